What follows belongs to an exercise in optimizing a design on an open flow for small area; a production flow would make more cautious choices. Where RTL was checked, it was by simulation tests only, not by an equivalence proof against the original. Runs are listed by start time; runs that overlapped did not see each other's results, and the first one shown may already differ from the original design. The series may have gaps, and a smaller design here may also do less where the tests do not look. Only the layout flow was run in runs 8, 9 and 12; the RTL was not checked for function there.

==> design.v <==
module led_cube_scan_driver #(
  parameter int          N            = 8,
  parameter int          LAYER_DWELL  = 50000,
  parameter int          BLANK_CYCLES = 500,
  parameter logic [7:0]  SYNC_BYTE    = 8'hA5
) (
  input  logic             clk,
  input  logic             reset_n,
  input  logic             enable,
  input  logic [7:0]       in_data,
  input  logic             in_valid,
  output logic             in_ready,
  output logic [N*N-1:0]   col_out,
  output logic [N-1:0]     layer_out,
  output logic             frame_tick,
  output logic [7:0]       frame_count,
  output logic             sync_err
);
  localparam int NBYTES = N * N * N / 8;    
  localparam int LBYTES = N * N / 8;        
  localparam int AW     = (NBYTES > 1) ? $clog2(NBYTES) : 1;
  localparam int BW     = $clog2(NBYTES + 1);
  localparam int LW     = (N > 1) ? $clog2(N) : 1;
  localparam int CMAX   = (LAYER_DWELL > BLANK_CYCLES) ? LAYER_DWELL : BLANK_CYCLES;
  localparam int CW     = $clog2(CMAX + 1);
  typedef enum logic {L_SYNC, L_DATA} load_state_t;
  typedef enum logic {S_BLANK, S_ON}  scan_state_t;
  load_state_t     r_lstate;
  load_state_t     w_lstate_next;
  logic [BW-1:0]   r_bidx;
  logic [BW-1:0]   w_bidx_next;
  logic            r_pending;
  logic            r_sync_err;
  logic            w_xfer;
  logic            w_wr_en;
  logic            w_last;
  logic            w_sync_err;
  logic [7:0]      r_mem [2][NBYTES];
  logic            r_front_sel;
  logic            w_rd_sel;
  logic [AW-1:0]   w_base;
  logic [N*N-1:0]  w_slice;
  scan_state_t     r_sstate;
  scan_state_t     w_sstate_next;
  logic [CW-1:0]   r_cnt;
  logic [CW-1:0]   w_cnt_next;
  logic [LW-1:0]   r_layer;
  logic [LW-1:0]   w_layer_next;
  logic            w_blank_first;
  logic            w_swap;
  logic [N*N-1:0]  r_col;
  logic            r_tick;
  logic [7:0]      r_count;
  logic [N-1:0]    w_onehot;
  assign in_ready = ~r_pending;
  assign w_xfer   = in_valid & ~r_pending;
  always_comb begin
    w_lstate_next = r_lstate;
    w_bidx_next   = r_bidx;
    w_wr_en       = 1'b0;
    w_last        = 1'b0;
    w_sync_err    = 1'b0;
    case (r_lstate)
      L_SYNC: begin
        if (w_xfer) begin
          if (in_data == SYNC_BYTE) begin
            w_lstate_next = L_DATA;
            w_bidx_next   = '0;
          end else begin
            w_sync_err = 1'b1;
          end
        end
      end
      L_DATA: begin
        if (w_xfer) begin
          w_wr_en     = 1'b1;
          w_bidx_next = r_bidx + BW'(1);
          if (r_bidx == BW'(NBYTES - 1)) begin
            w_last        = 1'b1;
            w_lstate_next = L_SYNC;
          end
        end
      end
      default: w_lstate_next = L_SYNC;
    endcase
  end
  always_ff @(posedge clk or negedge reset_n) begin
    if (!reset_n) begin
      r_lstate   <= L_SYNC;
      r_bidx     <= '0;
      r_sync_err <= 1'b0;
    end else begin
      r_lstate   <= w_lstate_next;
      r_bidx     <= w_bidx_next;
      r_sync_err <= w_sync_err;
    end
  end
  always_ff @(posedge clk or negedge reset_n) begin
    if (!reset_n) begin
      r_pending <= 1'b0;
    end else if (w_last) begin
      r_pending <= 1'b1;
    end else if (w_swap) begin
      r_pending <= 1'b0;
    end
  end
  always_ff @(posedge clk or negedge reset_n) begin
    if (!reset_n) begin
      for (int b = 0; b < 2; b++) begin
        for (int k = 0; k < NBYTES; k++) begin
          r_mem[b][k] <= '0;
        end
      end
    end else if (w_wr_en) begin
      r_mem[~r_front_sel][AW'(r_bidx)] <= in_data;
    end
  end
  assign w_rd_sel = r_front_sel ^ w_swap;
  assign w_base   = AW'(LBYTES * int'(r_layer));
  genvar gi;
  generate
    for (gi = 0; gi < LBYTES; gi++) begin : g_slice
      assign w_slice[gi*8 +: 8] = r_mem[w_rd_sel][w_base + AW'(gi)];
    end
  endgenerate
  assign w_blank_first = (r_sstate == S_BLANK) && (r_cnt == '0);
  assign w_swap        = enable && w_blank_first && (r_layer == '0) && r_pending;
  always_comb begin
    w_sstate_next = r_sstate;
    w_cnt_next    = r_cnt;
    w_layer_next  = r_layer;
    if (!enable) begin
      w_sstate_next = S_BLANK;
      w_cnt_next    = '0;
      w_layer_next  = '0;
    end else begin
      case (r_sstate)
        S_BLANK: begin
          if (r_cnt == CW'(BLANK_CYCLES - 1)) begin
            w_sstate_next = S_ON;
            w_cnt_next    = '0;
          end else begin
            w_cnt_next = r_cnt + CW'(1);
          end
        end
        S_ON: begin
          if (r_cnt == CW'(LAYER_DWELL - 1)) begin
            w_sstate_next = S_BLANK;
            w_cnt_next    = '0;
            w_layer_next  = (r_layer == LW'(N - 1)) ? '0 : r_layer + LW'(1);
          end else begin
            w_cnt_next = r_cnt + CW'(1);
          end
        end
        default: begin
          w_sstate_next = S_BLANK;
          w_cnt_next    = '0;
          w_layer_next  = '0;
        end
      endcase
    end
  end
  always_ff @(posedge clk or negedge reset_n) begin
    if (!reset_n) begin
      r_sstate <= S_BLANK;
      r_cnt    <= '0;
      r_layer  <= '0;
    end else begin
      r_sstate <= w_sstate_next;
      r_cnt    <= w_cnt_next;
      r_layer  <= w_layer_next;
    end
  end
  always_ff @(posedge clk or negedge reset_n) begin
    if (!reset_n) begin
      r_front_sel <= 1'b0;
      r_tick      <= 1'b0;
      r_count     <= '0;
      r_col       <= '0;
    end else begin
      r_tick  <= w_swap;
      r_count <= r_count + {7'd0, w_swap};
      if (w_swap) begin
        r_front_sel <= ~r_front_sel;
      end
      if (!enable) begin
        r_col <= '0;
      end else if (w_blank_first) begin
        r_col <= w_slice;
      end
    end
  end
  assign w_onehot    = {{(N-1){1'b0}}, 1'b1} << r_layer;
  assign layer_out   = (r_sstate == S_ON) ? w_onehot : '0;
  assign col_out     = r_col;
  assign frame_tick  = r_tick;
  assign frame_count = r_count;
  assign sync_err    = r_sync_err;
endmodule
==> run.sh <==
#!/bin/bash
# synth_recipe.tcl (not shown) runs the flow's synth.tcl, then flattens the netlist and writes it again
# the make line also repeats each setting of config.mk as NAME=value (left out here)
make -C /OpenROAD-flow-scripts/flow DESIGN_CONFIG=/design/flow/config.mk WORK_HOME=/design/flow/orfs CLKGATE_MAP_FILE= SYNTH_SCRIPT=/design/flow/synth_recipe.tcl finish
==> config.mk <==
export PLATFORM = sky130hd
export DESIGN_NAME = led_cube_scan_driver
export DESIGN_NICKNAME = led_cube_scan_driver
export VERILOG_FILES = /design/flow/design.v
export SDC_FILE = /design/flow/constraint.sdc
export NUM_CORES = 4
export LEC_CHECK = 0
export CAP_MARGIN = 20
export CORE_MARGIN = 2
export CORE_UTILIZATION = 45
export PLACE_DENSITY = 0.6
export SLEW_MARGIN = 20
==> constraint.sdc <==
create_clock -name core_clock -period 20.0 [get_ports {clk}]
set_input_delay 4.0000 -clock core_clock [delete_from_list [all_inputs] [get_ports {clk}]]
set_output_delay 4.0000 -clock core_clock [all_outputs]
set_load 0.01 [all_outputs]
==> key figures, run 1 <==
Critical path
  – Crit-path max cell delay: 720 ps
  – Startpoint types: register
  – Setup Crit Path Kind: reg2out
  – Crit path max fanout: 17
  – Crit path arrival time: 3620 ps
  – Worst Path Required: 16000 ps
  – Crit-path cells: clkinv_1 > ha_1 > buf_4 > nor2b_1 > and2_1 > clkdlybuf4s50_1
  – Critical path capture point type: output pin
  – Slowest cell on crit path: clkinv_1

Yosys
  – YS warnings: 2
  – Synthesized-area fraction occupied by adder cells: 0.346%
  – Synth unique cells: 89
  – Post-synth top area share: 55.7%
  – Post-synthesis mux area share: 24.6%
  – Post-Syn Instances: 3927
  – Main combinational cell family by area after synthesis: multiplexers
  – Ys flop type: dfrtp_1
  – Synth area leaders: dfrtp_1, mux2_2, a22oi_1
  – Post-synthesis sequential element count: 1128
  – Seq/Total Area, Yosys: 55.7%
  – Cell Area, Synth: 50700 µm²
  – Area leader, netlist: dfrtp_1
  – Ys async rst share: 100%
  – Post-synth EDFFs: 0
  – Simple logic cell fraction of the synthesized area: 6.02%
  – XOR/XNOR Fraction of Synth Area: 0.432%
  – Syn_area_per_cell: 12.9 µm²
  – Compound-Gate Fraction of Synth Area: 10.2%
  – Syn_nets: 3953
  – Most common cell in the netlist: dfrtp_1
  – Top cells by count, synth: dfrtp_1, mux2_2, clkbuf_1, nand2_1, a22oi_1

GRT
  – Gr usage total: 29.2%
  – GR Overflow Total: 0
  – Vias in the first global route: 35100
  – Global-route wire length before repair: 251 mm
  – Met1 usage: 40.5%
  – GRT busiest layer: met2
  – Pin count of the biggest net entering global routing: 171
  – Grt met2 use: 45.4%
  – Initial antenna violation count: 3
  – M3 GR Usage: 4.70%

Clocking
  – Clock buffer depth: 3
  – CTS Hold Bufs: 0
  – Sink Count: 1128
  – TritonCTS clock tree: done
  – Reg clk slew, reported paths: 60 ps
  – Root Buffer Master: clkbuf_16
  – Num CTS Buffers: 114
  – CTS resizes: 0
  – H-tree Lvls: 3
  – Worst-skew pair later-pin latency: 720 ps
  – Post-CTS setup repair buffer count: 0

Routing
  – DR DRC count: 0
  – DR iter-0 viols: 3748
  – Via count: 35200
  – Vias/cell: 6.38
  – Final antenna-violating net count: 0
  – Detailed Route WL: 170 mm
  – WL/cell: 30.8 µm
  – Drt pass-1 iters: 8

Placement
  – GP Congestion: 0.885
  – HPWL after DPL: 104 mm
  – Buffers added on ports: 94

Layout
  – Area of the multi-input gates: 21300 µm²
  – Ratio of cells with drive above 1 in the final layout: 35.6%
  – Area grow syn2layout: 12.7%
  – # nets final: 3945
  – FF+latch area: 28200 µm²
  – Fill count: 9829

Timing
  – Slew headroom: 19.9%
  – Worst Skew: 24.7 ps
  – Final hold vios: 0
  – Fmax achieved: 131 MHz
  – Final Max Slew Viols: 0
  – Fin crit share: 38.1%
  – Final min period: 7620 ps
  – Final setup viols: 0
  – Worst Tran Pin Value: 1190 ps
  – Setup TNS: 0 ps
  – RSZ-0062 raised after global routing: no

Die
  – Die height: 340 µm
  – Row cnt: 123
  – Core area: 112000 µm²
  – IO Count: 95
  – Area of the die: 115000 µm²
  – Initial core utilization: 45.2%
  – Die X: 340 µm

Status
  – Status: timing/DRC/antenna clean

Run
  – Max Cap Viol: 0

Hold path
  – Worst min-delay path class: reg2reg
-- stage by stage --
step	cells	hold WS [ps]	instance area (µm²)	util [%]	worst slack (ps)
after floorplan	3927	470	50700	-	13570
after global placement	5300	469	53100	47.4	11860
after detailed placement	5300	481	53100	47.4	11880
after CTS	5514	489	57000	50.9	12380
after global routing	5517	509	57100	51.0	12310
final	5521	486	57100	51.0	12380
-- cell families after synthesis --
| logic type | after synthesis |
|---|---|
| mux | 1114 |
| flops | 1128 |
| xor+xnor | 25 |
| simple gates | 611 |
| buf+inv | 327 |
| fa+ha+maj | 14 |
| compound gates | 708 |
-- layout by cell type (no fill, tap or decap), drive strengths merged, types with 6 or more instances in the layout --
cell / n
o221a: 8
buf: 105
nor3: 25
o211a: 6
a311oi: 6
clkbuf: 177
nand4: 38
nor4b: 6
clkdlybuf4s50: 84
o211ai: 8
mux2i: 58
a22oi: 135
nor4: 6
bufinv: 8
a21oi: 116
o2111ai: 12
o22ai: 7
a221o: 9
a221oi: 79
xor2: 10
xnor2: 15
a31oi: 42
and3: 42
dfrtp: 1128
nor2: 155
mux2: 1056
a211oi: 14
inv: 15
ha: 14
clkinv: 24
and2: 25
o21ai: 109
nand2: 177
nor2b: 11
a2111oi: 8
a222oi: 54
a22o: 54
nand3: 99
-- metal layers --
metal / wire (µm) / part of all wire [%]
met5: 0 / 0
met4: 8520 / 5.0
met3: 11700 / 6.9
met2: 77900 / 46
met1: 72100 / 42
-- sequential cells by signal (all words and copies together), names as in the netlist, 3 cells and up --
register / cells
r_count: 8
r_bidx: 7
r_mem: 1024
r_cnt: 16
r_layer: 3
r_col: 64
-- layout make-up --
cell class                      count  share of cell area, %
Antenna cell                        4                 0.0175
Timing Repair Buffer              189                   3.02
Clock inverter                     37                  0.764
Inverter                           14                 0.0964
Multi-Input combinational cell   2472                   37.2
Clock buffer                      177                   6.15
Tap cell                         1500                   3.29
Sequential cell                  1128                   49.4
-- final timing paths --
check	start	end	slack, ps	cells after the start
max reg2reg	r_layer[1]	r_col[6]	14980	12
max	r_layer[1]	layer_out[1]	12380	6
min in group asynchronous	reset_n	r_mem[104][6]	3330	1
max in group asynchronous	reset_n	r_mem[123][2]	13130	6
min	r_count[7]	r_count[7]	490	1
min reg2reg	r_count[7]	r_count[7]	490	1
-- critical path, delay by kind of cell, from the launching register on --
kind                       cells  cell delay, ps
DFF                            1             640
and+or+nand+nor                2             370
buffers and inverters          3            1420
adders and majority gates      1             460
Power of run 1 is not shown: the default activity estimate is doubtful for this run.
==> inputs of run 2 (changes only) <==
==> design.v (replaced) <==
module led_cube_scan_driver #(
  parameter int          N            = 8,
  parameter int          LAYER_DWELL  = 50000,
  parameter int          BLANK_CYCLES = 500,
  parameter logic [7:0]  SYNC_BYTE    = 8'hA5
) (
  input  logic             clk,
  input  logic             reset_n,
  input  logic             enable,
  input  logic [7:0]       in_data,
  input  logic             in_valid,
  output logic             in_ready,
  output logic [N*N-1:0]   col_out,
  output logic [N-1:0]     layer_out,
  output logic             frame_tick,
  output logic [7:0]       frame_count,
  output logic             sync_err
);
  localparam int NBITS  = N * N * N;
  localparam int NBYTES = NBITS / 8;        
  localparam int AW     = (NBYTES > 1) ? $clog2(NBYTES) : 1;
  localparam int LW     = (N > 1) ? $clog2(N) : 1;
  localparam int CMAX   = (LAYER_DWELL > BLANK_CYCLES) ? LAYER_DWELL : BLANK_CYCLES;
  localparam int CW     = $clog2(CMAX + 1);
  logic            r_data;       
  logic [AW-1:0]   r_bidx;       
  logic            r_pending;
  logic            r_sync_err;
  logic            w_xfer;
  logic            w_last;
  logic [NBITS-1:0] r_back;
  logic [NBITS-1:0] r_front;
  logic             r_fvalid;    
  logic            r_on;
  logic [CW-1:0]   r_cnt;
  logic [LW-1:0]   r_layer;
  logic            w_blank_first;
  logic            w_swap;
  logic [N-1:0]    r_dsel;       
  logic            r_tick;
  logic [7:0]      r_count;
  assign in_ready = ~r_pending;
  assign w_xfer   = in_valid & ~r_pending;
  assign w_last   = w_xfer & r_data & (r_bidx == AW'(NBYTES - 1));
  always_ff @(posedge clk or negedge reset_n) begin
    if (!reset_n) begin
      r_data     <= 1'b0;
      r_bidx     <= '0;
      r_sync_err <= 1'b0;
      r_pending  <= 1'b0;
    end else begin
      r_sync_err <= w_xfer & ~r_data & (in_data != SYNC_BYTE);
      if (w_xfer) begin
        if (!r_data) begin
          r_data <= (in_data == SYNC_BYTE);
        end else begin
          r_bidx <= r_bidx + AW'(1);
          if (r_bidx == AW'(NBYTES - 1)) r_data <= 1'b0;
        end
      end
      if (w_last) begin
        r_pending <= 1'b1;
      end else if (w_swap) begin
        r_pending <= 1'b0;
      end
    end
  end
  always_ff @(posedge clk) begin
    if (w_xfer & r_data) begin
      r_back <= {in_data, r_back[NBITS-1:8]};
    end
  end
  always_ff @(posedge clk) begin
    if (w_swap) begin
      r_front <= r_back;
    end
  end
  assign w_blank_first = ~r_on && (r_cnt == '0);
  assign w_swap        = enable && w_blank_first && (r_layer == '0) && r_pending;
  always_ff @(posedge clk or negedge reset_n) begin
    if (!reset_n) begin
      r_on    <= 1'b0;
      r_cnt   <= '0;
      r_layer <= '0;
    end else if (!enable) begin
      r_on    <= 1'b0;
      r_cnt   <= '0;
      r_layer <= '0;
    end else if (!r_on) begin
      if (r_cnt == CW'(BLANK_CYCLES - 1)) begin
        r_on  <= 1'b1;
        r_cnt <= '0;
      end else begin
        r_cnt <= r_cnt + CW'(1);
      end
    end else begin
      if (r_cnt == CW'(LAYER_DWELL - 1)) begin
        r_on    <= 1'b0;
        r_cnt   <= '0;
        r_layer <= (r_layer == LW'(N - 1)) ? '0 : r_layer + LW'(1);
      end else begin
        r_cnt <= r_cnt + CW'(1);
      end
    end
  end
  always_ff @(posedge clk or negedge reset_n) begin
    if (!reset_n) begin
      r_fvalid <= 1'b0;
      r_tick   <= 1'b0;
      r_count  <= '0;
      r_dsel   <= '0;
    end else begin
      r_tick  <= w_swap;
      r_count <= r_count + {7'd0, w_swap};
      if (w_swap) begin
        r_fvalid <= 1'b1;
      end
      if (!enable) begin
        r_dsel <= '0;
      end else if (w_blank_first) begin
        r_dsel <= (r_fvalid | w_swap) ? (N'(1) << r_layer) : '0;
      end
    end
  end
  always_comb begin
    col_out = '0;
    for (int l = 0; l < N; l++) begin
      col_out = col_out | ({(N*N){r_dsel[l]}} & r_front[l*N*N +: N*N]);
    end
  end
  assign layer_out   = r_on ? (N'(1) << r_layer) : '0;
  assign frame_tick  = r_tick;
  assign frame_count = r_count;
  assign sync_err    = r_sync_err;
endmodule
==> run 2 against run 1 <==
Effect of this change:
- critical endpoint is now r_back[120]
- utilization increased by 1.3 points
- register-to-register slack got worse by 50 ps
- highest routed layer unchanged
- final area shrank 28%
- critical path type is now in2reg
==> key figures, run 2 <==
Status
  – Status: timing/DRC/antenna clean

Die
  – Core area: 78700 µm² (-30%)
  – IO Count: 95 (unchanged)
  – Row cnt: 103 (-16%)
  – Die height: 286 µm (-16%)
  – Area of the die: 81700 µm² (-29%)
  – Die X: 286 µm (-16%)
  – Initial core utilization: 45.4% (+0.13 points)

Yosys
  – Simple logic cell fraction of the synthesized area: 2.95% (-3.1 points)
  – Seq/Total Area, Yosys: 89.4% (+34 points)
  – Compound-Gate Fraction of Synth Area: 5.87% (-4.3 points)
  – Synth area leaders: edfxtp_1, a22oi_1, dfrtp_1
  – Area leader, netlist: edfxtp_1
  – Synthesized-area fraction occupied by adder cells: 0.385% (+0.040 points)
  – XOR/XNOR Fraction of Synth Area: 0.588% (+0.16 points)
  – Main combinational cell family by area after synthesis: compound AO/OA/AOI/OAI gates
  – Syn_area_per_cell: 21.7 µm² (+68%)
  – Ys async rst share: 4.39% (-96 points)
  – Post-synth top area share: 86.1% (+30 points)
  – Most common cell in the netlist: edfxtp_1
  – YS warnings: 1 (-1)
  – Ys flop type: edfxtp_1
  – Post-synthesis sequential element count: 1071 (-5.1%)
  – Post-Syn Instances: 1644 (-58%)
  – Post-synthesis mux area share: 0% (-25 points)
  – Synth unique cells: 42 (-53%)
  – Post-synth EDFFs: 1024 (+1024)
  – Cell Area, Synth: 35700 µm² (-30%)
  – Top cells by count, synth: edfxtp_1, a22oi_1, nand4_1, dfrtp_1, clkbuf_1
  – Syn_nets: 1667 (-58%)

Timing
  – Final Max Slew Viols: 0 (unchanged)
  – Final min period: 7840 ps (+226 ps)
  – Fmax achieved: 127 MHz (-2.9%)
  – Worst Tran Pin Value: 1120 ps (-74.6 ps)
  – Slew headroom: 25.5% (+5.6 points)
  – Final hold vios: 0 (unchanged)
  – Setup TNS: 0 ps (unchanged)
  – Worst Skew: 26.8 ps (+2.08 ps)
  – RSZ-0062 raised after global routing: no
  – Final setup viols: 0 (unchanged)
  – Fin crit share: 39.2% (+1.1 points)

Clocking
  – Reg clk slew, reported paths: 60 ps (about the same)
  – Clock buffer depth: 3 (unchanged)
  – Sink Count: 1071 (-5.1%)
  – Root Buffer Master: clkbuf_16
  – CTS Hold Bufs: 0 (unchanged)
  – Worst-skew pair later-pin latency: 650 ps (-70 ps)
  – H-tree Lvls: 3 (unchanged)
  – Post-CTS setup repair buffer count: 0 (unchanged)
  – TritonCTS clock tree: done
  – CTS resizes: 0 (unchanged)
  – Num CTS Buffers: 101 (-11%)

GRT
  – Global-route wire length before repair: 100 mm (-60%)
  – Initial antenna violation count: 4 (+1)
  – GR Overflow Total: 0 (unchanged)
  – Gr usage total: 16.3% (-13 points)
  – Pin count of the biggest net entering global routing: 185 (+8.2%)
  – Vias in the first global route: 16300 (-54%)

Placement
  – GP Congestion: 0.750 (-15%)
  – HPWL after DPL: 36.3 mm (-65%)
  – Buffers added on ports: 94 (unchanged)

Layout
  – Most common cell after layout, fill and taps aside: edfxtp_1
  – # nets final: 1811 (-54%)
  – Area grow syn2layout: 15.3%
  – Most frequent cells in the layout: edfxtp_1, a22oi_1, clkbuf_16
  – Ratio of cells with drive above 1 in the final layout: 9.22% (-26 points)
  – Fill count: 6040 (-39%)
  – N_diodes: 0 (-4)
  – Largest registers: r_back x512, r_front x512, r_cnt x16

Critical path
  – Critical path capture point type: register
  – Crit path max fanout: 156 (+139)
  – Startpoint types: primary input
  – R2R setup slack: 14930 ps (-50 ps)
  – Worst Path Required: 20320 ps (+4320 ps)
  – Crit path arrival time: 8160 ps (+4540 ps)
  – Setup Crit Path Kind: in2reg

Routing
  – Detailed Route WL: 66.7 mm (-61%)
  – Metal-1 WL: 29.9 mm (-59%)
  – Metal3 WL: 3.02 mm (-74%)
  – DR iter-0 viols: 1616 (-57%)
  – Met2 WL post-DR: 32.4 mm (-58%)
  – Max Used Layer: met4
  – WL/cell: 22.9 µm (-26%)
  – Vias/cell: 5.45 (-15%)
  – DR DRC count: 0 (unchanged)
  – Via count: 15900 (-55%)
  – Drt pass-1 iters: 5 (-3)
  – Final antenna-violating net count: 0 (unchanged)

Run
  – Max Cap Viol: 0 (unchanged)

Hold path
  – Worst min-delay path class: reg2reg
run 2: kinds of logic (layout without fill, tap and decap cells):
group                    Yosys count  in the layout
adder cells (fa/ha/maj)           11             11
AO/OA/AOI/OAI                    287            287
buffers and inverters             77            298
flip-flops                      1071           1071
AND/OR/NAND/NOR                  174            174
XOR/XNOR                          24             24
run 2: final timing paths:
kind / startpoint / end / cells after the start
min: r_back[6] / r_front[6] / 0
min reg2reg: r_back[6] / r_front[6] / 0
max reg2reg: r_cnt[11] / r_front[484] / 8
min in group asynchronous: reset_n / r_count[2] / 1
max in group asynchronous: reset_n / r_dsel[7] / 1
max: in_valid / r_back[120] / 7
run 2: worst max-delay path: stages:
cell and delay [ps]:
clkdlybuf4s50_1 500, nand3b_1 270, inv_8 790, buf_12 650, buf_4 840, buf_4 530
buf_16 320
run 2: metal layers:
metal | vias up | global-route usage, %
met3 | 93 | 2.71
met5 | - | 0
met2 | 387 | 25.9
met4 | 0 | 4.97
li1 | 7093 | -
met1 | 8323 | 23.4
run 2: layout make-up:
type	instances	area, µm²	area share (%)
Clock buffer	119	2660	6.46
Tap cell	1050	1310	3.19
Clock inverter	61	594	1.44
Sequential cell	1071	31900	77.6
Inverter	10	45.0	0.109
Multi-Input combinational cell	496	3510	8.52
Timing Repair Buffer	108	1120	2.72
run 2: stage by stage:
step | hold WS, ps | std cells | worst slack (ps) | cell area, µm² | util (%)
after floorplan | 400 | 1644 | 1910 | 35700 | -
after global placement | 401 | 2733 | 11280 | 37900 | 48.1
after detailed placement | 406 | 2733 | 11120 | 37900 | 48.1
after CTS | 421 | 2913 | 11800 | 41100 | 52.2
after global routing | 427 | 2915 | 11780 | 41200 | 52.3
final | 421 | 2915 | 12160 | 41200 | 52.3
Power of run 2 is not shown: the default activity estimate is doubtful for this run.
==> inputs of run 3 (changes only) <==
--- a/config.mk
+++ b/config.mk
@@ -10,2 +10,3 @@
 export CORE_UTILIZATION = 45
+export CTS_BUF_LIST = sky130_fd_sc_hd__clkbuf_4
 export PLACE_DENSITY = 0.6
==> run 3 against run 2 <==
Effect of this change:
- worst hold slack got worse by 24 ps
- utilization about the same
- first-iteration DRC count decreased by 7.7%
- routed wire length increased by 2.6%
- maximum frequency increased by 3.1%
- register-to-register slack got worse by 270 ps
- global-route usage increased by 0.60 points
- still clean on timing, DRC and antenna
- final cell count increased by 9.3%
- synthesized cell count unchanged
- sequential cell count unchanged
==> key figures, run 3 <==
GRT
  – Global-route wire length before repair: 104 mm (+3.3%)
  – Gr usage total: 16.9% (+0.60 points)
  – Vias in the first global route: 17800 (+9.4%)
  – Initial antenna violation count: 5 (+1)
  – GR Overflow Total: 0 (unchanged)
  – Pin count of the biggest net entering global routing: 185 (unchanged)

Yosys
  – Post-synthesis sequential element count: 1071 (unchanged)
  – Synth area leaders: edfxtp_1, a22oi_1, dfrtp_1
  – Seq/Total Area, Yosys: 89.4% (unchanged)
  – Syn_area_per_cell: 21.7 µm² (unchanged)
  – Ys async rst share: 4.39% (unchanged)
  – Area leader, netlist: edfxtp_1
  – Synth unique cells: 42 (unchanged)
  – Ys flop type: edfxtp_1
  – Post-Syn Instances: 1644 (unchanged)
  – YS warnings: 1 (unchanged)
  – Cell Area, Synth: 35700 µm² (unchanged)
  – Post-synth top area share: 86.1% (unchanged)
  – Top cells by count, synth: edfxtp_1, a22oi_1, nand4_1, dfrtp_1, clkbuf_1
  – Syn_nets: 1667 (unchanged)
  – Post-synth EDFFs: 1024 (unchanged)
  – Most common cell in the netlist: edfxtp_1

Clocking
  – Clock buffer depth: 4 (+1)
  – TritonCTS clock tree: done
  – Sink Count: 1071 (unchanged)
  – H-tree Lvls: 5 (+2)
  – CTS Hold Bufs: 0 (unchanged)
  – Root Buffer Master: clkbuf_4
  – CTS resizes: 0 (unchanged)
  – Post-CTS setup repair buffer count: 0 (unchanged)
  – Worst-skew pair later-pin latency: 1070 ps (+420 ps)
  – Reg clk slew, reported paths: 60 ps (about the same)
  – Num CTS Buffers: 281 (+180%)

Placement
  – GP Congestion: 0.750 (unchanged)
  – Setup Slack @ Placement: 11120 ps (unchanged)
  – HPWL after DPL: 36.3 mm (unchanged)
  – DP Cell Count: 2733 (unchanged)
  – Buffers added on ports: 94 (unchanged)

Layout
  – Most frequent cells in the layout: edfxtp_1, clkbuf_4, a22oi_1
  – # nets final: 1991 (+9.9%)
  – Most common cell after layout, fill and taps aside: edfxtp_1
  – Ratio of cells with drive above 1 in the final layout: 20.7% (+11 points)
  – Post-Layout Cell Count: 3186 (+9.3%)
  – Largest registers: r_back x512, r_front x512, r_cnt x16
  – Area grow syn2layout: 15.3% (about the same)

Critical path
  – Crit-path leading delay family: buffers and inverters
  – Slowest cell on crit path: dfrtp_2
  – Crit path max fanout: 47 (-70%)
  – Crit-path max cell delay: 730 ps (-110 ps)
  – Worst Path Required: 16000 ps (-4320 ps)
  – Startpoint types: register
  – Critical path capture point type: output pin
  – Crit path arrival time: 3600 ps (-4560 ps)
  – Worst reg-to-reg path cell count: 9 (+1)
  – Critical path depth in cells: 4 (-3)
  – Setup Crit Path Kind: reg2out
  – Crit-path cells: buf_4 > a22oi_1 > nand4_1 > clkdlybuf4s50_1
  – Crit path buffers/inverters: 2 (-4)

Die
  – Die height: 286 µm (unchanged)
  – IO Count: 95 (unchanged)
  – Initial core utilization: 45.4% (unchanged)
  – Row cnt: 103 (unchanged)
  – Area of the die: 81700 µm² (unchanged)
  – Core area: 78700 µm² (unchanged)
  – Die X: 286 µm (unchanged)

Timing
  – RSZ-0062 raised after global routing: no
  – Post-route worst setup slack: 12400 ps (+239 ps)
  – Slew headroom: 26.0% (+0.47 points)
  – Worst Skew: 78.4 ps (+51.6 ps)
  – Fin crit share: 38.0% (-1.2 points)
  – Fmax achieved: 131 MHz (+3.1%)
  – Final setup viols: 0 (unchanged)
  – Final Max Slew Viols: 0 (unchanged)
  – Final hold vios: 0 (unchanged)
  – Final min period: 7600 ps (-239 ps)
  – Setup TNS: 0 ps (unchanged)
  – Worst Tran Pin Value: 1110 ps (-7.08 ps)

Routing
  – Drt pass-1 iters: 6 (+1)
  – WL/cell: 21.5 µm (-6.1%)
  – Final antenna-violating net count: 0 (unchanged)
  – Detailed Route WL: 68.4 mm (+2.6%)
  – DR DRC count: 0 (unchanged)
  – DR iter-0 viols: 1491 (-7.7%)
  – Via count: 16900 (+6.5%)
  – Vias/cell: 5.31 (-2.6%)

Status
  – Status: timing/DRC/antenna clean

Hold path
  – Hold Crit Depth: 0 (unchanged)
  – Worst min-delay path class: reg2reg

Run
  – Max Cap Viol: 0 (unchanged)
[run 3: path summary, 6_finish.rpt]
| check | end | slack [ps] | from |
|---|---|---|---|
| worst min register to register | r_back[37] | 400 | r_back[45] |
| max in group asynchronous | r_dsel[7] | 16550 | reset_n |
| worst min-delay path | r_back[37] | 400 | r_back[45] |
| worst max register to register | r_front[468] | 14660 | r_cnt[11] |
| min in group asynchronous | r_bidx[5] | 2940 | reset_n |
| worst max-delay path | col_out[61] | 12400 | r_dsel[4] |
[run 3: through the flow]
stage / hold slack, ps / util (%) / cell area, µm²
global route: 400 / 52.3 / 41200
floorplan: 400 / - / 35700
CTS: 381 / 52.2 / 41100
global placement: 401 / 48.1 / 37900
finish: 396 / 52.3 / 41200
detailed placement: 406 / 48.1 / 37900
[run 3: layer usage]
metal  routed length, µm  GRT usage (%)  vias up
li1                    -              -     7610
met1               30000           22.8     8687
met2               33100           26.3      528
met3                4120           4.96      100
met4                1180           6.06        2
met5                  11              0        -
[run 3: area by class of cell]
type | instances | area [µm²]
Fill cell | 6198 | 37600
Sequential cell | 1071 | 31900
Multi-Input combinational cell | 496 | 3510
Clock buffer | 393 | 2950
Tap cell | 1050 | 1310
Timing Repair Buffer | 108 | 1120
Clock inverter | 57 | 302
Inverter | 10 | 45.0
Antenna cell | 1 | 2.50
[run 3: cell families (layout without fill, tap and decap cells)]
logic type	after synthesis	after routing	synth area share (%)
compound gates	287	287	5.87
buf+inv	77	568	0.844
flops	1071	1071	89.4
fa+ha+maj	11	11	0.385
other cells	0	1	0
xor+xnor	24	24	0.588
simple gates	174	174	2.95
Power of run 3 is not shown: the default activity estimate is doubtful for this run.
==> inputs of run 4 (changes only) <==
--- a/config.mk
+++ b/config.mk
@@ -10,3 +10,3 @@
 export CORE_UTILIZATION = 45
-export CTS_BUF_LIST = sky130_fd_sc_hd__clkbuf_4
+export CTS_BUF_LIST = sky130_fd_sc_hd__clkbuf_8
 export PLACE_DENSITY = 0.6
==> run 4 against run 3 <==
Effect of this change:
- still clean on timing, DRC and antenna
- clock skew fell by 46 ps
- register-to-register slack better by 240 ps
- largest cell class unchanged
- highest routed layer is now met4
- critical path type is now in2reg
- first-iteration DRC count fell by 0.67%
- global-route usage decreased by 0.32 points
- synthesized cell count is the same
- setup slack worse by 150 ps
- utilization fell by 0.35 points
- maximum frequency shrank 2.0%
- final cell count fell by 5.1%
- die area unchanged
- sequential share of layout area grew 0.52 points
==> key figures, run 4 <==
Clocking
  – CTS resizes: 0 (unchanged)
  – Root Buffer Master: clkbuf_8
  – Clock buffer depth: 3 (-1)
  – Post-CTS setup repair buffer count: 0 (unchanged)
  – CTS Hold Bufs: 0 (unchanged)
  – TritonCTS clock tree: done
  – Worst-skew pair later-pin latency: 790 ps (-280 ps)
  – H-tree Lvls: 4 (-1)
  – Reg clk slew, reported paths: 60 ps (about the same)
  – Num CTS Buffers: 162 (-42%)
  – Sink Count: 1071 (unchanged)

Layout
  – Most common cell after layout, fill and taps aside: edfxtp_1
  – Final Core Density: 52.0% (-0.35 points)
  – Area grow syn2layout: 14.5%
  – Ratio of cells with drive above 1 in the final layout: 12.2% (-8.5 points)
  – Fill count: 6118 (-1.3%)
  – Post-Layout Cell Count: 3025 (-5.1%)
  – Most frequent cells in the layout: edfxtp_1, a22oi_1, clkbuf_8
  – Largest registers: r_back x512, r_front x512, r_cnt x16
  – # nets final: 1872 (-6.0%)

Critical path
  – Most frequent CP cell: buf_4
  – FF-to-FF Start: r_cnt[11]
  – Crit path buffers/inverters: 6 (+4)
  – FF-to-FF End: r_front[468]
  – Critical path depth in cells: 7 (+3)
  – Worst Path Required: 20450 ps (+4450 ps)
  – Critical path capture point type: register
  – Setup Crit Path Kind: in2reg
  – Crit. Startpoint: in_valid
  – Crit path to: r_back[208]
  – Worst reg-to-reg path cell count: 8 (-1)
  – Crit path arrival time: 8200 ps (+4600 ps)
  – Crit-path leading delay family: buffers and inverters
  – R2R setup slack: 14900 ps (+240 ps)
  – Slowest cell on crit path: buf_4
  – Crit-path cells: clkdlybuf4s50_1 > nand3b_1 > inv_8 > buf_12 > buf_4 > buf_4 > buf_16
  – Startpoint types: primary input
  – Crit path max fanout: 156 (+230%)
  – Crit-path max cell delay: 840 ps (+110 ps)

Routing
  – WL/cell: 22.3 µm (+3.8%)
  – Vias/cell: 5.33 (+0.31%)
  – Final antenna-violating net count: 0 (unchanged)
  – Detailed Route WL: 67.4 mm (-1.5%)
  – DR DRC count: 0 (unchanged)
  – Drt pass-1 iters: 6 (unchanged)
  – DR iter-0 viols: 1481 (-0.67%)
  – Via count: 16100 (-4.8%)

GRT
  – Pin count of the biggest net entering global routing: 185 (unchanged)
  – Initial antenna violation count: 6 (+1)
  – Vias in the first global route: 16800 (-5.5%)
  – GR Overflow Total: 0 (unchanged)
  – Global-route wire length before repair: 101 mm (-2.1%)
  – Gr usage total: 16.6% (-0.32 points)

Yosys
  – Syn_area_per_cell: 21.7 µm² (unchanged)
  – Synth area leaders: edfxtp_1, a22oi_1, dfrtp_1
  – Post-synth top area share: 86.1% (unchanged)
  – Post-Syn Instances: 1644 (unchanged)
  – Post-synth EDFFs: 1024 (unchanged)
  – Seq/Total Area, Yosys: 89.4% (unchanged)
  – Ys async rst share: 4.39% (unchanged)
  – YS warnings: 1 (unchanged)
  – Post-synthesis sequential element count: 1071 (unchanged)
  – Area leader, netlist: edfxtp_1
  – Cell Area, Synth: 35700 µm² (unchanged)
  – Top cells by count, synth: edfxtp_1, a22oi_1, nand4_1, dfrtp_1, clkbuf_1
  – Synth unique cells: 42 (unchanged)
  – Most common cell in the netlist: edfxtp_1
  – Syn_nets: 1667 (unchanged)
  – Ys flop type: edfxtp_1

Timing
  – Fin crit share: 38.8% (+0.76 points)
  – RSZ-0062 raised after global routing: no
  – Final min period: 7760 ps (+153 ps)
  – Final setup viols: 0 (unchanged)
  – Worst Skew: 32.2 ps (-46.2 ps)
  – Fmax achieved: 129 MHz (-2.0%)
  – Final hold vios: 0 (unchanged)
  – Slew headroom: 23.1% (-2.9 points)
  – Final Max Slew Viols: 0 (unchanged)
  – Setup TNS: 0 ps (unchanged)
  – Worst Tran Pin Value: 1150 ps (+42.9 ps)

Die
  – Die height: 286 µm (unchanged)
  – Initial core utilization: 45.4% (unchanged)
  – IO Count: 95 (unchanged)
  – Core area: 78700 µm² (unchanged)
  – Area of the die: 81700 µm² (unchanged)
  – Die X: 286 µm (unchanged)
  – Row cnt: 103 (unchanged)

Run
  – Max Cap Viol: 0 (unchanged)

Status
  – Status: timing/DRC/antenna clean

Placement
  – HPWL after DPL: 36.3 mm (unchanged)
  – DP Cell Count: 2733 (unchanged)
  – Buffers added on ports: 94 (unchanged)
  – GP Congestion: 0.750 (unchanged)

Hold path
  – Worst min-delay path class: reg2reg
run 4: cell count changes in the layout (fill, tap and decap cells not counted), sizes merged:
cell	delta
clkbuf	-222
inv	+43
clkinv	+10
clkinvlp	+7
bufinv	+1
run 4: area by class of cell:
| cell class | count | area, µm² | share of cell area (%) |
|---|---|---|---|
| Tap cell | 1050 | 1310 | 3.21 |
| Inverter | 10 | 45.0 | 0.110 |
| Timing Repair Buffer | 108 | 1120 | 2.74 |
| Antenna cell | 1 | 2.50 | 0.00612 |
| Clock buffer | 171 | 2350 | 5.75 |
| Sequential cell | 1071 | 31900 | 78.1 |
| Multi-Input combinational cell | 496 | 3510 | 8.57 |
| Clock inverter | 118 | 624 | 1.53 |
run 4: worst min-delay path by stage:
stage	start	end	slack, ps	cells past startpoint
after floorplan	r_back[0]	r_front[0]	400	0
after global placement	r_back[6]	r_front[6]	400	0
after detailed placement	r_back[0]	r_front[0]	410	0
after CTS	r_back[6]	r_front[6]	420	0
after global routing	r_back[4]	r_front[4]	430	0
final	r_back[6]	r_front[6]	420	0
run 4: layer usage:
metal	vias to the layer above	GRT usage (%)	part of all wire (%)
met5	-	0	0
met4	0	5.31	1.7
met3	91	3.92	5.1
met2	428	26.1	48
met1	8357	23.1	45
li1	7246	-	-
run 4: per-stage QoR:
stage | hold slack (ps) | cell area, µm² | worst slack (ps)
2_1_floorplan | 400 | 35700 | 1910
3_3_place_gp | 401 | 37900 | 11280
3_5_place_dp | 406 | 37900 | 11120
4_1_cts | 419 | 40900 | 11990
5_1_grt | 425 | 40900 | 11930
6_report | 417 | 40900 | 12240
run 4: cells by family after synthesis:
group	after synthesis	share of synthesized area, %
adders and majority gates	11	0.385
DFF	1071	89.4
AOI/OAI and AO/OA	287	5.87
xor gates and xnor gates	24	0.588
and+or+nand+nor	174	2.95
buffers and inverters	77	0.844
Power of run 4 is not shown: the default activity estimate is doubtful for this run.
==> inputs of run 5 (changes only) <==
--- a/config.mk
+++ b/config.mk
@@ -11,2 +11,4 @@
 export CTS_BUF_LIST = sky130_fd_sc_hd__clkbuf_8
+export CTS_CLUSTER_DIAMETER = 60
+export CTS_CLUSTER_SIZE = 16
 export PLACE_DENSITY = 0.6
==> run 5 against run 4 <==
Effect of this change:
- utilization is 2.1 points lower
- final area is 4.1% lower
- synthesized area stayed put
- worst hold slack worse by 1.4 ps
- final cell count is 6.1% lower
- maximum frequency is 0.62% lower
- routed wire length is 2.2% lower
- sequential cell count stayed put
- register-to-register slack better by 140 ps
- global-route usage is 0.51 points lower
- sequential share of layout area is 3.4 points higher
- critical path type unchanged
==> key figures, run 5 <==
Status
  – Status: timing/DRC/antenna clean

Routing
  – WL/cell: 23.2 µm (+4.1%)
  – DR iter-0 viols: 1468 (-0.88%)
  – Final antenna-violating net count: 0 (unchanged)
  – DR DRC count: 0 (unchanged)
  – Via count: 15600 (-3.3%)
  – Drt pass-1 iters: 7 (+1)
  – Vias/cell: 5.49 (+2.9%)
  – Detailed Route WL: 65.9 mm (-2.2%)

Timing
  – RSZ-0062 raised after global routing: no
  – Post-route worst setup slack: 12190 ps (-48.6 ps)
  – Final setup viols: 0 (unchanged)
  – Worst Tran Pin Value: 1120 ps (-34.2 ps)
  – Fmax achieved: 128 MHz (-0.62%)
  – Setup TNS: 0 ps (unchanged)
  – Final Max Slew Viols: 0 (unchanged)
  – Final hold vios: 0 (unchanged)
  – Worst Skew: 34.0 ps (+1.86 ps)
  – Fin Hold WS: 416 ps (-1.39 ps)
  – Final min period: 7810 ps (+48.6 ps)
  – Slew headroom: 25.4% (+2.3 points)
  – Fin crit share: 39.0% (+0.24 points)

Clocking
  – Post-CTS setup repair buffer count: 0 (unchanged)
  – Root Buffer Master: clkbuf_8
  – CTS resizes: 0 (unchanged)
  – Worst-skew pair later-pin latency: 690 ps (-100 ps)
  – Reg clk slew, reported paths: 90 ps (+30 ps)
  – CTS Hold Bufs: 0 (unchanged)
  – H-tree Lvls: 3 (-1)
  – TritonCTS clock tree: done
  – Clock buffer depth: 3 (unchanged)
  – Sink Count: 1071 (unchanged)
  – Num CTS Buffers: 78 (-52%)

Layout
  – Area grow syn2layout: 9.81%
  – Most common cell after layout, fill and taps aside: edfxtp_1
  – Ratio of cells with drive above 1 in the final layout: 6.93% (-5.2 points)
  – Largest registers: r_back x512, r_front x512, r_cnt x16
  – # nets final: 1788 (-4.5%)
  – Final Cell Area: 39200 µm² (-4.1%)
  – Most frequent cells in the layout: edfxtp_1, a22oi_1, clkdlybuf4s50_1

Yosys
  – Area leader, netlist: edfxtp_1
  – Most common cell in the netlist: edfxtp_1
  – Synth unique cells: 42 (unchanged)
  – Ys flop type: edfxtp_1
  – Post-synth top area share: 86.1% (unchanged)
  – Post-Syn Instances: 1644 (unchanged)
  – Syn_nets: 1667 (unchanged)
  – Syn_area_per_cell: 21.7 µm² (unchanged)
  – Post-synth EDFFs: 1024 (unchanged)
  – Synth area leaders: edfxtp_1, a22oi_1, dfrtp_1
  – Cell Area, Synth: 35700 µm² (unchanged)
  – Post-synthesis sequential element count: 1071 (unchanged)
  – YS warnings: 1 (unchanged)
  – Seq/Total Area, Yosys: 89.4% (unchanged)
  – Top cells by count, synth: edfxtp_1, a22oi_1, nand4_1, dfrtp_1, clkbuf_1
  – Ys async rst share: 4.39% (unchanged)

Die
  – Die X: 286 µm (unchanged)
  – Core area: 78700 µm² (unchanged)
  – IO Count: 95 (unchanged)
  – Initial core utilization: 45.4% (unchanged)
  – Area of the die: 81700 µm² (unchanged)
  – Die height: 286 µm (unchanged)
  – Row cnt: 103 (unchanged)

GRT
  – Gr usage total: 16.1% (-0.51 points)
  – Global-route wire length before repair: 98.6 mm (-2.7%)
  – Vias in the first global route: 16000 (-5.0%)
  – Initial antenna violation count: 5 (-1)
  – GR Overflow Total: 0 (unchanged)
  – Pin count of the biggest net entering global routing: 185 (unchanged)

Critical path
  – Crit path buffers/inverters: 6 (unchanged)
  – Startpoint types: primary input
  – Most frequent CP cell: buf_4
  – Crit-path max cell delay: 840 ps (about the same)
  – Worst Path Required: 20350 ps (-100 ps)
  – Crit-path leading delay family: buffers and inverters
  – Slowest cell on crit path: buf_4
  – Crit path max fanout: 156 (unchanged)
  – Critical path depth in cells: 7 (unchanged)
  – Critical path capture point type: register
  – Setup Crit Path Kind: in2reg
  – Crit path arrival time: 8160 ps (-40 ps)
  – Crit-path cells: clkdlybuf4s50_1 > nand3b_1 > inv_8 > buf_12 > buf_4 > buf_4 > buf_16
  – Worst reg-to-reg path cell count: 8 (unchanged)

Placement
  – GP Congestion: 0.750 (unchanged)
  – Setup Slack @ Placement: 11120 ps (unchanged)
  – HPWL after DPL: 36.3 mm (unchanged)
  – Buffers added on ports: 94 (unchanged)
  – Area after DPL: 37900 µm² (unchanged)

Run
  – Max Cap Viol: 0 (unchanged)

Hold path
  – Hold Crit Depth: 0 (unchanged)
  – Worst min-delay path class: reg2reg
## run 5: final timing paths
| kind | from | end | slack (ps) |
|---|---|---|---|
| min | r_back[0] | r_front[0] | 420 |
| min reg2reg | r_back[0] | r_front[0] | 420 |
| max in group asynchronous | reset_n | r_dsel[5] | 16190 |
| max reg2reg | r_cnt[11] | r_front[484] | 15040 |
| min in group asynchronous | reset_n | r_count[5] | 3330 |
| max | in_valid | r_back[0] | 12190 |
## run 5: cells by family (layout without fill, tap and decap cells)
| group | Yosys count | after routing | synth area share, % |
|---|---|---|---|
| flops | 1071 | 1071 | 89.4 |
| compound gates | 287 | 287 | 5.87 |
| simple gates | 174 | 174 | 2.95 |
| buf+inv | 77 | 223 | 0.844 |
| xor+xnor | 24 | 24 | 0.588 |
| fa+ha+maj | 11 | 11 | 0.385 |
| other cells | 0 | 1 | 0 |
## run 5: routing by layer
layer / GRT usage [%] / part of all wire, % / vias to the layer above / wire length [µm]
met4: 4.41 / 1.8 / 0 / 1170
met3: 2.74 / 5.3 / 75 / 3490
met1: 22.9 / 44 / 8147 / 29200
met5: 0 / 0 / - / 0
li1: - / - / 6958 / -
met2: 25.9 / 49 / 408 / 32000
## run 5: cell type report
type,count,area [µm²]
antenna,1,2.50
clock buffer,82,1130
clock inverter,23,165
fill,6228,39500
inverter,10,45.0
multi-input combinational,496,3510
sequential,1071,31900
tap,1050,1310
timing repair buffer,108,1120
## run 5: per-stage QoR
step           util [%]  std cells
6_report           49.8       2841
2_1_floorplan         -       1644
3_5_place_dp       48.1       2733
5_1_grt            49.8       2841
4_1_cts            49.7       2838
3_3_place_gp       48.1       2733
Power of run 5 is not shown: the default activity estimate is doubtful for this run.
==> inputs of run 6 (changes only) <==
--- a/config.mk
+++ b/config.mk
@@ -10,5 +10,5 @@
 export CORE_UTILIZATION = 45
-export CTS_BUF_LIST = sky130_fd_sc_hd__clkbuf_8
-export CTS_CLUSTER_DIAMETER = 60
-export CTS_CLUSTER_SIZE = 16
+export CTS_BUF_LIST = sky130_fd_sc_hd__clkbuf_4
+export CTS_CLUSTER_DIAMETER = 50
+export CTS_CLUSTER_SIZE = 10
 export PLACE_DENSITY = 0.6
==> run 6 against run 5 <==
Effect of this change:
- final cell count increased by 2.4%
- synthesized area stayed put
- first-iteration DRC count down 1.1%
- largest cell class unchanged
- highest routed layer unchanged
- register-to-register slack gained 50 ps
- still clean on timing, DRC and antenna
- clock skew up 34 ps
- sequential cell count did not move
- global-route usage increased by 0.18 points
- routed wire length up 1.0%
==> key figures, run 6 <==
Critical path
  – Startpoint types: primary input
  – Critical path capture point type: register
  – Crit-path leading delay family: buffers and inverters
  – Crit path buffers/inverters: 5 (-1)
  – Worst reg-to-reg path cell count: 8 (unchanged)
  – R2R setup slack: 15090 ps (+50 ps)
  – FF-to-FF End: r_front[484]
  – Crit path max fanout: 156 (unchanged)
  – Worst Path Required: 20490 ps (+140 ps)
  – FF-to-FF Start: r_cnt[10]
  – Most frequent CP cell: buf_4
  – Slowest cell on crit path: buf_4
  – Crit-path max cell delay: 960 ps (+120 ps)
  – Setup Crit Path Kind: in2reg
  – Crit path arrival time: 8260 ps (+100 ps)
  – Crit-path cells: clkdlybuf4s50_1 > nand3b_1 > inv_8 > buf_12 > buf_4 > buf_4

Die
  – Area of the die: 81700 µm² (unchanged)
  – Row cnt: 103 (unchanged)
  – Core area: 78700 µm² (unchanged)
  – Die height: 286 µm (unchanged)
  – Die X: 286 µm (unchanged)
  – Initial core utilization: 45.4% (unchanged)
  – IO Count: 95 (unchanged)

Clocking
  – Num CTS Buffers: 121 (+55%)
  – Sink Count: 1071 (unchanged)
  – CTS resizes: 0 (unchanged)
  – Clock buffer depth: 3 (unchanged)
  – Reg clk slew, reported paths: 110 ps (+20 ps)
  – H-tree Lvls: 3 (unchanged)
  – TritonCTS clock tree: done
  – CTS Hold Bufs: 0 (unchanged)
  – Root Buffer Master: clkbuf_4
  – Post-CTS setup repair buffer count: 0 (unchanged)
  – Worst-skew pair later-pin latency: 920 ps (+230 ps)

Placement
  – Buffers added on ports: 94 (unchanged)
  – HPWL after DPL: 36.3 mm (unchanged)
  – GP Congestion: 0.750 (unchanged)

Timing
  – Final setup viols: 0 (unchanged)
  – Final min period: 7770 ps (-35.3 ps)
  – Slew headroom: 21.8% (-3.6 points)
  – Fin crit share: 38.9% (-0.18 points)
  – RSZ-0062 raised after global routing: no
  – Worst Skew: 68.3 ps (+34.3 ps)
  – Setup TNS: 0 ps (unchanged)
  – Worst Tran Pin Value: 1170 ps (+53.5 ps)
  – Fmax achieved: 129 MHz (+0.45%)
  – Final hold vios: 0 (unchanged)
  – Final Max Slew Viols: 0 (unchanged)

Yosys
  – YS warnings: 1 (unchanged)
  – Post-synth EDFFs: 1024 (unchanged)
  – Most common cell in the netlist: edfxtp_1
  – Ys async rst share: 4.39% (unchanged)
  – Seq/Total Area, Yosys: 89.4% (unchanged)
  – Cell Area, Synth: 35700 µm² (unchanged)
  – Ys flop type: edfxtp_1
  – Post-Syn Instances: 1644 (unchanged)
  – Syn_nets: 1667 (unchanged)
  – Synth area leaders: edfxtp_1, a22oi_1, dfrtp_1
  – Synth unique cells: 42 (unchanged)
  – Area leader, netlist: edfxtp_1
  – Syn_area_per_cell: 21.7 µm² (unchanged)
  – Post-synthesis sequential element count: 1071 (unchanged)
  – Post-synth top area share: 86.1% (unchanged)
  – Top cells by count, synth: edfxtp_1, a22oi_1, nand4_1, dfrtp_1, clkbuf_1

Routing
  – WL/cell: 22.9 µm (-1.4%)
  – DR DRC count: 0 (unchanged)
  – Via count: 15900 (+2.0%)
  – Detailed Route WL: 66.5 mm (+1.0%)
  – Vias/cell: 5.46 (-0.47%)
  – DR iter-0 viols: 1452 (-1.1%)
  – Drt pass-1 iters: 7 (unchanged)
  – Final antenna-violating net count: 0 (unchanged)

Layout
  – FF+latch area: 31900 µm² (unchanged)
  – # nets final: 1830 (+2.3%)
  – Most common cell after layout, fill and taps aside: edfxtp_1
  – Most frequent cells in the layout: edfxtp_1, a22oi_1, clkbuf_4
  – Area grow syn2layout: 9.98%
  – Largest registers: r_back x512, r_front x512, r_cnt x16
  – Ratio of cells with drive above 1 in the final layout: 10.9% (+4.0 points)
  – Area of the multi-input gates: 3510 µm² (unchanged)
  – Fill count: 6275 (+0.75%)

GRT
  – Gr usage total: 16.3% (+0.18 points)
  – Global-route wire length before repair: 100 mm (+1.4%)
  – Vias in the first global route: 16400 (+2.8%)
  – Initial antenna violation count: 5 (unchanged)
  – Pin count of the biggest net entering global routing: 185 (unchanged)
  – GR Overflow Total: 0 (unchanged)

Run
  – Max Cap Viol: 0 (unchanged)

Hold path
  – Hold Crit Depth: 0 (unchanged)
  – Worst min-delay path class: reg2reg
  – Hold Crit Start: r_back[45]
  – Hold endpoint: r_back[37]

Status
  – Status: timing/DRC/antenna clean
==> run 6: cell counts after synthesis <==
No cell type changed its count.
==> run 6: metal layers <==
| layer | vias up | track usage [%] | part of all wire [%] |
|---|---|---|---|
| li1 | 7126 | - | - |
| met1 | 8268 | 23.2 | 45 |
| met2 | 430 | 25.9 | 48 |
| met3 | 68 | 2.90 | 5.2 |
| met4 | 0 | 4.67 | 1.4 |
| met5 | - | 0 | 0 |
==> run 6: how the worst max path moves through the flow <==
stage	slack, ps	end	depth (start not counted)	from
finish	12230	r_back[12]	6	in_valid
CTS	12130	r_front[484]	7	enable
detailed placement	11120	r_front[381]	7	enable
global placement	11280	r_front[381]	7	enable
global route	11890	r_back[12]	6	in_valid
floorplan	1910	r_count[7]	7	enable
==> run 6: cell type report <==
cell class	count	share of cell area (%)
clock inverters	16	0.475
repair buffers	107	2.78
well taps	1050	3.34
diodes	1	0.00637
clock buffers	159	3.04
inverters	10	0.115
flip-flops and latches	1071	81.3
multi-input cells	496	8.93
==> run 6: per-stage QoR <==
| stage | hold WS (ps) | util [%] | worst slack (ps) | cell area [µm²] | instances |
|---|---|---|---|---|---|
| CTS | 388 | 49.9 | 12130 | 39300 | 2908 |
| floorplan | 400 | - | 1910 | 35700 | 1644 |
| detailed placement | 406 | 48.1 | 11120 | 37900 | 2733 |
| global route | 381 | 49.9 | 11890 | 39300 | 2910 |
| global placement | 401 | 48.1 | 11280 | 37900 | 2733 |
| finish | 399 | 49.9 | 12230 | 39300 | 2910 |
==> run 6: logic make-up (layout without fill, tap and decap cells) <==
group / count (synthesis) / count (layout) / synth area share [%]
other: 0 / 1 / 0
XOR/XNOR: 24 / 24 / 0.588
buffers and inverters: 77 / 292 / 0.844
flip-flops: 1071 / 1071 / 89.4
adder cells (fa/ha/maj): 11 / 11 / 0.385
AND/OR/NAND/NOR: 174 / 174 / 2.95
AO/OA/AOI/OAI: 287 / 287 / 5.87
Power of run 6 is not shown: the default activity estimate is doubtful for this run.
==> inputs of run 7 (changes only) <==
--- a/config.mk
+++ b/config.mk
@@ -9,7 +9,7 @@
 export CORE_MARGIN = 2
-export CORE_UTILIZATION = 45
-export CTS_BUF_LIST = sky130_fd_sc_hd__clkbuf_4
-export CTS_CLUSTER_DIAMETER = 50
-export CTS_CLUSTER_SIZE = 10
-export PLACE_DENSITY = 0.6
+export CORE_UTILIZATION = 70
+export CTS_BUF_LIST = sky130_fd_sc_hd__clkbuf_8
+export CTS_CLUSTER_DIAMETER = 60
+export CTS_CLUSTER_SIZE = 20
+export PLACE_DENSITY = 0.8
 export SLEW_MARGIN = 20
==> run 7 against run 6 <==
Effect of this change:
- still clean on timing, DRC and antenna
- critical path depth increased by 1
- via count decreased by 0.30%
- setup slack got worse by 66 ps
- register-to-register slack got worse by 400 ps
==> key figures, run 7 <==
Clocking
  – Reg clk slew, reported paths: 100 ps (about the same)
  – TritonCTS clock tree: done
  – H-tree Lvls: 2 (-1)
  – Num CTS Buffers: 61 (-50%)
  – Root Buffer Master: clkbuf_8
  – CTS Hold Bufs: 0 (unchanged)
  – Sink Count: 1071 (unchanged)
  – Post-CTS setup repair buffer count: 0 (unchanged)
  – Clock buffer depth: 3 (unchanged)
  – Worst-skew pair later-pin latency: 720 ps (-200 ps)
  – CTS resizes: 0 (unchanged)

Routing
  – Vias/cell: 6.47 (+19%)
  – DR DRC count: 0 (unchanged)
  – Final antenna-violating net count: 0 (unchanged)
  – DR iter-0 viols: 1759 (+21%)
  – Detailed Route WL: 61.4 mm (-7.7%)
  – Drt pass-1 iters: 5 (-2)
  – Via count: 15800 (-0.30%)
  – WL/cell: 25.1 µm (+9.7%)

Die
  – Initial core utilization: 71.1% (+26 points)
  – Die height: 230 µm (-20%)
  – Row cnt: 82 (-20%)
  – Area of the die: 52900 µm² (-35%)
  – Die X: 230 µm (-20%)
  – IO Count: 95 (unchanged)
  – Core area: 50300 µm² (-36%)

Timing
  – Worst Tran Pin Value: 1090 ps (-84.6 ps)
  – Final min period: 7840 ps (+65.6 ps)
  – Final setup viols: 0 (unchanged)
  – RSZ-0062 raised after global routing: no
  – Post-route worst setup slack: 12160 ps (-65.6 ps)
  – Fin crit share: 39.2% (+0.33 points)
  – Fmax achieved: 128 MHz (-0.84%)
  – Final Max Slew Viols: 0 (unchanged)
  – Slew headroom: 27.5% (+5.6 points)
  – Worst Skew: 21.6 ps (-46.7 ps)
  – Setup TNS: 0 ps (unchanged)
  – Final hold vios: 0 (unchanged)

Yosys
  – Post-synth EDFFs: 1024 (unchanged)
  – Syn_area_per_cell: 21.7 µm² (unchanged)
  – Post-synthesis sequential element count: 1071 (unchanged)
  – Syn_nets: 1667 (unchanged)
  – Synth area leaders: edfxtp_1, a22oi_1, dfrtp_1
  – Post-synth top area share: 86.1% (unchanged)
  – Cell Area, Synth: 35700 µm² (unchanged)
  – Most common cell in the netlist: edfxtp_1
  – Ys flop type: edfxtp_1
  – Post-Syn Instances: 1644 (unchanged)
  – Seq/Total Area, Yosys: 89.4% (unchanged)
  – Top cells by count, synth: edfxtp_1, a22oi_1, nand4_1, dfrtp_1, clkbuf_1
  – Synth unique cells: 42 (unchanged)
  – Area leader, netlist: edfxtp_1
  – Ys async rst share: 4.39% (unchanged)
  – YS warnings: 1 (unchanged)

GRT
  – GR Overflow Total: 0 (unchanged)
  – Pin count of the biggest net entering global routing: 197 (+6.5%)
  – Gr usage total: 23.3% (+7.0 points)
  – Initial antenna violation count: 4 (-1)
  – Global-route wire length before repair: 91.8 mm (-8.2%)
  – Vias in the first global route: 15900 (-3.1%)

Run
  – Max Cap Viol: 0 (unchanged)

Hold path
  – Worst min-delay path class: reg2reg

Layout
  – Ratio of cells with drive above 1 in the final layout: 6.14% (-4.8 points)
  – Area grow syn2layout: 7.67%
  – Largest registers: r_back x512, r_front x512, r_cnt x16
  – Most common cell after layout, fill and taps aside: edfxtp_1
  – Most frequent cells in the layout: edfxtp_1, a22oi_1, clkdlybuf4s50_1
  – # nets final: 1777 (-2.9%)

Critical path
  – Critical path capture point type: register
  – Crit path arrival time: 8180 ps (-80 ps)
  – Crit path max fanout: 79 (-49%)
  – Setup Crit Path Kind: in2reg
  – Worst Path Required: 20340 ps (-150 ps)
  – Startpoint types: primary input

Placement
  – Setup Slack @ Placement: 11450 ps (+328 ps)
  – GP Congestion: 0.781 (+4.2%)
  – HPWL after DPL: 35.4 mm (-2.3%)
  – Buffers added on ports: 94 (unchanged)

Status
  – Status: timing/DRC/antenna clean
-- run 7: cell counts after synthesis --
Identical to the previous run, type by type.
-- run 7: stage by stage --
step | std cells | utilization [%] | cell area (µm²) | hold WS (ps)
CTS | 2445 | 76.5 | 38400 | 430
floorplan | 1644 | - | 35700 | 400
finish | 2447 | 76.5 | 38500 | 439
global route | 2447 | 76.5 | 38500 | 438
detailed placement | 2362 | 74.4 | 37400 | 405
global placement | 2362 | 74.4 | 37400 | 401
-- run 7: final cells by class --
type,count,area [µm²]
fill,2602,11800
sequential,1071,31900
clock buffer,61,840
timing repair buffer,114,1120
inverter,10,45.0
multi-input combinational,496,3510
tap,672,841
clock inverter,22,174
antenna,1,2.50
-- run 7: worst max-delay path, stage by stage --
cell and delay [ps]:
clkdlybuf4s50_1 560, nand2_1 130, nor3_4 160, buf_4 580, buf_4 870, buf_4 880, buf_4 770
-- run 7: logic make-up (layout without fill, tap and decap cells) --
kind of cell / after synthesis / after routing / share of synthesized area (%)
flops: 1071 / 1071 / 89.4
compound gates: 287 / 287 / 5.87
simple gates: 174 / 174 / 2.95
buf+inv: 77 / 207 / 0.844
xor+xnor: 24 / 24 / 0.588
fa+ha+maj: 11 / 11 / 0.385
other cells: 0 / 1 / 0
-- run 7: worst paths after layout --
path	from	to	slack, ps	cells after the start
setup / recovery	enable	r_front[463]	12160	7
hold / removal	r_back[6]	r_front[6]	440	0
min in group asynchronous	reset_n	r_cnt[7]	3280	1
setup reg to reg	r_cnt[4]	r_front[463]	14690	8
hold reg to reg	r_back[6]	r_front[6]	440	0
max in group asynchronous	reset_n	r_dsel[5]	16270	1
-- run 7: routing by layer --
layer  global-route usage, %  vias to the layer above  wire [µm]
li1                        -                     6937          -
met2                    37.1                      633      30000
met5                       0                        -         13
met4                    6.33                        2       1230
met1                    34.4                     8188      25700
met3                    4.10                       84       4470
Power of run 7 is not shown: the default activity estimate is doubtful for this run.
==> inputs of run 8 (changes only) <==
--- a/design.v
+++ b/design.v
@@ -22,2 +22,6 @@
   localparam int LW     = (N > 1) ? $clog2(N) : 1;
+  localparam int WB     = N * N;            
+  localparam int NL     = WB / 8;           
+  localparam int JW     = (NL > 1) ? $clog2(NL) : 1;
+  localparam int NR     = N - 1;            
   localparam int CMAX   = (LAYER_DWELL > BLANK_CYCLES) ? LAYER_DWELL : BLANK_CYCLES;
@@ -29,6 +33,17 @@
   logic            w_xfer;
+  logic            w_wdata;
   logic            w_last;
-  logic [NBITS-1:0] r_back;
-  logic [NBITS-1:0] r_front;
-  logic             r_fvalid;    
+  logic [LW-1:0]   w_word;       
+  logic [JW-1:0]   w_lane;       
+  logic [WB-1:0]   r_bw0;
+  logic [NR-1:0][WB-1:0] r_bk;
+  logic [LW-1:0]   r_ph;
+  logic [7:0]      r_stg [NL];   
+  logic            w_hit_cur;    
+  logic            w_hit_prev;   
+  logic [WB-1:0]   w_bins;       
+  logic [N-1:0][WB-1:0] r_front;
+  logic            r_fvalid;     
+  logic [LW-1:0]   r_cpn;        
+  logic            w_copy;
   logic            r_on;
@@ -43,3 +58,6 @@
   assign w_xfer   = in_valid & ~r_pending;
-  assign w_last   = w_xfer & r_data & (r_bidx == AW'(NBYTES - 1));
+  assign w_wdata  = w_xfer & r_data;
+  assign w_last   = w_wdata & (r_bidx == AW'(NBYTES - 1));
+  assign w_word   = r_bidx[AW-1 -: LW];
+  assign w_lane   = r_bidx[JW-1:0];
   always_ff @(posedge clk or negedge reset_n) begin
@@ -68,4 +86,6 @@
   always_ff @(posedge clk) begin
-    if (w_xfer & r_data) begin
-      r_back <= {in_data, r_back[NBITS-1:8]};
+    for (int j = 0; j < NL; j++) begin
+      if (w_wdata && (w_word == '0) && (w_lane == JW'(j))) begin
+        r_bw0[j*8 +: 8] <= in_data;
+      end
     end
@@ -73,4 +93,41 @@
   always_ff @(posedge clk) begin
+    if (w_wdata) begin
+      r_stg[w_lane] <= in_data;
+    end
+  end
+  assign w_hit_cur  = (w_word != LW'(0)) && (r_ph == w_word - LW'(1));
+  assign w_hit_prev = (w_word != LW'(1)) && (r_ph == w_word - LW'(2));
+  always_comb begin
+    for (int j = 0; j < NL; j++) begin
+      w_bins[j*8 +: 8] = ((JW'(j) < w_lane) ? w_hit_cur : w_hit_prev) ? r_stg[j] : r_bk[0][j*8 +: 8];
+    end
+  end
+  always_ff @(posedge clk) begin
+    for (int p = 0; p < NR - 1; p++) begin
+      r_bk[p] <= r_bk[p+1];
+    end
+    r_bk[NR-1] <= w_bins;
+  end
+  always_ff @(posedge clk or negedge reset_n) begin
+    if (!reset_n) begin
+      r_ph  <= '0;
+      r_cpn <= '0;
+    end else begin
+      r_ph <= (r_ph == LW'(NR - 1)) ? '0 : r_ph + LW'(1);
+      if (w_swap) begin
+        r_cpn <= LW'(NR - 1);
+      end else if (r_cpn != '0) begin
+        r_cpn <= r_cpn - LW'(1);
+      end
+    end
+  end
+  assign w_copy = w_swap | (r_cpn != '0);
+  always_ff @(posedge clk) begin
     if (w_swap) begin
-      r_front <= r_back;
+      r_front[0] <= r_bw0;
+    end
+    for (int w = 1; w < N; w++) begin
+      if (w_copy && (r_ph == LW'(w - 1))) begin
+        r_front[w] <= w_bins;
+      end
     end
@@ -127,3 +184,3 @@
     for (int l = 0; l < N; l++) begin
-      col_out = col_out | ({(N*N){r_dsel[l]}} & r_front[l*N*N +: N*N]);
+      col_out = col_out | ({WB{r_dsel[l]}} & r_front[l]);
     end
--- a/config.mk
+++ b/config.mk
@@ -9,7 +9,7 @@
 export CORE_MARGIN = 2
-export CORE_UTILIZATION = 70
+export CORE_UTILIZATION = 45
 export CTS_BUF_LIST = sky130_fd_sc_hd__clkbuf_8
 export CTS_CLUSTER_DIAMETER = 60
-export CTS_CLUSTER_SIZE = 20
-export PLACE_DENSITY = 0.8
+export CTS_CLUSTER_SIZE = 16
+export PLACE_DENSITY = 0.6
 export SLEW_MARGIN = 20
==> run 8 against run 7 <==
Effect of this change:
- critical path type is now reg2out
- sequential cell count grew 70
- global-route usage shrank 4.5 points
- clock-buffer cell count grew 29
- final cell count grew 27%
- critical path depth shrank 3
- sequential share of layout area shrank 6.6 points
- maximum frequency grew 6.5%
- utilization shrank 26 points
- final area grew 0.47%
- first-iteration DRC count shrank 16%
- highest routed layer unchanged
- critical endpoint is now col_out[13]
- via count grew 5.4%
- still clean on timing, DRC and antenna
- register-to-register slack gained 1400 ps
==> key figures, run 8 <==
Timing
  – Fmax achieved: 136 MHz (+6.5%)
  – Fin crit share: 36.8% (-2.4 points)
  – Final min period: 7360 ps (-476 ps)
  – Final Max Slew Viols: 0 (unchanged)
  – Slew headroom: 23.3% (-4.2 points)
  – Setup TNS: 0 ps (unchanged)
  – Final hold vios: 0 (unchanged)
  – Final setup viols: 0 (unchanged)
  – Worst Skew: 36.3 ps (+14.8 ps)
  – Worst Tran Pin Value: 1150 ps (+62.6 ps)
  – RSZ-0062 raised after global routing: no

Die
  – Die height: 282 µm (+23%)
  – Die X: 282 µm (+23%)
  – Row cnt: 101 (+23%)
  – Area of the die: 79400 µm² (+50%)
  – IO Count: 95 (unchanged)
  – Initial core utilization: 45.6% (-26 points)
  – Core area: 76200 µm² (+52%)

Clocking
  – Sink Count: 1141 (+6.5%)
  – Worst-skew pair later-pin latency: 710 ps (about the same)
  – CTS Hold Bufs: 0 (unchanged)
  – Num CTS Buffers: 83 (+36%)
  – Reg clk slew, reported paths: 100 ps (about the same)
  – Clock buffer depth: 3 (unchanged)
  – Post-CTS setup repair buffer count: 0 (unchanged)
  – Root Buffer Master: clkbuf_8
  – H-tree Lvls: 3 (+1)
  – CTS resizes: 0 (unchanged)
  – TritonCTS clock tree: done

GRT
  – Vias in the first global route: 17000 (+6.5%)
  – Global-route wire length before repair: 109 mm (+19%)
  – Pin count of the biggest net entering global routing: 66 (-66%)
  – Gr usage total: 18.8% (-4.5 points)
  – GR Overflow Total: 0 (unchanged)
  – Initial antenna violation count: 4 (unchanged)

Placement
  – GP Congestion: 0.725 (-7.2%)
  – Buffers added on ports: 94 (unchanged)
  – HPWL after DPL: 37.7 mm (+6.2%)

Yosys
  – Seq/Total Area, Yosys: 85.0% (-4.3 points)
  – Syn_nets: 1898 (+14%)
  – Top cells by count, synth: edfxtp_1, dfxtp_1, a22oi_1, nand4_1, mux2_2
  – Syn_area_per_cell: 18.6 µm² (-14%)
  – Synth unique cells: 44 (+4.8%)
  – Post-synth top area share: 55.4% (-31 points)
  – Synth area leaders: edfxtp_1, dfxtp_1, a22oi_1
  – Cell Area, Synth: 34700 µm² (-2.8%)
  – Ys flop type: edfxtp_1
  – Post-synthesis sequential element count: 1141 (+6.5%)
  – Area leader, netlist: edfxtp_1
  – YS warnings: 1 (unchanged)
  – Most common cell in the netlist: edfxtp_1
  – Post-Syn Instances: 1864 (+13%)
  – Ys async rst share: 4.65% (+0.26 points)
  – Post-synth EDFFs: 640 (-38%)

Layout
  – Largest registers: r_front x512, r_bk x448
  – Ratio of cells with drive above 1 in the final layout: 11.4% (+5.3 points)
  – # nets final: 2043 (+15%)
  – Biggest register: r_front
  – Most common cell after layout, fill and taps aside: edfxtp_1
  – Most frequent cells in the layout: edfxtp_1, dfxtp_1, a22oi_1
  – Largest register FFs: 512
  – Area grow syn2layout: 11.3%

Routing
  – Vias/cell: 5.36 (-17%)
  – Final antenna-violating net count: 0 (unchanged)
  – Via count: 16700 (+5.4%)
  – Drt pass-1 iters: 5 (unchanged)
  – DR iter-0 viols: 1484 (-16%)
  – Detailed Route WL: 74.3 mm (+21%)
  – WL/cell: 23.9 µm (-4.9%)
  – DR DRC count: 0 (unchanged)

Hold path
  – Worst min-delay path class: reg2reg

Critical path
  – Critical path capture point type: output pin
  – Crit path arrival time: 3360 ps (-4820 ps)
  – Startpoint types: register
  – Setup Crit Path Kind: reg2out
  – Worst Path Required: 16000 ps (-4340 ps)
  – Crit path max fanout: 37 (-53%)

Status
  – Status: timing/DRC/antenna clean

Run
  – Max Cap Viol: 0 (unchanged)
run 8: changes by cell type after synthesis, moves of 12 or more:
cell,change
xnor2_1,+12
mux2_2,+64
nor3_1,+13
edfxtp_1,-384
dfxtp_1,+448
run 8: path summary, 6_finish.rpt:
check / cells after the start / startpoint / end / slack [ps]
max: 4 / r_dsel[5] / col_out[13] / 12640
max reg2reg: 6 / r_cnt[10] / r_front[299] / 16090
min reg2reg: 0 / r_bk[135] / r_bk[71] / 300
min: 0 / r_bk[135] / r_bk[71] / 300
min in group asynchronous: 2 / reset_n / r_sync_err / 3440
max in group asynchronous: 2 / reset_n / r_dsel[5] / 16040
run 8: routing by layer:
| metal | GRT usage (%) | up-vias | share of wire (%) |
|---|---|---|---|
| li1 | - | 7437 | - |
| met1 | 25.1 | 8620 | 43 |
| met2 | 31.2 | 511 | 49 |
| met3 | 3.39 | 121 | 5.4 |
| met4 | 6.31 | 4 | 2.4 |
| met5 | 0 | - | 0.046 |
run 8: kinds of logic after synthesis:
logic type                 after synthesis  share of synthesized area, %
AOI/OAI and AO/OA                      294                          6.22
muxes                                   72                          2.56
xor gates and xnor gates                31                         0.825
buffers and inverters                   95                          1.09
adders and majority gates               22                         0.793
DFF                                   1141                          85.0
and+or+nand+nor                        209                          3.49
run 8: critical path, stage by stage, from the launching register on:
cell	delay, ps
dfrtp_2	960
buf_4	650
a22oi_1	180
nand4_1	270
clkdlybuf4s50_1	590
run 8: per-stage QoR:
stage	utilization (%)	setup slack, ps	instances	instance area [µm²]	hold WS (ps)
2_1_floorplan	-	8910	1864	34700	310
5_1_grt	50.7	12470	3110	38600	316
3_3_place_gp	48.6	12630	2954	37000	310
6_report	50.7	12640	3113	38600	305
3_5_place_dp	48.6	12620	2954	37000	312
4_1_cts	50.7	12570	3109	38600	307
run 8: cell type report:
type                    count  area, µm²
well taps                1030       1290
inverters                  18       68.8
flip-flops and latches   1141      29500
multi-input cells         628       4890
clock buffers              90       1240
clock inverters            65        360
fillers                  6128      37600
diodes                      4       10.0
repair buffers            137       1260
Power of run 8 is not shown: the default activity estimate is doubtful for this run.
==> inputs of run 9 (changes only) <==
--- a/config.mk
+++ b/config.mk
@@ -9,7 +9,7 @@
 export CORE_MARGIN = 2
-export CORE_UTILIZATION = 45
+export CORE_UTILIZATION = 70
 export CTS_BUF_LIST = sky130_fd_sc_hd__clkbuf_8
-export CTS_CLUSTER_DIAMETER = 60
+export CTS_CLUSTER_DIAMETER = 50
 export CTS_CLUSTER_SIZE = 16
-export PLACE_DENSITY = 0.6
+export PLACE_DENSITY = 0.8
 export SLEW_MARGIN = 20
==> run 9 against run 8 <==
Effect of this change:
- still clean
- maximum frequency increased by 2.1%
- synthesized area unchanged
- final cell count down 12%
- setup slack better by 150 ps
- non-clock buffer count down 3
- utilization grew 27 points
- final area down 1.3%
- sequential share of layout area rose by 1.0 points
- via count up 2.8%
- register-to-register slack gained 70 ps
- critical path type unchanged
==> key figures, run 9 <==
Critical path
  – Worst Path Required: 16000 ps (about the same)
  – Critical path capture point type: output pin
  – Startpoint types: register
  – Worst reg-to-reg path cell count: 6 (unchanged)
  – Crit path max fanout: 41 (+11%)
  – Crit-path max cell delay: 790 ps (-170 ps)
  – Crit path arrival time: 3210 ps (-150 ps)
  – R2R setup slack: 16160 ps (+70 ps)
  – FF-to-FF End: r_front[309]
  – Slowest cell on crit path: dfrtp_2
  – FF-to-FF Start: r_cnt[11]
  – Setup Crit Path Kind: reg2out
  – Crit path buffers/inverters: 2 (unchanged)
  – Crit-path leading delay family: buffers and inverters
  – Crit-path cells: buf_4 > a22oi_1 > nand4_1 > clkdlybuf4s50_1

Routing
  – Vias/cell: 6.26 (+17%)
  – Drt pass-1 iters: 5 (unchanged)
  – Via count: 17200 (+2.8%)
  – Final antenna-violating net count: 0 (unchanged)
  – WL/cell: 25.5 µm (+6.8%)
  – Detailed Route WL: 69.9 mm (-5.9%)
  – DR DRC count: 0 (unchanged)
  – DR iter-0 viols: 2100 (+42%)

Die
  – Row cnt: 81 (-20%)
  – Core area: 49000 µm² (-36%)
  – Area of the die: 51400 µm² (-35%)
  – Die height: 227 µm (-20%)
  – IO Count: 95 (unchanged)
  – Die X: 227 µm (-20%)
  – Initial core utilization: 70.9% (+25 points)

Yosys
  – Synth unique cells: 44 (unchanged)
  – Syn_area_per_cell: 18.6 µm² (unchanged)
  – Synth area leaders: edfxtp_1, dfxtp_1, a22oi_1
  – Syn_nets: 1898 (unchanged)
  – Most common cell in the netlist: edfxtp_1
  – Post-Syn Instances: 1864 (unchanged)
  – Post-synthesis sequential element count: 1141 (unchanged)
  – Post-synth top area share: 55.4% (unchanged)
  – Ys flop type: edfxtp_1
  – Seq/Total Area, Yosys: 85.0% (unchanged)
  – Top cells by count, synth: edfxtp_1, dfxtp_1, a22oi_1, nand4_1, mux2_2
  – Area leader, netlist: edfxtp_1
  – Cell Area, Synth: 34700 µm² (unchanged)
  – Post-synth EDFFs: 640 (unchanged)
  – Ys async rst share: 4.65% (unchanged)
  – YS warnings: 1 (unchanged)

Hold path
  – Worst min-delay path class: reg2reg
  – Hold Crit Depth: 0 (unchanged)
  – Hold Crit Start: r_bk[71]
  – Hold endpoint: r_bk[7]

Clocking
  – CTS resizes: 0 (unchanged)
  – Root Buffer Master: clkbuf_8
  – Num CTS Buffers: 85 (+2.4%)
  – TritonCTS clock tree: done
  – Sink Count: 1141 (unchanged)
  – H-tree Lvls: 3 (unchanged)
  – Reg clk slew, reported paths: 100 ps (about the same)
  – Worst-skew pair later-pin latency: 720 ps (about the same)
  – Clock buffer depth: 3 (unchanged)
  – CTS Hold Bufs: 0 (unchanged)
  – Post-CTS setup repair buffer count: 0 (unchanged)

Layout
  – Ratio of cells with drive above 1 in the final layout: 11.6% (+0.14 points)
  – # nets final: 2042 (-0.049%)
  – N_diodes: 0 (-4)
  – Biggest register: r_front
  – Largest register FFs: 512 (unchanged)
  – Area grow syn2layout: 9.84%
  – Most common cell after layout, fill and taps aside: edfxtp_1
  – Most frequent cells in the layout: edfxtp_1, dfxtp_1, a22oi_1
  – Largest registers: r_front x512, r_bk x448

Placement
  – HPWL after DPL: 37.2 mm (-1.1%)
  – Buffers added on ports: 94 (unchanged)
  – GP Congestion: 0.813 (+12%)

Timing
  – Final hold vios: 0 (unchanged)
  – Slew headroom: 25.0% (+1.7 points)
  – Final min period: 7210 ps (-151 ps)
  – Final setup viols: 0 (unchanged)
  – Fin crit share: 36.0% (-0.75 points)
  – Worst Skew: 41.5 ps (+5.11 ps)
  – Worst Tran Pin Value: 1120 ps (-25.5 ps)
  – Setup TNS: 0 ps (unchanged)
  – Final Max Slew Viols: 0 (unchanged)
  – Fmax achieved: 139 MHz (+2.1%)
  – RSZ-0062 raised after global routing: no

GRT
  – Initial antenna violation count: 2 (-2)
  – GR Overflow Total: 0 (unchanged)
  – Gr usage total: 28.1% (+9.3 points)
  – Vias in the first global route: 17500 (+3.2%)
  – Pin count of the biggest net entering global routing: 67 (+1.5%)
  – Global-route wire length before repair: 104 mm (-4.4%)

Status
  – Status: timing/DRC/antenna clean

Run
  – Max Cap Viol: 0 (unchanged)
run 9: cell counts after synthesis:
Identical to the previous run, type by type.
run 9: worst max path at each step:
stage,slack [ps],endpoint,from,cells past startpoint
4_1_cts,12790,col_out[13],r_dsel[1],4
6_report,12790,col_out[13],r_dsel[1],4
5_1_grt,12690,col_out[25],r_dsel[1],4
3_3_place_gp,12840,r_front[317],enable,5
3_5_place_dp,12730,r_front[316],enable,5
2_1_floorplan,8910,r_front[100],enable,3
run 9: logic make-up (layout without fill, tap and decap cells):
kind of cell | Yosys count | count (layout) | synth area share, %
AO/OA/AOI/OAI | 294 | 294 | 6.22
AND/OR/NAND/NOR | 209 | 209 | 3.49
multiplexers | 72 | 72 | 2.56
adder cells (fa/ha/maj) | 22 | 22 | 0.793
XOR/XNOR | 31 | 31 | 0.825
buffers and inverters | 95 | 310 | 1.09
flip-flops | 1141 | 1141 | 85.0
run 9: cell type report:
class	instances	area [µm²]
Clock buffer	88	1210
Clock inverter	70	368
Fill cell	2538	10800
Inverter	18	67.6
Multi-Input combinational cell	628	4890
Sequential cell	1141	29500
Tap cell	664	831
Timing Repair Buffer	134	1240
run 9: routing by layer:
layer	track usage, %	vias up	wire length [µm]
li1	-	7423	-
met1	38.3	8588	27100
met2	46.2	959	34500
met3	4.56	194	5690
met4	10.6	0	2570
met5	0	-	0
run 9: through the flow:
stage          util (%)  setup slack, ps  hold slack (ps)  instances  area, µm²
6_report           77.9            12790              312       2743      38100
3_3_place_gp       74.7            12840              310       2585      36500
3_5_place_dp       74.7            12730              312       2585      36600
5_1_grt            77.9            12690              317       2743      38100
4_1_cts            77.9            12790              301       2743      38100
2_1_floorplan         -             8910              310       1864      34700
Power of run 9 is not shown: the default activity estimate is doubtful for this run.
==> inputs of run 10 (changes only) <==
--- a/design.v
+++ b/design.v
@@ -46,3 +46,3 @@
   logic            r_fvalid;     
-  logic [LW-1:0]   r_cpn;        
+  logic            r_cpy;        
   logic            w_copy;
@@ -113,3 +113,3 @@
       r_ph  <= '0;
-      r_cpn <= '0;
+      r_cpy <= 1'b0;
     end else begin
@@ -117,5 +117,5 @@
       if (w_swap) begin
-        r_cpn <= LW'(NR - 1);
-      end else if (r_cpn != '0) begin
-        r_cpn <= r_cpn - LW'(1);
+        r_cpy <= 1'b1;
+      end else if (w_wdata && (r_bidx == AW'(NL - 1))) begin
+        r_cpy <= 1'b0;
       end
@@ -123,3 +123,3 @@
   end
-  assign w_copy = w_swap | (r_cpn != '0);
+  assign w_copy = w_swap | r_cpy;
   always_ff @(posedge clk) begin
==> run 10 against run 9 <==
Effect of this change:
- global-route usage down 0.22 points
- critical path depth unchanged
- utilization is essentially flat
- final area decreased by 0.48%
- routed wire length is 0.69% lower
- first-iteration DRC count decreased by 7.0%
- maximum frequency about the same
- final cell count shrank 0.84%
- synthesized area shrank 0.83%
- clock-buffer cell count rose by 6
- synthesized cell count fell by 1.8%
- setup slack got worse by 6.6 ps
- critical path type unchanged
- largest cell class unchanged
- highest routed layer is now met5
==> key figures, run 10 <==
Routing
  – WL/cell: 25.5 µm (+0.15%)
  – Via count: 16900 (-1.6%)
  – DR iter-0 viols: 1953 (-7.0%)
  – Final antenna-violating net count: 0 (unchanged)
  – DR DRC count: 0 (unchanged)
  – Detailed Route WL: 69.4 mm (-0.69%)
  – Drt pass-1 iters: 5 (unchanged)
  – Vias/cell: 6.21 (-0.75%)

Die
  – Row cnt: 81 (unchanged)
  – Initial core utilization: 70.6% (-0.30 points)
  – Die X: 226 µm (-0.41%)
  – Core area: 48700 µm² (-0.41%)
  – IO Count: 95 (unchanged)
  – Die height: 226 µm (-0.41%)
  – Area of the die: 51000 µm² (-0.81%)

Timing
  – Final min period: 7220 ps (+6.60 ps)
  – Setup TNS: 0 ps (unchanged)
  – Final hold vios: 0 (unchanged)
  – Final Max Slew Viols: 0 (unchanged)
  – Worst Tran Pin Value: 1130 ps (+5.47 ps)
  – Slew headroom: 22.5% (-2.5 points)
  – Final setup viols: 0 (unchanged)
  – Fmax achieved: 139 MHz (about the same)
  – Fin crit share: 36.1% (about the same)
  – RSZ-0062 raised after global routing: no
  – Worst Skew: 37.6 ps (-3.82 ps)

Clocking
  – CTS resizes: 0 (unchanged)
  – TritonCTS clock tree: done
  – CTS Hold Bufs: 0 (unchanged)
  – Post-CTS setup repair buffer count: 0 (unchanged)
  – H-tree Lvls: 3 (unchanged)
  – Num CTS Buffers: 87 (+2.4%)
  – Reg clk slew, reported paths: 90 ps (about the same)
  – Root Buffer Master: clkbuf_8
  – Worst-skew pair later-pin latency: 720 ps (about the same)
  – Clock buffer depth: 3 (unchanged)
  – Sink Count: 1139 (-0.18%)

Layout
  – Ratio of cells with drive above 1 in the final layout: 12.1% (+0.52 points)
  – Area grow syn2layout: 10.2%
  – N_diodes: 0 (unchanged)
  – Most common cell after layout, fill and taps aside: edfxtp_1
  – Largest register FFs: 512 (unchanged)
  – # nets final: 2015 (-1.3%)
  – Biggest register: r_front
  – Most frequent cells in the layout: edfxtp_1, dfxtp_1, a22oi_1
  – Fill count: 2549 (+0.43%)
  – Area of the multi-input gates: 4690 µm² (-4.2%)
  – FF+latch area: 29500 µm² (-0.17%)
  – Largest registers: r_front x512, r_bk x448

Yosys
  – Area leader, netlist: edfxtp_1
  – Post-synth top area share: 55.8% (+0.46 points)
  – Synth unique cells: 54 (+23%)
  – Post-synthesis sequential element count: 1139 (-0.18%)
  – Top cells by count, synth: edfxtp_1, dfxtp_1, a22oi_1, nand4_1, mux2_2
  – Seq/Total Area, Yosys: 85.6% (+0.57 points)
  – Synthesized-area fraction occupied by adder cells: 0.763% (-0.030 points)
  – Synth area leaders: edfxtp_1, dfxtp_1, a22oi_1
  – XOR/XNOR Fraction of Synth Area: 0.676% (-0.15 points)
  – Ys flop type: edfxtp_1
  – Post-synthesis mux area share: 2.36% (-0.20 points)
  – Syn_nets: 1864 (-1.8%)
  – Most common cell in the netlist: edfxtp_1
  – Ys async rst share: 4.48% (-0.17 points)
  – Post-Syn Instances: 1831 (-1.8%)
  – Post-synth EDFFs: 640 (unchanged)
  – Cell Area, Synth: 34400 µm² (-0.83%)
  – Compound-Gate Fraction of Synth Area: 6.38% (+0.15 points)
  – YS warnings: 1 (unchanged)
  – Simple logic cell fraction of the synthesized area: 3.23% (-0.26 points)
  – Syn_area_per_cell: 18.8 µm² (+0.96%)
  – Main combinational cell family by area after synthesis: compound AO/OA/AOI/OAI gates

Placement
  – HPWL after DPL: 36.0 mm (-3.3%)
  – GP Congestion: 0.777 (-4.4%)
  – Buffers added on ports: 94 (unchanged)

Critical path
  – Setup Crit Path Kind: reg2out
  – Crit path max fanout: 41 (unchanged)
  – Worst Path Required: 16000 ps (about the same)
  – Startpoint types: register
  – Crit. Startpoint: r_dsel[5]
  – FF-to-FF Start: r_cnt[10]
  – Critical path capture point type: output pin
  – Crit path arrival time: 3220 ps (about the same)

Hold path
  – Hold Crit Start: r_bk[375]
  – Worst min-delay path class: reg2reg

GRT
  – Gr usage total: 27.8% (-0.22 points)
  – Initial antenna violation count: 3 (+1)
  – Pin count of the biggest net entering global routing: 66 (-1.5%)
  – GR Overflow Total: 0 (unchanged)
  – Vias in the first global route: 17100 (-2.5%)
  – Global-route wire length before repair: 103 mm (-1.3%)

Run
  – Max Cap Viol: 0 (unchanged)

Status
  – Status: timing/DRC/antenna clean
run 10: changes by cell type in the layout (fill, tap and decap cells not counted), moves of 5 or more:
cell / delta
clkbuf_8: +6
mux2i_4: -7
a32o_1: +5
nor3_1: -7
inv_1: -5
a21boi_0: -11
nand2_1: -7
o21ai_0: -9
xnor2_1: -7
run 10: cell families after synthesis:
family          after synthesis
flops                      1139
compound gates              295
simple gates                189
buf+inv                      89
mux                          73
xor+xnor                     25
fa+ha+maj                    21
run 10: final cells by class:
type	instances	area share [%]
multi-input cells	603	12.4
inverters	17	0.168
well taps	664	2.19
flip-flops and latches	1139	77.7
clock inverters	69	0.953
clock buffers	94	3.41
repair buffers	134	3.26
run 10: worst max-delay path, stage by stage, from the launching register on:
cell and delay (ps):
dfrtp_2 840, buf_4 630, a22oi_1 210, nand4_1 220, clkdlybuf4s50_1 570
run 10: path summary, 6_finish.rpt:
check	to	slack, ps	cells past startpoint
worst min register to register	r_bk[311]	320	0
min in group asynchronous	r_cnt[15]	3400	2
worst max register to register	r_count[7]	16520	9
worst max-delay path	col_out[59]	12780	4
worst min-delay path	r_bk[311]	320	0
max in group asynchronous	r_dsel[7]	16130	2
run 10: routing by layer:
layer | vias to the layer above | global-route usage [%] | routed length, µm
li1 | 7361 | - | -
met1 | 8560 | 37.8 | 27200
met2 | 816 | 46.6 | 34700
met3 | 154 | 4.75 | 5320
met4 | 2 | 9.14 | 2130
met5 | - | 0 | 16
run 10: stage by stage:
stage               util (%)  area, µm²  setup slack [ps]  hold WS, ps  std cells
finish                  77.8      38000             12780          315       2720
floorplan                  -      34400              8930          310       1831
detailed placement      74.4      36300             13330          312       2557
global placement        74.4      36300             13360          310       2557
global route            77.8      38000             12660          313       2720
CTS                     77.8      37900             12760          318       2720
Power of run 10 is not shown: the default activity estimate is doubtful for this run.
==> inputs of run 11 (changes only) <==
==> flow/run.sh (new file) <==
#!/bin/bash
# The standard layout (standard.sh: standard synthesis, ORFS floorplan to
# finish), with one change: the port buffers that ORFS inserts on every input and
# output are sky130_fd_sc_hd__buf_1 instead of the resizer's default choice.
set -euo pipefail
bash standard.sh "BUFFER_PORTS_ARGS=-buffer_cell sky130_fd_sc_hd__buf_1" finish > standard.log 2>&1
==> standard.sh (new file) <==
#!/bin/bash
# synth_recipe.tcl (not shown) runs the flow's synth.tcl, then flattens the netlist and writes it again
# the make line also repeats each setting of config.mk as NAME=value (left out here)
make -C /OpenROAD-flow-scripts/flow DESIGN_CONFIG=/design/flow/config.mk WORK_HOME=/design/flow/orfs CLKGATE_MAP_FILE= SYNTH_SCRIPT=/design/flow/synth_recipe.tcl "${@:-finish}"
removed: run.sh
==> run 11 against run 10 <==
Effect of this change:
- still clean on timing, DRC and antenna
- clock skew is essentially flat
- final area decreased by 1.6%
- synthesized cell count is the same
- clock-buffer cell count down 5
- register-to-register slack got worse by 100 ps
- utilization is 1.2 points lower
- critical path depth unchanged
- die area unchanged
- worst hold slack about the same
- maximum frequency increased by 4.1%
- largest cell class unchanged
==> key figures, run 11 <==
Timing
  – Setup TNS: 0 ps (unchanged)
  – Slew headroom: 23.3% (+0.83 points)
  – Fin crit share: 34.7% (-1.4 points)
  – Worst Skew: 38.1 ps (+0.435 ps)
  – Final setup viols: 0 (unchanged)
  – Final Max Slew Viols: 0 (unchanged)
  – Final hold vios: 0 (unchanged)
  – RSZ-0062 raised after global routing: no
  – Worst Tran Pin Value: 1150 ps (+15.6 ps)
  – Fmax achieved: 144 MHz (+4.1%)
  – Final min period: 6930 ps (-283 ps)

Yosys
  – Post-synth top area share: 55.8% (unchanged)
  – Post-Syn Instances: 1831 (unchanged)
  – Ys flop type: edfxtp_1
  – Syn_nets: 1864 (unchanged)
  – Post-synthesis sequential element count: 1139 (unchanged)
  – Cell Area, Synth: 34400 µm² (unchanged)
  – Ys async rst share: 4.48% (unchanged)
  – Area leader, netlist: edfxtp_1
  – Post-synth EDFFs: 640 (unchanged)
  – YS warnings: 1 (unchanged)
  – Seq/Total Area, Yosys: 85.6% (unchanged)
  – Top cells by count, synth: edfxtp_1, dfxtp_1, a22oi_1, nand4_1, mux2_2
  – Synth area leaders: edfxtp_1, dfxtp_1, a22oi_1
  – Syn_area_per_cell: 18.8 µm² (unchanged)
  – Most common cell in the netlist: edfxtp_1
  – Synth unique cells: 54 (unchanged)

GRT
  – Initial antenna violation count: 4 (+1)
  – Pin count of the biggest net entering global routing: 66 (unchanged)
  – Gr usage total: 28.1% (+0.22 points)
  – GR Overflow Total: 0 (unchanged)
  – Vias in the first global route: 17100 (+0.18%)
  – Global-route wire length before repair: 103 mm (+0.32%)

Die
  – Area of the die: 51000 µm² (unchanged)
  – Die height: 226 µm (unchanged)
  – Core area: 48700 µm² (unchanged)
  – Die X: 226 µm (unchanged)
  – IO Count: 95 (unchanged)
  – Row cnt: 81 (unchanged)
  – Initial core utilization: 70.6% (unchanged)

Critical path
  – Crit path arrival time: 2930 ps (-290 ps)
  – Setup Crit Path Kind: reg2out
  – Crit path buffers/inverters: 2 (unchanged)
  – FF-to-FF Start: r_cnt[10]
  – Startpoint types: register
  – Crit path max fanout: 42 (+2.4%)
  – Slowest cell on crit path: dfrtp_2
  – R2R setup slack: 16420 ps (-100 ps)
  – Critical path capture point type: output pin
  – Worst Path Required: 16000 ps (about the same)
  – Crit-path max cell delay: 890 ps (+50 ps)
  – FF-to-FF End: r_front[268]
  – Worst reg-to-reg path cell count: 6 (-3)
  – Crit-path leading delay family: flip-flops
  – Crit-path cells: buf_4 > a22oi_1 > nand4_1 > buf_1

Routing
  – WL/cell: 25.7 µm (+0.87%)
  – Vias/cell: 6.23 (+0.31%)
  – Via count: 16900 (+0.047%)
  – DR DRC count: 0 (unchanged)
  – DR iter-0 viols: 2242 (+15%)
  – Detailed Route WL: 69.8 mm (+0.61%)
  – Final antenna-violating net count: 0 (unchanged)
  – Drt pass-1 iters: 7 (+2)

Clocking
  – Clock buffer depth: 3 (unchanged)
  – Root Buffer Master: clkbuf_8
  – TritonCTS clock tree: done
  – Post-CTS setup repair buffer count: 0 (unchanged)
  – Num CTS Buffers: 84 (-3.4%)
  – Worst-skew pair later-pin latency: 710 ps (about the same)
  – CTS resizes: 0 (unchanged)
  – CTS Hold Bufs: 0 (unchanged)
  – Reg clk slew, reported paths: 90 ps (about the same)
  – H-tree Lvls: 3 (unchanged)
  – Sink Count: 1139 (unchanged)

Layout
  – N_diodes: 0 (unchanged)
  – Largest registers: r_front x512, r_bk x448
  – Ratio of cells with drive above 1 in the final layout: 11.9% (-0.25 points)
  – # nets final: 2012 (-0.15%)
  – Area grow syn2layout: 8.52%
  – Most frequent cells in the layout: edfxtp_1, dfxtp_1, a22oi_1
  – Largest register FFs: 512 (unchanged)
  – Biggest register: r_front
  – Fill count: 2650 (+4.0%)
  – Most common cell after layout, fill and taps aside: edfxtp_1

Hold path
  – Hold endpoint: r_bk[305]
  – Hold Crit Start: r_bk[369]
  – Worst min-delay path class: reg2reg
  – Hold Crit Depth: 0 (unchanged)

Placement
  – GP Congestion: 0.775 (-0.28%)
  – HPWL after DPL: 36.9 mm (+2.7%)
  – Buffers added on ports: 94 (unchanged)

Status
  – Status: timing/DRC/antenna clean

Run
  – Max Cap Viol: 0 (unchanged)
## run 11: cell counts after synthesis
Identical to the previous run, type by type.
## run 11: metal layers
layer	vias to the layer above	GRT usage, %	part of all wire, %
met2	909	46.5	50
met4	2	9.78	2.9
met1	8488	37.4	38
met5	-	0	0.023
met3	141	5.96	9.0
li1	7361	-	-
## run 11: cell type report
class                           instances  area (µm²)  share of cell area (%)
Clock buffer                           89        1220                    3.28
Clock inverter                         67         409                    1.10
Inverter                               17        63.8                   0.171
Multi-Input combinational cell        603        4700                    12.6
Sequential cell                      1139       29500                    78.9
Tap cell                              664         831                    2.22
Timing Repair Buffer                  134         654                    1.75
## run 11: logic make-up (layout without fill, tap and decap cells)
group	after synthesis	in the layout	share of synthesized area, %
DFF	1139	1139	85.6
buffers and inverters	89	307	1.01
and+or+nand+nor	189	189	3.23
adders and majority gates	21	21	0.763
AOI/OAI and AO/OA	295	295	6.38
xor gates and xnor gates	25	25	0.676
muxes	73	73	2.36
## run 11: through the flow
step	utilization (%)	hold WS [ps]	setup WS (ps)	cell area, µm²	std cells
floorplan	-	310	8930	34400	1831
global placement	73.2	310	13360	35700	2556
detailed placement	73.2	312	13290	35700	2556
CTS	76.6	318	13110	37300	2712
global route	76.6	328	13000	37400	2713
finish	76.6	315	13070	37400	2713
## run 11: how the worst max path moves through the flow
| stage | from | end | slack, ps | cells past startpoint |
|---|---|---|---|---|
| final | r_dsel[5] | col_out[59] | 13070 | 4 |
| after global routing | r_dsel[5] | col_out[59] | 13000 | 4 |
| after CTS | r_dsel[5] | col_out[59] | 13110 | 4 |
| after detailed placement | enable | r_front[266] | 13290 | 5 |
| after global placement | enable | r_front[269] | 13360 | 5 |
| after floorplan | enable | r_front[100] | 8930 | 3 |
Power of run 11 is not shown: the default activity estimate is doubtful for this run.
==> inputs of run 12 (changes only) <==
--- a/design.v
+++ b/design.v
@@ -44,3 +44,4 @@
   logic [WB-1:0]   w_bins;       
-  logic [N-1:0][WB-1:0] r_front;
+  logic [WB-1:0]   r_fw0;
+  logic [NR-1:0][WB-1:0] r_ft;
   logic            r_fvalid;     
@@ -53,3 +54,5 @@
   logic            w_swap;
-  logic [N-1:0]    r_dsel;       
+  logic [NR:0]     r_dsel;       
+  logic [NR-1:0]   w_pos;        
+  logic [LW+1:0]   w_pos_n;
   logic            r_tick;
@@ -107,4 +110,6 @@
       r_bk[p] <= r_bk[p+1];
+      r_ft[p] <= r_ft[p+1];
     end
     r_bk[NR-1] <= w_bins;
+    r_ft[NR-1] <= w_copy ? w_bins : r_ft[0];
   end
@@ -126,8 +131,3 @@
     if (w_swap) begin
-      r_front[0] <= r_bw0;
-    end
-    for (int w = 1; w < N; w++) begin
-      if (w_copy && (r_ph == LW'(w - 1))) begin
-        r_front[w] <= w_bins;
-      end
+      r_fw0 <= r_bw0;
     end
@@ -177,10 +177,20 @@
       end else if (w_blank_first) begin
-        r_dsel <= (r_fvalid | w_swap) ? (N'(1) << r_layer) : '0;
-      end
-    end
-  end
+        if (!(r_fvalid | w_swap)) begin
+          r_dsel <= '0;
+        end else if (r_layer == '0) begin
+          r_dsel <= {1'b1, {NR{1'b0}}};
+        end else begin
+          r_dsel <= {1'b0, w_pos};
+        end
+      end else begin
+        r_dsel <= {r_dsel[NR], r_dsel[0], r_dsel[NR-1:1]};
+      end
+    end
+  end
+  assign w_pos_n = (LW + 2)'(r_layer) + (LW + 2)'(2 * NR - 2) - (LW + 2)'(r_ph);
+  assign w_pos   = NR'(1) << (w_pos_n % (LW + 2)'(NR));
   always_comb begin
-    col_out = '0;
-    for (int l = 0; l < N; l++) begin
-      col_out = col_out | ({WB{r_dsel[l]}} & r_front[l]);
+    col_out = {WB{r_dsel[NR]}} & r_fw0;
+    for (int p = 0; p < NR; p++) begin
+      col_out = col_out | ({WB{r_dsel[p]}} & r_ft[p]);
     end
==> run 12 against run 11 <==
Effect of this change:
- sequential cell count stayed put
- register-to-register slack worse by 1200 ps
- routed wire length fell by 12%
- clock-buffer cell count is 2 lower
- final area decreased by 9.7%
- first-iteration DRC count is 31% lower
- largest cell class unchanged
==> key figures, run 12 <==
Critical path
  – Crit path arrival time: 2920 ps (about the same)
  – Critical path capture point type: output pin
  – Setup Crit Path Kind: reg2out
  – Worst Path Required: 16000 ps (about the same)
  – Crit path max fanout: 35 (-17%)
  – Startpoint types: register

Die
  – Die X: 215 µm (-4.6%)
  – Die height: 215 µm (-4.6%)
  – Core area: 44200 µm² (-9.3%)
  – IO Count: 95 (unchanged)
  – Initial core utilization: 70.8% (+0.15 points)
  – Row cnt: 77 (-4.9%)
  – Area of the die: 46400 µm² (-8.9%)

Timing
  – Slew headroom: 25.9% (+2.6 points)
  – Fmax achieved: 145 MHz (+0.25%)
  – Final hold vios: 0 (unchanged)
  – Fin crit share: 34.6% (-0.087 points)
  – Final min period: 6920 ps (-17.4 ps)
  – Final Max Slew Viols: 0 (unchanged)
  – Worst Skew: 49.3 ps (+11.2 ps)
  – Worst Tran Pin Value: 1110 ps (-34.9 ps)
  – Final setup viols: 0 (unchanged)
  – Setup TNS: 0 ps (unchanged)
  – RSZ-0062 raised after global routing: no
  – Post-route worst setup slack: 13080 ps (+17.4 ps)

Yosys
  – Area leader, netlist: dfxtp_1
  – Synth unique cells: 60 (+11%)
  – Synth area leaders: dfxtp_1, edfxtp_1, a22oi_1
  – Post-synth EDFFs: 192 (-70%)
  – Top cells by count, synth: dfxtp_1, a22oi_1, edfxtp_1, mux2_2, nand4_1
  – Post-synthesis sequential element count: 1139 (unchanged)
  – Syn_nets: 2015 (+8.1%)
  – Syn_area_per_cell: 15.9 µm² (-16%)
  – Ys flop type: dfxtp_1
  – YS warnings: 1 (unchanged)
  – Cell Area, Synth: 31300 µm² (-9.1%)
  – Post-synth top area share: 57.3% (+1.5 points)
  – Post-Syn Instances: 1974 (+7.8%)
  – Most common cell in the netlist: dfxtp_1
  – Seq/Total Area, Yosys: 79.8% (-5.8 points)
  – Ys async rst share: 4.48% (unchanged)

Placement
  – Area after DPL: 32200 µm² (-9.7%)
  – Buffers added on ports: 94 (unchanged)
  – HPWL after DPL: 34.5 mm (-6.7%)
  – Setup Slack @ Placement: 13400 ps (+114 ps)
  – GP Congestion: 0.794 (+2.5%)

GRT
  – Met1 usage: 37.9% (+0.51 points)
  – GRT busiest layer: met2
  – Grt met2 use: 42.0% (-4.6 points)
  – Pin count of the biggest net entering global routing: 67 (+1.5%)
  – GR Overflow Total: 0 (unchanged)
  – M3 GR Usage: 4.74% (-1.2 points)
  – Gr usage total: 26.6% (-1.4 points)
  – Global-route wire length before repair: 94.3 mm (-8.8%)
  – Vias in the first global route: 16500 (-3.6%)
  – Initial antenna violation count: 1 (-3)

Routing
  – Vias/cell: 5.85 (-6.0%)
  – DR iter-0 viols: 1539 (-31%)
  – Drt pass-1 iters: 5 (-2)
  – WL/cell: 22.3 µm (-13%)
  – DR DRC count: 0 (unchanged)
  – Final antenna-violating net count: 0 (unchanged)
  – Via count: 16100 (-4.5%)
  – Detailed Route WL: 61.6 mm (-12%)

Clocking
  – H-tree Lvls: 3 (unchanged)
  – Sink Count: 1139 (unchanged)
  – Worst-skew pair later-pin latency: 710 ps (about the same)
  – Reg clk slew, reported paths: 100 ps (about the same)
  – CTS resizes: 0 (unchanged)
  – Root Buffer Master: clkbuf_8
  – Clock buffer depth: 3 (unchanged)
  – CTS Hold Bufs: 0 (unchanged)
  – Num CTS Buffers: 82 (-2.4%)
  – TritonCTS clock tree: done
  – Post-CTS setup repair buffer count: 0 (unchanged)

Layout
  – Largest registers: r_bk x448, r_ft x448
  – Most common cell after layout, fill and taps aside: dfxtp_1
  – Ratio of cells with drive above 1 in the final layout: 12.6% (+0.69 points)
  – Most frequent cells in the layout: dfxtp_1, a22oi_1, edfxtp_1
  – Fill count: 2522 (-4.8%)
  – Final Cell Area: 33700 µm² (-9.7%)
  – # nets final: 2146 (+6.7%)
  – Area grow syn2layout: 7.74%
  – N_diodes: 0 (unchanged)

Run
  – Max Cap Viol: 0 (unchanged)

Status
  – Status: timing/DRC/antenna clean

Hold path
  – Worst min-delay path class: reg2reg
run 12: path summary, 6_finish.rpt:
kind / startpoint / slack (ps) / endpoint / depth (start not counted)
setup / recovery: r_dsel[0] / 13080 / col_out[43] / 4
hold / removal: r_bk[131] / 300 / r_bk[67] / 0
setup reg to reg: r_ph[1] / 15210 / r_dsel[4] / 18
hold reg to reg: r_bk[131] / 300 / r_bk[67] / 0
max in group asynchronous: reset_n / 16060 / r_dsel[7] / 2
min in group asynchronous: reset_n / 3410 / r_bidx[4] / 2
run 12: per-stage QoR:
| stage | std cells | hold slack [ps] | util [%] |
|---|---|---|---|
| 2_1_floorplan | 1974 | 310 | - |
| 3_3_place_gp | 2610 | 310 | 72.8 |
| 3_5_place_dp | 2611 | 312 | 72.9 |
| 4_1_cts | 2757 | 319 | 76.2 |
| 5_1_grt | 2759 | 320 | 76.2 |
| 6_report | 2759 | 302 | 76.2 |
run 12: logic make-up (layout without fill, tap and decap cells):
logic type,after synthesis,in the layout,synth area share (%)
mux,133,133,5.37
flops,1139,1139,79.8
buf+inv,103,296,1.57
compound gates,308,308,7.31
simple gates,233,233,3.94
xor+xnor,29,29,0.812
fa+ha+maj,29,29,1.18
run 12: area by class of cell:
class	count	area (µm²)	area share, %
Clock inverter	59	267	0.790
Inverter	29	109	0.323
Tap cell	592	741	2.20
Multi-Input combinational cell	732	5850	17.3
Clock buffer	87	1200	3.55
Timing Repair Buffer	121	567	1.68
Sequential cell	1139	25000	74.1
run 12: worst max-delay path, stage by stage (launching register included):
cell     delay (ps)
dfrtp_2         990
buf_4           630
a22oi_1         180
nand4_1         240
buf_1           180
run 12: per-layer routing:
layer,up-vias,share of wire (%)
met4,0,2.8
met2,568,47
li1,7330,-
met5,-,0
met3,122,6.5
met1,8128,44
Power of run 12 is not shown: the default activity estimate is doubtful for this run.
==> inputs of run 13 (changes only) <==
--- a/design.v
+++ b/design.v
@@ -55,4 +55,3 @@
   logic [NR:0]     r_dsel;       
-  logic [NR-1:0]   w_pos;        
-  logic [LW+1:0]   w_pos_n;
+  logic [NR-1:0]   w_pos1;       
   logic            r_tick;
@@ -113,3 +112,3 @@
     r_bk[NR-1] <= w_bins;
-    r_ft[NR-1] <= w_copy ? w_bins : r_ft[0];
+    r_ft[NR-1] <= w_copy ? r_bk[NR-1] : r_ft[0];
   end
@@ -177,8 +176,6 @@
       end else if (w_blank_first) begin
-        if (!(r_fvalid | w_swap)) begin
-          r_dsel <= '0;
-        end else if (r_layer == '0) begin
-          r_dsel <= {1'b1, {NR{1'b0}}};
-        end else begin
-          r_dsel <= {1'b0, w_pos};
+        if (r_layer == '0) begin
+          r_dsel <= {r_fvalid | w_swap, {NR{1'b0}}};
+        end else if (r_layer == LW'(1)) begin
+          r_dsel <= {1'b0, r_dsel[NR] ? w_pos1 : {NR{1'b0}}};
         end
@@ -189,4 +186,3 @@
   end
-  assign w_pos_n = (LW + 2)'(r_layer) + (LW + 2)'(2 * NR - 2) - (LW + 2)'(r_ph);
-  assign w_pos   = NR'(1) << (w_pos_n % (LW + 2)'(NR));
+  assign w_pos1 = NR'(1) << ((r_ph == '0) ? '0 : LW'(NR) - r_ph);
   always_comb begin
==> run.sh (new file) <==
#!/bin/bash
# synth_recipe.tcl (not shown) runs the flow's synth.tcl, then flattens the netlist and writes it again
# the make line also repeats each setting of config.mk as NAME=value (left out here)
make -C /OpenROAD-flow-scripts/flow DESIGN_CONFIG=/design/flow/config.mk WORK_HOME=/design/flow/orfs CLKGATE_MAP_FILE= SYNTH_SCRIPT=/design/flow/synth_recipe.tcl finish
removed: flow/run.sh
removed: standard.sh
==> run 13 against run 12 <==
Effect of this change:
- clock skew decreased by 24 ps
- via count decreased by 4.0%
- maximum frequency decreased by 4.3%
- worst hold slack improved by 13 ps
- final cell count decreased by 2.8%
- utilization increased by 1.9 points
- largest cell class unchanged
- sequential cell count unchanged
- critical endpoint is now col_out[51]
- critical path depth unchanged
- die area decreased by 1.9%
- critical path type unchanged
==> key figures, run 13 <==
Status
  – Status: timing/DRC/antenna clean

GRT
  – Vias in the first global route: 15800 (-4.1%)
  – GR Overflow Total: 0 (unchanged)
  – Gr usage total: 26.3% (-0.35 points)
  – Initial antenna violation count: 0 (-1)
  – Global-route wire length before repair: 90.1 mm (-4.5%)
  – Pin count of the biggest net entering global routing: 67 (unchanged)

Critical path
  – Worst reg-to-reg path cell count: 6 (-12)
  – Crit-path cells: buf_4 > a22oi_1 > nand4_1 > clkdlybuf4s50_1
  – Worst Path Required: 16000 ps (about the same)
  – Slowest cell on crit path: dfrtp_2
  – Crit path max fanout: 39 (+11%)
  – FF-to-FF End: r_bk[390]
  – FF-to-FF Start: r_bidx[4]
  – Crit. Startpoint: r_dsel[7]
  – Setup Crit Path Kind: reg2out
  – R2R setup slack: 16540 ps (+1330 ps)
  – Crit path arrival time: 3230 ps (+310 ps)
  – Crit path to: col_out[51]
  – Critical path capture point type: output pin
  – Crit-path max cell delay: 920 ps (-70 ps)
  – Startpoint types: register

Die
  – Die height: 213 µm (-0.94%)
  – Core area: 43200 µm² (-2.4%)
  – Initial core utilization: 71.1% (+0.34 points)
  – Row cnt: 76 (-1.3%)
  – IO Count: 95 (unchanged)
  – Die X: 213 µm (-0.94%)
  – Area of the die: 45600 µm² (-1.9%)

Layout
  – # nets final: 2066 (-3.7%)
  – Most common cell after layout, fill and taps aside: dfxtp_1
  – Final Cell Area: 33800 µm² (+0.10%)
  – N_diodes: 0 (unchanged)
  – Most frequent cells in the layout: dfxtp_1, a22oi_1, edfxtp_1
  – Ratio of cells with drive above 1 in the final layout: 10.4% (-2.1 points)
  – Area grow syn2layout: 9.94%
  – Largest registers: r_bk x448, r_ft x448
  – Post-Layout Cell Count: 2681 (-2.8%)
  – FF+latch area: 25000 µm² (about the same)
  – Area of the multi-input gates: 5370 µm² (-8.1%)
  – Fill count: 2492 (-1.2%)

Hold path
  – Hold Crit Depth: 0 (unchanged)
  – Worst min-delay path class: reg2reg

Clocking
  – Clock buffer depth: 3 (unchanged)
  – Sink Count: 1139 (unchanged)
  – Worst-skew pair later-pin latency: 660 ps (-50 ps)
  – Root Buffer Master: clkbuf_8
  – Reg clk slew, reported paths: 100 ps (about the same)
  – H-tree Lvls: 3 (unchanged)
  – CTS Hold Bufs: 0 (unchanged)
  – TritonCTS clock tree: done
  – Post-CTS setup repair buffer count: 0 (unchanged)
  – CTS resizes: 0 (unchanged)
  – Num CTS Buffers: 82 (unchanged)

Placement
  – Area after DPL: 32200 µm² (about the same)
  – Buffers added on ports: 94 (unchanged)
  – DP Cell Count: 2535 (-2.9%)
  – HPWL after DPL: 32.9 mm (-4.6%)
  – GP Congestion: 0.784 (-1.3%)

Routing
  – DR iter-0 viols: 1430 (-7.1%)
  – Drt pass-1 iters: 6 (+1)
  – WL/cell: 22.0 µm (-1.2%)
  – Final antenna-violating net count: 0 (unchanged)
  – Via count: 15500 (-4.0%)
  – DR DRC count: 0 (unchanged)
  – Detailed Route WL: 59.1 mm (-4.0%)
  – Vias/cell: 5.78 (-1.2%)

Timing
  – Final min period: 7230 ps (+314 ps)
  – Setup TNS: 0 ps (unchanged)
  – Worst Tran Pin Value: 1070 ps (-41.9 ps)
  – Fmax achieved: 138 MHz (-4.3%)
  – RSZ-0062 raised after global routing: no
  – Worst Skew: 25.5 ps (-23.8 ps)
  – Fin crit share: 36.2% (+1.6 points)
  – Final hold vios: 0 (unchanged)
  – Final setup viols: 0 (unchanged)
  – Final Max Slew Viols: 0 (unchanged)
  – Slew headroom: 26.7% (+0.75 points)

Yosys
  – Synth unique cells: 47 (-22%)
  – Most common cell in the netlist: dfxtp_1
  – Synth area leaders: dfxtp_1, edfxtp_1, a22oi_1
  – Top cells by count, synth: dfxtp_1, a22oi_1, edfxtp_1, mux2_2, nand4_1
  – Cell Area, Synth: 30700 µm² (-1.9%)
  – Area leader, netlist: dfxtp_1
  – Post-Syn Instances: 1910 (-3.2%)
  – Ys flop type: dfxtp_1
  – Post-synth top area share: 58.4% (+1.1 points)
  – Seq/Total Area, Yosys: 81.4% (+1.5 points)
  – Syn_nets: 1942 (-3.6%)
  – YS warnings: 1 (unchanged)
  – Post-synthesis sequential element count: 1139 (unchanged)
  – Post-synth EDFFs: 192 (unchanged)
  – Syn_area_per_cell: 16.1 µm² (+1.4%)
  – Ys async rst share: 4.48% (unchanged)

Run
  – Max Cap Viol: 0 (unchanged)
## run 13: metal layers
layer | share of wire [%] | track usage, %
met1 | 45 | 37.6
met2 | 47 | 41.1
met3 | 5.4 | 4.69
met4 | 3.2 | 9.63
met5 | 0 | 0
## run 13: worst max-delay path, delay by kind of cell (launching register included)
family,cells,cell delay (ps)
buffers and inverters,2,1200
DFF,1,920
and+or+nand+nor,1,210
AOI/OAI and AO/OA,1,200
## run 13: cell families (layout without fill, tap and decap cells)
group / Yosys count / after routing / synth area share [%]
AOI/OAI and AO/OA: 285 / 285 / 7.01
xor gates and xnor gates: 30 / 30 / 0.856
adders and majority gates: 20 / 20 / 0.815
buffers and inverters: 92 / 278 / 1.28
DFF: 1139 / 1139 / 81.4
muxes: 139 / 139 / 5.06
and+or+nand+nor: 205 / 205 / 3.62
## run 13: metrics by stage
stage	utilization, %	hold WS (ps)	setup slack, ps
floorplan	-	310	8010
global placement	74.7	310	13150
detailed placement	74.7	312	13060
CTS	78.1	327	12760
global route	78.2	327	12700
finish	78.2	316	12770
## run 13: worst min path at each step
| stage | from | to | slack [ps] |
|---|---|---|---|
| after floorplan | r_bk[64] | r_bk[0] | 310 |
| after global placement | r_bk[172] | r_bk[108] | 310 |
| after detailed placement | r_bk[325] | r_bk[261] | 310 |
| after CTS | r_bk[383] | r_bk[319] | 330 |
| after global routing | r_bk[383] | r_bk[319] | 330 |
| final | r_bk[383] | r_bk[319] | 320 |
## run 13: layout make-up
cell class                      instances  share of cell area, %
Clock buffer                           87                   3.55
Clock inverter                         59                  0.867
Inverter                               15                  0.167
Multi-Input combinational cell        679                   15.9
Sequential cell                      1139                   74.1
Tap cell                              585                   2.17
Timing Repair Buffer                  117                   3.28
Power of run 13 is not shown: the default activity estimate is doubtful for this run.
==> inputs of run 14 (changes only) <==
==> flow/run.sh (new file) <==
#!/bin/bash
# The standard layout (standard.sh: standard synthesis, ORFS floorplan to
# finish), with two changes: the port buffers that ORFS inserts on every input
# and output are sky130_fd_sc_hd__buf_1 instead of the resizer's default choice,
# and clock tree synthesis adds no dummy loads.
set -euo pipefail
CTS="-sink_clustering_enable -repair_clock_nets -sink_clustering_size 16 -sink_clustering_max_diameter 50 -buf_list sky130_fd_sc_hd__clkbuf_8 -dont_use_dummy_load"
bash standard.sh "BUFFER_PORTS_ARGS=-buffer_cell sky130_fd_sc_hd__buf_1" "CTS_ARGS=$CTS" finish > standard.log 2>&1
==> standard.sh (new file) <==
#!/bin/bash
# synth_recipe.tcl (not shown) runs the flow's synth.tcl, then flattens the netlist and writes it again
# the make line also repeats each setting of config.mk as NAME=value (left out here)
make -C /OpenROAD-flow-scripts/flow DESIGN_CONFIG=/design/flow/config.mk WORK_HOME=/design/flow/orfs CLKGATE_MAP_FILE= SYNTH_SCRIPT=/design/flow/synth_recipe.tcl "${@:-finish}"
removed: run.sh
==> run 14 against run 13 <==
Effect of this change:
- largest cell class unchanged
- clock-buffer cell count shrank 5
- sequential cell count is the same
- synthesized area is the same
- still clean
==> key figures, run 14 <==
Status
  – Status: timing/DRC/antenna clean

Die
  – Core area: 43200 µm² (unchanged)
  – Row cnt: 76 (unchanged)
  – IO Count: 95 (unchanged)
  – Die X: 213 µm (unchanged)
  – Die height: 213 µm (unchanged)
  – Area of the die: 45600 µm² (unchanged)
  – Initial core utilization: 71.1% (unchanged)

GRT
  – Gr usage total: 26.3% (+0.048 points)
  – Grt met2 use: 40.5% (-0.57 points)
  – Vias in the first global route: 15900 (+0.35%)
  – Initial antenna violation count: 1 (+1)
  – Met1 usage: 38.3% (+0.67 points)
  – Pin count of the biggest net entering global routing: 67 (unchanged)
  – Global-route wire length before repair: 90.2 mm (about the same)
  – GR Overflow Total: 0 (unchanged)
  – GRT busiest layer: met2
  – M3 GR Usage: 4.39% (-0.29 points)

Critical path
  – Worst reg-to-reg path cell count: 6 (unchanged)
  – Crit path buffers/inverters: 2 (unchanged)
  – R2R setup slack: 16610 ps (+70 ps)
  – Crit path arrival time: 2860 ps (-370 ps)
  – FF-to-FF End: r_bk[393]
  – Startpoint types: register
  – Critical path capture point type: output pin
  – Crit path max fanout: 39 (unchanged)
  – Slowest cell on crit path: dfrtp_2
  – Worst Path Required: 16000 ps (about the same)
  – Crit. Startpoint: r_dsel[5]
  – Crit-path leading delay family: flip-flops
  – Crit-path cells: buf_4 > a22oi_1 > nand4_1 > buf_1
  – Setup Crit Path Kind: reg2out
  – FF-to-FF Start: r_bidx[4]
  – Crit-path max cell delay: 910 ps (about the same)

Yosys
  – Synth unique cells: 47 (unchanged)
  – Ys flop type: dfxtp_1
  – Post-synth EDFFs: 192 (unchanged)
  – Syn_nets: 1942 (unchanged)
  – YS warnings: 1 (unchanged)
  – Top cells by count, synth: dfxtp_1, a22oi_1, edfxtp_1, mux2_2, nand4_1
  – Post-Syn Instances: 1910 (unchanged)
  – Synth area leaders: dfxtp_1, edfxtp_1, a22oi_1
  – Ys async rst share: 4.48% (unchanged)
  – Cell Area, Synth: 30700 µm² (unchanged)
  – Post-synthesis sequential element count: 1139 (unchanged)
  – Syn_area_per_cell: 16.1 µm² (unchanged)
  – Area leader, netlist: dfxtp_1
  – Seq/Total Area, Yosys: 81.4% (unchanged)
  – Most common cell in the netlist: dfxtp_1
  – Post-synth top area share: 58.4% (unchanged)

Timing
  – RSZ-0062 raised after global routing: no
  – Worst Skew: 69.8 ps (+44.3 ps)
  – Final Max Slew Viols: 0 (unchanged)
  – Fmax achieved: 146 MHz (+5.4%)
  – Post-route worst setup slack: 13140 ps (+370 ps)
  – Slew headroom: 26.0% (-0.65 points)
  – Final setup viols: 0 (unchanged)
  – Final hold vios: 0 (unchanged)
  – Final min period: 6860 ps (-370 ps)
  – Setup TNS: 0 ps (unchanged)
  – Worst Tran Pin Value: 1110 ps (+40.4 ps)
  – Fin crit share: 34.3% (-1.8 points)

Routing
  – DR iter-0 viols: 1423 (-0.49%)
  – Drt pass-1 iters: 5 (-1)
  – WL/cell: 22.6 µm (+2.7%)
  – Detailed Route WL: 59.3 mm (+0.33%)
  – Final antenna-violating net count: 0 (unchanged)
  – Vias/cell: 5.95 (+2.9%)
  – DR DRC count: 0 (unchanged)
  – Via count: 15600 (+0.55%)

Run
  – Max Cap Viol: 0 (unchanged)

Hold path
  – Hold Crit Start: r_bk[353]
  – Worst min-delay path class: reg2reg
  – Hold endpoint: r_bk[289]
  – Hold Crit Depth: 0 (unchanged)

Clocking
  – Num CTS Buffers: 82 (unchanged)
  – H-tree Lvls: 3 (unchanged)
  – TritonCTS clock tree: done
  – Post-CTS setup repair buffer count: 0 (unchanged)
  – Sink Count: 1139 (unchanged)
  – CTS Hold Bufs: 0 (unchanged)
  – Worst-skew pair later-pin latency: 670 ps (about the same)
  – Root Buffer Master: clkbuf_8
  – CTS resizes: 0 (unchanged)
  – Reg clk slew, reported paths: 90 ps (about the same)
  – Clock buffer depth: 3 (unchanged)

Layout
  – Largest registers: r_bk x448, r_ft x448
  – Most common cell after layout, fill and taps aside: dfxtp_1
  – Most frequent cells in the layout: dfxtp_1, a22oi_1, edfxtp_1
  – Ratio of cells with drive above 1 in the final layout: 10.2% (-0.22 points)
  – Area grow syn2layout: 6.88%
  – # nets final: 2068 (+0.097%)
  – N_diodes: 0 (unchanged)

Placement
  – GP Congestion: 0.796 (+1.5%)
  – Buffers added on ports: 94 (unchanged)
  – Setup Slack @ Placement: 13300 ps (+246 ps)
  – HPWL after DPL: 32.4 mm (-1.4%)
==> run 14: cell counts after synthesis <==
Identical to the previous run, type by type.
==> run 14: worst max-delay path by stage <==
stage / to / slack [ps] / cells after the start
after detailed placement: r_ft[392] / 13300 / 6
after CTS: col_out[28] / 13130 / 4
after floorplan: r_count[7] / 8010 / 7
after global routing: col_out[32] / 13050 / 4
after global placement: r_ft[395] / 13380 / 6
final: col_out[48] / 13140 / 4
==> run 14: per-stage QoR <==
stage          area, µm²  utilization [%]  hold WS, ps  cells
2_1_floorplan      30700                -          310   1910
3_3_place_gp       31700             73.3          310   2537
3_5_place_dp       31700             73.4          312   2537
4_1_cts            32800             76.0          279   2619
5_1_grt            32800             76.0          291   2619
6_report           32800             76.0          292   2619
==> run 14: cell families after synthesis <==
| logic type | Yosys count | share of synthesized area, % |
|---|---|---|
| DFF | 1139 | 81.4 |
| AOI/OAI and AO/OA | 285 | 7.01 |
| muxes | 139 | 5.06 |
| adders and majority gates | 20 | 0.815 |
| and+or+nand+nor | 205 | 3.62 |
| buffers and inverters | 92 | 1.28 |
| xor gates and xnor gates | 30 | 0.856 |
==> run 14: final cells by class <==
cell class | count | area, µm²
fill | 2534 | 10400
sequential | 1139 | 25000
tap | 585 | 732
timing repair buffer | 119 | 542
multi-input combinational | 679 | 5360
clock buffer | 82 | 1130
inverter | 15 | 56.3
==> run 14: worst register-to-register path: cells and delay by family, from the launching register on <==
family / cells / cell delay (ps)
DFF: 1 / 470
xor gates and xnor gates: 1 / 150
and+or+nand+nor: 1 / 680
adders and majority gates: 1 / 330
buffers and inverters: 1 / 140
muxes: 2 / 1530
==> run 14: metal layers <==
layer,up-vias,part of all wire (%),routed length (µm)
met5,-,0,0
met4,0,3.2,1920
met3,137,6.5,3830
met2,603,46,27200
met1,7803,44,26400
li1,7038,-,-
Power of run 14 is not shown: the default activity estimate is doubtful for this run.
==> inputs of run 15 (changes only) <==
--- a/flow/run.sh
+++ b/flow/run.sh
@@ -6,3 +6,3 @@
 set -euo pipefail
-CTS="-sink_clustering_enable -repair_clock_nets -sink_clustering_size 16 -sink_clustering_max_diameter 50 -buf_list sky130_fd_sc_hd__clkbuf_8 -dont_use_dummy_load"
+CTS="-sink_clustering_enable -repair_clock_nets -sink_clustering_size 32 -sink_clustering_max_diameter 60 -buf_list sky130_fd_sc_hd__clkbuf_16 -dont_use_dummy_load"
 bash standard.sh "BUFFER_PORTS_ARGS=-buffer_cell sky130_fd_sc_hd__buf_1" "CTS_ARGS=$CTS" finish > standard.log 2>&1
==> run 15 against run 14 <==
Effect of this change:
- synthesized area stayed put
- setup slack better by 13 ps
- clock skew is 25 ps lower
- final area hardly changed
- global-route usage is 0.34 points higher
- first-iteration DRC count is 2.4% higher
- critical path type unchanged
- non-clock buffer count stayed put
- clock-buffer cell count is 36 lower
- register-to-register slack worse by 60 ps
- critical path depth stayed put
- sequential share of layout area is 0.061 points lower
- sequential cell count stayed put
==> key figures, run 15 <==
Die
  – IO Count: 95 (unchanged)
  – Row cnt: 76 (unchanged)
  – Core area: 43200 µm² (unchanged)
  – Die X: 213 µm (unchanged)
  – Initial core utilization: 71.1% (unchanged)
  – Area of the die: 45600 µm² (unchanged)
  – Die height: 213 µm (unchanged)

GRT
  – Initial antenna violation count: 1 (unchanged)
  – GR Overflow Total: 0 (unchanged)
  – Pin count of the biggest net entering global routing: 67 (unchanged)
  – Global-route wire length before repair: 90.8 mm (+0.70%)
  – Vias in the first global route: 15500 (-2.1%)
  – Gr usage total: 26.7% (+0.34 points)

Clocking
  – Num CTS Buffers: 46 (-44%)
  – TritonCTS clock tree: done
  – CTS resizes: 0 (unchanged)
  – Post-CTS setup repair buffer count: 0 (unchanged)
  – H-tree Lvls: 2 (-1)
  – Clock buffer depth: 3 (unchanged)
  – Reg clk slew, reported paths: 110 ps (+20 ps)
  – Root Buffer Master: clkbuf_16
  – CTS Hold Bufs: 0 (unchanged)
  – Sink Count: 1139 (unchanged)
  – Worst-skew pair later-pin latency: 610 ps (-60 ps)

Layout
  – Most frequent cells in the layout: dfxtp_1, a22oi_1, edfxtp_1
  – # nets final: 2032 (-1.7%)
  – Fill count: 2524 (-0.39%)
  – Area grow syn2layout: 6.96% (about the same)
  – Most common cell after layout, fill and taps aside: dfxtp_1
  – Ratio of cells with drive above 1 in the final layout: 8.66% (-1.6 points)
  – N_diodes: 0 (unchanged)
  – Largest registers: r_bk x448, r_ft x448

Timing
  – Worst Skew: 44.6 ps (-25.2 ps)
  – Final Max Slew Viols: 0 (unchanged)
  – RSZ-0062 raised after global routing: no
  – Setup TNS: 0 ps (unchanged)
  – Slew headroom: 25.6% (-0.45 points)
  – Final setup viols: 0 (unchanged)
  – Worst Tran Pin Value: 1120 ps (+6.73 ps)
  – Final min period: 6850 ps (-12.7 ps)
  – Fin crit share: 34.2% (-0.063 points)
  – Fmax achieved: 146 MHz (+0.19%)
  – Final hold vios: 0 (unchanged)

Yosys
  – Post-synthesis sequential element count: 1139 (unchanged)
  – Seq/Total Area, Yosys: 81.4% (unchanged)
  – Cell Area, Synth: 30700 µm² (unchanged)
  – Syn_nets: 1942 (unchanged)
  – Synth area leaders: dfxtp_1, edfxtp_1, a22oi_1
  – Post-Syn Instances: 1910 (unchanged)
  – Post-synth EDFFs: 192 (unchanged)
  – Synth unique cells: 47 (unchanged)
  – YS warnings: 1 (unchanged)
  – Top cells by count, synth: dfxtp_1, a22oi_1, edfxtp_1, mux2_2, nand4_1
  – Post-synth top area share: 58.4% (unchanged)
  – Area leader, netlist: dfxtp_1
  – Syn_area_per_cell: 16.1 µm² (unchanged)
  – Ys async rst share: 4.48% (unchanged)
  – Ys flop type: dfxtp_1
  – Most common cell in the netlist: dfxtp_1

Critical path
  – Critical path capture point type: output pin
  – Startpoint types: register
  – Crit path max fanout: 39 (unchanged)
  – Setup Crit Path Kind: reg2out
  – Worst Path Required: 16000 ps (about the same)
  – Crit path arrival time: 2850 ps (about the same)

Routing
  – DR iter-0 viols: 1457 (+2.4%)
  – DR DRC count: 0 (unchanged)
  – Final antenna-violating net count: 0 (unchanged)
  – Drt pass-1 iters: 6 (+1)
  – Via count: 15300 (-1.8%)
  – Vias/cell: 5.93 (-0.39%)
  – Detailed Route WL: 60.3 mm (+1.6%)
  – WL/cell: 23.3 µm (+3.0%)

Run
  – Max Cap Viol: 0 (unchanged)

Hold path
  – Worst min-delay path class: reg2reg

Placement
  – GP Congestion: 0.796 (unchanged)
  – Buffers added on ports: 94 (unchanged)
  – HPWL after DPL: 32.4 mm (unchanged)

Status
  – Status: timing/DRC/antenna clean
[run 15: cell types whose count changed in the layout (fill, tap and decap cells not counted), sizes merged]
cell    delta
clkbuf    -36
[run 15: worst max-delay path: stages (launching register included)]
cell     delay [ps]
dfrtp_2         890
buf_4           700
a22oi_1         200
nand4_1         240
buf_1           170
[run 15: cell type report]
| cell class | instances | area (µm²) | area share [%] |
|---|---|---|---|
| Timing Repair Buffer | 119 | 542 | 1.65 |
| Tap cell | 585 | 732 | 2.23 |
| Clock buffer | 46 | 1150 | 3.51 |
| Inverter | 15 | 56.3 | 0.171 |
| Sequential cell | 1139 | 25000 | 76.1 |
| Multi-Input combinational cell | 679 | 5370 | 16.3 |
[run 15: cell families after synthesis]
kind of cell	after synthesis	synth area share, %
DFF	1139	81.4
AOI/OAI and AO/OA	285	7.01
and+or+nand+nor	205	3.62
muxes	139	5.06
buffers and inverters	92	1.28
xor gates and xnor gates	30	0.856
adders and majority gates	20	0.815
[run 15: worst paths after layout]
kind | cells after the start | endpoint | startpoint | slack [ps]
max in group asynchronous | 2 | r_dsel[0] | reset_n | 15980
worst max-delay path | 4 | col_out[40] | r_dsel[2] | 13150
worst min-delay path | 0 | r_bk[188] | r_bk[252] | 300
worst max register to register | 6 | r_bk[437] | r_bidx[4] | 16550
min in group asynchronous | 2 | r_cnt[13] | reset_n | 3510
worst min register to register | 0 | r_bk[188] | r_bk[252] | 300
[run 15: metal layers]
metal	up-vias	part of all wire (%)	global-route usage (%)
li1	6978	-	-
met1	7716	45	39.2
met2	500	46	41.4
met3	113	5.6	3.63
met4	0	3.2	9.91
met5	-	0	0
[run 15: metrics by stage]
stage	std cells	utilization (%)	worst slack, ps	hold slack (ps)	cell area [µm²]
3_5_place_dp	2537	73.4	13300	312	31700
3_3_place_gp	2537	73.3	13380	310	31700
2_1_floorplan	1910	-	8010	310	30700
6_report	2583	76.1	13150	302	32800
5_1_grt	2583	76.1	13090	312	32800
4_1_cts	2583	76.0	13200	309	32800
Power of run 15 is not shown: the default activity estimate is doubtful for this run.
==> inputs of run 16 (changes only) <==
--- a/flow/run.sh
+++ b/flow/run.sh
@@ -6,3 +6,3 @@
 set -euo pipefail
-CTS="-sink_clustering_enable -repair_clock_nets -sink_clustering_size 32 -sink_clustering_max_diameter 60 -buf_list sky130_fd_sc_hd__clkbuf_16 -dont_use_dummy_load"
+CTS="-sink_clustering_enable -repair_clock_nets -sink_clustering_size 8 -sink_clustering_max_diameter 40 -buf_list sky130_fd_sc_hd__clkbuf_4 -dont_use_dummy_load"
 bash standard.sh "BUFFER_PORTS_ARGS=-buffer_cell sky130_fd_sc_hd__buf_1" "CTS_ARGS=$CTS" finish > standard.log 2>&1
==> run 16 against run 15 <==
Effect of this change:
- still clean on timing, DRC and antenna
- largest cell class unchanged
- sequential cell count unchanged
- critical path depth unchanged
- clock-buffer cell count up 115
- synthesized cell count unchanged
- non-clock buffer count unchanged
- via count up 4.2%
- worst hold slack worse by 33 ps
- register-to-register slack better by 40 ps
- utilization up 0.14 points
==> key figures, run 16 <==
Status
  – Status: timing/DRC/antenna clean

Yosys
  – Seq/Total Area, Yosys: 81.4% (unchanged)
  – YS warnings: 1 (unchanged)
  – Post-synthesis mux area share: 5.06% (unchanged)
  – Synth area leaders: dfxtp_1, edfxtp_1, a22oi_1
  – Syn_area_per_cell: 16.1 µm² (unchanged)
  – Simple logic cell fraction of the synthesized area: 3.62% (unchanged)
  – Area leader, netlist: dfxtp_1
  – Main combinational cell family by area after synthesis: compound AO/OA/AOI/OAI gates
  – Post-Syn Instances: 1910 (unchanged)
  – Top cells by count, synth: dfxtp_1, a22oi_1, edfxtp_1, mux2_2, nand4_1
  – XOR/XNOR Fraction of Synth Area: 0.856% (unchanged)
  – Syn_nets: 1942 (unchanged)
  – Post-synthesis sequential element count: 1139 (unchanged)
  – Cell Area, Synth: 30700 µm² (unchanged)
  – Post-synth top area share: 58.4% (unchanged)
  – Most common cell in the netlist: dfxtp_1
  – Synthesized-area fraction occupied by adder cells: 0.815% (unchanged)
  – Ys async rst share: 4.48% (unchanged)
  – Ys flop type: dfxtp_1
  – Post-synth EDFFs: 192 (unchanged)
  – Compound-Gate Fraction of Synth Area: 7.01% (unchanged)
  – Synth unique cells: 47 (unchanged)

Die
  – IO Count: 95 (unchanged)
  – Row cnt: 76 (unchanged)
  – Die X: 213 µm (unchanged)
  – Core area: 43200 µm² (unchanged)
  – Initial core utilization: 71.1% (unchanged)
  – Die height: 213 µm (unchanged)
  – Area of the die: 45600 µm² (unchanged)

Layout
  – Most frequent cells in the layout: dfxtp_1, a22oi_1, edfxtp_1
  – Ratio of cells with drive above 1 in the final layout: 13.6% (+4.9 points)
  – Area grow syn2layout: 7.16%
  – Most common cell after layout, fill and taps aside: dfxtp_1
  – Largest registers: r_bk x448, r_ft x448
  – # nets final: 2147 (+5.7%)

Critical path
  – Critical path capture point type: output pin
  – FF-to-FF Start: r_bidx[4]
  – R2R setup slack: 16590 ps (+40 ps)
  – Crit-path max cell delay: 970 ps (+80 ps)
  – Worst reg-to-reg path cell count: 6 (unchanged)
  – Slowest cell on crit path: dfrtp_2
  – FF-to-FF End: r_bk[393]
  – Setup Crit Path Kind: reg2out
  – Crit-path cells: buf_4 > a22oi_1 > nand4_1 > buf_1
  – Startpoint types: register
  – Crit path arrival time: 3200 ps (+350 ps)
  – Worst Path Required: 16000 ps (about the same)
  – Crit path max fanout: 37 (-5.1%)

Clocking
  – Post-CTS setup repair buffer count: 0 (unchanged)
  – Reg clk slew, reported paths: 80 ps (-30 ps)
  – CTS Hold Bufs: 0 (unchanged)
  – H-tree Lvls: 4 (+2)
  – CTS resizes: 0 (unchanged)
  – Clock buffer depth: 3 (unchanged)
  – Num CTS Buffers: 161 (+250%)
  – Sink Count: 1139 (unchanged)
  – TritonCTS clock tree: done
  – Root Buffer Master: clkbuf_4
  – Worst-skew pair later-pin latency: 990 ps (+380 ps)

Routing
  – Max Used Layer: met4
  – Vias/cell: 5.91 (-0.33%)
  – Drt pass-1 iters: 5 (-1)
  – Final antenna-violating net count: 0 (unchanged)
  – Metal3 WL: 4.30 mm (+26%)
  – Detailed Route WL: 59.9 mm (-0.60%)
  – DR DRC count: 0 (unchanged)
  – Metal-1 WL: 26.2 mm (-3.1%)
  – Via count: 15900 (+4.2%)
  – DR iter-0 viols: 1432 (-1.7%)
  – Met2 WL post-DR: 27.7 mm (-0.70%)
  – WL/cell: 22.2 µm (-4.9%)

Timing
  – Setup TNS: 0 ps (unchanged)
  – Fin crit share: 36.0% (+1.8 points)
  – Worst Skew: 70.7 ps (+26.1 ps)
  – Final Max Slew Viols: 0 (unchanged)
  – RSZ-0062 raised after global routing: no
  – Fmax achieved: 139 MHz (-4.9%)
  – Final hold vios: 0 (unchanged)
  – Final min period: 7200 ps (+354 ps)
  – Final setup viols: 0 (unchanged)
  – Worst Tran Pin Value: 1110 ps (-1.47 ps)
  – Slew headroom: 25.7% (+0.098 points)

GRT
  – Vias in the first global route: 16600 (+6.7%)
  – Pin count of the biggest net entering global routing: 67 (unchanged)
  – GR Overflow Total: 0 (unchanged)
  – Initial antenna violation count: 3 (+2)
  – Gr usage total: 27.1% (+0.39 points)
  – Global-route wire length before repair: 91.8 mm (+1.0%)

Hold path
  – Hold Crit Depth: 0 (unchanged)
  – Worst min-delay path class: reg2reg
  – Hold endpoint: r_bk[309]
  – Hold Crit Start: r_bk[373]

Placement
  – GP Congestion: 0.796 (unchanged)
  – HPWL after DPL: 32.4 mm (unchanged)
  – Buffers added on ports: 94 (unchanged)

Run
  – Max Cap Viol: 0 (unchanged)
[run 16: worst max-delay path, delay by kind of cell, from the launching register on]
kind            cells  cell delay (ps)
buf+inv             2              820
compound gates      1              160
simple gates        1              260
flops               1              970
[run 16: area by class of cell]
type | instances | area [µm²]
tap | 585 | 732
multi-input combinational | 679 | 5360
sequential | 1139 | 25000
fill | 2569 | 10300
timing repair buffer | 119 | 542
clock buffer | 161 | 1210
antenna | 2 | 5.00
inverter | 15 | 56.3
[run 16: kinds of logic (layout without fill, tap and decap cells)]
family,count (synthesis),in the layout
compound gates,285,285
mux,139,139
flops,1139,1139
simple gates,205,205
fa+ha+maj,20,20
xor+xnor,30,30
buf+inv,92,295
other cells,0,2
[run 16: worst max path at each step]
stage | from | end | slack, ps | depth (start not counted)
after global placement | enable | r_ft[395] | 13380 | 6
after floorplan | enable | r_count[7] | 8010 | 7
after CTS | r_dsel[1] | col_out[28] | 12740 | 4
after global routing | r_dsel[2] | col_out[32] | 12690 | 4
after detailed placement | enable | r_ft[392] | 13300 | 6
final | r_dsel[1] | col_out[28] | 12800 | 4
[run 16: layer usage]
metal | global-route usage (%) | vias to the layer above
met5 | 0 | -
met4 | 11.7 | 0
met3 | 6.90 | 129
met2 | 40.9 | 643
met1 | 37.7 | 7917
li1 | - | 7258
[run 16: per-stage QoR]
| step | setup slack [ps] | hold slack, ps | utilization, % | cell area, µm² | std cells |
|---|---|---|---|---|---|
| global route | 12690 | 277 | 76.2 | 32900 | 2700 |
| floorplan | 8010 | 310 | - | 30700 | 1910 |
| finish | 12800 | 270 | 76.2 | 32900 | 2700 |
| CTS | 12740 | 279 | 76.2 | 32900 | 2698 |
| detailed placement | 13300 | 312 | 73.4 | 31700 | 2537 |
| global placement | 13380 | 310 | 73.3 | 31700 | 2537 |
Power of run 16 is not shown: the default activity estimate is doubtful for this run.
==> inputs of run 17 (changes only) <==
==> flow/run.sh (replaced) <==
#!/bin/bash
# The standard layout (standard.sh: the standard synthesis, then ORFS from
# floorplan to finish) with three changes:
# * after the standard synthesis, its combinational logic is re-mapped by ABC
#   for area (flow/remap.ys); every flip-flop instance is kept as it is, and
#   flow/equiv.ys checks the new netlist against the standard one (if that
#   check fails, the standard netlist is used);
# * the port buffers ORFS puts on every input and output are buf_1;
# * clock tree synthesis clusters 16 sinks per clkbuf_8 and adds no dummy loads.
# Each tool's output goes to a log file of its own in this folder.
set -euo pipefail
LIB=$FLOW_HOME/platforms/sky130hd/lib/sky130_fd_sc_hd__tt_025C_1v80.lib
R=$PWD/orfs/results/sky130hd/led_cube_scan_driver/base
YOSYS=$FLOW_HOME/../tools/install/yosys/bin/yosys
[[ -x $YOSYS ]] || YOSYS=yosys
CTS="-sink_clustering_enable -repair_clock_nets -sink_clustering_size 16 -sink_clustering_max_diameter 50 -buf_list sky130_fd_sc_hd__clkbuf_8 -dont_use_dummy_load"
ARGS=("BUFFER_PORTS_ARGS=-buffer_cell sky130_fd_sc_hd__buf_1" "CTS_ARGS=$CTS")

bash standard.sh "${ARGS[@]}" synth > synth.log 2>&1

cp "$R/1_2_yosys.v" std_1_2_yosys.v
sed -e "s#@LIB@#$LIB#g" -e "s#@IN@#std_1_2_yosys.v#" -e "s#@OUT@#remap_1_2_yosys.v#" flow/remap.ys > remap_run.ys
sed -e "s#@LIB@#$LIB#g" -e "s#@GOLD@#std_1_2_yosys.v#" -e "s#@GATE@#remap_1_2_yosys.v#" flow/equiv.ys > equiv_run.ys
if "$YOSYS" -s remap_run.ys > remap.log 2>&1 && "$YOSYS" -s equiv_run.ys > equiv.log 2>&1; then
  cp remap_1_2_yosys.v "$R/1_2_yosys.v"
  touch "$R/1_2_yosys.v"
  echo "using the re-mapped netlist" > netlist_choice.log
else
  echo "re-map or its check failed: using the standard netlist" > netlist_choice.log
fi

bash standard.sh "${ARGS[@]}" finish > finish.log 2>&1
==> flow/equiv.ys (new file) <==
# Check that the re-mapped netlist equals the standard one: the flip-flops are
# the same instances in both, so the logic between them must be equivalent.
read_liberty -ignore_miss_func @LIB@
blackbox sky130_fd_sc_hd__*df*
read_verilog @GOLD@
rename led_cube_scan_driver gold
read_verilog @GATE@
rename led_cube_scan_driver gate
flatten gold gate
rename -hide w:_* w:*.*
opt_clean
equiv_make gold gate equiv
hierarchy -top equiv
equiv_simple
equiv_status -assert
==> flow/remap.ys (new file) <==
# Re-map the combinational logic of the standard synthesis netlist for area.
# Every flip-flop instance stays as it is (name, cell type and connections).
read_liberty -ignore_miss_func @LIB@
read_verilog @IN@
hierarchy -top led_cube_scan_driver
setattr -mod -set keep_hierarchy 1 sky130_fd_sc_hd__*df*
flatten
rename -hide w:*.*
opt_clean -purge
abc -liberty @LIB@ -dont_use *lpflow* -dont_use *probe* -script "+strash;ifraig;scorr;dc2;strash;dch,-f;amap;topo"
opt_clean -purge
hilomap -singleton -hicell sky130_fd_sc_hd__conb_1 HI -locell sky130_fd_sc_hd__conb_1 LO
splitnets
opt_clean -purge
insbuf -buf sky130_fd_sc_hd__buf_4 A X
hierarchy -top led_cube_scan_driver
blackbox sky130_fd_sc_hd__*df*
stat -liberty @LIB@
write_verilog -noattr -noexpr -nohex -nodec @OUT@
==> run 17 against run 16 <==
Effect of this change:
- first-iteration DRC count grew 43%
- register-to-register slack lost 940 ps
- synthesized cell count shrank 2.4%
- synthesized area shrank 3.5%
- sequential share of layout area grew 2.0 points
- non-clock buffer count grew 7
- utilization grew 0.37 points
- sequential cell count is the same
- critical endpoint is now col_out[11]
- largest cell class unchanged
==> key figures, run 17 <==
Status
  – Status: timing/DRC/antenna clean

Clocking
  – Clock buffer depth: 3 (unchanged)
  – Num CTS Buffers: 81 (-50%)
  – Worst-skew pair later-pin latency: 650 ps (-340 ps)
  – CTS Hold Bufs: 0 (unchanged)
  – TritonCTS clock tree: done
  – Root Buffer Master: clkbuf_8
  – H-tree Lvls: 3 (-1)
  – Post-CTS setup repair buffer count: 0 (unchanged)
  – Reg clk slew, reported paths: 100 ps (+20 ps)
  – CTS resizes: 0 (unchanged)
  – Sink Count: 1139 (unchanged)

Timing
  – Final min period: 7660 ps (+461 ps)
  – Final setup viols: 0 (unchanged)
  – Worst Skew: 30.6 ps (-40.0 ps)
  – Fin crit share: 38.3% (+2.3 points)
  – Final hold vios: 0 (unchanged)
  – Slew headroom: 34.3% (+8.6 points)
  – Worst Tran Pin Value: 977 ps (-138 ps)
  – RSZ-0062 raised after global routing: no
  – Setup TNS: 0 ps (unchanged)
  – Final Max Slew Viols: 0 (unchanged)
  – Fmax achieved: 130 MHz (-6.0%)

GRT
  – Gr usage total: 28.1% (+1.1 points)
  – Global-route wire length before repair: 93.8 mm (+2.3%)
  – Initial antenna violation count: 0 (-3)
  – GR Overflow Total: 0 (unchanged)
  – Vias in the first global route: 16400 (-1.2%)
  – Pin count of the biggest net entering global routing: 57 (-15%)

Routing
  – WL/cell: 23.3 µm (+5.3%)
  – Detailed Route WL: 60.9 mm (+1.7%)
  – Final antenna-violating net count: 0 (unchanged)
  – DR DRC count: 0 (unchanged)
  – Via count: 16100 (+0.97%)
  – Vias/cell: 6.17 (+4.4%)
  – DR iter-0 viols: 2053 (+43%)
  – Drt pass-1 iters: 9 (+4)

Layout
  – Largest registers: r_bk x448, r_ft x448
  – Most frequent cells in the layout: dfxtp_1, edfxtp_1, a22o_1
  – Fill count: 2406 (-6.3%)
  – Ratio of cells with drive above 1 in the final layout: 6.18% (-7.4 points)
  – Area grow syn2layout: 8.18%
  – N_diodes: 0 (-2)
  – Most common cell after layout, fill and taps aside: dfxtp_1
  – # nets final: 2085 (-2.9%)
  – FF+latch area: 25000 µm² (about the same)
  – Area of the multi-input gates: 4420 µm² (-18%)

Yosys
  – Cell Area, Synth: 29600 µm² (-3.5%)
  – Post-Syn Instances: 1864 (-2.4%)
  – YS warnings: 1 (unchanged)
  – Syn_nets: 1876 (-3.4%)
  – Syn_area_per_cell: 15.9 µm² (-1.1%)

Critical path
  – Worst reg-to-reg path cell count: 12 (+6)
  – Slowest cell on crit path: clkinv_1
  – Crit-path leading delay family: buffers and inverters
  – Startpoint types: register
  – Crit path buffers/inverters: 3 (+1)
  – Crit path arrival time: 3660 ps (+460 ps)
  – R2R setup slack: 15650 ps (-940 ps)
  – FF-to-FF Start: r_cnt[13]
  – Critical path capture point type: output pin
  – Setup Crit Path Kind: reg2out
  – FF-to-FF End: r_ft[399]
  – Worst Path Required: 16000 ps (about the same)
  – Crit-path max cell delay: 990 ps (+20 ps)
  – Crit path max fanout: 52 (+41%)
  – Crit-path cells: buf_4 > clkinv_1 > o21ai_0 > a221oi_1 > nand3_1 > buf_1

Die
  – Die height: 210 µm (-1.7%)
  – Area of the die: 44000 µm² (-3.4%)
  – Initial core utilization: 70.8% (-0.33 points)
  – Die X: 210 µm (-1.7%)
  – Core area: 41900 µm² (-3.1%)
  – IO Count: 95 (unchanged)
  – Row cnt: 75 (-1.3%)

Run
  – Max Cap Viol: 0 (unchanged)

Placement
  – Buffers added on ports: 94 (unchanged)
  – GP Congestion: 0.862 (+8.3%)
  – HPWL after DPL: 33.6 mm (+3.5%)

Hold path
  – Hold Crit Start: r_bk[125]
  – Hold endpoint: r_bk[61]
  – Hold Crit Depth: 0 (unchanged)
  – Worst min-delay path class: reg2reg
run 17: area by class of cell:
class                   instances  share of cell area (%)
flip-flops and latches       1139                    78.0
multi-input cells             656                    13.8
well taps                     539                    2.10
repair buffers                126                    1.85
clock buffers                  81                    3.48
inverters                      69                   0.808
run 17: through the flow:
stage / worst slack [ps] / utilization (%) / area, µm² / std cells / hold slack [ps]
2_1_floorplan: 6740 / - / 29600 / 1864 / 310
3_3_place_gp: 13170 / 73.9 / 30900 / 2529 / 309
3_5_place_dp: 13080 / 73.9 / 30900 / 2529 / 312
4_1_cts: 12370 / 76.6 / 32000 / 2610 / 310
5_1_grt: 12260 / 76.6 / 32000 / 2610 / 321
6_report: 12340 / 76.6 / 32000 / 2610 / 315
run 17: routing by layer:
layer	global-route usage, %	vias up	share of wire, %
li1	-	7249	-
met1	40.6	7976	43
met4	9.39	0	2.5
met3	4.88	123	8.0
met2	44.2	753	47
met5	0	-	0
run 17: worst max path at each step:
stage          depth (start not counted)           to  slack, ps      start
5_1_grt                                6  col_out[11]      12260  r_dsel[0]
4_1_cts                                6  col_out[11]      12370  r_dsel[0]
3_3_place_gp                           4  col_out[15]      13170  r_dsel[0]
6_report                               6  col_out[11]      12340  r_dsel[0]
3_5_place_dp                           6  col_out[11]      13080  r_dsel[0]
2_1_floorplan                          5    r_ft[392]       6740     enable
run 17: worst reg2reg max path: cells and delay by family (launching register included):
| kind | cells | cell delay (ps) |
|---|---|---|
| buf+inv | 4 | 1870 |
| compound gates | 1 | 180 |
| simple gates | 7 | 1830 |
| flops | 1 | 370 |
Power of run 17 is not shown: the default activity estimate is doubtful for this run.
==> inputs of run 18 (changes only) <==
--- a/config.mk
+++ b/config.mk
@@ -7,3 +7,3 @@
 export LEC_CHECK = 0
-export CAP_MARGIN = 20
+export CAP_MARGIN = 0
 export CORE_MARGIN = 2
@@ -14,2 +14,2 @@
 export PLACE_DENSITY = 0.8
-export SLEW_MARGIN = 20
+export SLEW_MARGIN = 0
==> run 18 against run 17 <==
Effect of this change:
- critical path depth unchanged
- first-iteration DRC count decreased by 0.15%
- non-clock buffer count unchanged
- worst hold slack about the same
- die area unchanged
- via count about the same
- clock-buffer cell count unchanged
- routed wire length about the same
- sequential share of layout area about the same
- maximum frequency increased by 0.25%
- highest routed layer unchanged
==> key figures, run 18 <==
Critical path
  – Worst Path Required: 16000 ps (about the same)
  – Startpoint types: register
  – Crit path arrival time: 3640 ps (-20 ps)
  – Critical path capture point type: output pin
  – Crit path max fanout: 52 (unchanged)
  – Setup Crit Path Kind: reg2out

GRT
  – GR Overflow Total: 0 (unchanged)
  – Global-route wire length before repair: 93.8 mm (unchanged)
  – GRT busiest layer: met2
  – Pin count of the biggest net entering global routing: 57 (unchanged)
  – Gr usage total: 28.1% (unchanged)
  – Grt met2 use: 44.2% (unchanged)
  – Met1 usage: 40.6% (unchanged)
  – Initial antenna violation count: 0 (unchanged)
  – Vias in the first global route: 16400 (unchanged)
  – M3 GR Usage: 4.88% (unchanged)

Routing
  – Vias/cell: 6.16 (about the same)
  – WL/cell: 23.3 µm (about the same)
  – Final antenna-violating net count: 0 (unchanged)
  – Detailed Route WL: 60.9 mm (about the same)
  – DR iter-0 viols: 2050 (-0.15%)
  – Drt pass-1 iters: 7 (-2)
  – Via count: 16100 (-0.099%)
  – DR DRC count: 0 (unchanged)

Die
  – Area of the die: 44000 µm² (unchanged)
  – Die X: 210 µm (unchanged)
  – Row cnt: 75 (unchanged)
  – IO Count: 95 (unchanged)
  – Die height: 210 µm (unchanged)
  – Initial core utilization: 70.8% (unchanged)
  – Core area: 41900 µm² (unchanged)

Placement
  – Area after DPL: 30900 µm² (unchanged)
  – GP Congestion: 0.862 (unchanged)
  – Buffers added on ports: 94 (unchanged)
  – HPWL after DPL: 33.6 mm (unchanged)

Clocking
  – Num CTS Buffers: 81 (unchanged)
  – TritonCTS clock tree: done
  – Sink Count: 1139 (unchanged)
  – Post-CTS setup repair buffer count: 0 (unchanged)
  – Worst-skew pair later-pin latency: 650 ps (about the same)
  – CTS Hold Bufs: 0 (unchanged)
  – Root Buffer Master: clkbuf_8
  – H-tree Lvls: 3 (unchanged)
  – Clock buffer depth: 3 (unchanged)
  – CTS resizes: 0 (unchanged)
  – Reg clk slew, reported paths: 100 ps (about the same)

Timing
  – Final min period: 7640 ps (-19.3 ps)
  – Fin Hold WS: 314 ps (-0.459 ps)
  – RSZ-0062 raised after global routing: no
  – Slew headroom: 22.3% (-12 points)
  – Worst Tran Pin Value: 1160 ps (+187 ps)
  – Setup TNS: 0 ps (unchanged)
  – Fmax achieved: 131 MHz (+0.25%)
  – Fin crit share: 38.2% (-0.096 points)
  – Final hold vios: 0 (unchanged)
  – Final Max Slew Viols: 0 (unchanged)
  – Worst Skew: 27.4 ps (-3.23 ps)
  – Final setup viols: 0 (unchanged)

Layout
  – Most frequent cells in the layout: dfxtp_1, edfxtp_1, a22o_1
  – N_diodes: 0 (unchanged)
  – Area grow syn2layout: 8.16% (about the same)
  – Final Cell Area: 32000 µm² (about the same)
  – Most common cell after layout, fill and taps aside: dfxtp_1
  – Largest registers: r_bk x448, r_ft x448
  – # nets final: 2085 (unchanged)
  – Ratio of cells with drive above 1 in the final layout: 6.13% (-0.048 points)

Status
  – Status: timing/DRC/antenna clean

Run
  – Max Cap Viol: 0 (unchanged)

Yosys
  – YS warnings: 1 (unchanged)
  – Post-Syn Instances: 1864 (unchanged)
  – Syn_area_per_cell: 15.9 µm² (unchanged)
  – Cell Area, Synth: 29600 µm² (unchanged)
  – Syn_nets: 1876 (unchanged)

Hold path
  – Worst min-delay path class: reg2reg
-- run 18: metrics by stage --
step	std cells	setup WS, ps	utilization (%)
after global routing	2610	12260	76.6
final	2610	12360	76.6
after detailed placement	2529	13080	73.9
after CTS	2610	12370	76.6
after global placement	2529	13170	73.9
after floorplan	1864	6740	-
-- run 18: per-layer routing --
layer,vias to the layer above,share of wire [%]
met5,-,0
met4,0,2.3
met3,119,7.3
met2,688,47
met1,8022,43
li1,7256,-
-- run 18: worst max-delay path, cell delays in order (launching register included) --
cell and delay [ps]:
dfrtp_2 350, buf_4 690, clkinv_1 980, o21ai_0 500, a221oi_1 90, nand3_1 190, buf_1 170
-- run 18: area by class of cell --
cell class,instances,area (µm²)
fill,2407,9810
sequential,1139,25000
inverter,69,259
multi-input combinational,656,4410
clock buffer,81,1110
tap,539,674
timing repair buffer,126,594
-- run 18: final timing paths --
check / startpoint / depth (start not counted) / slack (ps) / end
worst max-delay path: r_dsel[0] / 6 / 12360 / col_out[11]
worst min-delay path: r_bk[268] / 0 / 310 / r_bk[204]
worst max register to register: r_cnt[13] / 12 / 15630 / r_ft[399]
worst min register to register: r_bk[268] / 0 / 310 / r_bk[204]
max in group asynchronous: reset_n / 2 / 16060 / r_dsel[3]
min in group asynchronous: reset_n / 2 / 3460 / r_cnt[6]
Power of run 18 is not shown: the default activity estimate is doubtful for this run.
==> inputs of run 19 (changes only) <==
--- a/config.mk
+++ b/config.mk
@@ -7,5 +7,5 @@
 export LEC_CHECK = 0
-export CAP_MARGIN = 0
+export CAP_MARGIN = 20
 export CORE_MARGIN = 2
-export CORE_UTILIZATION = 70
+export CORE_UTILIZATION = 85
 export CTS_BUF_LIST = sky130_fd_sc_hd__clkbuf_8
@@ -13,3 +13,3 @@
 export CTS_CLUSTER_SIZE = 16
-export PLACE_DENSITY = 0.8
-export SLEW_MARGIN = 0
+export PLACE_DENSITY = 0.92
+export SLEW_MARGIN = 20
==> run 19 against run 18 <==
Effect of this change:
- setup slack improved by 460 ps
- via count rose by 17%
- die area fell by 17%
- first-iteration DRC count rose by 80%
- clock skew rose by 41 ps
- synthesized area did not move
- sequential cell count did not move
- utilization rose by 16 points
- worst hold slack got worse by 27 ps
- sequential share of layout area rose by 0.22 points
- global-route usage rose by 17 points
- critical path type unchanged
- critical endpoint is now col_out[17]
- largest cell class unchanged
- highest routed layer is now met5
==> key figures, run 19 <==
Status
  – Status: timing/DRC/antenna clean

Critical path
  – Startpoint types: register
  – Slowest cell on crit path: dfrtp_2
  – Worst reg-to-reg path cell count: 11 (-1)
  – Crit path max fanout: 41 (-21%)
  – Crit path arrival time: 3190 ps (-450 ps)
  – FF-to-FF End: r_ft[440]
  – FF-to-FF Start: r_cnt[5]
  – Crit-path leading delay family: flip-flops
  – R2R setup slack: 15430 ps (-200 ps)
  – Critical path capture point type: output pin
  – Crit-path max cell delay: 970 ps (about the same)
  – Worst Path Required: 16000 ps (about the same)
  – Crit path buffers/inverters: 2 (-1)
  – Crit-path cells: buf_4 > a22oi_1 > o2111ai_1 > buf_1
  – Setup Crit Path Kind: reg2out

Routing
  – Detailed Route WL: 86.5 mm (+42%)
  – DR iter-0 viols: 3697 (+80%)
  – Final antenna-violating net count: 0 (unchanged)
  – WL/cell: 34.2 µm (+47%)
  – Drt pass-1 iters: 14 (+7)
  – Vias/cell: 7.46 (+21%)
  – DR DRC count: 0 (unchanged)
  – Via count: 18800 (+17%)

Timing
  – RSZ-0062 raised after global routing: no
  – Setup TNS: 0 ps (unchanged)
  – Final hold vios: 0 (unchanged)
  – Post-route worst setup slack: 12810 ps (+455 ps)
  – Worst Tran Pin Value: 1070 ps (-94.2 ps)
  – Worst Skew: 68.7 ps (+41.3 ps)
  – Fin Hold WS: 287 ps (-27.0 ps)
  – Slew headroom: 28.7% (+6.4 points)
  – Final setup viols: 0 (unchanged)
  – Final Max Slew Viols: 0 (unchanged)
  – Fin crit share: 35.9% (-2.3 points)
  – Fmax achieved: 139 MHz (+6.3%)
  – Final min period: 7190 ps (-455 ps)

Clocking
  – Worst-skew pair later-pin latency: 700 ps (+50 ps)
  – TritonCTS clock tree: done
  – CTS resizes: 0 (unchanged)
  – CTS Hold Bufs: 0 (unchanged)
  – Num CTS Buffers: 81 (unchanged)
  – Reg clk slew, reported paths: 100 ps (about the same)
  – Clock buffer depth: 3 (unchanged)
  – Root Buffer Master: clkbuf_8
  – Post-CTS setup repair buffer count: 0 (unchanged)
  – Sink Count: 1139 (unchanged)
  – H-tree Lvls: 3 (unchanged)

GRT
  – Pin count of the biggest net entering global routing: 65 (+14%)
  – GR Overflow Total: 0 (unchanged)
  – Vias in the first global route: 19100 (+17%)
  – Gr usage total: 45.4% (+17 points)
  – Initial antenna violation count: 4 (+4)
  – Global-route wire length before repair: 119 mm (+27%)

Die
  – Die height: 191 µm (-9.1%)
  – Initial core utilization: 86.0% (+15 points)
  – IO Count: 95 (unchanged)
  – Area of the die: 36400 µm² (-17%)
  – Row cnt: 68 (-9.3%)
  – Die X: 191 µm (-9.1%)
  – Core area: 34500 µm² (-18%)

Yosys
  – YS warnings: 1 (unchanged)
  – Post-Syn Instances: 1864 (unchanged)
  – Cell Area, Synth: 29600 µm² (unchanged)
  – Syn_area_per_cell: 15.9 µm² (unchanged)
  – Syn_nets: 1876 (unchanged)

Layout
  – # nets final: 2083 (-0.096%)
  – Ratio of cells with drive above 1 in the final layout: 6.19% (+0.054 points)
  – Most frequent cells in the layout: dfxtp_1, edfxtp_1, a22o_1
  – Final Cell Area: 32000 µm² (-0.28%)
  – Largest registers: r_bk x448, r_ft x448
  – Fill count: 880 (-63%)
  – Area of the multi-input gates: 4440 µm² (+0.60%)
  – Most common cell after layout, fill and taps aside: dfxtp_1
  – FF+latch area: 25000 µm² (unchanged)
  – Area grow syn2layout: 7.86%

Hold path
  – Hold Crit Depth: 0 (unchanged)
  – Worst min-delay path class: reg2reg
  – Hold Crit Start: r_bk[236]
  – Hold endpoint: r_bk[172]

Placement
  – GP Congestion: 0.853 (-1.0%)
  – Buffers added on ports: 94 (unchanged)
  – Setup Slack @ Placement: 13310 ps (+228 ps)
  – HPWL after DPL: 40.5 mm (+21%)
  – Area after DPL: 30800 µm² (-0.38%)

Run
  – Max Cap Viol: 0 (unchanged)
[run 19: how the worst max path moves through the flow]
stage                         start     endpoint  cells past startpoint
after floorplan              enable    r_ft[392]                      5
after global placement       enable    r_ft[415]                      8
after detailed placement   in_valid    r_bw0[57]                      7
after CTS                 r_dsel[6]  col_out[18]                      5
after global routing      r_dsel[7]   col_out[8]                      5
final                     r_dsel[7]  col_out[17]                      4
[run 19: cell type report]
class                      count  area share, %
timing repair buffer         124           1.81
clock buffer                  81           3.49
sequential                  1139           78.2
inverter                      69          0.811
multi-input combinational    656           13.9
antenna                        2         0.0157
tap                          455           1.78
[run 19: worst reg2reg max path, cell delays in order, from the launching register on]
cell and delay, ps:
dfrtp_1 450, nor3_1 200, nand3_1 130, nor4_1 830, nand2_1 300, nor3_2 260
buf_4 490, nor2_4 100, inv_2 490, buf_4 700, nand2_1 340, o21ai_0 190
[run 19: per-stage QoR]
stage                     instances  utilization [%]
after detailed placement       2443             89.4
after floorplan                1864                -
final                          2526             92.7
after global routing           2524             92.7
after CTS                      2524             92.6
after global placement         2443             89.4
[run 19: layer usage]
metal  GRT usage, %  vias up  part of all wire [%]
met2           72.4     2073                    47
met4           28.4        4                   7.9
met1           56.4     8968                    32
met5              0        -                 0.030
met3           11.3      547                    13
li1               -     7250                     -
Power of run 19 is not shown: the default activity estimate is doubtful for this run.
==> inputs of run 20 (changes only) <==
--- a/flow/run.sh
+++ b/flow/run.sh
@@ -15,3 +15,3 @@
 [[ -x $YOSYS ]] || YOSYS=yosys
-CTS="-sink_clustering_enable -repair_clock_nets -sink_clustering_size 16 -sink_clustering_max_diameter 50 -buf_list sky130_fd_sc_hd__clkbuf_8 -dont_use_dummy_load"
+CTS="-sink_clustering_enable -repair_clock_nets -sink_clustering_size 20 -sink_clustering_max_diameter 40 -buf_list sky130_fd_sc_hd__clkbuf_8 -dont_use_dummy_load"
 ARGS=("BUFFER_PORTS_ARGS=-buffer_cell sky130_fd_sc_hd__buf_1" "CTS_ARGS=$CTS")
--- a/config.mk
+++ b/config.mk
@@ -9,3 +9,3 @@
 export CORE_MARGIN = 2
-export CORE_UTILIZATION = 85
+export CORE_UTILIZATION = 70
 export CTS_BUF_LIST = sky130_fd_sc_hd__clkbuf_8
@@ -13,3 +13,3 @@
 export CTS_CLUSTER_SIZE = 16
-export PLACE_DENSITY = 0.92
+export PLACE_DENSITY = 0.8
 export SLEW_MARGIN = 20
==> run 20 against run 19 <==
Effect of this change:
- critical path depth increased by 2
- critical path type unchanged
- global-route usage decreased by 17 points
- still clean
- register-to-register slack improved by 240 ps
==> key figures, run 20 <==
Die
  – IO Count: 95 (unchanged)
  – Area of the die: 44000 µm² (+21%)
  – Row cnt: 75 (+10%)
  – Die height: 210 µm (+10%)
  – Die X: 210 µm (+10%)
  – Initial core utilization: 70.8% (-15 points)
  – Core area: 41900 µm² (+21%)

Hold path
  – Hold Crit Start: r_bk[169]
  – Worst min-delay path class: reg2reg
  – Hold Crit Depth: 0 (unchanged)

Critical path
  – Critical path capture point type: output pin
  – Crit path max fanout: 52 (+27%)
  – Crit path arrival time: 3660 ps (+470 ps)
  – Setup Crit Path Kind: reg2out
  – Worst Path Required: 16000 ps (about the same)
  – Slowest cell on crit path: clkinv_1
  – Startpoint types: register
  – Worst reg-to-reg path cell count: 12 (+1)
  – Crit. Startpoint: r_dsel[0]
  – Crit-path max cell delay: 1000 ps (+30 ps)
  – Crit-path cells: buf_4 > clkinv_1 > o21ai_0 > a221oi_1 > nand3_1 > buf_1
  – FF-to-FF Start: r_cnt[13]

Routing
  – Met2 WL post-DR: 28.9 mm (-28%)
  – Drt pass-1 iters: 8 (-6)
  – Detailed Route WL: 61.4 mm (-29%)
  – Max Used Layer: met4
  – Metal-1 WL: 26.3 mm (-5.9%)
  – DR iter-0 viols: 2020 (-45%)
  – WL/cell: 23.4 µm (-32%)
  – Metal3 WL: 4.77 mm (-58%)
  – Via count: 16200 (-14%)
  – DR DRC count: 0 (unchanged)
  – Vias/cell: 6.19 (-17%)
  – Final antenna-violating net count: 0 (unchanged)

Timing
  – Slew headroom: 33.1% (+4.4 points)
  – Final setup viols: 0 (unchanged)
  – Post-route worst setup slack: 12340 ps (-472 ps)
  – Worst Tran Pin Value: 994 ps (-75.9 ps)
  – Setup TNS: 0 ps (unchanged)
  – Final Max Slew Viols: 0 (unchanged)
  – Final hold vios: 0 (unchanged)
  – RSZ-0062 raised after global routing: no
  – Worst Skew: 50.9 ps (-17.9 ps)
  – Fin crit share: 38.3% (+2.4 points)
  – Final min period: 7660 ps (+472 ps)
  – Fmax achieved: 131 MHz (-6.2%)

Yosys
  – YS warnings: 1 (unchanged)
  – Post-Syn Instances: 1864 (unchanged)
  – Syn_area_per_cell: 15.9 µm² (unchanged)
  – Syn_nets: 1876 (unchanged)
  – Cell Area, Synth: 29600 µm² (unchanged)

Layout
  – Most frequent cells in the layout: dfxtp_1, edfxtp_1, a22o_1
  – Most common cell after layout, fill and taps aside: dfxtp_1
  – N_diodes: 0 (-2)
  – Largest registers: r_bk x448, r_ft x448
  – # nets final: 2095 (+0.58%)
  – Ratio of cells with drive above 1 in the final layout: 6.63% (+0.44 points)
  – Area grow syn2layout: 8.65%

Clocking
  – Num CTS Buffers: 91 (+12%)
  – H-tree Lvls: 3 (unchanged)
  – Clock buffer depth: 3 (unchanged)
  – CTS resizes: 0 (unchanged)
  – Post-CTS setup repair buffer count: 0 (unchanged)
  – TritonCTS clock tree: done
  – Sink Count: 1139 (unchanged)
  – CTS Hold Bufs: 0 (unchanged)
  – Root Buffer Master: clkbuf_8
  – Worst-skew pair later-pin latency: 670 ps (-30 ps)
  – Reg clk slew, reported paths: 110 ps (about the same)

Placement
  – Buffers added on ports: 94 (unchanged)
  – GP Congestion: 0.862 (+1.0%)
  – Setup Slack @ Placement: 13080 ps (-228 ps)
  – HPWL after DPL: 33.6 mm (-17%)

GRT
  – Global-route wire length before repair: 93.9 mm (-21%)
  – Vias in the first global route: 16500 (-14%)
  – Pin count of the biggest net entering global routing: 57 (-12%)
  – Initial antenna violation count: 0 (-4)
  – GR Overflow Total: 0 (unchanged)
  – Gr usage total: 28.2% (-17 points)

Run
  – Max Cap Viol: 0 (unchanged)

Status
  – Status: timing/DRC/antenna clean
## run 20: path summary, 6_finish.rpt
kind | end | slack (ps)
setup / recovery | col_out[11] | 12340
hold / removal | r_bk[105] | 300
hold reg to reg | r_bk[105] | 300
setup reg to reg | r_ft[399] | 15670
min in group asynchronous | r_cnt[1] | 3440
max in group asynchronous | r_dsel[2] | 16060
## run 20: cell type report
cell class | count | area, µm²
flip-flops and latches | 1139 | 25000
multi-input cells | 656 | 4420
well taps | 539 | 674
fillers | 2389 | 9670
clock buffers | 91 | 1250
inverters | 69 | 259
repair buffers | 126 | 594
## run 20: through the flow
stage               cells  instance area, µm²  hold slack, ps  utilization, %
floorplan            1864               29600             310               -
global placement     2529               30900             309            73.9
detailed placement   2529               30900             312            73.9
CTS                  2620               32200             298            76.9
global route         2620               32200             290            76.9
finish               2620               32200             296            76.9
## run 20: critical path: cells and delay by family, from the launching register on
family                 cells  cell delay, ps
AOI/OAI and AO/OA          2             580
buffers and inverters      3            1850
DFF                        1             340
and+or+nand+nor            1             190
## run 20: layer usage
metal | up-vias | GRT usage (%)
met5 | - | 0
met4 | 0 | 10.1
met3 | 111 | 4.70
met2 | 754 | 44.5
met1 | 8083 | 40.5
li1 | 7282 | -
Power of run 20 is not shown: the default activity estimate is doubtful for this run.
==> inputs of run 21 (changes only) <==
--- a/flow/run.sh
+++ b/flow/run.sh
@@ -15,3 +15,3 @@
 [[ -x $YOSYS ]] || YOSYS=yosys
-CTS="-sink_clustering_enable -repair_clock_nets -sink_clustering_size 20 -sink_clustering_max_diameter 40 -buf_list sky130_fd_sc_hd__clkbuf_8 -dont_use_dummy_load"
+CTS="-sink_clustering_enable -repair_clock_nets -sink_clustering_size 40 -sink_clustering_max_diameter 45 -buf_list sky130_fd_sc_hd__clkbuf_16 -dont_use_dummy_load"
 ARGS=("BUFFER_PORTS_ARGS=-buffer_cell sky130_fd_sc_hd__buf_1" "CTS_ARGS=$CTS")
==> run 21 against run 20 <==
Effect of this change:
- register-to-register slack lost 80 ps
- non-clock buffer count is the same
- via count grew 0.99%
- synthesized cell count is the same
- die area is the same
- final area grew 1.6%
- critical endpoint unchanged
- critical path type unchanged
- utilization grew 1.3 points
- sequential cell count is the same
- synthesized area is the same
==> key figures, run 21 <==
Critical path
  – Setup Crit Path Kind: reg2out
  – Crit path max fanout: 52 (unchanged)
  – R2R setup slack: 15590 ps (-80 ps)
  – Critical path capture point type: output pin
  – FF-to-FF Start: r_cnt[13]
  – Worst Path Required: 16000 ps (about the same)
  – Crit path arrival time: 3680 ps (+20 ps)
  – Crit. Startpoint: r_dsel[0]
  – Startpoint types: register

Clocking
  – Clock buffer depth: 3 (unchanged)
  – TritonCTS clock tree: done
  – Sink Count: 1139 (unchanged)
  – Worst-skew pair later-pin latency: 600 ps (-70 ps)
  – Root Buffer Master: clkbuf_16
  – Post-CTS setup repair buffer count: 0 (unchanged)
  – H-tree Lvls: 3 (unchanged)
  – CTS resizes: 0 (unchanged)
  – Num CTS Buffers: 71 (-22%)
  – CTS Hold Bufs: 0 (unchanged)
  – Reg clk slew, reported paths: 90 ps (-20 ps)

Yosys
  – Syn_nets: 1876 (unchanged)
  – Cell Area, Synth: 29600 µm² (unchanged)
  – Syn_area_per_cell: 15.9 µm² (unchanged)
  – Post-Syn Instances: 1864 (unchanged)
  – YS warnings: 1 (unchanged)

Routing
  – Final antenna-violating net count: 0 (unchanged)
  – Drt pass-1 iters: 7 (-1)
  – Detailed Route WL: 64.0 mm (+4.2%)
  – Vias/cell: 6.30 (+1.8%)
  – DR DRC count: 0 (unchanged)
  – Via count: 16400 (+0.99%)
  – DR iter-0 viols: 2292 (+13%)
  – WL/cell: 24.6 µm (+5.0%)

Timing
  – Final Max Slew Viols: 0 (unchanged)
  – Worst Skew: 38.2 ps (-12.7 ps)
  – Fin crit share: 38.4% (+0.11 points)
  – Worst Tran Pin Value: 1050 ps (+60.2 ps)
  – Setup TNS: 0 ps (unchanged)
  – Final min period: 7680 ps (+22.6 ps)
  – Final setup viols: 0 (unchanged)
  – Fmax achieved: 130 MHz (-0.29%)
  – RSZ-0062 raised after global routing: no
  – Slew headroom: 29.4% (-3.8 points)
  – Final hold vios: 0 (unchanged)

Placement
  – Buffers added on ports: 94 (unchanged)
  – GP Congestion: 0.862 (unchanged)
  – Area after DPL: 30900 µm² (unchanged)
  – HPWL after DPL: 33.6 mm (unchanged)

Layout
  – Largest registers: r_bk x448, r_ft x448
  – Final Cell Area: 32700 µm² (+1.6%)
  – # nets final: 2075 (-0.95%)
  – N_diodes: 0 (unchanged)
  – Ratio of cells with drive above 1 in the final layout: 5.73% (-0.91 points)
  – Area grow syn2layout: 10.4%
  – Most frequent cells in the layout: dfxtp_1, edfxtp_1, a22o_1
  – Most common cell after layout, fill and taps aside: dfxtp_1

Die
  – Die X: 210 µm (unchanged)
  – Core area: 41900 µm² (unchanged)
  – Area of the die: 44000 µm² (unchanged)
  – IO Count: 95 (unchanged)
  – Die height: 210 µm (unchanged)
  – Row cnt: 75 (unchanged)
  – Initial core utilization: 70.8% (unchanged)

GRT
  – Pin count of the biggest net entering global routing: 57 (unchanged)
  – Gr usage total: 29.6% (+1.3 points)
  – Global-route wire length before repair: 97.9 mm (+4.2%)
  – GR Overflow Total: 0 (unchanged)
  – Initial antenna violation count: 1 (+1)
  – Vias in the first global route: 16700 (+1.8%)

Hold path
  – Hold Crit Start: r_bk[217]
  – Worst min-delay path class: reg2reg

Status
  – Status: timing/DRC/antenna clean

Run
  – Max Cap Viol: 0 (unchanged)
==> run 21: cell types whose count changed in the layout (fill, tap and decap cells not counted) <==
cell       previous run  this run
clkbuf_8             91         0
clkbuf_16             0        71
==> run 21: area by class of cell <==
class                           instances  area [µm²]
Inverter                               69         259
Fill cell                            2274        9140
Tap cell                              539         674
Clock buffer                           71        1780
Timing Repair Buffer                  126         594
Multi-Input combinational cell        656        4420
Sequential cell                      1139       25000
==> run 21: through the flow <==
step                std cells  util [%]  hold slack [ps]  worst slack, ps
detailed placement       2529      73.9              312            13080
finish                   2600      78.2              302            12320
global placement         2529      73.9              309            13170
CTS                      2600      78.1              302            12390
floorplan                1864         -              310             6740
global route             2600      78.2              295            12280
==> run 21: worst paths after layout <==
| kind | to | cells after the start |
|---|---|---|
| worst min-delay path | r_bk[153] | 0 |
| min in group asynchronous | r_cnt[9] | 2 |
| worst max-delay path | col_out[11] | 6 |
| worst min register to register | r_bk[153] | 0 |
| max in group asynchronous | r_dsel[7] | 2 |
| worst max register to register | r_ft[399] | 13 |
==> run 21: routing by layer <==
layer	vias up	track usage, %	wire, µm
met5	-	0	13
met4	2	11.6	1960
met1	8182	41.0	26300
met3	137	4.59	5210
li1	7259	-	-
met2	811	47.8	30500
==> run 21: critical path, stage by stage (launching register included) <==
cell      delay, ps
dfrtp_2         330
buf_4           680
clkinv_1       1000
o21ai_0         580
a221oi_1        120
nand3_1         190
buf_1           170
Power of run 21 is not shown: the default activity estimate is doubtful for this run.
==> inputs of run 22 (changes only) <==
--- a/flow/run.sh
+++ b/flow/run.sh
@@ -15,3 +15,3 @@
 [[ -x $YOSYS ]] || YOSYS=yosys
-CTS="-sink_clustering_enable -repair_clock_nets -sink_clustering_size 40 -sink_clustering_max_diameter 45 -buf_list sky130_fd_sc_hd__clkbuf_16 -dont_use_dummy_load"
+CTS="-sink_clustering_enable -repair_clock_nets -sink_clustering_size 16 -sink_clustering_max_diameter 50 -buf_list sky130_fd_sc_hd__clkbuf_8 -dont_use_dummy_load"
 ARGS=("BUFFER_PORTS_ARGS=-buffer_cell sky130_fd_sc_hd__buf_1" "CTS_ARGS=$CTS")
--- a/config.mk
+++ b/config.mk
@@ -13,2 +13,4 @@
 export CTS_CLUSTER_SIZE = 16
+export GPL_ROUTABILITY_DRIVEN = 0
+export GPL_TIMING_DRIVEN = 0
 export PLACE_DENSITY = 0.8
==> run 22 against run 21 <==
Effect of this change:
- maximum frequency grew 4.4%
- worst hold slack lost 7.1 ps
- register-to-register slack gained 20 ps
- clock skew shrank 3.1 ps
- via count shrank 1.4%
- routed wire length shrank 2.2%
- first-iteration DRC count shrank 14%
- largest cell class unchanged
- highest routed layer is now met4
==> key figures, run 22 <==
Hold path
  – Hold endpoint: r_bk[175]
  – Worst min-delay path class: reg2reg
  – Hold Crit Depth: 0 (unchanged)
  – Hold Crit Start: r_bk[239]

GRT
  – GR Overflow Total: 0 (unchanged)
  – Initial antenna violation count: 3 (+2)
  – Global-route wire length before repair: 95.2 mm (-2.7%)
  – Gr usage total: 28.8% (-0.75 points)
  – Vias in the first global route: 16700 (-0.39%)
  – Pin count of the biggest net entering global routing: 80 (+40%)

Timing
  – Fin crit share: 36.8% (-1.6 points)
  – RSZ-0062 raised after global routing: no
  – Worst Tran Pin Value: 1010 ps (-41.2 ps)
  – Setup TNS: 0 ps (unchanged)
  – Slew headroom: 32.2% (+2.9 points)
  – Worst Skew: 35.2 ps (-3.06 ps)
  – Fin Hold WS: 295 ps (-7.07 ps)
  – Fmax achieved: 136 MHz (+4.4%)
  – Final min period: 7360 ps (-322 ps)
  – Final setup viols: 0 (unchanged)
  – Final Max Slew Viols: 0 (unchanged)
  – Final hold vios: 0 (unchanged)
  – Post-route worst setup slack: 12640 ps (+322 ps)

Critical path
  – Crit-path cells: buf_12 > clkinv_1 > o2111ai_1 > buf_1
  – Slowest cell on crit path: dfrtp_4
  – Crit-path leading delay family: buffers and inverters
  – Worst reg-to-reg path cell count: 13 (unchanged)
  – Crit path arrival time: 3360 ps (-320 ps)
  – Worst Path Required: 16000 ps (about the same)
  – Critical path capture point type: output pin
  – FF-to-FF Start: r_cnt[13]
  – Startpoint types: register
  – Setup Crit Path Kind: reg2out
  – Crit-path max cell delay: 760 ps (-240 ps)
  – Crit path buffers/inverters: 3 (unchanged)
  – R2R setup slack: 15610 ps (+20 ps)
  – Crit path max fanout: 28 (-46%)
  – FF-to-FF End: r_ft[401]

Routing
  – Via count: 16200 (-1.4%)
  – Detailed Route WL: 62.6 mm (-2.2%)
  – WL/cell: 24.0 µm (-2.5%)
  – DR DRC count: 0 (unchanged)
  – Drt pass-1 iters: 8 (+1)
  – Final antenna-violating net count: 0 (unchanged)
  – DR iter-0 viols: 1976 (-14%)
  – Vias/cell: 6.20 (-1.7%)

Clocking
  – CTS Hold Bufs: 0 (unchanged)
  – Root Buffer Master: clkbuf_8
  – Reg clk slew, reported paths: 100 ps (about the same)
  – CTS resizes: 0 (unchanged)
  – Worst-skew pair later-pin latency: 660 ps (+60 ps)
  – Clock buffer depth: 3 (unchanged)
  – Num CTS Buffers: 82 (+15%)
  – H-tree Lvls: 3 (unchanged)
  – TritonCTS clock tree: done
  – Post-CTS setup repair buffer count: 0 (unchanged)
  – Sink Count: 1139 (unchanged)

Layout
  – Ratio of cells with drive above 1 in the final layout: 6.81% (+1.1 points)
  – # nets final: 2083 (+0.39%)
  – Most frequent cells in the layout: dfxtp_1, edfxtp_1, a22o_1
  – Most common cell after layout, fill and taps aside: dfxtp_1
  – Area grow syn2layout: 9.10%
  – Largest registers: r_bk x448, r_ft x448
  – Fill count: 2345 (+3.1%)
  – Final Cell Area: 32300 µm² (-1.2%)

Yosys
  – Syn_area_per_cell: 15.9 µm² (unchanged)
  – Syn_nets: 1876 (unchanged)
  – Cell Area, Synth: 29600 µm² (unchanged)
  – YS warnings: 1 (unchanged)
  – Post-Syn Instances: 1864 (unchanged)

Placement
  – Setup Slack @ Placement: 12980 ps (-105 ps)
  – Buffers added on ports: 94 (unchanged)
  – HPWL after DPL: 35.6 mm (+6.0%)
  – Area after DPL: 31200 µm² (+0.81%)

Run
  – Max Cap Viol: 0 (unchanged)

Die
  – Die height: 210 µm (unchanged)
  – Initial core utilization: 70.8% (unchanged)
  – IO Count: 95 (unchanged)
  – Area of the die: 44000 µm² (unchanged)
  – Row cnt: 75 (unchanged)
  – Core area: 41900 µm² (unchanged)
  – Die X: 210 µm (unchanged)

Status
  – Status: timing/DRC/antenna clean
[run 22: worst reg2reg max path: stages (launching register included)]
cell      delay, ps
dfrtp_1         380
clkinv_1         80
nand2_1          70
nor3_1          170
nand3_1         130
nor4_1          810
nand2_1         280
nor3_2          660
buf_4           330
nor2_4          150
buf_16          190
buf_16          170
clkinv_4        570
o21ai_0         240
[run 22: area by class of cell]
cell class                      count  area, µm²  share of cell area [%]
Antenna cell                        1       2.50                 0.00774
Clock buffer                       82       1130                    3.49
Inverter                           69        264                   0.817
Multi-Input combinational cell    656       4450                    13.8
Sequential cell                  1139      25000                    77.4
Tap cell                          539        674                    2.09
Timing Repair Buffer              123        788                    2.44
[run 22: routing by layer]
| metal | share of wire, % | GRT usage, % | routed length (µm) | vias to the layer above |
|---|---|---|---|---|
| met1 | 41 | 39.9 | 25800 | 8050 |
| li1 | - | - | - | 7248 |
| met2 | 47 | 45.6 | 29600 | 736 |
| met3 | 8.3 | 5.58 | 5210 | 135 |
| met5 | 0 | 0 | 0 | - |
| met4 | 3.2 | 11.7 | 1980 | 0 |
[run 22: worst max path at each step]
stage                     cells after the start      start          end  slack [ps]
after floorplan                               5     enable    r_ft[392]        6740
after global placement                        7     enable    r_ft[437]      -11430
after detailed placement                      7   in_valid    r_bw0[63]       12980
after CTS                                     4  r_dsel[0]  col_out[15]       12640
after global routing                          6  r_dsel[0]  col_out[11]       12560
final                                         4  r_dsel[0]  col_out[15]       12640
[run 22: stage by stage]
step	cells	utilization (%)
2_1_floorplan	1864	-
3_3_place_gp	2497	73.2
3_5_place_dp	2526	74.5
4_1_cts	2608	77.2
5_1_grt	2608	77.2
6_report	2609	77.2
Power of run 22 is not shown: the default activity estimate is doubtful for this run.
==> inputs of run 23 (changes only) <==
--- a/config.mk
+++ b/config.mk
@@ -9,3 +9,3 @@
 export CORE_MARGIN = 2
-export CORE_UTILIZATION = 70
+export CORE_UTILIZATION = 60
 export CTS_BUF_LIST = sky130_fd_sc_hd__clkbuf_8
@@ -13,5 +13,3 @@
 export CTS_CLUSTER_SIZE = 16
-export GPL_ROUTABILITY_DRIVEN = 0
-export GPL_TIMING_DRIVEN = 0
-export PLACE_DENSITY = 0.8
+export PLACE_DENSITY = 0.7
 export SLEW_MARGIN = 20
==> run 23 against run 22 <==
Effect of this change:
- routed wire length shrank 3.8%
- clock-buffer cell count grew 1
- final area shrank 0.22%
- maximum frequency grew 2.7%
- synthesized area is the same
- non-clock buffer count grew 4
- sequential share of layout area grew 0.11 points
- critical path depth is the same
- clock skew grew 25 ps
- highest routed layer unchanged
- sequential cell count is the same
- die area grew 16%
- setup slack gained 200 ps
==> key figures, run 23 <==
Status
  – Status: timing/DRC/antenna clean

Hold path
  – Worst min-delay path class: reg2reg
  – Hold Crit Depth: 0 (unchanged)
  – Hold Crit Start: r_bk[323]
  – Hold endpoint: r_bk[259]

Die
  – Core area: 48800 µm² (+17%)
  – Row cnt: 81 (+8.0%)
  – IO Count: 95 (unchanged)
  – Die height: 226 µm (+7.9%)
  – Area of the die: 51200 µm² (+16%)
  – Initial core utilization: 60.6% (-10 points)
  – Die X: 226 µm (+7.9%)

Routing
  – DR iter-0 viols: 1601 (-19%)
  – Final antenna-violating net count: 0 (unchanged)
  – DR DRC count: 0 (unchanged)
  – Via count: 15900 (-1.9%)
  – WL/cell: 22.0 µm (-8.4%)
  – Vias/cell: 5.79 (-6.6%)
  – Drt pass-1 iters: 9 (+1)
  – Detailed Route WL: 60.2 mm (-3.8%)

Yosys
  – Syn_nets: 1876 (unchanged)
  – Cell Area, Synth: 29600 µm² (unchanged)
  – Post-Syn Instances: 1864 (unchanged)
  – YS warnings: 1 (unchanged)
  – Syn_area_per_cell: 15.9 µm² (unchanged)

Critical path
  – Setup Crit Path Kind: reg2out
  – FF-to-FF Start: r_cnt[12]
  – Crit path max fanout: 24 (-14%)
  – Crit-path max cell delay: 890 ps (+130 ps)
  – Startpoint types: register
  – Critical path capture point type: output pin
  – Worst reg-to-reg path cell count: 12 (-1)
  – Crit path arrival time: 3170 ps (-190 ps)
  – Crit-path cells: buf_4 > clkinv_1 > o2111ai_1 > buf_1
  – R2R setup slack: 16010 ps (+400 ps)
  – Worst Path Required: 16000 ps (about the same)
  – Slowest cell on crit path: clkinv_1
  – FF-to-FF End: r_ft[406]

Timing
  – Final hold vios: 0 (unchanged)
  – Final min period: 7170 ps (-196 ps)
  – Fin Hold WS: 286 ps (-8.89 ps)
  – Fmax achieved: 140 MHz (+2.7%)
  – Worst Skew: 59.7 ps (+24.5 ps)
  – Final setup viols: 0 (unchanged)
  – Final Max Slew Viols: 0 (unchanged)
  – Setup TNS: 0 ps (unchanged)
  – RSZ-0062 raised after global routing: no
  – Slew headroom: 25.8% (-6.4 points)
  – Worst Tran Pin Value: 1110 ps (+100 ps)
  – Fin crit share: 35.8% (-0.98 points)

Layout
  – Largest registers: r_bk x448, r_ft x448
  – Most common cell after layout, fill and taps aside: dfxtp_1
  – Final Core Density: 66.0% (-11 points)
  – # nets final: 2088 (+0.24%)
  – Most frequent cells in the layout: dfxtp_1, edfxtp_1, a22o_1
  – Area grow syn2layout: 8.87%
  – Ratio of cells with drive above 1 in the final layout: 6.32% (-0.50 points)
  – Fill count: 3474 (+48%)
  – Area of the multi-input gates: 4430 µm² (-0.65%)
  – FF+latch area: 25000 µm² (about the same)

GRT
  – Global-route wire length before repair: 91.9 mm (-3.5%)
  – Met1 usage: 34.9% (-5.0 points)
  – Initial antenna violation count: 0 (-3)
  – GR Overflow Total: 0 (unchanged)
  – Grt met2 use: 36.5% (-9.1 points)
  – M3 GR Usage: 4.15% (-1.4 points)
  – GRT busiest layer: met2
  – Gr usage total: 23.9% (-4.9 points)
  – Vias in the first global route: 15700 (-5.7%)
  – Pin count of the biggest net entering global routing: 69 (-14%)

Clocking
  – Root Buffer Master: clkbuf_8
  – CTS Hold Bufs: 0 (unchanged)
  – Reg clk slew, reported paths: 90 ps (about the same)
  – Post-CTS setup repair buffer count: 0 (unchanged)
  – Worst-skew pair later-pin latency: 690 ps (+30 ps)
  – H-tree Lvls: 3 (unchanged)
  – Num CTS Buffers: 83 (+1.2%)
  – Clock buffer depth: 3 (unchanged)
  – CTS resizes: 0 (unchanged)
  – Sink Count: 1139 (unchanged)
  – TritonCTS clock tree: done

Placement
  – HPWL after DPL: 32.8 mm (-8.0%)
  – GP Congestion: 0.852
  – Buffers added on ports: 94 (unchanged)

Run
  – Max Cap Viol: 0 (unchanged)
run 23: changes by cell type in the layout (fill, tap and decap cells not counted), moves of 2 or more:
cell and delta:
nor3_1 +5, buf_1 +8, buf_2 -12, nor3_2 -5
dfrtp_4 -8, buf_12 -4, buf_16 -8, dfrtp_2 +8
buf_4 +20, nor4_2 -2
run 23: worst max-delay path, delay by kind of cell, from the launching register on:
family | cells | cell delay [ps]
flip-flops | 1 | 350
buffers and inverters | 3 | 1480
AO/OA/AOI/OAI | 1 | 660
run 23: how the worst max path moves through the flow:
stage | startpoint | endpoint | slack (ps) | cells after the start
after CTS | r_dsel[0] | col_out[58] | 12800 | 4
after global placement | enable | r_ft[406] | 13500 | 8
after detailed placement | enable | r_ft[409] | 13370 | 8
final | r_dsel[0] | col_out[58] | 12830 | 4
after global routing | r_dsel[0] | col_out[11] | 12730 | 6
after floorplan | enable | r_ft[392] | 6740 | 5
run 23: per-layer routing:
metal  wire, µm  share of wire [%]
met1      27600                 46
met2      27300                 45
met3       4030                6.7
met4       1220                2.0
met5          0                  0
run 23: layout make-up:
class / count / share of cell area, %
antenna: 1 / 0.00776
clock buffer: 83 / 3.54
inverter: 69 / 0.803
multi-input combinational: 656 / 13.7
sequential: 1139 / 77.5
tap: 664 / 2.58
timing repair buffer: 127 / 1.87
run 23: metrics by stage:
stage | worst slack, ps | std cells | instance area [µm²]
after global placement | 13500 | 2655 | 31100
after floorplan | 6740 | 1864 | 29600
after detailed placement | 13370 | 2655 | 31100
after global routing | 12730 | 2738 | 32200
final | 12830 | 2739 | 32300
after CTS | 12800 | 2738 | 32200
Power of run 23 is not shown: the default activity estimate is doubtful for this run.
==> inputs of run 24 (changes only) <==
--- a/flow/run.sh
+++ b/flow/run.sh
@@ -15,3 +15,3 @@
 [[ -x $YOSYS ]] || YOSYS=yosys
-CTS="-sink_clustering_enable -repair_clock_nets -sink_clustering_size 16 -sink_clustering_max_diameter 50 -buf_list sky130_fd_sc_hd__clkbuf_8 -dont_use_dummy_load"
+CTS="-sink_clustering_enable -repair_clock_nets -sink_clustering_size 16 -sink_clustering_max_diameter 50 -buf_list {sky130_fd_sc_hd__clkbuf_4 sky130_fd_sc_hd__clkbuf_8 sky130_fd_sc_hd__clkbuf_16} -dont_use_dummy_load"
 ARGS=("BUFFER_PORTS_ARGS=-buffer_cell sky130_fd_sc_hd__buf_1" "CTS_ARGS=$CTS")
--- a/config.mk
+++ b/config.mk
@@ -9,3 +9,3 @@
 export CORE_MARGIN = 2
-export CORE_UTILIZATION = 60
+export CORE_UTILIZATION = 70
 export CTS_BUF_LIST = sky130_fd_sc_hd__clkbuf_8
@@ -13,3 +13,3 @@
 export CTS_CLUSTER_SIZE = 16
-export PLACE_DENSITY = 0.7
+export PLACE_DENSITY = 0.8
 export SLEW_MARGIN = 20
==> run 24 against run 23 <==
Effect of this change:
- sequential share of layout area fell by 1.7 points
- worst hold slack better by 24 ps
- critical endpoint is now col_out[11]
- setup slack got worse by 530 ps
- routed wire length grew 6.8%
- synthesized area is the same
- synthesized cell count unchanged
- utilization grew 13 points
- maximum frequency shrank 6.9%
==> key figures, run 24 <==
Status
  – Status: timing/DRC/antenna clean

Timing
  – Final hold vios: 0 (unchanged)
  – Final Max Slew Viols: 0 (unchanged)
  – Slew headroom: 30.5% (+4.7 points)
  – Fmax achieved: 130 MHz (-6.9%)
  – Worst Tran Pin Value: 1030 ps (-78.5 ps)
  – RSZ-0062 raised after global routing: no
  – Final setup viols: 0 (unchanged)
  – Fin crit share: 38.5% (+2.7 points)
  – Setup TNS: 0 ps (unchanged)
  – Worst Skew: 25.7 ps (-34.0 ps)
  – Final min period: 7700 ps (+530 ps)

Layout
  – Post-Layout Cell Count: 2610 (-4.7%)
  – Largest registers: r_bk x448, r_ft x448
  – Most frequent cells in the layout: dfxtp_1, edfxtp_1, a22o_1
  – Most common cell after layout, fill and taps aside: dfxtp_1
  – Area grow syn2layout: 11.3%
  – N_diodes: 0 (-1)
  – Fill count: 2231 (-36%)
  – # nets final: 2085 (-0.14%)
  – Ratio of cells with drive above 1 in the final layout: 6.18% (-0.14 points)

GRT
  – Gr usage total: 29.8% (+5.9 points)
  – GR Overflow Total: 0 (unchanged)
  – Initial antenna violation count: 0 (unchanged)
  – Pin count of the biggest net entering global routing: 57 (-17%)
  – Vias in the first global route: 16900 (+7.5%)
  – Global-route wire length before repair: 98.9 mm (+7.6%)

Clocking
  – CTS resizes: 0 (unchanged)
  – TritonCTS clock tree: done
  – Root Buffer Master: clkbuf_16
  – Num CTS Buffers: 81 (-2.4%)
  – Worst-skew pair later-pin latency: 600 ps (-90 ps)
  – H-tree Lvls: 3 (unchanged)
  – CTS Hold Bufs: 0 (unchanged)
  – Reg clk slew, reported paths: 70 ps (-20 ps)
  – Post-CTS setup repair buffer count: 0 (unchanged)
  – Clock buffer depth: 3 (unchanged)
  – Sink Count: 1139 (unchanged)

Critical path
  – Crit-path cells: buf_4 > clkinv_1 > o21ai_0 > a221oi_1 > nand3_1 > buf_1
  – Critical path capture point type: output pin
  – Crit-path max cell delay: 1010 ps (+120 ps)
  – Worst Path Required: 16000 ps (about the same)
  – Crit path max fanout: 52 (+120%)
  – Setup Crit Path Kind: reg2out
  – Startpoint types: register
  – Crit path arrival time: 3700 ps (+530 ps)
  – Slowest cell on crit path: clkinv_1

Routing
  – Detailed Route WL: 64.3 mm (+6.8%)
  – Final antenna-violating net count: 0 (unchanged)
  – Vias/cell: 6.31 (+9.0%)
  – Drt pass-1 iters: 6 (-3)
  – WL/cell: 24.6 µm (+12%)
  – Via count: 16500 (+3.9%)
  – DR iter-0 viols: 2229 (+39%)
  – DR DRC count: 0 (unchanged)

Hold path
  – Worst min-delay path class: reg2reg

Die
  – Die X: 210 µm (-7.3%)
  – Row cnt: 75 (-7.4%)
  – Area of the die: 44000 µm² (-14%)
  – Die height: 210 µm (-7.3%)
  – Initial core utilization: 70.8% (+10 points)
  – Core area: 41900 µm² (-14%)
  – IO Count: 95 (unchanged)

Yosys
  – Syn_area_per_cell: 15.9 µm² (unchanged)
  – YS warnings: 1 (unchanged)
  – Post-Syn Instances: 1864 (unchanged)
  – Cell Area, Synth: 29600 µm² (unchanged)
  – Syn_nets: 1876 (unchanged)

Placement
  – GP Congestion: 0.862 (+1.2%)
  – HPWL after DPL: 33.6 mm (+2.5%)
  – DP Cell Count: 2529 (-4.7%)
  – Buffers added on ports: 94 (unchanged)

Run
  – Max Cap Viol: 0 (unchanged)
run 24: path summary, 6_finish.rpt:
kind,startpoint,slack (ps),cells after the start,endpoint
min,r_bk[268],310,0,r_bk[204]
max in group asynchronous,reset_n,15990,2,r_dsel[3]
min in group asynchronous,reset_n,3520,2,r_cnt[15]
min reg2reg,r_bk[268],310,0,r_bk[204]
max,r_dsel[0],12300,6,col_out[11]
max reg2reg,r_cnt[13],15620,13,r_ft[395]
run 24: metrics by stage:
stage	instance area (µm²)	setup WS, ps	utilization, %	hold WS, ps
detailed placement	30900	13080	73.9	312
global route	33000	12250	78.8	310
CTS	33000	12400	78.7	312
global placement	30900	13170	73.9	309
finish	33000	12300	78.8	310
floorplan	29600	6740	-	310
run 24: cell type report:
class                   instances  area, µm²  area share (%)
inverters                      69        259           0.786
flip-flops and latches       1139      25000            75.8
multi-input cells             656       4420            13.4
well taps                     539        674            2.05
clock buffers                  81       2030            6.15
repair buffers                126        594            1.80
run 24: critical path: cells and delay by family, from the launching register on:
kind | cells | cell delay (ps)
flops | 1 | 340
simple gates | 1 | 200
buf+inv | 3 | 1880
compound gates | 2 | 660
run 24: metal layers:
metal  share of wire, %  up-vias  GRT usage, %
li1                   -     7278             -
met1                 41     8204          41.4
met2                 48      833          47.8
met3                8.0      157          5.25
met4                3.2        0          11.4
met5                  0        -             0
Power of run 24 is not shown: the default activity estimate is doubtful for this run.
==> inputs of run 25 (changes only) <==
--- a/flow/run.sh
+++ b/flow/run.sh
@@ -15,3 +15,3 @@
 [[ -x $YOSYS ]] || YOSYS=yosys
-CTS="-sink_clustering_enable -repair_clock_nets -sink_clustering_size 16 -sink_clustering_max_diameter 50 -buf_list {sky130_fd_sc_hd__clkbuf_4 sky130_fd_sc_hd__clkbuf_8 sky130_fd_sc_hd__clkbuf_16} -dont_use_dummy_load"
+CTS="-sink_clustering_enable -repair_clock_nets -sink_clustering_size 18 -sink_clustering_max_diameter 60 -buf_list sky130_fd_sc_hd__clkbuf_8 -dont_use_dummy_load"
 ARGS=("BUFFER_PORTS_ARGS=-buffer_cell sky130_fd_sc_hd__buf_1" "CTS_ARGS=$CTS")
==> run 25 against run 24 <==
Effect of this change:
- sequential share of layout area up 2.4 points
- non-clock buffer count stayed put
- largest cell class unchanged
- global-route usage is 1.7 points lower
- highest routed layer unchanged
- critical path depth unchanged
- synthesized cell count is the same
- first-iteration DRC count decreased by 9.7%
- worst hold slack gained 13 ps
- sequential cell count is the same
==> key figures, run 25 <==
Run
  – Max Cap Viol: 0 (unchanged)

Routing
  – Final antenna-violating net count: 0 (unchanged)
  – DR DRC count: 0 (unchanged)
  – DR iter-0 viols: 2013 (-9.7%)
  – WL/cell: 23.4 µm (-4.8%)
  – Vias/cell: 6.14 (-2.8%)
  – Detailed Route WL: 61.0 mm (-5.0%)
  – Drt pass-1 iters: 6 (unchanged)
  – Via count: 16000 (-3.0%)

Timing
  – RSZ-0062 raised after global routing: no
  – Final hold vios: 0 (unchanged)
  – Setup TNS: 0 ps (unchanged)
  – Final min period: 7640 ps (-59.0 ps)
  – Final setup viols: 0 (unchanged)
  – Fmax achieved: 131 MHz (+0.77%)
  – Slew headroom: 31.1% (+0.55 points)
  – Worst Tran Pin Value: 1030 ps (-5.83 ps)
  – Worst Skew: 32.3 ps (+6.57 ps)
  – Fin Hold WS: 323 ps (+13.0 ps)
  – Fin crit share: 38.2% (-0.29 points)
  – Final Max Slew Viols: 0 (unchanged)

Die
  – Initial core utilization: 70.8% (unchanged)
  – IO Count: 95 (unchanged)
  – Core area: 41900 µm² (unchanged)
  – Die height: 210 µm (unchanged)
  – Die X: 210 µm (unchanged)
  – Area of the die: 44000 µm² (unchanged)
  – Row cnt: 75 (unchanged)

Placement
  – GP Congestion: 0.862 (unchanged)
  – Buffers added on ports: 94 (unchanged)
  – HPWL after DPL: 33.6 mm (unchanged)
  – DP Cell Count: 2529 (unchanged)

Clocking
  – CTS resizes: 0 (unchanged)
  – TritonCTS clock tree: done
  – CTS Hold Bufs: 0 (unchanged)
  – Clock buffer depth: 3 (unchanged)
  – Sink Count: 1139 (unchanged)
  – H-tree Lvls: 3 (unchanged)
  – Post-CTS setup repair buffer count: 0 (unchanged)
  – Num CTS Buffers: 73 (-9.9%)
  – Worst-skew pair later-pin latency: 650 ps (+50 ps)
  – Root Buffer Master: clkbuf_8
  – Reg clk slew, reported paths: 110 ps (+40 ps)

Critical path
  – Crit path arrival time: 3640 ps (-60 ps)
  – Startpoint types: register
  – Slowest cell on crit path: clkinv_1
  – FF-to-FF Start: r_cnt[13]
  – Crit. Startpoint: r_dsel[0]
  – Crit-path max cell delay: 980 ps (-30 ps)
  – Worst Path Required: 16000 ps (about the same)
  – Crit-path cells: buf_4 > clkinv_1 > o21ai_0 > a221oi_1 > nand3_1 > buf_1
  – Setup Crit Path Kind: reg2out
  – Crit path max fanout: 52 (unchanged)
  – Critical path capture point type: output pin

Yosys
  – Post-Syn Instances: 1864 (unchanged)
  – Syn_nets: 1876 (unchanged)
  – YS warnings: 1 (unchanged)
  – Cell Area, Synth: 29600 µm² (unchanged)
  – Syn_area_per_cell: 15.9 µm² (unchanged)

Layout
  – Post-Layout Cell Count: 2604 (-0.23%)
  – Most common cell after layout, fill and taps aside: dfxtp_1
  – Largest registers: r_bk x448, r_ft x448
  – Most frequent cells in the layout: dfxtp_1, edfxtp_1, a22o_1
  – Final Core Density: 76.3% (-2.4 points)
  – Area grow syn2layout: 7.83%
  – Ratio of cells with drive above 1 in the final layout: 5.82% (-0.36 points)
  – # nets final: 2077 (-0.38%)

GRT
  – Pin count of the biggest net entering global routing: 57 (unchanged)
  – GR Overflow Total: 0 (unchanged)
  – Vias in the first global route: 16200 (-4.0%)
  – Initial antenna violation count: 1 (+1)
  – Global-route wire length before repair: 93.3 mm (-5.7%)
  – Gr usage total: 28.1% (-1.7 points)

Hold path
  – Hold Crit Start: r_bk[372]
  – Worst min-delay path class: reg2reg

Status
  – Status: timing/DRC/antenna clean
## run 25: path summary, 6_finish.rpt
path	to	slack (ps)	cells past startpoint
worst max-delay path	col_out[11]	12360	6
worst max register to register	r_ft[399]	15650	12
worst min register to register	r_bk[308]	320	0
worst min-delay path	r_bk[308]	320	0
min in group asynchronous	r_cnt[8]	3460	2
max in group asynchronous	r_dsel[2]	16050	2
## run 25: final cells by class
| cell class | count | area [µm²] |
|---|---|---|
| sequential | 1139 | 25000 |
| fill | 2402 | 9910 |
| multi-input combinational | 656 | 4420 |
| clock buffer | 73 | 1000 |
| tap | 539 | 674 |
| timing repair buffer | 126 | 594 |
| inverter | 69 | 259 |
| antenna | 2 | 5.00 |
## run 25: through the flow
step                      setup slack, ps  area, µm²
after floorplan                      6740      29600
after global placement              13170      30900
after CTS                           12370      31900
final                               12360      31900
after detailed placement            13080      30900
after global routing                12260      31900
## run 25: per-layer routing
layer	global-route usage [%]	vias up	share of wire (%)
li1	-	7229	-
met1	40.5	7935	43
met2	43.5	690	46
met3	4.88	122	7.6
met4	11.0	0	3.2
met5	0	-	0
## run 25: worst max-delay path, delay by kind of cell (launching register included)
family / cells / cell delay, ps
compound gates: 2 / 580
buf+inv: 3 / 1860
simple gates: 1 / 190
flops: 1 / 350
Power of run 25 is not shown: the default activity estimate is doubtful for this run.
==> inputs of run 26 (changes only) <==
--- a/flow/run.sh
+++ b/flow/run.sh
@@ -8,3 +8,4 @@
 # * the port buffers ORFS puts on every input and output are buf_1;
-# * clock tree synthesis clusters 16 sinks per clkbuf_8 and adds no dummy loads.
+# * clock tree synthesis clusters up to 18 sinks per clkbuf_8 and adds no dummy
+#   loads.
 # Each tool's output goes to a log file of its own in this folder.
==> run 26 against run 25 <==
Effect of this change:
- via count unchanged
- routed wire length unchanged
- setup slack did not move
- clock-buffer cell count unchanged
- clock skew stayed put
- critical endpoint unchanged
- largest cell class unchanged
- highest routed layer unchanged
==> key figures, run 26 <==
Status
  – Status: timing/DRC/antenna clean

Clocking
  – Post-CTS setup repair buffer count: 0 (unchanged)
  – TritonCTS clock tree: done
  – Num CTS Buffers: 73 (unchanged)
  – CTS Hold Bufs: 0 (unchanged)
  – Sink Count: 1139 (unchanged)
  – Root Buffer Master: clkbuf_8
  – Worst-skew pair later-pin latency: 650 ps (about the same)
  – Reg clk slew, reported paths: 110 ps (about the same)
  – CTS resizes: 0 (unchanged)
  – H-tree Lvls: 3 (unchanged)
  – Clock buffer depth: 3 (unchanged)

Layout
  – Largest registers: r_bk x448, r_ft x448
  – Area of the multi-input gates: 4420 µm² (unchanged)
  – Most frequent cells in the layout: dfxtp_1, edfxtp_1, a22o_1
  – Most common cell after layout, fill and taps aside: dfxtp_1
  – FF+latch area: 25000 µm² (unchanged)
  – Ratio of cells with drive above 1 in the final layout: 5.82% (unchanged)
  – Final Cell Area: 31900 µm² (unchanged)
  – Post-Layout Cell Count: 2604 (unchanged)
  – # nets final: 2077 (unchanged)
  – Fill count: 2402 (unchanged)
  – Area grow syn2layout: 7.83% (unchanged)

Routing
  – Drt pass-1 iters: 6 (unchanged)
  – Detailed Route WL: 61.0 mm (unchanged)
  – Final antenna-violating net count: 0 (unchanged)
  – DR iter-0 viols: 2013 (unchanged)
  – Met2 WL post-DR: 28.2 mm (unchanged)
  – DR DRC count: 0 (unchanged)
  – Vias/cell: 6.14 (unchanged)
  – Metal-1 WL: 26.2 mm (unchanged)
  – Via count: 16000 (unchanged)
  – Max Used Layer: met4
  – WL/cell: 23.4 µm (unchanged)
  – Metal3 WL: 4.66 mm (unchanged)

Die
  – Core area: 41900 µm² (unchanged)
  – Die X: 210 µm (unchanged)
  – Area of the die: 44000 µm² (unchanged)
  – Row cnt: 75 (unchanged)
  – IO Count: 95 (unchanged)
  – Initial core utilization: 70.8% (unchanged)
  – Die height: 210 µm (unchanged)

Yosys
  – Cell Area, Synth: 29600 µm² (unchanged)
  – Post-Syn Instances: 1864 (unchanged)
  – Syn_nets: 1876 (unchanged)
  – YS warnings: 1 (unchanged)
  – Syn_area_per_cell: 15.9 µm² (unchanged)

Critical path
  – Startpoint types: register
  – R2R setup slack: 15650 ps (about the same)
  – FF-to-FF Start: r_cnt[13]
  – Crit path max fanout: 52 (unchanged)
  – Crit-path max cell delay: 980 ps (about the same)
  – FF-to-FF End: r_ft[399]
  – Setup Crit Path Kind: reg2out
  – Crit-path cells: buf_4 > clkinv_1 > o21ai_0 > a221oi_1 > nand3_1 > buf_1
  – Crit-path leading delay family: buffers and inverters
  – Crit path buffers/inverters: 3 (unchanged)
  – Crit path arrival time: 3640 ps (about the same)
  – Critical path capture point type: output pin
  – Slowest cell on crit path: clkinv_1
  – Worst reg-to-reg path cell count: 12 (unchanged)
  – Worst Path Required: 16000 ps (about the same)

Timing
  – Final hold vios: 0 (unchanged)
  – Worst Tran Pin Value: 1030 ps (unchanged)
  – Fmax achieved: 131 MHz (unchanged)
  – RSZ-0062 raised after global routing: no
  – Final Max Slew Viols: 0 (unchanged)
  – Slew headroom: 31.1% (unchanged)
  – Final min period: 7640 ps (unchanged)
  – Fin crit share: 38.2% (unchanged)
  – Worst Skew: 32.3 ps (unchanged)
  – Final setup viols: 0 (unchanged)
  – Setup TNS: 0 ps (unchanged)

Placement
  – Buffers added on ports: 94 (unchanged)
  – HPWL after DPL: 33.6 mm (unchanged)
  – DP Cell Count: 2529 (unchanged)
  – Area after DPL: 30900 µm² (unchanged)
  – GP Congestion: 0.862 (unchanged)

Hold path
  – Hold endpoint: r_bk[308]
  – Worst min-delay path class: reg2reg
  – Hold Crit Depth: 0 (unchanged)
  – Hold Crit Start: r_bk[372]

GRT
  – Pin count of the biggest net entering global routing: 57 (unchanged)
  – Initial antenna violation count: 1 (unchanged)
  – Vias in the first global route: 16200 (unchanged)
  – GR Overflow Total: 0 (unchanged)
  – Gr usage total: 28.1% (unchanged)
  – Global-route wire length before repair: 93.3 mm (unchanged)

Run
  – Max Cap Viol: 0 (unchanged)
[run 26: layout make-up]
| class | instances | area share [%] |
|---|---|---|
| repair buffers | 126 | 1.86 |
| multi-input cells | 656 | 13.8 |
| inverters | 69 | 0.811 |
| clock buffers | 73 | 3.15 |
| flip-flops and latches | 1139 | 78.2 |
| well taps | 539 | 2.11 |
| diodes | 2 | 0.0157 |
[run 26: worst max-delay path by stage]
stage | start | endpoint | slack, ps | cells past startpoint
final | r_dsel[0] | col_out[11] | 12360 | 6
after global routing | r_dsel[0] | col_out[11] | 12260 | 6
after CTS | r_dsel[0] | col_out[11] | 12370 | 6
after detailed placement | r_dsel[0] | col_out[11] | 13080 | 6
after global placement | r_dsel[0] | col_out[15] | 13170 | 4
after floorplan | enable | r_ft[392] | 6740 | 5
[run 26: worst register-to-register path, cell delays in order (launching register included)]
cell	delay, ps
dfrtp_1	370
clkinv_1	80
nand2_1	80
nor3_1	220
nand3_1	160
nor4_1	780
nand2_1	260
nor3_2	220
buf_4	490
nor2_4	70
inv_2	700
buf_4	610
o21ai_0	190
[run 26: routing by layer]
layer	up-vias	track usage [%]
li1	7229	-
met1	7935	40.5
met2	690	43.5
met3	122	4.88
met4	0	11.0
met5	-	0
[run 26: stage by stage]
step                setup WS [ps]  util, %  hold WS, ps
floorplan                    6740        -          310
global placement            13170     73.9          309
detailed placement          13080     73.9          312
CTS                         12370     76.3          327
global route                12260     76.3          330
finish                      12360     76.3          323
Power of run 26 is not shown: the default activity estimate is doubtful for this run.
==> inputs of run 27 (changes only) <==
--- a/flow/run.sh
+++ b/flow/run.sh
@@ -8,4 +8,3 @@
 # * the port buffers ORFS puts on every input and output are buf_1;
-# * clock tree synthesis clusters up to 18 sinks per clkbuf_8 and adds no dummy
-#   loads.
+# * clock tree synthesis clusters 16 sinks per clkbuf_8 and adds no dummy loads.
 # Each tool's output goes to a log file of its own in this folder.
@@ -16,3 +15,3 @@
 [[ -x $YOSYS ]] || YOSYS=yosys
-CTS="-sink_clustering_enable -repair_clock_nets -sink_clustering_size 18 -sink_clustering_max_diameter 60 -buf_list sky130_fd_sc_hd__clkbuf_8 -dont_use_dummy_load"
+CTS="-sink_clustering_enable -repair_clock_nets -sink_clustering_size 20 -sink_clustering_max_diameter 60 -buf_list sky130_fd_sc_hd__clkbuf_8 -dont_use_dummy_load"
 ARGS=("BUFFER_PORTS_ARGS=-buffer_cell sky130_fd_sc_hd__buf_1" "CTS_ARGS=$CTS")
==> run 27 against run 26 <==
Effect of this change:
- still clean
- synthesized area stayed put
- critical path depth unchanged
- utilization decreased by 0.20 points
- synthesized cell count unchanged
- via count rose by 0.34%
- setup slack lost 6.6 ps
- critical path type unchanged
==> key figures, run 27 <==
Layout
  – Area grow syn2layout: 7.55%
  – # nets final: 2071 (-0.29%)
  – Largest registers: r_bk x448, r_ft x448
  – Most frequent cells in the layout: dfxtp_1, edfxtp_1, a22o_1
  – Most common cell after layout, fill and taps aside: dfxtp_1
  – Ratio of cells with drive above 1 in the final layout: 5.54% (-0.27 points)

Critical path
  – Crit-path cells: buf_4 > clkinv_1 > o21ai_0 > a221oi_1 > nand3_1 > buf_1
  – Worst Path Required: 16000 ps (about the same)
  – Startpoint types: register
  – Critical path depth in cells: 6 (unchanged)
  – Crit path max fanout: 52 (unchanged)
  – Crit-path max cell delay: 1010 ps (+30 ps)
  – Slowest cell on crit path: clkinv_1
  – Crit-path leading delay family: buffers and inverters
  – Worst reg-to-reg path cell count: 12 (unchanged)
  – Setup Crit Path Kind: reg2out
  – Crit path arrival time: 3640 ps (about the same)
  – Critical path capture point type: output pin
  – Crit path buffers/inverters: 3 (unchanged)

Placement
  – Buffers added on ports: 94 (unchanged)
  – HPWL after DPL: 33.6 mm (unchanged)
  – GP Congestion: 0.862 (unchanged)

Clocking
  – Sink Count: 1139 (unchanged)
  – Reg clk slew, reported paths: 110 ps (about the same)
  – TritonCTS clock tree: done
  – CTS Hold Bufs: 0 (unchanged)
  – Num CTS Buffers: 67 (-8.2%)
  – H-tree Lvls: 3 (unchanged)
  – Root Buffer Master: clkbuf_8
  – Worst-skew pair later-pin latency: 660 ps (about the same)
  – Clock buffer depth: 3 (unchanged)
  – Post-CTS setup repair buffer count: 0 (unchanged)
  – CTS resizes: 0 (unchanged)

Die
  – Die X: 210 µm (unchanged)
  – Area of the die: 44000 µm² (unchanged)
  – Row cnt: 75 (unchanged)
  – IO Count: 95 (unchanged)
  – Core area: 41900 µm² (unchanged)
  – Initial core utilization: 70.8% (unchanged)
  – Die height: 210 µm (unchanged)

Timing
  – Final min period: 7640 ps (+6.60 ps)
  – Final Max Slew Viols: 0 (unchanged)
  – Worst Tran Pin Value: 984 ps (-44.6 ps)
  – Slew headroom: 33.8% (+2.7 points)
  – RSZ-0062 raised after global routing: no
  – Worst Skew: 36.8 ps (+4.53 ps)
  – Setup TNS: 0 ps (unchanged)
  – Final setup viols: 0 (unchanged)
  – Fmax achieved: 131 MHz (about the same)
  – Final hold vios: 0 (unchanged)
  – Fin crit share: 38.2% (about the same)

Routing
  – Detailed Route WL: 60.8 mm (-0.39%)
  – DR iter-0 viols: 2125 (+5.6%)
  – DR DRC count: 0 (unchanged)
  – Drt pass-1 iters: 8 (+2)
  – Via count: 16000 (+0.34%)
  – WL/cell: 23.4 µm (-0.16%)
  – Vias/cell: 6.17 (+0.58%)
  – Final antenna-violating net count: 0 (unchanged)

Yosys
  – Post-Syn Instances: 1864 (unchanged)
  – Syn_nets: 1876 (unchanged)
  – YS warnings: 1 (unchanged)
  – Syn_area_per_cell: 15.9 µm² (unchanged)
  – Cell Area, Synth: 29600 µm² (unchanged)

GRT
  – Global-route wire length before repair: 92.8 mm (-0.53%)
  – Initial antenna violation count: 1 (unchanged)
  – GR Overflow Total: 0 (unchanged)
  – Vias in the first global route: 16100 (-0.97%)
  – Gr usage total: 28.0% (-0.15 points)
  – Pin count of the biggest net entering global routing: 57 (unchanged)

Run
  – Max Cap Viol: 0 (unchanged)

Hold path
  – Worst min-delay path class: reg2reg
  – Hold Crit Depth: 0 (unchanged)

Status
  – Status: timing/DRC/antenna clean
[run 27: final timing paths]
path / from / to / slack, ps
min in group asynchronous: reset_n / r_cnt[15] / 3460
hold / removal: r_bk[299] / r_bk[235] / 310
setup / recovery: r_dsel[0] / col_out[11] / 12360
hold reg to reg: r_bk[299] / r_bk[235] / 310
setup reg to reg: r_cnt[13] / r_ft[399] / 15640
max in group asynchronous: reset_n / r_dsel[0] / 16050
[run 27: area by class of cell]
class	count	area (µm²)
timing repair buffer	126	594
inverter	69	259
sequential	1139	25000
tap	539	674
fill	2435	9990
multi-input combinational	656	4420
antenna	2	5.00
clock buffer	67	922
[run 27: per-layer routing]
layer	wire [µm]	up-vias	track usage, %
met2	28500	720	43.8
met4	1610	0	9.73
met1	25900	7968	40.2
met3	4760	112	4.92
li1	-	7231	-
met5	0	-	0
[run 27: worst register-to-register path, delay by kind of cell, from the launching register on]
kind | cells | cell delay, ps
AOI/OAI and AO/OA | 1 | 180
and+or+nand+nor | 7 | 1800
DFF | 1 | 370
buffers and inverters | 4 | 1880
[run 27: per-stage QoR]
stage	setup WS (ps)	util, %	hold slack [ps]	cells	area (µm²)
2_1_floorplan	6740	-	310	1864	29600
3_3_place_gp	13170	73.9	309	2529	30900
3_5_place_dp	13080	73.9	312	2529	30900
4_1_cts	12400	76.1	310	2596	31800
5_1_grt	12270	76.1	319	2598	31900
6_report	12360	76.1	307	2598	31900
Power of run 27 is not shown: the default activity estimate is doubtful for this run.
==> inputs of run 28 (changes only) <==
--- a/flow/run.sh
+++ b/flow/run.sh
@@ -8,3 +8,4 @@
 # * the port buffers ORFS puts on every input and output are buf_1;
-# * clock tree synthesis clusters 16 sinks per clkbuf_8 and adds no dummy loads.
+# * clock tree synthesis clusters up to 20 sinks per clkbuf_8 and adds no dummy
+#   loads.
 # Each tool's output goes to a log file of its own in this folder.
==> run 28 against run 27 <==
Effect of this change:
- routed wire length unchanged
- non-clock buffer count unchanged
- final area unchanged
- synthesized cell count stayed put
- critical path type unchanged
- sequential cell count stayed put
- die area stayed put
- sequential share of layout area did not move
- still clean
- critical endpoint unchanged
- global-route usage unchanged
==> key figures, run 28 <==
Status
  – Status: timing/DRC/antenna clean

Layout
  – Largest registers: r_bk x448, r_ft x448
  – Area grow syn2layout: 7.55% (unchanged)
  – Ratio of cells with drive above 1 in the final layout: 5.54% (unchanged)
  – FF+latch area: 25000 µm² (unchanged)
  – # nets final: 2071 (unchanged)
  – Area of the multi-input gates: 4420 µm² (unchanged)
  – Most frequent cells in the layout: dfxtp_1, edfxtp_1, a22o_1
  – Most common cell after layout, fill and taps aside: dfxtp_1
  – Fill count: 2435 (unchanged)

Timing
  – Final hold vios: 0 (unchanged)
  – Fmax achieved: 131 MHz (unchanged)
  – Post-route worst setup slack: 12360 ps (unchanged)
  – Fin Hold WS: 307 ps (unchanged)
  – Final setup viols: 0 (unchanged)
  – Final Max Slew Viols: 0 (unchanged)
  – Worst Tran Pin Value: 984 ps (unchanged)
  – Worst Skew: 36.8 ps (unchanged)
  – Slew headroom: 33.8% (unchanged)
  – Fin crit share: 38.2% (unchanged)
  – Final min period: 7640 ps (unchanged)
  – RSZ-0062 raised after global routing: no
  – Setup TNS: 0 ps (unchanged)

Yosys
  – Syn_nets: 1876 (unchanged)
  – YS warnings: 1 (unchanged)
  – Cell Area, Synth: 29600 µm² (unchanged)
  – Post-Syn Instances: 1864 (unchanged)
  – Syn_area_per_cell: 15.9 µm² (unchanged)

GRT
  – Global-route wire length before repair: 92.8 mm (unchanged)
  – Pin count of the biggest net entering global routing: 57 (unchanged)
  – GR Overflow Total: 0 (unchanged)
  – Gr usage total: 28.0% (unchanged)
  – Initial antenna violation count: 1 (unchanged)
  – Vias in the first global route: 16100 (unchanged)

Clocking
  – Reg clk slew, reported paths: 110 ps (about the same)
  – CTS resizes: 0 (unchanged)
  – Root Buffer Master: clkbuf_8
  – Clock buffer depth: 3 (unchanged)
  – TritonCTS clock tree: done
  – CTS Hold Bufs: 0 (unchanged)
  – Post-CTS setup repair buffer count: 0 (unchanged)
  – H-tree Lvls: 3 (unchanged)
  – Num CTS Buffers: 67 (unchanged)
  – Sink Count: 1139 (unchanged)
  – Worst-skew pair later-pin latency: 660 ps (about the same)

Die
  – Initial core utilization: 70.8% (unchanged)
  – IO Count: 95 (unchanged)
  – Die height: 210 µm (unchanged)
  – Core area: 41900 µm² (unchanged)
  – Row cnt: 75 (unchanged)
  – Die X: 210 µm (unchanged)
  – Area of the die: 44000 µm² (unchanged)

Hold path
  – Hold Crit Depth: 0 (unchanged)
  – Worst min-delay path class: reg2reg

Critical path
  – Crit path arrival time: 3640 ps (about the same)
  – Startpoint types: register
  – Setup Crit Path Kind: reg2out
  – Worst reg-to-reg path cell count: 12 (unchanged)
  – Worst Path Required: 16000 ps (about the same)
  – Critical path capture point type: output pin
  – Crit path max fanout: 52 (unchanged)

Placement
  – HPWL after DPL: 33.6 mm (unchanged)
  – Buffers added on ports: 94 (unchanged)
  – Setup Slack @ Placement: 13080 ps (unchanged)
  – GP Congestion: 0.862 (unchanged)

Routing
  – Via count: 16000 (unchanged)
  – Metal-1 WL: 25.9 mm (unchanged)
  – Final antenna-violating net count: 0 (unchanged)
  – Vias/cell: 6.17 (unchanged)
  – Detailed Route WL: 60.8 mm (unchanged)
  – Drt pass-1 iters: 8 (unchanged)
  – Metal3 WL: 4.76 mm (unchanged)
  – Met2 WL post-DR: 28.5 mm (unchanged)
  – WL/cell: 23.4 µm (unchanged)
  – DR iter-0 viols: 2125 (unchanged)
  – Max Used Layer: met4
  – DR DRC count: 0 (unchanged)

Run
  – Max Cap Viol: 0 (unchanged)
## run 28: cell counts in the layout (fill, tap and decap cells not counted)
Identical to the previous run, type by type.
## run 28: layer usage
metal	GRT usage (%)	vias up
li1	-	7231
met3	4.92	112
met4	9.73	0
met1	40.2	7968
met5	0	-
met2	43.8	720
## run 28: per-stage QoR
stage / cell area, µm² / cells / util (%)
global route: 31900 / 2598 / 76.1
CTS: 31800 / 2596 / 76.1
finish: 31900 / 2598 / 76.1
global placement: 30900 / 2529 / 73.9
floorplan: 29600 / 1864 / -
detailed placement: 30900 / 2529 / 73.9
## run 28: worst paths after layout
check	start	slack (ps)	to
min in group asynchronous	reset_n	3460	r_cnt[15]
worst max register to register	r_cnt[13]	15640	r_ft[399]
worst min register to register	r_bk[299]	310	r_bk[235]
max in group asynchronous	reset_n	16050	r_dsel[0]
worst max-delay path	r_dsel[0]	12360	col_out[11]
worst min-delay path	r_bk[299]	310	r_bk[235]
## run 28: cell type report
| type | count | area share [%] |
|---|---|---|
| antenna | 2 | 0.0157 |
| clock buffer | 67 | 2.89 |
| inverter | 69 | 0.813 |
| multi-input combinational | 656 | 13.9 |
| sequential | 1139 | 78.4 |
| tap | 539 | 2.12 |
| timing repair buffer | 126 | 1.87 |
## run 28: critical path, cell delays in order (launching register included)
cell and delay (ps):
dfrtp_2 350, buf_4 690, clkinv_1 1010, o21ai_0 500
a221oi_1 80, nand3_1 190, buf_1 170
Power of run 28 is not shown: the default activity estimate is doubtful for this run.

-- afterwards: timing with drivers on the ports --
No port has a modelled driver above. Below, the same layouts with a new extraction and two added sets of constraints.
Step 1 (the two cells are an assumption about what drives the block):
set clk [get_ports {clk}]
set_driving_cell -lib_cell sky130_fd_sc_hd__clkbuf_16 $clk
set_driving_cell -lib_cell sky130_fd_sc_hd__buf_2 [delete_from_list [all_inputs] $clk]
Step 2 also shifts input and output timing later by t, the mid clock arrival at the registers, as if the neighbouring blocks saw the same clock.
a / b / c = ideal ports / drivers / drivers and shift; a / b = the first two.
run	t, ns	slack for setup (ns)	worst hold slack (ns)	worst setup path at the end	worst slew at a driven data input, ns
run 1	0.777	12.382 / 12.312 / 12.299	0.486 / 0.486 / 0.486	input to register	0.06
run 2	0.695	12.156 / 12.191 / 11.496	0.421 / 0.421 / 0.421	input to register	0.04
run 3	1.094	12.395 / 12.336 / 11.467	0.396 / 0.396 / 0.396	input to register	0.04
run 4	0.830	12.242 / 12.277 / 11.447	0.417 / 0.417 / 0.417	input to register	0.04
run 5	0.733	12.194 / 12.230 / 11.497	0.416 / 0.416 / 0.416	input to register	0.04
run 6	0.951	12.229 / 12.265 / 11.314	0.399 / 0.399 / 0.399	input to register	0.04
run 7	0.763	12.163 / 12.194 / 11.431	0.439 / 0.439 / 0.439	input to register	0.04
run 8	0.754	12.640 / 12.578 / 12.562	0.304 / 0.304 / 0.304	input to register	0.10
run 9	0.754	12.790 / 12.738 / 12.693	0.312 / 0.312 / 0.312	input to register	0.09
run 10	0.754	12.784 / 12.728 / 13.284	0.315 / 0.315 / 0.315	input to register	0.08
run 11	0.745	13.066 / 13.012 / 13.340	0.315 / 0.315 / 0.315	input to register	0.07
run 12	0.736	13.084 / 13.030 / 13.407	0.302 / 0.302 / 0.302	input to register	0.04
run 13	0.694	12.769 / 12.718 / 13.054	0.316 / 0.316 / 0.316	input to register	0.03
run 14	0.682	13.139 / 13.086 / 13.287	0.292 / 0.292 / 0.292	input to register	0.03
run 15	0.651	13.152 / 13.092 / 13.285	0.302 / 0.302 / 0.302	input to register	0.03
run 16	0.998	12.797 / 12.744 / 13.295	0.270 / 0.270 / 0.270	input to register	0.03
run 17	0.689	12.336 / 12.283 / 12.972	0.315 / 0.315 / 0.315	register to output	0.03
run 18	0.689	12.355 / 12.303 / 12.991	0.314 / 0.314 / 0.314	register to output	0.03
run 19	0.720	12.811 / 12.759 / 12.823	0.287 / 0.287 / 0.287	input to register	0.04
run 20	0.703	12.339 / 12.282 / 12.985	0.296 / 0.296 / 0.296	register to output	0.03
run 21	0.637	12.317 / 12.260 / 12.897	0.302 / 0.302 / 0.302	register to output	0.03
run 22	0.690	12.639 / 12.584 / 12.891	0.295 / 0.295 / 0.295	input to register	0.04
run 23	0.722	12.834 / 12.777 / 13.388	0.286 / 0.286 / 0.286	input to register	0.03
run 24	0.643	12.304 / 12.248 / 12.891	0.310 / 0.310 / 0.310	register to output	0.03
run 25	0.696	12.363 / 12.302 / 12.997	0.323 / 0.323 / 0.323	register to output	0.03
run 26	0.696	12.363 / 12.302 / 12.997	0.323 / 0.323 / 0.323	register to output	0.03
run 27	0.693	12.356 / 12.295 / 12.988	0.307 / 0.307 / 0.307	register to output	0.03
run 28	0.693	12.356 / 12.295 / 12.988	0.307 / 0.307 / 0.307	register to output	0.03
After both steps setup and hold are still met in every run listed. For run 3, which loses most, drivers alone change the setup slack by -0.059 ns; drivers and shift together by -0.928 ns.
